What follows belongs to an exercise in optimizing a design on an open flow for a short achievable clock period and few clock cycles per item; a production flow would make more cautious choices. The RTL was checked by simulation tests, not by an equivalence proof against the original design. Runs are listed by start time; runs that overlapped did not see each other's results, and the first one shown may already differ from the original design. The series may have gaps, and a smaller design here may also do less where the tests do not look. In runs 5 to 16 the design's own scripts or RTL, not TritonCTS, make the clock network. The clock input has no modelled driver; a real chip could not lean on it and would need a root buffer or a full tree. Power is estimated from default activity; no workload was simulated.

==> flow/design.v <==
package prsld_pkg;
    localparam int PALETTE_ENTRIES_DEF = 256;
    localparam int MAX_WIDTH_DEF       = 4096;
    localparam int FRAME_WIDTH_W = 12;
    localparam int COLUMN_W      = 12;
    localparam int COLOR_W       = 16;
    localparam int ALPHA_W       = 5;
    localparam int PIXEL_W       = ALPHA_W + COLOR_W;
    localparam int RUN_W         = 6;
    localparam int BYTE_W        = 8;
    localparam int INDEX_W       = 8;
    localparam logic [FRAME_WIDTH_W-1:0] FRAME_WIDTH_RESET = 12'd1;
    localparam logic [ALPHA_W-1:0]       ALPHA_OPAQUE      = 5'h1F;
    localparam logic [1:0] TK_ALPHA   = 2'b00;
    localparam logic [1:0] TK_LITERAL = 2'b01;
    localparam logic [1:0] TK_REPEAT  = 2'b10;
    localparam logic [1:0] TK_SKIP    = 2'b11;
    typedef enum logic [3:0] {
        PH_TOKEN     = 4'b0001,
        PH_RUN_ALPHA = 4'b0010,
        PH_RUN_INDEX = 4'b0100,
        PH_LITERAL   = 4'b1000
    } phase_t;
    typedef enum logic [2:0] {
        ST_IDLE   = 3'b001,
        ST_DECODE = 3'b010,
        ST_EMIT   = 3'b100
    } ctl_state_t;
    typedef struct packed {
        logic                 action;
        logic                 line_start;
        logic [BYTE_W-1:0]    data_byte;
        logic [INDEX_W-1:0]   palette_index;
        logic [COLOR_W-1:0]   palette_color;
    } item_t;
    typedef struct packed {
        logic                 pixel_valid;
        logic [COLUMN_W-1:0]  column;
        logic [PIXEL_W-1:0]   pixel_value;
        logic                 line_done;
        logic                 overrun;
        logic                 last;
    } result_t;
    typedef struct packed {
        logic                 wr_en;
        logic                 rd_en;
        logic [INDEX_W-1:0]   index;
        logic [COLOR_W-1:0]   color;
    } pal_req_t;
endpackage
module prsld_ram #(
    parameter int WIDTH = 16,
    parameter int DEPTH = 256,
    localparam int AW = $clog2(DEPTH)
) (
    input  logic             aclk,
    input  logic             we,
    input  logic             re,
    input  logic [AW-1:0]    addr,
    input  logic [WIDTH-1:0] wdata,
    output logic [WIDTH-1:0] rdata
);
    logic [WIDTH-1:0] mem_reg [DEPTH];
    logic [WIDTH-1:0] rdata_reg;
    always_ff @(posedge aclk) begin
        if (we) begin
            mem_reg[addr] <= wdata;
        end
        if (re) begin
            rdata_reg <= mem_reg[addr];
        end
    end
    assign rdata = rdata_reg;
endmodule
import prsld_pkg::*;
module prsld_palette #(
    parameter int ENTRIES = prsld_pkg::PALETTE_ENTRIES_DEF,
    localparam int AW = $clog2(ENTRIES)
) (
    input  logic               aclk,
    input  logic               aresetn,
    input  prsld_pkg::pal_req_t           req,
    output logic [prsld_pkg::COLOR_W-1:0] rd_color
);
    logic [ENTRIES-1:0] valid_reg;
    logic [ENTRIES-1:0] valid_next;
    logic               hit_reg;
    logic               hit_next;
    logic [AW-1:0]      addr;
    logic [COLOR_W-1:0] ram_q;
    assign addr = AW'(req.index);
    always_comb begin
        valid_next = valid_reg;
        if (req.wr_en) begin
            valid_next[addr] = 1'b1;
        end
        hit_next = hit_reg;
        if (req.rd_en) begin
            hit_next = valid_reg[addr];
        end
    end
    always_ff @(posedge aclk) begin
        if (!aresetn) begin
            valid_reg <= '0;
            hit_reg   <= 1'b0;
        end else begin
            valid_reg <= valid_next;
            hit_reg   <= hit_next;
        end
    end
    prsld_ram #(
        .WIDTH (COLOR_W),
        .DEPTH (ENTRIES)
    ) u_ram (
        .aclk  (aclk),
        .we    (req.wr_en),
        .re    (req.rd_en),
        .addr  (addr),
        .wdata (req.color),
        .rdata (ram_q)
    );
    assign rd_color = hit_reg ? ram_q : '0;
endmodule
import prsld_pkg::*;
module prsld_core #(
    parameter int MAX_WIDTH = prsld_pkg::MAX_WIDTH_DEF,
    localparam int CW = $clog2(MAX_WIDTH + 2**prsld_pkg::RUN_W)
) (
    input  logic               aclk,
    input  logic               aresetn,
    input  logic               in_valid,
    output logic               in_ready,
    input  prsld_pkg::item_t              in_item,
    input  logic [CW-1:0]      w_eff,
    output prsld_pkg::pal_req_t           pal_req,
    input  logic [prsld_pkg::COLOR_W-1:0] pal_color,
    output logic               out_valid,
    input  logic               out_ready,
    output prsld_pkg::result_t            out_res
);
    prsld_pkg::ctl_state_t           state_reg, state_next;
    prsld_pkg::phase_t               phase_reg, phase_next;
    logic [RUN_W-1:0]     run_reg, run_next;
    logic [ALPHA_W-1:0]   alpha_reg, alpha_next;
    logic [CW-1:0]        col_reg, col_next;
    logic                 fin_reg, fin_next;
    logic                 out_valid_reg, out_valid_next;
    prsld_pkg::result_t              out_res_reg, out_res_next;
    logic                 lstart_reg, lstart_next;
    logic [BYTE_W-1:0]    byte_reg, byte_next;
    logic [PIXEL_W-1:0]   pix_reg, pix_next;
    prsld_pkg::phase_t               ph_eff;
    logic [RUN_W-1:0]     run_eff;
    logic [ALPHA_W-1:0]   alpha_eff;
    logic [CW-1:0]        col_eff;
    logic                 fin_eff;
    prsld_pkg::phase_t               dec_ph;
    logic [RUN_W-1:0]     dec_run;
    logic [ALPHA_W-1:0]   dec_alpha;
    logic [CW-1:0]        dec_col;
    logic                 dec_fin;
    logic                 dec_drop;
    logic                 dec_pix;
    logic [PIXEL_W-1:0]   dec_val;
    logic                 dec_emit;
    logic [CW-1:0]        skip_sum;
    logic [CW-1:0]        col_plus_run;
    logic [CW-1:0]        col_plus_one;
    logic [CW-1:0]        emit_inc;
    logic [CW-1:0]        emit_end;
    logic                 out_free;
    logic                 load_out;
    assign out_free = !out_valid_reg || out_ready;
    always_comb begin
        ph_eff    = phase_reg;
        run_eff   = run_reg;
        alpha_eff = alpha_reg;
        col_eff   = col_reg;
        fin_eff   = fin_reg;
        if (lstart_reg) begin
            ph_eff    = PH_TOKEN;
            run_eff   = '0;
            alpha_eff = '0;
            col_eff   = '0;
            fin_eff   = 1'b0;
        end
    end
    assign skip_sum     = col_eff + CW'(byte_reg[RUN_W-1:0]);
    assign col_plus_run = col_eff + CW'(run_eff);
    assign col_plus_one = col_eff + CW'(1);
    always_comb begin
        dec_ph    = ph_eff;
        dec_run   = run_eff;
        dec_alpha = alpha_eff;
        dec_col   = col_eff;
        dec_fin   = fin_eff;
        dec_drop  = 1'b0;
        dec_pix   = 1'b0;
        dec_val   = '0;
        dec_emit  = 1'b0;
        if (!fin_eff) begin
            case (ph_eff)
                PH_TOKEN: begin
                    case (byte_reg[7:6])
                        TK_ALPHA: begin
                            if (byte_reg[5]) begin
                                dec_alpha = byte_reg[ALPHA_W-1:0];
                                dec_run   = RUN_W'(1);
                                dec_ph    = PH_RUN_INDEX;
                            end else if (byte_reg != '0) begin
                                dec_run = {1'b0, byte_reg[ALPHA_W-1:0]};
                                dec_ph  = PH_RUN_ALPHA;
                            end else if (col_eff != '0) begin
                                dec_fin = 1'b1;
                            end
                        end
                        TK_LITERAL: begin
                            dec_run = byte_reg[RUN_W-1:0];
                            if (byte_reg[RUN_W-1:0] != '0) begin
                                dec_ph = PH_LITERAL;
                            end else begin
                                dec_ph  = PH_TOKEN;
                                dec_fin = (col_eff >= w_eff);
                            end
                        end
                        TK_REPEAT: begin
                            dec_run   = byte_reg[RUN_W-1:0];
                            dec_alpha = ALPHA_OPAQUE;
                            dec_ph    = PH_RUN_INDEX;
                        end
                        TK_SKIP: begin
                            dec_col  = skip_sum;
                            dec_drop = (skip_sum > w_eff);
                            dec_ph   = PH_TOKEN;
                            dec_fin  = (skip_sum >= w_eff);
                        end
                        default: begin
                            dec_ph = PH_TOKEN;
                        end
                    endcase
                end
                PH_RUN_ALPHA: begin
                    dec_alpha = byte_reg[ALPHA_W-1:0];
                    dec_ph    = PH_RUN_INDEX;
                end
                PH_RUN_INDEX: begin
                    dec_val = {alpha_eff, pal_color};
                    if (run_eff == '0) begin
                        dec_ph  = PH_TOKEN;
                        dec_fin = (col_eff >= w_eff);
                    end else if (col_eff < w_eff) begin
                        dec_emit = 1'b1;
                    end else begin
                        dec_col  = col_plus_run;
                        dec_run  = '0;
                        dec_drop = 1'b1;
                        dec_ph   = PH_TOKEN;
                        dec_fin  = (col_plus_run >= w_eff);
                    end
                end
                PH_LITERAL: begin
                    dec_val = {ALPHA_OPAQUE, pal_color};
                    if (col_eff < w_eff) begin
                        dec_pix = 1'b1;
                    end else begin
                        dec_drop = 1'b1;
                    end
                    dec_col = col_plus_one;
                    dec_run = run_eff - RUN_W'(1);
                    if (dec_run == '0) begin
                        dec_ph  = PH_TOKEN;
                        dec_fin = (col_plus_one >= w_eff);
                    end
                end
                default: begin
                    dec_ph = PH_TOKEN;
                end
            endcase
        end
    end
    assign emit_inc = col_reg + CW'(1);
    assign emit_end = col_reg + CW'(run_reg);
    always_comb begin
        state_next   = state_reg;
        phase_next   = phase_reg;
        run_next     = run_reg;
        alpha_next   = alpha_reg;
        col_next     = col_reg;
        fin_next     = fin_reg;
        lstart_next  = lstart_reg;
        byte_next    = byte_reg;
        pix_next     = pix_reg;
        out_res_next = out_res_reg;
        load_out     = 1'b0;
        pal_req      = '0;
        case (state_reg)
            ST_IDLE: begin
                if (in_valid) begin
                    if (!in_item.action) begin
                        pal_req.wr_en = 1'b1;
                        pal_req.index = in_item.palette_index;
                        pal_req.color = in_item.palette_color;
                    end else begin
                        pal_req.rd_en = 1'b1;
                        pal_req.index = in_item.data_byte;
                        lstart_next   = in_item.line_start;
                        byte_next     = in_item.data_byte;
                        state_next    = ST_DECODE;
                    end
                end
            end
            ST_DECODE: begin
                if (dec_emit || out_free) begin
                    phase_next  = dec_ph;
                    run_next    = dec_run;
                    alpha_next  = dec_alpha;
                    col_next    = dec_col;
                    fin_next    = dec_fin;
                    lstart_next = 1'b0;
                    if (dec_emit) begin
                        pix_next   = dec_val;
                        state_next = ST_EMIT;
                    end else begin
                        load_out                 = 1'b1;
                        out_res_next.pixel_valid = dec_pix;
                        out_res_next.column      = dec_pix ? COLUMN_W'(col_eff) : '0;
                        out_res_next.pixel_value = dec_pix ? dec_val : '0;
                        out_res_next.line_done   = dec_fin;
                        out_res_next.overrun     = dec_drop;
                        out_res_next.last        = 1'b1;
                        state_next               = ST_IDLE;
                    end
                end
            end
            ST_EMIT: begin
                if (out_free) begin
                    load_out                 = 1'b1;
                    out_res_next.pixel_valid = 1'b1;
                    out_res_next.column      = COLUMN_W'(col_reg);
                    out_res_next.pixel_value = pix_reg;
                    out_res_next.line_done   = 1'b0;
                    out_res_next.overrun     = 1'b0;
                    out_res_next.last        = 1'b0;
                    if (run_reg == RUN_W'(1) || emit_inc >= w_eff) begin
                        out_res_next.last      = 1'b1;
                        out_res_next.overrun   = (run_reg != RUN_W'(1));
                        out_res_next.line_done = (emit_end >= w_eff);
                        col_next               = emit_end;
                        run_next               = '0;
                        phase_next             = PH_TOKEN;
                        fin_next               = (emit_end >= w_eff);
                        state_next             = ST_IDLE;
                    end else begin
                        col_next = emit_inc;
                        run_next = run_reg - RUN_W'(1);
                    end
                end
            end
            default: begin
                state_next = ST_IDLE;
            end
        endcase
        out_valid_next = load_out ? 1'b1 : (out_ready ? 1'b0 : out_valid_reg);
    end
    always_ff @(posedge aclk) begin
        if (!aresetn) begin
            state_reg     <= ST_IDLE;
            phase_reg     <= PH_TOKEN;
            run_reg       <= '0;
            alpha_reg     <= '0;
            col_reg       <= '0;
            fin_reg       <= 1'b1;
            out_valid_reg <= 1'b0;
        end else begin
            state_reg     <= state_next;
            phase_reg     <= phase_next;
            run_reg       <= run_next;
            alpha_reg     <= alpha_next;
            col_reg       <= col_next;
            fin_reg       <= fin_next;
            out_valid_reg <= out_valid_next;
        end
    end
    always_ff @(posedge aclk) begin
        lstart_reg  <= lstart_next;
        byte_reg    <= byte_next;
        pix_reg     <= pix_next;
        out_res_reg <= out_res_next;
    end
    assign in_ready  = (state_reg == ST_IDLE);
    assign out_valid = out_valid_reg;
    assign out_res   = out_res_reg;
endmodule
import prsld_pkg::*;
module palette_rle_sprite_line_decoder #(
    parameter int PALETTE_ENTRIES = prsld_pkg::PALETTE_ENTRIES_DEF,
    parameter int MAX_WIDTH       = prsld_pkg::MAX_WIDTH_DEF
) (
    input  logic                      aclk,
    input  logic                      aresetn,
    input  logic                      cfg_we,
    input  logic [prsld_pkg::FRAME_WIDTH_W-1:0]  cfg_wdata,
    input  logic                      s_valid,
    output logic                      s_ready,
    input  logic                      s_action,
    input  logic                      s_line_start,
    input  logic [prsld_pkg::BYTE_W-1:0]         s_data_byte,
    input  logic [prsld_pkg::INDEX_W-1:0]        s_palette_index,
    input  logic [prsld_pkg::COLOR_W-1:0]        s_palette_color,
    output logic                      m_valid,
    input  logic                      m_ready,
    output logic                      m_pixel_valid,
    output logic [prsld_pkg::COLUMN_W-1:0]       m_column,
    output logic [prsld_pkg::PIXEL_W-1:0]        m_pixel_value,
    output logic                      m_line_done,
    output logic                      m_overrun,
    output logic                      m_last
);
    localparam int CW = $clog2(MAX_WIDTH + 2**RUN_W);
    logic [FRAME_WIDTH_W-1:0] frame_width_reg;
    logic [FRAME_WIDTH_W-1:0] frame_width_next;
    logic [CW-1:0]            w_eff;
    prsld_pkg::item_t                    in_item;
    prsld_pkg::result_t                  out_res;
    prsld_pkg::pal_req_t                 pal_req;
    logic [COLOR_W-1:0]       pal_color;
    assign frame_width_next = cfg_we ? cfg_wdata : frame_width_reg;
    always_ff @(posedge aclk) begin
        if (!aresetn) begin
            frame_width_reg <= FRAME_WIDTH_RESET;
        end else begin
            frame_width_reg <= frame_width_next;
        end
    end
    always_comb begin
        if (frame_width_reg == '0) begin
            w_eff = CW'(1);
        end else if (32'(frame_width_reg) > 32'(MAX_WIDTH)) begin
            w_eff = CW'(MAX_WIDTH);
        end else begin
            w_eff = CW'(frame_width_reg);
        end
    end
    assign in_item.action        = s_action;
    assign in_item.line_start    = s_line_start;
    assign in_item.data_byte     = s_data_byte;
    assign in_item.palette_index = s_palette_index;
    assign in_item.palette_color = s_palette_color;
    prsld_palette #(
        .ENTRIES (PALETTE_ENTRIES)
    ) u_palette (
        .aclk     (aclk),
        .aresetn  (aresetn),
        .req      (pal_req),
        .rd_color (pal_color)
    );
    prsld_core #(
        .MAX_WIDTH (MAX_WIDTH)
    ) u_core (
        .aclk      (aclk),
        .aresetn   (aresetn),
        .in_valid  (s_valid),
        .in_ready  (s_ready),
        .in_item   (in_item),
        .w_eff     (w_eff),
        .pal_req   (pal_req),
        .pal_color (pal_color),
        .out_valid (m_valid),
        .out_ready (m_ready),
        .out_res   (out_res)
    );
    assign m_pixel_valid = out_res.pixel_valid;
    assign m_column      = out_res.column;
    assign m_pixel_value = out_res.pixel_value;
    assign m_line_done   = out_res.line_done;
    assign m_overrun     = out_res.overrun;
    assign m_last        = out_res.last;
endmodule
==> flow/run.sh <==
#!/bin/bash
# synth_recipe.tcl (not shown) runs the flow's synth.tcl, then flattens the netlist and writes it again
# the make line also repeats each setting of config.mk as NAME=value (left out here)
make -C /OpenROAD-flow-scripts/flow DESIGN_CONFIG=/design/flow/config.mk WORK_HOME=/design/flow/orfs CLKGATE_MAP_FILE= SYNTH_SCRIPT=/design/flow/synth_recipe.tcl finish
==> flow/config.mk <==
export PLATFORM = sky130hd
export DESIGN_NAME = palette_rle_sprite_line_decoder
export DESIGN_NICKNAME = palette_rle_sprite_line_decoder
export VERILOG_FILES = /design/flow/design.v
export SDC_FILE = /design/flow/constraint.sdc
export NUM_CORES = 4
export LEC_CHECK = 0
export CAP_MARGIN = 20
export CORE_MARGIN = 2
export CORE_UTILIZATION = 40
export SLEW_MARGIN = 20
==> flow/constraint.sdc <==
create_clock -name core_clock -period 6.0 [get_ports {aclk}]
set_input_delay 1.2000 -clock core_clock [delete_from_list [all_inputs] [get_ports {aclk}]]
set_output_delay 1.2000 -clock core_clock [all_outputs]
set_load 0.01 [all_outputs]
==> results of run 1 <==
-- worst min path at each step --
stage	startpoint	endpoint	slack, ns	cells after the start
2_1_floorplan	u_palette.valid_reg[117]$_SDFFE_PN0P_	u_palette.valid_reg[117]$_SDFFE_PN0P_	0.43	2
3_3_place_gp	u_palette.valid_reg[85]$_SDFFE_PN0P_	u_palette.valid_reg[85]$_SDFFE_PN0P_	0.44	2
3_5_place_dp	u_palette.valid_reg[156]$_SDFFE_PN0P_	u_palette.valid_reg[156]$_SDFFE_PN0P_	0.45	1
4_1_cts	u_palette.valid_reg[156]$_SDFFE_PN0P_	u_palette.valid_reg[156]$_SDFFE_PN0P_	0.46	1
5_1_grt	u_palette.valid_reg[124]$_SDFFE_PN0P_	u_palette.valid_reg[124]$_SDFFE_PN0P_	0.47	1
6_report	u_palette.valid_reg[91]$_SDFFE_PN0P_	u_palette.valid_reg[91]$_SDFFE_PN0P_	0.46	1
-- placed cells by master, fill, tap and decap left out, types with 23 or more instances in the layout --
cell / n
clkdlybuf4s50_1: 87
edfxtp_1: 4179
inv_1: 46
nor2_1: 640
a31oi_1: 624
nor2b_1: 33
buf_12: 189
buf_4: 821
clkbuf_16: 447
clkbuf_1: 90
a21oi_1: 188
nand3_1: 2115
ha_1: 94
dfxtp_1: 302
bufinv_16: 31
mux2i_1: 23
and2_1: 33
clkinv_2: 63
nand4_1: 26
nor3_1: 40
and3_1: 280
a21o_1: 28
mux2_2: 29
xnor2_1: 43
o21ai_0: 134
o21a_1: 128
a32oi_1: 243
clkinv_1: 116
nand2_1: 4397
-- logic make-up after synthesis --
kind of cell | Yosys count | synth area share (%)
and+or+nand+nor | 7714 | 18.0
DFF | 4481 | 72.0
AOI/OAI and AO/OA | 1592 | 5.98
buffers and inverters | 1102 | 2.65
adders and majority gates | 100 | 0.685
xor gates and xnor gates | 64 | 0.307
muxes | 60 | 0.377
-- layer usage --
layer	share of wire (%)	GRT usage [%]
met5	0.029	0
met4	3.9	9.06
met3	10	4.94
met2	46	38.8
met1	40	34.7
-- through the flow --
step | instances | power (mW) | area [um2]
finish | 22000 | 67.8 | 211000
detailed placement | 21200 | 40.8 | 197000
global route | 22000 | 69.5 | 211000
CTS | 22000 | 67.9 | 211000
global placement | 21200 | 40.8 | 197000
floorplan | 15100 | 38.0 | 183000
-- power groups by stage --
stage                     Clock (mW)  Sequential, mW  Combinational (mW)
after floorplan                    0            34.9                3.20
after global placement             0            34.8                5.94
after detailed placement           0            34.8                5.98
after CTS                       27.8            34.2                6.00
after global routing            28.9            34.2                6.42
final                           27.5            34.2                6.09
-- final cells by class --
class | count | area share [%]
Clock buffer | 548 | 5.52
Sequential cell | 4481 | 62.2
Timing Repair Buffer | 1101 | 5.13
Multi-Input combinational cell | 9530 | 22.2
Antenna cell | 19 | 0.0225
Inverter | 50 | 0.0983
Clock inverter | 259 | 1.21
Tap cell | 6000 | 3.55
==> summary.md, run 1 <==
| Metric | Value |
|---|---|
| NetSw | 16.8 mW |
| Most used DFF post-synth | edfxtp_1 |
| Post-CTS setup buffer count | 0 |
| # Max-Cap Violations | 0 |
| Slew at the pin closest to its max-slew limit | 1.11 ns |
| Num rows | 248 |
| HPWL Detailed | 369000 um |
| Clock buffer depth | 4 |
| CTS root buffer | clkbuf_16 |
| Post-Route WL | 595000 um |
| Cells after Synth | 15100 |
| CTS clk-pin slew, worst paths | 0.06 ns |
| Hold_buf cts | 0 |
| Flop2flop setup slack | 1.08 ns |
| PostCTS Resize Cnt | 0 |
| # IOs | 90 |
| CTS H-tree lvls | 5 |
| FMAX | 201 MHz |
| CP Class | in -> reg |
| Initial DRC count | 17300 |
| Share of layout cells above drive strength 1 | 11.1% |
| Tmin final | 4.97 ns |
| Wire length per cell | 27.1 um |
| Utilization after layout | 46.4% |
| Antenna-violating nets left | 0 |
| RSZ-0062 raised after global routing | false |
| Reg2reg path depth | 15 |
| Setup Skew | 0.0594 ns |
| Cell repeated most along the worst path | buf_12 |
| # nets final | 15800 |
| Vias per cell | 5.83 |
| Starting Density | 40.1% |
| CP peak stage delay | 0.74 ns |
| Die area | 0.462 mm2 |
| Die H | 680 um |
| Post-Syn Nets | 15300 |
| Vias | 128000 |
| Hold crit path type | reg -> reg |
| Worst path required time | 6.77 ns |
| Pwr dens | 321 mW/mm2 |
| Synth cell types | 98 |
| Final worst-path cycle share | 82.9% |
| Leak | 71.8 nW |
| Hold Vio Cnt, Final | 0 |
| Setup TNS | 0 ns |
| Critical Path End Type | flip-flop |
| Synth Warn # | 4 |
| Gr usage total | 24.9% |
| First-pass GRT wire length | 854000 um |
| CP endpoint | u_palette.u_ram.rdata_reg[11]$_DFFE_PP_ |
| Vias in the first global route | 119000 |
| Chip Width | 680 um |
| Post-synth EDFFs | 4179 |
| DRT Pass-1 Iters | 8 |
| Number of fill cells | 40400 |
| Port Buffers | 89 |
| Sequential share of the synthesized area | 72.0% |
| Internal | 51.0 mW |
| Worst r2r src | u_core.lstart_reg$_SDFFCE_PP0P_ |
| Yosys reg bits | 4481 |
| Clock power share | 40.6% |
| Crit-path cells | clkdlybuf4s50_1, and4bb_2, nand2_4, inv_8, buf_12, buf_12, nand3_1, a32oi_1, a31oi_1, or4_1, nor3_1, nand4_1 |
| RePlAce Congestion | 0.913 |
| Core Region | 0.456 mm2 |
| Peak supply drop | 0.270 mV |
| Dominant cell type by area after synthesis | edfxtp_1 |
| Worst setup margin | 1.03 ns |
| CP Buf/Inv Count | 4 |
| Ranking of synthesized cells by area | edfxtp_1 (69%), nand2_1 (9.0%), nand3_1 (5.8%), dfxtp_1 (3.3%), a31oi_1 (2.1%) |
| Syn_area_per_cell | 12.1 um2 |
| CTS Buf Count | 446 |
| Mapped Area | 0.183 mm2 |
| Worst r2r dst | u_core.col_reg[12]$_SDFFE_PN0P_ |
| Post-synthesis async set-or-reset flop share | 0% |
| Max Slew Vio Count | 0 |
| Later-pin clock latency in the skew report | 1.05 ns |
| Post-place setup slack | -0.117 ns |
| Comb pwr share | 9.0% |
| Slowest cell on the critical path | nor3_1 |
| Start point of the critical path | s_valid |
| Initial antenna violation count | 30 |
| Sequential power share | 50.4% |
| Post-synth top cells | nand2_1 (4401), edfxtp_1 (4179), nand3_1 (2130), nor2_1 (658), a31oi_1 (626) |
| Setup crit start kind | input port |
| Hold Slack | 0.463 ns |
| Cell count along the critical path | 12 |
| Post-synth top area share | 68.7% |
| Switching share of power | 24.7% |
| Worst Path Arrival | 5.74 ns |
| GR Overflow Total | 0 |
| CP top delay family | simple AND/OR/NAND/NOR gates |
| Worst Path Max Fanout | 34 |
| Drt drc | 0 |
| Footprint of the multi-input gates | 0.0470 mm2 |
| CTS tree | done |
| Worst slew margin | 25.6% |
| Final setup viols | 0 |
| Reg area | 0.132 mm2 |
| Largest net degree at the start of global routing | 111 |
| CTS sink count | 4481 |
| Run status | no timing/DRC/antenna violations |
| Most common cell in the netlist | nand2_1 |
| Largest register FFs | 4096 |
| P&R area growth vs syn | 15.6% |
Testbench counts, summed over its fixed seeds: cycles 97,435, items 37,997.
==> run 2: changes to the inputs <==
==> flow/design.v (replaced) <==
package prsld_pkg;
    localparam int FRAME_WIDTH_W = 12;
    localparam int COLUMN_W      = 12;
    localparam int COLOR_W       = 16;
    localparam int ALPHA_W       = 5;
    localparam int PIXEL_W       = ALPHA_W + COLOR_W;
    localparam int RUN_W         = 6;
    localparam int BYTE_W        = 8;
    localparam int INDEX_W       = 8;
    localparam int COL_W         = 13;    
    localparam int REM_W         = 14;    
    localparam logic [FRAME_WIDTH_W-1:0] FRAME_WIDTH_RESET = 12'd1;
    localparam logic [ALPHA_W-1:0]       ALPHA_OPAQUE      = 5'h1F;
    localparam logic [1:0] PH_TOKEN     = 2'd0;
    localparam logic [1:0] PH_RUN_ALPHA = 2'd1;
    localparam logic [1:0] PH_RUN_INDEX = 2'd2;
    localparam logic [1:0] PH_LITERAL   = 2'd3;
endpackage
module prsld_ram #(
    parameter int WIDTH = 16,
    parameter int DEPTH = 256
) (
    input  logic                    aclk,
    input  logic                    clr,
    input  logic                    we,
    input  logic [DEPTH-1:0]        sel,
    input  logic [WIDTH-1:0]        wdata,
    output logic [WIDTH-1:0]        rdata
);
    logic [DEPTH-1:0][WIDTH-1:0] mem_reg;
    always_ff @(posedge aclk) begin
        for (int i = 0; i < DEPTH; i++) begin
            if (clr) begin
                mem_reg[i] <= '0;
            end else if (we && sel[i]) begin
                mem_reg[i] <= wdata;
            end
        end
    end
    always_comb begin
        rdata = '0;
        for (int i = 0; i < DEPTH; i++) begin
            rdata = rdata | (mem_reg[i] & {WIDTH{sel[i]}});
        end
    end
endmodule
module prsld_palette #(
    parameter int ENTRIES = 256
) (
    input  logic         aclk,
    input  logic         clr,
    input  logic         item_valid,
    input  logic         item_action,
    input  logic [7:0]   item_byte,
    input  logic [7:0]   item_index,
    input  logic [15:0]  item_color,
    output logic [15:0]  rd_color
);
    logic [ENTRIES-1:0] sel_q;
    logic               we_q;
    logic [15:0]        wd_q;
    logic [15:0]        rdata;
    logic [15:0]        rd_q;
    logic [7:0]         addr;
    assign addr = item_action ? item_byte : item_index;
    always_ff @(posedge aclk) begin
        for (int i = 0; i < ENTRIES; i++) begin
            sel_q[i] <= (addr == 8'(i));
        end
        we_q  <= item_valid && !item_action;
        wd_q  <= item_color;
        rd_q  <= rdata;
    end
    prsld_ram #(
        .WIDTH (16),
        .DEPTH (ENTRIES)
    ) u_ram (
        .aclk  (aclk),
        .clr   (clr),
        .we    (we_q),
        .sel   (sel_q),
        .wdata (wd_q),
        .rdata (rdata)
    );
    assign rd_color = rd_q;
endmodule
import prsld_pkg::*;
module prsld_core #(
    parameter int FD = 16
) (
    input  logic                      aclk,
    input  logic                      aresetn,
    input  logic                      cfg_we,
    input  logic [FRAME_WIDTH_W-1:0]  cfg_wdata,
    input  logic                      s_valid,
    output logic                      s_ready,
    input  logic                      s_action,
    input  logic                      s_line_start,
    input  logic [BYTE_W-1:0]         s_data_byte,
    input  logic [INDEX_W-1:0]        s_palette_index,
    input  logic [COLOR_W-1:0]        s_palette_color,
    output logic                      m_valid,
    input  logic                      m_ready,
    output logic                      m_pixel_valid,
    output logic [COLUMN_W-1:0]       m_column,
    output logic [PIXEL_W-1:0]        m_pixel_value,
    output logic                      m_line_done,
    output logic                      m_overrun,
    output logic                      m_last
);
    localparam int PW = $clog2(FD);
    logic                      rst_q;
    logic [FRAME_WIDTH_W-1:0]  fw_q;
    logic                      wchg_q;
    logic [REM_W-1:0]          w_now;
    logic [REM_W-1:0]          weff_q;
    assign w_now = (fw_q == '0) ? REM_W'(1) : REM_W'(fw_q);
    always_ff @(posedge aclk) begin
        rst_q  <= !aresetn;
        weff_q <= w_now;
        if (!aresetn) begin
            fw_q   <= FRAME_WIDTH_RESET;
            wchg_q <= 1'b0;
        end else begin
            if (cfg_we) begin
                fw_q <= cfg_wdata;
            end
            wchg_q <= cfg_we;
        end
    end
    logic                s_ready_q;
    logic                s0_v;
    logic                s0_act;
    logic                s0_ls;
    logic [BYTE_W-1:0]   s0_b;
    logic [INDEX_W-1:0]  s0_pi;
    logic [COLOR_W-1:0]  s0_pc;
    logic                s0_byte;
    always_ff @(posedge aclk) begin
        s0_v   <= s_valid && s_ready_q && aresetn;
        s0_act <= s_action;
        s0_ls  <= s_line_start;
        s0_b   <= s_data_byte;
        s0_pi  <= s_palette_index;
        s0_pc  <= s_palette_color;
    end
    assign s0_byte = s0_v && s0_act;
    logic [COLOR_W-1:0]  pal_color;
    prsld_palette u_palette (
        .aclk        (aclk),
        .clr         (rst_q),
        .item_valid  (s0_v),
        .item_action (s0_act),
        .item_byte   (s0_b),
        .item_index  (s0_pi),
        .item_color  (s0_pc),
        .rd_color    (pal_color)
    );
    logic [1:0]               ph_q, ph_e, ph_d;
    logic [RUN_W-1:0]         n_q, n_e, n_d;
    logic [ALPHA_W-1:0]       al_q, al_e, al_d;
    logic [COL_W-1:0]         col_q, col_e, col_d, col_x;
    logic signed [REM_W-1:0]  r_q, r_e, r_d, r_x;
    logic                     fin_q, fin_e, fin_d;
    logic                     colz_q, colz_e, colz_d;
    logic [RUN_W-1:0]         x;
    logic signed [REM_W-1:0]  xs;
    logic                     lt, le, rpos;
    logic                     d_pv, d_ov;
    logic [RUN_W-1:0]         d_cnt;
    logic [BYTE_W-1:0]        b;
    assign b = s0_b;
    always_comb begin
        ph_e   = s0_ls ? PH_TOKEN : ph_q;
        n_e    = s0_ls ? '0 : n_q;
        al_e   = s0_ls ? '0 : al_q;
        col_e  = s0_ls ? '0 : col_q;
        r_e    = s0_ls ? weff_q : r_q;
        fin_e  = s0_ls ? 1'b0 : fin_q;
        colz_e = s0_ls ? 1'b1 : colz_q;
    end
    always_comb begin
        case (ph_e)
            PH_TOKEN:     x = (b[7:6] == 2'b11) ? b[RUN_W-1:0] : '0;
            PH_RUN_INDEX: x = n_e;
            PH_LITERAL:   x = RUN_W'(1);
            default:      x = '0;
        endcase
    end
    assign xs    = {{(REM_W-RUN_W){1'b0}}, x};
    assign r_x   = r_e - xs;
    assign col_x = col_e + COL_W'(x);
    assign lt    = r_e < xs;
    assign le    = r_e <= xs;
    assign rpos  = !r_e[REM_W-1] && (r_e != '0);
    always_comb begin
        ph_d   = ph_e;
        n_d    = n_e;
        al_d   = al_e;
        col_d  = col_e;
        r_d    = r_e;
        fin_d  = fin_e;
        colz_d = colz_e;
        d_pv   = 1'b0;
        d_cnt  = '0;
        d_ov   = 1'b0;
        if (!fin_e) begin
            case (ph_e)
                PH_TOKEN: begin
                    case (b[7:6])
                        2'b00: begin
                            if (b[5]) begin
                                al_d = b[ALPHA_W-1:0];
                                n_d  = RUN_W'(1);
                                ph_d = PH_RUN_INDEX;
                            end else if (b[4:0] != '0) begin
                                n_d  = RUN_W'(b[4:0]);
                                ph_d = PH_RUN_ALPHA;
                            end else if (!colz_e) begin
                                fin_d = 1'b1;
                            end
                        end
                        2'b01: begin
                            n_d = b[RUN_W-1:0];
                            if (b[RUN_W-1:0] != '0) begin
                                ph_d = PH_LITERAL;
                            end else begin
                                fin_d = !rpos;
                            end
                        end
                        2'b10: begin
                            n_d  = b[RUN_W-1:0];
                            al_d = ALPHA_OPAQUE;
                            ph_d = PH_RUN_INDEX;
                        end
                        default: begin
                            col_d  = col_x;
                            r_d    = r_x;
                            colz_d = colz_e && (x == '0);
                            d_ov   = lt;
                            fin_d  = le;
                        end
                    endcase
                end
                PH_RUN_ALPHA: begin
                    al_d = b[ALPHA_W-1:0];
                    ph_d = PH_RUN_INDEX;
                end
                PH_RUN_INDEX: begin
                    ph_d = PH_TOKEN;
                    if (n_e == '0) begin
                        fin_d = !rpos;
                    end else begin
                        col_d  = col_x;
                        r_d    = r_x;
                        colz_d = 1'b0;
                        d_ov   = lt;
                        fin_d  = le;
                        if (rpos) begin
                            d_pv  = 1'b1;
                            d_cnt = lt ? r_e[RUN_W-1:0] : n_e;
                        end
                    end
                end
                default: begin
                    col_d  = col_x;
                    r_d    = r_x;
                    colz_d = 1'b0;
                    n_d    = n_e - RUN_W'(1);
                    if (rpos) begin
                        d_pv  = 1'b1;
                        d_cnt = RUN_W'(1);
                    end else begin
                        d_ov = 1'b1;
                    end
                    if (n_e == RUN_W'(1)) begin
                        ph_d  = PH_TOKEN;
                        fin_d = le;
                    end
                end
            endcase
        end
    end
    always_ff @(posedge aclk) begin
        if (rst_q) begin
            ph_q  <= PH_TOKEN;
            fin_q <= 1'b1;
        end else if (s0_byte) begin
            ph_q   <= ph_d;
            n_q    <= n_d;
            al_q   <= al_d;
            col_q  <= col_d;
            r_q    <= r_d;
            fin_q  <= fin_d;
            colz_q <= colz_d;
        end else if (wchg_q) begin
            r_q <= w_now - {1'b0, col_q};
        end
    end
    localparam int DW = 1 + COLUMN_W + RUN_W + ALPHA_W + 2;
    localparam int EW = DW + COLOR_W;
    logic [DW-1:0] d1_q, d2_q;
    logic          d1_v, d2_v;
    always_ff @(posedge aclk) begin
        d1_v <= s0_byte;
        d2_v <= d1_v && !rst_q;
        d1_q <= {d_pv,
                 d_pv ? col_e[COLUMN_W-1:0] : COLUMN_W'(0),
                 d_pv ? d_cnt - RUN_W'(1) : RUN_W'(0),
                 d_pv ? ((ph_e == PH_LITERAL) ? ALPHA_OPAQUE : al_e) : ALPHA_W'(0),
                 fin_d,
                 d_ov};
        d2_q <= d1_q;
    end
    logic [EW-1:0]       q_mem [FD];
    logic [PW:0]         wp_q, rp_q;
    logic [PW:0]         occ;
    logic                q_ne;
    always_ff @(posedge aclk) begin
        if (d2_v) begin
            q_mem[wp_q[PW-1:0]] <= {d2_q, d2_q[DW-1] ? pal_color : COLOR_W'(0)};
        end
    end
    assign q_ne = (wp_q != rp_q);
    assign occ  = (wp_q - rp_q) + (PW+1)'(s0_byte) + (PW+1)'(d1_v) + (PW+1)'(d2_v);
    logic                 mv_q;
    logic                 o_pv;
    logic [COLUMN_W-1:0]  o_col;
    logic [PIXEL_W-1:0]   o_val;
    logic                 o_ld, o_ov, o_last;
    logic [RUN_W-1:0]     left_q;
    logic                 c_ld, c_ov;
    logic                 adv;
    logic [EW-1:0]        h;
    logic                 h_pv, h_ld, h_ov;
    logic [COLUMN_W-1:0]  h_col;
    logic [RUN_W-1:0]     h_left;
    logic [ALPHA_W-1:0]   h_alpha;
    logic [COLOR_W-1:0]   h_color;
    assign adv = !mv_q || m_ready;
    assign h   = q_mem[rp_q[PW-1:0]];
    assign {h_pv, h_col, h_left, h_alpha, h_ld, h_ov, h_color} = h;
    always_ff @(posedge aclk) begin
        if (rst_q) begin
            wp_q      <= '0;
            rp_q      <= '0;
            left_q    <= '0;
            s_ready_q <= 1'b1;
        end else begin
            if (d2_v) begin
                wp_q <= wp_q + 1'b1;
            end
            s_ready_q <= (32'(occ) + 32'(s_ready_q) + 1) <= FD;
            if (adv) begin
                if (left_q != '0) begin
                    left_q <= left_q - RUN_W'(1);
                end else if (q_ne) begin
                    left_q <= h_left;
                    rp_q   <= rp_q + 1'b1;
                end
            end
        end
    end
    always_ff @(posedge aclk) begin
        if (!aresetn || rst_q) begin
            mv_q <= 1'b0;
        end else if (adv) begin
            mv_q <= (left_q != '0) || q_ne;
        end
    end
    always_ff @(posedge aclk) begin
        if (adv) begin
            if (left_q != '0) begin
                o_col  <= o_col + COLUMN_W'(1);
                o_last <= (left_q == RUN_W'(1));
                o_ld   <= (left_q == RUN_W'(1)) && c_ld;
                o_ov   <= (left_q == RUN_W'(1)) && c_ov;
            end else begin
                o_pv   <= h_pv;
                o_col  <= h_col;
                o_val  <= {h_alpha, h_color};
                o_last <= (h_left == '0);
                o_ld   <= (h_left == '0) && h_ld;
                o_ov   <= (h_left == '0) && h_ov;
                c_ld   <= h_ld;
                c_ov   <= h_ov;
            end
        end
    end
    assign s_ready       = s_ready_q;
    assign m_valid       = mv_q;
    assign m_pixel_valid = o_pv;
    assign m_column      = o_col;
    assign m_pixel_value = o_val;
    assign m_line_done   = o_ld;
    assign m_overrun     = o_ov;
    assign m_last        = o_last;
endmodule
import prsld_pkg::*;
module palette_rle_sprite_line_decoder #(
    parameter int PALETTE_ENTRIES = 256,
    parameter int MAX_WIDTH       = 4096
) (
    input  logic                      aclk,
    input  logic                      aresetn,
    input  logic                      cfg_we,
    input  logic [prsld_pkg::FRAME_WIDTH_W-1:0]  cfg_wdata,
    input  logic                      s_valid,
    output logic                      s_ready,
    input  logic                      s_action,
    input  logic                      s_line_start,
    input  logic [prsld_pkg::BYTE_W-1:0]         s_data_byte,
    input  logic [prsld_pkg::INDEX_W-1:0]        s_palette_index,
    input  logic [prsld_pkg::COLOR_W-1:0]        s_palette_color,
    output logic                      m_valid,
    input  logic                      m_ready,
    output logic                      m_pixel_valid,
    output logic [prsld_pkg::COLUMN_W-1:0]       m_column,
    output logic [prsld_pkg::PIXEL_W-1:0]        m_pixel_value,
    output logic                      m_line_done,
    output logic                      m_overrun,
    output logic                      m_last
);
    prsld_core u_core (
        .aclk            (aclk),
        .aresetn         (aresetn),
        .cfg_we          (cfg_we),
        .cfg_wdata       (cfg_wdata),
        .s_valid         (s_valid),
        .s_ready         (s_ready),
        .s_action        (s_action),
        .s_line_start    (s_line_start),
        .s_data_byte     (s_data_byte),
        .s_palette_index (s_palette_index),
        .s_palette_color (s_palette_color),
        .m_valid         (m_valid),
        .m_ready         (m_ready),
        .m_pixel_valid   (m_pixel_valid),
        .m_column        (m_column),
        .m_pixel_value   (m_pixel_value),
        .m_line_done     (m_line_done),
        .m_overrun       (m_overrun),
        .m_last          (m_last)
    );
endmodule
--- a/flow/config.mk
+++ b/flow/config.mk
@@ -6,6 +6,9 @@
 export NUM_CORES = 4
 export LEC_CHECK = 0
+export ABC_CLOCK_PERIOD_IN_PS = 2000
 export CAP_MARGIN = 20
 export CORE_MARGIN = 2
 export CORE_UTILIZATION = 40
+export SETUP_SLACK_MARGIN = 3.6
 export SLEW_MARGIN = 20
+export TNS_END_PERCENT = 100
==> summary.md, run 2 <==
| Metric | Value |
|---|---|
| Run status | did not finish |
| Fail Step | global routing (5_1_grt) |
| Error msg | [ERROR GRT-0116] Global routing finished with congestion. Check the congestion regions in the DRC Viewer. |
| Most common cell in the netlist | nand2_1 |
| CTS H-tree lvls | 6 (+1) |
| Hold_buf cts | 0 (unchanged) |
| Num rows | 264 (+6.5%) |
| Post-synth top area share | 43.8% (-25 points) |
| CTS sink count | 5275 (+18%) |
| Gr usage total | 80.2% |
| Most used DFF post-synth | dfxtp_1 |
| Vias in the first global route | 226000 |
| GR Overflow Total | 22 |
| Starting Density | 40.1% (about the same) |
| Die H | 723 um (+6.4%) |
| RePlAce Congestion | 1.34 (+47%) |
| Dominant cell type by area after synthesis | dfxtp_1 |
| Post-synthesis async set-or-reset flop share | 0% (unchanged) |
| Post-place setup slack | 1.30 ns (+1.42 ns) |
| Port Buffers | 89 (unchanged) |
| DP Cell Count | 30200 (+43%) |
| Sequential share of the synthesized area | 54.6% (-17 points) |
| Post-synth EDFFs | 750 (-82%) |
| Mapped Area | 0.207 mm2 (+13%) |
| Post-synth top cells | nand2_1 (8568), dfxtp_1 (4525), a21oi_1 (4170), clkbuf_1 (2314), edfxtp_1 (750) |
| Cells after Synth | 24300 (+61%) |
| Chip Width | 723 um (+6.4%) |
| CTS root buffer | clkbuf_16 |
| Syn_area_per_cell | 8.52 um2 (-30%) |
| CTS Buf Count | 598 (+34%) |
| Synth cell types | 74 (-24%) |
| HPWL Detailed | 1380000 um (+270%) |
| Largest net degree at the start of global routing | 201 |
| Ranking of synthesized cells by area | dfxtp_1 (44%), nand2_1 (16%), edfxtp_1 (11%), a21oi_1 (10%), clkbuf_1 (4.2%) |
| Yosys reg bits | 5275 (+18%) |
| # IOs | 90 (unchanged) |
| Clock buffer depth | 4 (unchanged) |
| First-pass GRT wire length | 2720000 um |
| Post-Syn Nets | 24400 (+60%) |
| Synth Warn # | 3 (-1) |
## run 2: changes by cell type after synthesis, moves of 698 or more
cell,previous run,this run
a221oi_1,16,724
clkbuf_1,347,2314
nand2_1,4401,8568
a22o_1,18,716
dfxtp_1,302,4525
edfxtp_1,4179,750
a21oi_1,190,4170
nand3_1,2130,83
## run 2: logic make-up after synthesis
logic type                 count (synthesis)  synth area share [%]
and+or+nand+nor                         9829                  18.9
adders and majority gates                 62                 0.393
xor gates and xnor gates                  49                 0.207
muxes                                    240                  2.44
DFF                                     5275                  54.6
AOI/OAI and AO/OA                       6402                  19.0
buffers and inverters                   2441                  4.44
## run 2: how the worst min path moves through the flow
stage                                    from                           endpoint  slack, ns  cells past startpoint
CTS                  u_core.s0_pc[14]$_DFF_P_  u_core.u_palette.wd_q[14]$_DFF_P_       0.32                      0
detailed placement   u_core.s0_pc[14]$_DFF_P_  u_core.u_palette.wd_q[14]$_DFF_P_       0.31                      0
global placement      u_core.s0_pc[3]$_DFF_P_   u_core.u_palette.wd_q[3]$_DFF_P_       0.31                      0
floorplan           u_core.d1_q[0]$_SDFF_PP0_             u_core.d2_q[0]$_DFF_P_       0.31                      0
## run 2: stage by stage
step,instance area [um2],hold WS [ns],utilization [%],power (mW)
2_1_floorplan,207000,0.310,-,38.5
3_3_place_gp,220000,0.310,42.6,40.3
3_5_place_dp,221000,0.313,42.7,40.3
4_1_cts,252000,0.325,48.9,77.5
## run 2: routing by layer
| metal | track usage [%] | overflow |
|---|---|---|
| met1 | 82.5 | 1 |
| met2 | 88.1 | 13 |
| met3 | 72.3 | 0 |
| met4 | 74.6 | 8 |
| met5 | 59.6 | 0 |
## run 2: power by group through the flow
stage	combinational [mW]	clock [mW]	sequential [mW]
2_1_floorplan	1.58	0	36.9
3_3_place_gp	3.16	0	37.1
3_5_place_dp	3.16	0	37.1
4_1_cts	3.56	37.7	36.3
## run 2: timing repair
action / in CTS
cloned: 17
pin swaps: 302
setup buffers: 400
setup endpoints to repair: 4767
gates resized for setup: 1718
Testbench counts for the RTL of run 2, summed over its fixed seeds: cycles 56,983, items 37,997.
==> run 3: changes to the inputs <==
--- a/flow/design.v
+++ b/flow/design.v
@@ -113,10 +113,16 @@
     logic [FRAME_WIDTH_W-1:0]  fw_q;
     logic                      wchg_q;
-    logic [REM_W-1:0]          w_now;
-    logic [REM_W-1:0]          weff_q;
-    assign w_now = (fw_q == '0) ? REM_W'(1) : REM_W'(fw_q);
+    logic [FRAME_WIDTH_W-1:0]  w_now;
+    logic [5:0]                wh_q, wl_q;
+    logic [7:0]                whm1_q;
+    logic                      whz_q, wh1_q;
+    assign w_now = (fw_q == '0) ? FRAME_WIDTH_W'(1) : fw_q;
     always_ff @(posedge aclk) begin
         rst_q  <= !aresetn;
-        weff_q <= w_now;
+        wh_q   <= w_now[11:6];
+        wl_q   <= w_now[5:0];
+        whm1_q <= {2'b00, w_now[11:6]} - 8'd1;
+        whz_q  <= (w_now[11:6] == 6'd0);
+        wh1_q  <= (w_now[11:6] == 6'd1);
         if (!aresetn) begin
             fw_q   <= FRAME_WIDTH_RESET;
@@ -161,13 +167,17 @@
     logic [ALPHA_W-1:0]       al_q, al_e, al_d;
     logic [COL_W-1:0]         col_q, col_e, col_d, col_x;
-    logic signed [REM_W-1:0]  r_q, r_e, r_d, r_x;
+    logic [7:0]               h_q, h_e, h_d, hm1_e;
+    logic [5:0]               l_q, l_e, l_d, l_x;
+    logic                     hneg_e, hz_e, h1_e;
     logic                     fin_q, fin_e, fin_d;
     logic                     colz_q, colz_e, colz_d;
+    logic                     is_skip;
     logic [RUN_W-1:0]         x;
-    logic signed [REM_W-1:0]  xs;
+    logic                     borrow, lex;
     logic                     lt, le, rpos;
     logic                     d_pv, d_ov;
     logic [RUN_W-1:0]         d_cnt;
     logic [BYTE_W-1:0]        b;
+    logic [COL_W:0]           wmc;
     assign b = s0_b;
     always_comb begin
@@ -176,11 +186,17 @@
         al_e   = s0_ls ? '0 : al_q;
         col_e  = s0_ls ? '0 : col_q;
-        r_e    = s0_ls ? weff_q : r_q;
         fin_e  = s0_ls ? 1'b0 : fin_q;
         colz_e = s0_ls ? 1'b1 : colz_q;
+        h_e    = s0_ls ? {2'b00, wh_q} : h_q;
+        hm1_e  = s0_ls ? whm1_q : h_q - 8'd1;
+        l_e    = s0_ls ? wl_q : l_q;
+        hneg_e = s0_ls ? 1'b0 : h_q[7];
+        hz_e   = s0_ls ? whz_q : (h_q == 8'd0);
+        h1_e   = s0_ls ? wh1_q : (h_q == 8'd1);
     end
+    assign is_skip = (b[7:6] == 2'b11);
     always_comb begin
         case (ph_e)
-            PH_TOKEN:     x = (b[7:6] == 2'b11) ? b[RUN_W-1:0] : '0;
+            PH_TOKEN:     x = is_skip ? b[RUN_W-1:0] : '0;
             PH_RUN_INDEX: x = n_e;
             PH_LITERAL:   x = RUN_W'(1);
@@ -188,10 +204,11 @@
         endcase
     end
-    assign xs    = {{(REM_W-RUN_W){1'b0}}, x};
-    assign r_x   = r_e - xs;
-    assign col_x = col_e + COL_W'(x);
-    assign lt    = r_e < xs;
-    assign le    = r_e <= xs;
-    assign rpos  = !r_e[REM_W-1] && (r_e != '0);
+    assign borrow = l_e < x;
+    assign lex    = l_e <= x;
+    assign l_x    = l_e - x;
+    assign col_x  = col_e + COL_W'(x);
+    assign lt     = hneg_e || (hz_e && borrow);
+    assign le     = hneg_e || (hz_e && lex);
+    assign rpos   = !hneg_e && !(hz_e && (l_e == '0));
     always_comb begin
         ph_d   = ph_e;
@@ -199,9 +216,10 @@
         al_d   = al_e;
         col_d  = col_e;
-        r_d    = r_e;
+        h_d    = h_e;
+        l_d    = l_e;
         fin_d  = fin_e;
         colz_d = colz_e;
         d_pv   = 1'b0;
-        d_cnt  = '0;
+        d_cnt  = n_e;
         d_ov   = 1'b0;
         if (!fin_e) begin
@@ -236,5 +254,6 @@
                         default: begin
                             col_d  = col_x;
-                            r_d    = r_x;
+                            l_d    = l_x;
+                            h_d    = borrow ? hm1_e : h_e;
                             colz_d = colz_e && (x == '0);
                             d_ov   = lt;
@@ -253,25 +272,22 @@
                     end else begin
                         col_d  = col_x;
-                        r_d    = r_x;
+                        l_d    = l_x;
+                        h_d    = borrow ? hm1_e : h_e;
                         colz_d = 1'b0;
                         d_ov   = lt;
                         fin_d  = le;
-                        if (rpos) begin
-                            d_pv  = 1'b1;
-                            d_cnt = lt ? r_e[RUN_W-1:0] : n_e;
-                        end
+                        d_pv   = rpos;
+                        d_cnt  = lt ? l_e : n_e;
                     end
                 end
                 default: begin
                     col_d  = col_x;
-                    r_d    = r_x;
+                    l_d    = l_x;
+                    h_d    = borrow ? hm1_e : h_e;
                     colz_d = 1'b0;
                     n_d    = n_e - RUN_W'(1);
-                    if (rpos) begin
-                        d_pv  = 1'b1;
-                        d_cnt = RUN_W'(1);
-                    end else begin
-                        d_ov = 1'b1;
-                    end
+                    d_pv   = rpos;
+                    d_cnt  = RUN_W'(1);
+                    d_ov   = !rpos;
                     if (n_e == RUN_W'(1)) begin
                         ph_d  = PH_TOKEN;
@@ -282,4 +298,5 @@
         end
     end
+    assign wmc = {2'b00, w_now} - {1'b0, col_q};
     always_ff @(posedge aclk) begin
         if (rst_q) begin
@@ -291,25 +308,37 @@
             al_q   <= al_d;
             col_q  <= col_d;
-            r_q    <= r_d;
+            h_q    <= h_d;
+            l_q    <= l_d;
             fin_q  <= fin_d;
             colz_q <= colz_d;
         end else if (wchg_q) begin
-            r_q <= w_now - {1'b0, col_q};
+            h_q <= wmc[COL_W:6];
+            l_q <= wmc[5:0];
         end
     end
     localparam int DW = 1 + COLUMN_W + RUN_W + ALPHA_W + 2;
     localparam int EW = DW + COLOR_W;
-    logic [DW-1:0] d1_q, d2_q;
-    logic          d1_v, d2_v;
+    logic                 d1_v, d2_v;
+    logic                 d1_pv, d1_lit, d1_ld, d1_ov;
+    logic [COLUMN_W-1:0]  d1_col;
+    logic [RUN_W-1:0]     d1_cnt;
+    logic [ALPHA_W-1:0]   d1_al;
+    logic [DW-1:0]        d2_q;
     always_ff @(posedge aclk) begin
-        d1_v <= s0_byte;
-        d2_v <= d1_v && !rst_q;
-        d1_q <= {d_pv,
-                 d_pv ? col_e[COLUMN_W-1:0] : COLUMN_W'(0),
-                 d_pv ? d_cnt - RUN_W'(1) : RUN_W'(0),
-                 d_pv ? ((ph_e == PH_LITERAL) ? ALPHA_OPAQUE : al_e) : ALPHA_W'(0),
-                 fin_d,
-                 d_ov};
-        d2_q <= d1_q;
+        d1_v   <= s0_byte;
+        d2_v   <= d1_v && !rst_q;
+        d1_pv  <= d_pv && !fin_e && (ph_e == PH_RUN_INDEX || ph_e == PH_LITERAL);
+        d1_lit <= (ph_e == PH_LITERAL);
+        d1_col <= col_e[COLUMN_W-1:0];
+        d1_cnt <= d_cnt;
+        d1_al  <= al_e;
+        d1_ld  <= fin_d;
+        d1_ov  <= d_ov;
+        d2_q <= {d1_pv,
+                 d1_pv ? d1_col : COLUMN_W'(0),
+                 d1_pv ? d1_cnt - RUN_W'(1) : RUN_W'(0),
+                 d1_pv ? (d1_lit ? ALPHA_OPAQUE : d1_al) : ALPHA_W'(0),
+                 d1_ld,
+                 d1_ov};
     end
     logic [EW-1:0]       q_mem [FD];
--- a/flow/config.mk
+++ b/flow/config.mk
@@ -6,9 +6,8 @@
 export NUM_CORES = 4
 export LEC_CHECK = 0
-export ABC_CLOCK_PERIOD_IN_PS = 2000
+export ABC_CLOCK_PERIOD_IN_PS = 3000
 export CAP_MARGIN = 20
 export CORE_MARGIN = 2
 export CORE_UTILIZATION = 40
-export SETUP_SLACK_MARGIN = 3.6
+export SETUP_SLACK_MARGIN = 2.9
 export SLEW_MARGIN = 20
-export TNS_END_PERCENT = 100
==> summary.md, run 3 <==
| Metric | Value |
|---|---|
| First-pass GRT wire length | 2650000 um |
| DP Cell Count | 30300 (+0.24%) |
| Chip Width | 724 um (+0.12%) |
| Vias in the first global route | 219000 |
| Synth Warn # | 3 (unchanged) |
| Num rows | 264 (unchanged) |
| RePlAce Congestion | 1.36 (+1.2%) |
| CTS sink count | 5284 (+0.17%) |
| Fail Step | global routing (5_1_grt) |
| Mapped Area | 0.208 mm2 (+0.25%) |
| Most common cell in the netlist | nand2_1 |
| Most used DFF post-synth | dfxtp_1 |
| Starting Density | 40.1% (+0.048 points) |
| Largest net degree at the start of global routing | 208 |
| Post-synthesis async set-or-reset flop share | 0% (unchanged) |
| Cells after Synth | 24400 (+0.28%) |
| Dominant cell type by area after synthesis | dfxtp_1 |
| Error msg | [ERROR GRT-0116] Global routing finished with congestion. Check the congestion regions in the DRC Viewer. |
| GR Overflow Total | 4 |
| Synth cell types | 68 (-8.1%) |
| CTS root buffer | clkbuf_16 |
| Sequential share of the synthesized area | 54.6% (about the same) |
| Post-synth top area share | 43.7% (about the same) |
| Post-synth top cells | nand2_1 (8570), dfxtp_1 (4534), a21oi_1 (4164), clkbuf_1 (2326), edfxtp_1 (750) |
| Hold_buf cts | 0 (unchanged) |
| Gr usage total | 78.3% |
| HPWL Detailed | 1370000 um (-1.1%) |
| Run status | did not finish |
| # IOs | 90 (unchanged) |
| Clock buffer depth | 4 (unchanged) |
| Yosys reg bits | 5284 (+0.17%) |
| CTS H-tree lvls | 6 (unchanged) |
| Post-synth EDFFs | 750 (unchanged) |
| Post-Syn Nets | 24500 (+0.29%) |
| Die H | 724 um (+0.12%) |
| CTS Buf Count | 594 (-0.67%) |
| Ranking of synthesized cells by area | dfxtp_1 (44%), nand2_1 (16%), edfxtp_1 (11%), a21oi_1 (10%), clkbuf_1 (4.2%) |
| Port Buffers | 89 (unchanged) |
| Syn_area_per_cell | 8.52 um2 (about the same) |
-- run 3: worst max-delay path by stage --
stage                                              from                          endpoint  slack, ns  cells after the start
floorplan                          u_core.s0_ls$_DFF_P_           u_core.h_q[6]$_DFFE_PP_       2.60                     19
global placement    u_core.u_palette.sel_q[212]$_DFF_P_  u_core.u_palette.rd_q[5]$_DFF_P_       1.31                      6
detailed placement  u_core.u_palette.sel_q[212]$_DFF_P_  u_core.u_palette.rd_q[5]$_DFF_P_       1.78                      6
CTS                 u_core.u_palette.sel_q[159]$_DFF_P_  u_core.u_palette.rd_q[5]$_DFF_P_       2.53                      7
-- run 3: kinds of logic after synthesis --
logic type	synth area share (%)
compound gates	19.0
xor+xnor	0.219
fa+ha+maj	0.416
buf+inv	4.47
flops	54.6
mux	2.42
simple gates	18.9
-- run 3: repair_timing --
item	in CTS
gates cloned	3
pin swaps	141
setup buffers	70
resized for setup	548
setup endpoints to repair	1544
-- run 3: power groups by stage --
| stage | Combinational [mW] | Sequential (mW) | Clock, mW |
|---|---|---|---|
| 2_1_floorplan | 1.58 | 37.0 | 0 |
| 3_3_place_gp | 3.25 | 37.2 | 0 |
| 3_5_place_dp | 3.24 | 37.2 | 0 |
| 4_1_cts | 3.35 | 36.4 | 37.6 |
-- run 3: metal layers --
layer | global-route usage (%) | GRT overflow
met1 | 80.4 | 0
met2 | 86.1 | 2
met3 | 71.0 | 0
met4 | 72.4 | 2
met5 | 56.9 | 0
-- run 3: stage by stage --
step	util, %	setup slack, ns	area, um2
4_1_cts	47.2	2.53	244000
3_5_place_dp	42.8	1.78	221000
3_3_place_gp	42.6	1.31	220000
2_1_floorplan	-	2.60	208000
Testbench counts for the RTL of run 3, summed over its fixed seeds: cycles 56,983, items 37,997.
==> run 4: changes to the inputs <==
--- a/flow/design.v
+++ b/flow/design.v
@@ -19,5 +19,6 @@
 module prsld_ram #(
     parameter int WIDTH = 16,
-    parameter int DEPTH = 256
+    parameter int DEPTH = 256,
+    parameter int GROUP = 16
 ) (
     input  logic                    aclk,
@@ -28,18 +29,38 @@
     output logic [WIDTH-1:0]        rdata
 );
+    localparam int NG = DEPTH / GROUP;
     logic [DEPTH-1:0][WIDTH-1:0] mem_reg;
+    logic [DEPTH-1:0]            valid_reg;
+    logic [DEPTH-1:0]            rsel;
+    logic [NG-1:0][WIDTH-1:0]    part_d;
+    logic [NG-1:0][WIDTH-1:0]    part_q;
     always_ff @(posedge aclk) begin
         for (int i = 0; i < DEPTH; i++) begin
+            if (we && sel[i]) begin
+                mem_reg[i] <= wdata;
+            end
             if (clr) begin
-                mem_reg[i] <= '0;
+                valid_reg[i] <= 1'b0;
             end else if (we && sel[i]) begin
-                mem_reg[i] <= wdata;
+                valid_reg[i] <= 1'b1;
+            end
+        end
+    end
+    assign rsel = sel & valid_reg;
+    always_comb begin
+        for (int g = 0; g < NG; g++) begin
+            part_d[g] = '0;
+            for (int k = 0; k < GROUP; k++) begin
+                part_d[g] = part_d[g] | (mem_reg[g*GROUP+k] & {WIDTH{rsel[g*GROUP+k]}});
             end
         end
     end
+    always_ff @(posedge aclk) begin
+        part_q <= part_d;
+    end
     always_comb begin
         rdata = '0;
-        for (int i = 0; i < DEPTH; i++) begin
-            rdata = rdata | (mem_reg[i] & {WIDTH{sel[i]}});
+        for (int g = 0; g < NG; g++) begin
+            rdata = rdata | part_q[g];
         end
     end
@@ -87,5 +108,5 @@
 import prsld_pkg::*;
 module prsld_core #(
-    parameter int FD = 16
+    parameter int FD = 8
 ) (
     input  logic                      aclk,
@@ -204,8 +225,28 @@
         endcase
     end
-    assign borrow = l_e < x;
-    assign lex    = l_e <= x;
-    assign l_x    = l_e - x;
-    assign col_x  = col_e + COL_W'(x);
+    logic [5:0]  lsk;
+    logic        bor_b, lex_b, bor_n, lex_n, bor_1, lex_1;
+    logic [5:0]  lx_b, lx_n, lx_1;
+    logic [COL_W-1:0] col_b, col_n, col_1;
+    assign lsk   = s0_ls ? wl_q : l_q;
+    assign bor_b = lsk < b[5:0];
+    assign lex_b = lsk <= b[5:0];
+    assign lx_b  = lsk - b[5:0];
+    assign bor_n = l_q < n_q;
+    assign lex_n = l_q <= n_q;
+    assign lx_n  = l_q - n_q;
+    assign bor_1 = (l_q == 6'd0);
+    assign lex_1 = (l_q <= 6'd1);
+    assign lx_1  = l_q - 6'd1;
+    assign col_b = (s0_ls ? COL_W'(0) : col_q) + COL_W'(b[5:0]);
+    assign col_n = col_q + COL_W'(n_q);
+    assign col_1 = col_q + COL_W'(1);
+    always_comb begin
+        case (ph_e)
+            PH_RUN_INDEX: begin borrow = bor_n; lex = lex_n; l_x = lx_n; col_x = col_n; end
+            PH_LITERAL:   begin borrow = bor_1; lex = lex_1; l_x = lx_1; col_x = col_1; end
+            default:      begin borrow = bor_b; lex = lex_b; l_x = lx_b; col_x = col_b; end
+        endcase
+    end
     assign lt     = hneg_e || (hz_e && borrow);
     assign le     = hneg_e || (hz_e && lex);
@@ -324,8 +365,11 @@
     logic [RUN_W-1:0]     d1_cnt;
     logic [ALPHA_W-1:0]   d1_al;
-    logic [DW-1:0]        d2_q;
+    logic [DW-1:0]        d2_q, d3_q;
+    logic                 d3_v;
     always_ff @(posedge aclk) begin
         d1_v   <= s0_byte;
         d2_v   <= d1_v && !rst_q;
+        d3_v   <= d2_v && !rst_q;
+        d3_q   <= d2_q;
         d1_pv  <= d_pv && !fin_e && (ph_e == PH_RUN_INDEX || ph_e == PH_LITERAL);
         d1_lit <= (ph_e == PH_LITERAL);
@@ -347,10 +391,10 @@
     logic                q_ne;
     always_ff @(posedge aclk) begin
-        if (d2_v) begin
-            q_mem[wp_q[PW-1:0]] <= {d2_q, d2_q[DW-1] ? pal_color : COLOR_W'(0)};
+        if (d3_v) begin
+            q_mem[wp_q[PW-1:0]] <= {d3_q, d3_q[DW-1] ? pal_color : COLOR_W'(0)};
         end
     end
     assign q_ne = (wp_q != rp_q);
-    assign occ  = (wp_q - rp_q) + (PW+1)'(s0_byte) + (PW+1)'(d1_v) + (PW+1)'(d2_v);
+    assign occ  = (wp_q - rp_q) + (PW+1)'(s0_byte) + (PW+1)'(d1_v) + (PW+1)'(d2_v) + (PW+1)'(d3_v);
     logic                 mv_q;
     logic                 o_pv;
@@ -377,5 +421,5 @@
             s_ready_q <= 1'b1;
         end else begin
-            if (d2_v) begin
+            if (d3_v && !rst_q) begin
                 wp_q <= wp_q + 1'b1;
             end
==> summary.md, run 4 <==
| Metric | Value |
|---|---|
| CTS H-tree lvls | 6 (unchanged) |
| # nets final | 11400 |
| Commonest non-fill, non-tap cell in the layout | edfxtp_1 |
| Synth Warn # | 3 (unchanged) |
| FMAX | 313 MHz |
| # IOs | 90 (unchanged) |
| Dominant cell type by area after synthesis | edfxtp_1 |
| Slowest cell on the critical path | dfxtp_4 |
| Hold_buf cts | 0 (unchanged) |
| First-pass GRT wire length | 779000 um |
| Footprint of the multi-input gates | 0.0354 mm2 |
| CTS sink count | 5484 (+3.8%) |
| CP Buf/Inv Count | 3 |
| Core Region | 0.479 mm2 |
| CTS clk-pin slew, worst paths | 0.06 ns |
| Setup Skew | 0.0612 ns |
| Wire length per cell | 30.5 um |
| Final worst-path cycle share | 53.2% |
| Synth cell types | 84 (+24%) |
| Num rows | 254 (-3.8%) |
| Gr usage total | 21.9% |
| Reg area | 0.155 mm2 |
| RePlAce Congestion | 0.850 (-37%) |
| Flop2flop setup slack | 2.81 ns |
| GR Overflow Total | 0 |
| Post-synth top area share | 70.3% (+27 points) |
| Setup crit start kind | flip-flop |
| Setup TNS | 0 ns |
| Starting Density | 40.2% (+0.068 points) |
| Port Buffers | 89 (unchanged) |
| Antenna-violating nets left | 0 |
| Most frequent cells in the layout | edfxtp_1 (4510), a221oi_1 (1029), a22o_1 (1024) |
| Hold path cells | 0 |
| CTS root buffer | clkbuf_16 |
| Ranking of synthesized cells by area | edfxtp_1 (70%), dfxtp_1 (10%), a221oi_1 (4.7%), a22o_1 (4.7%), and2_1 (1.8%) |
| Post-route design area | 0.220 mm2 |
| Hold Vio Cnt, Final | 0 |
| Placed inst area | 0.202 mm2 (-8.8%) |
| CP top delay family | compound AO/OA/AOI/OAI gates |
| Sequential share of the synthesized area | 80.5% (+26 points) |
| Clock buffer depth | 4 (unchanged) |
| Initial antenna violation count | 39 |
| Vias per cell | 5.91 |
| Post-Syn Nets | 11100 (-55%) |
| Slew at the pin closest to its max-slew limit | 1.29 ns |
| # Max-Cap Violations | 0 |
| Worst path required time | 6.79 ns |
| Drt drc | 0 |
| Peak supply drop | 0.334 mV |
| Largest net degree at the start of global routing | 186 |
| Tmin final | 3.19 ns |
| Most used DFF post-synth | edfxtp_1 |
| HPWL Detailed | 310000 um (-77%) |
| Number of fill cells | 40000 |
| CP peak stage delay | 0.46 ns |
| Reg2reg path depth | 15 |
| Share of layout cells above drive strength 1 | 12.5% |
| Worst slew margin | 13.9% |
| Hold crit path type | reg -> reg |
| Initial DRC count | 14400 |
| Worst r2r dst | u_core.col_q[12]$_DFFE_PP_ |
| Worst Path Max Fanout | 15 |
| Pwr dens | 355 mW/mm2 |
| Mapped Area | 0.193 mm2 (-7.2%) |
| Crit-path cells | inv_6, nand2_4, inv_4, ha_4, or2_4, ha_4, inv_2, fa_2, nor2b_1, o21a_1, o21a_1, a31o_2, mux2_2, a32oi_1, o21ai_1 |
| Worst Path Arrival | 3.99 ns |
| Worst r2r src | u_core.s0_ls$_DFF_P_ |
| CTS Buf Count | 554 (-6.7%) |
| Syn_area_per_cell | 17.5 um2 (+110%) |
| P&R area growth vs syn | 14.5% |
| Cells after Synth | 11000 (-55%) |
| Run status | no timing/DRC/antenna violations |
| CP Class | reg -> reg |
| Max Slew Vio Count | 0 |
| Most common cell in the netlist | edfxtp_1 |
| Yosys reg bits | 5484 (+3.8%) |
| Final setup viols | 0 |
| RSZ-0062 raised after global routing | true |
| Post-Route WL | 554000 um |
| CTS tree | done |
| Post-synthesis async set-or-reset flop share | 0% (unchanged) |
| DRT Pass-1 Iters | 6 |
| Leak | 70.8 nW |
| Critical Path End Type | flip-flop |
| Worst hold path startpoint | u_core.s0_pc[7]$_DFF_P_ |
| Vias | 107000 |
| Largest register FFs | 4096 |
| Die H | 698 um (-3.6%) |
| Later-pin clock latency in the skew report | 1.07 ns |
| Post-synth top cells | edfxtp_1 (4510), a221oi_1 (1030), a22o_1 (1024), dfxtp_1 (974), nor2_1 (889) |
| Worst Hold End | u_core.u_palette.wd_q[7]$_DFF_P_ |
| Vias in the first global route | 105000 |
| Die area | 0.487 mm2 |
| Chip Width | 698 um (-3.6%) |
| Post-synth EDFFs | 4510 (+500%) |
-- run 4: cell count changes after synthesis, moves of 648 or more --
cell,before,now
a22oi_1,651,3
edfxtp_1,750,4510
nand2_1,8570,135
dfxtp_1,4534,974
clkbuf_1,2326,631
a21oi_1,4164,73
-- run 4: how the worst max path moves through the flow --
stage / to / cells past startpoint / slack, ns / start
2_1_floorplan: u_core.col_q[12]$_DFFE_PP_ / 19 / 2.72 / u_core.s0_ls$_DFF_P_
6_report: u_core.col_q[12]$_DFFE_PP_ / 15 / 2.81 / u_core.s0_ls$_DFF_P_
4_1_cts: u_core.col_q[12]$_DFFE_PP_ / 15 / 2.88 / u_core.s0_ls$_DFF_P_
5_1_grt: u_core.col_q[8]$_DFFE_PP_ / 15 / 2.71 / u_core.s0_ls$_DFF_P_
3_5_place_dp: u_core.col_q[11]$_DFFE_PP_ / 12 / 1.43 / u_core.ph_q[1]$_SDFFE_PP0P_
3_3_place_gp: u_core.col_q[11]$_DFFE_PP_ / 12 / 1.26 / u_core.ph_q[1]$_SDFFE_PP0P_
-- run 4: final cells by class --
cell class              count  share of cell area (%)
clock inverters           251                    1.05
inverters                  97                   0.170
multi-input cells        4722                    16.0
diodes                     15                  0.0170
clock buffers             764                    7.02
well taps                6400                    3.63
repair inverters            1                 0.00227
flip-flops and latches   5484                    70.3
repair buffers            416                    1.73
-- run 4: cells by family after synthesis --
family                   synth area share (%)
XOR/XNOR                                0.246
multiplexers                             1.34
AO/OA/AOI/OAI                            10.5
buffers and inverters                    1.56
adder cells (fa/ha/maj)                 0.538
AND/OR/NAND/NOR                          5.41
flip-flops                               80.5
-- run 4: power breakdown --
part / total (mW) / internal (mW) / switching, mW / leakage, nW
sequential: 41.8 / 41.4 / 0.337 / 48.0
clock: 33.9 / 19.3 / 14.6 / 8.71
combinational: 2.53 / 0.908 / 1.62 / 14.1
total: 78.2 / 61.7 / 16.5 / 70.8
-- run 4: per-stage QoR --
step | util (%) | std cells | worst slack (ns) | power, mW | hold WS (ns)
2_1_floorplan | - | 11000 | 2.72 | 44.0 | 0.310
3_3_place_gp | 42.1 | 17100 | 1.26 | 45.0 | 0.311
3_5_place_dp | 42.1 | 17100 | 1.43 | 45.1 | 0.312
4_1_cts | 45.9 | 18100 | 2.88 | 78.5 | 0.324
5_1_grt | 46.0 | 18100 | 2.71 | 80.2 | 0.326
6_report | 46.0 | 18200 | 2.81 | 78.2 | 0.323
-- run 4: what timing repair did --
action,4_1_cts,5_1_grt
pin swaps,9,3
cloned,3,0
setup buffers,27,3
hold endpoints to repair,0,0
gates resized for setup,82,33
endpoints found under the setup margin,101,184
-- run 4: routing by layer --
metal	track usage, %	up-vias	share of wire (%)
li1	-	45000	-
met1	30.2	55700	40
met2	35.5	5691	47
met3	3.72	903	9.2
met4	7.22	12	3.5
met5	0	-	0.012
Testbench counts for the RTL of run 4, summed over its fixed seeds: cycles 57,018, items 37,997.
==> run 5: changes to the inputs <==
--- a/flow/design.v
+++ b/flow/design.v
@@ -135,15 +135,7 @@
     logic                      wchg_q;
     logic [FRAME_WIDTH_W-1:0]  w_now;
-    logic [5:0]                wh_q, wl_q;
-    logic [7:0]                whm1_q;
-    logic                      whz_q, wh1_q;
     assign w_now = (fw_q == '0) ? FRAME_WIDTH_W'(1) : fw_q;
     always_ff @(posedge aclk) begin
         rst_q  <= !aresetn;
-        wh_q   <= w_now[11:6];
-        wl_q   <= w_now[5:0];
-        whm1_q <= {2'b00, w_now[11:6]} - 8'd1;
-        whz_q  <= (w_now[11:6] == 6'd0);
-        wh1_q  <= (w_now[11:6] == 6'd1);
         if (!aresetn) begin
             fw_q   <= FRAME_WIDTH_RESET;
@@ -159,5 +151,4 @@
     logic                s0_v;
     logic                s0_act;
-    logic                s0_ls;
     logic [BYTE_W-1:0]   s0_b;
     logic [INDEX_W-1:0]  s0_pi;
@@ -167,5 +158,4 @@
         s0_v   <= s_valid && s_ready_q && aresetn;
         s0_act <= s_action;
-        s0_ls  <= s_line_start;
         s0_b   <= s_data_byte;
         s0_pi  <= s_palette_index;
@@ -203,16 +193,16 @@
     assign b = s0_b;
     always_comb begin
-        ph_e   = s0_ls ? PH_TOKEN : ph_q;
-        n_e    = s0_ls ? '0 : n_q;
-        al_e   = s0_ls ? '0 : al_q;
-        col_e  = s0_ls ? '0 : col_q;
-        fin_e  = s0_ls ? 1'b0 : fin_q;
-        colz_e = s0_ls ? 1'b1 : colz_q;
-        h_e    = s0_ls ? {2'b00, wh_q} : h_q;
-        hm1_e  = s0_ls ? whm1_q : h_q - 8'd1;
-        l_e    = s0_ls ? wl_q : l_q;
-        hneg_e = s0_ls ? 1'b0 : h_q[7];
-        hz_e   = s0_ls ? whz_q : (h_q == 8'd0);
-        h1_e   = s0_ls ? wh1_q : (h_q == 8'd1);
+        ph_e   = ph_q;
+        n_e    = n_q;
+        al_e   = al_q;
+        col_e  = col_q;
+        fin_e  = fin_q;
+        colz_e = colz_q;
+        h_e    = h_q;
+        hm1_e  = h_q - 8'd1;
+        l_e    = l_q;
+        hneg_e = h_q[7];
+        hz_e   = (h_q == 8'd0);
+        h1_e   = (h_q == 8'd1);
     end
     assign is_skip = (b[7:6] == 2'b11);
@@ -229,5 +219,5 @@
     logic [5:0]  lx_b, lx_n, lx_1;
     logic [COL_W-1:0] col_b, col_n, col_1;
-    assign lsk   = s0_ls ? wl_q : l_q;
+    assign lsk   = l_q;
     assign bor_b = lsk < b[5:0];
     assign lex_b = lsk <= b[5:0];
@@ -239,5 +229,5 @@
     assign lex_1 = (l_q <= 6'd1);
     assign lx_1  = l_q - 6'd1;
-    assign col_b = (s0_ls ? COL_W'(0) : col_q) + COL_W'(b[5:0]);
+    assign col_b = col_q + COL_W'(b[5:0]);
     assign col_n = col_q + COL_W'(n_q);
     assign col_1 = col_q + COL_W'(1);
@@ -340,6 +330,17 @@
     end
     assign wmc = {2'b00, w_now} - {1'b0, col_q};
+    logic take_ls;
+    assign take_ls = s_valid && s_ready_q && aresetn && s_action && s_line_start;
     always_ff @(posedge aclk) begin
-        if (rst_q) begin
+        if (take_ls) begin
+            ph_q   <= PH_TOKEN;
+            n_q    <= '0;
+            al_q   <= '0;
+            col_q  <= '0;
+            h_q    <= {2'b00, w_now[11:6]};
+            l_q    <= w_now[5:0];
+            fin_q  <= 1'b0;
+            colz_q <= 1'b1;
+        end else if (rst_q) begin
             ph_q  <= PH_TOKEN;
             fin_q <= 1'b1;
==> flow/flow/run.sh (new file) <==
#!/bin/bash
# Standard ORFS layout, except that the clock tree is built by flow/manual_cts.tcl:
# the clock port drives 4 root buffers, each drives mid buffers, each drives leaf
# buffers over compact clusters of registers (all clkbuf_16, 3 buffers to every
# register). Each tool's log stays in orfs/logs; this script's output in flow_run.log.
set -euo pipefail
here=$(pwd)
export MCTS_DIR=$here/flow
export PRE_CTS_TCL=$here/flow/pre_cts.tcl
export MCTS_LEAF_SIZE=22
export MCTS_MID_SIZE=15
export MCTS_ROOTS=4
bash standard.sh finish 2>&1 | tee $here/flow_run.log
==> flow/flow/manual_cts.tcl (new file) <==
# Manual three-level clock tree: root -> mid buffers -> leaf buffers -> registers.
# Sinks are grouped into compact clusters of about LEAF_SIZE registers by slicing the
# die into columns by x and then chunking each column by y; leaf buffers are grouped
# the same way under mid buffers. Every register sees the same number of buffers.

proc mcts_centroid {pts} {
  set sx 0; set sy 0; set n 0
  foreach p $pts { set sx [expr {$sx + [lindex $p 1]}]; set sy [expr {$sy + [lindex $p 2]}]; incr n }
  return [list [expr {int($sx / $n)}] [expr {int($sy / $n)}]]
}

# pts: list of {id x y}; returns list of clusters (each a list of pts) of about size each.
proc mcts_cluster {pts size} {
  set n [llength $pts]
  set nclu [expr {max(1, int(round(double($n) / $size)))}]
  set ncol [expr {max(1, int(round(sqrt($nclu))))}]
  set sorted [lsort -integer -index 1 $pts]
  set clusters {}
  set per_col [expr {double($n) / $ncol}]
  for {set c 0} {$c < $ncol} {incr c} {
    set a [expr {int(round($c * $per_col))}]
    set b [expr {int(round(($c + 1) * $per_col)) - 1}]
    set col [lsort -integer -index 2 [lrange $sorted $a $b]]
    set m [llength $col]
    set k [expr {max(1, int(round(double($m) / $size)))}]
    set per [expr {double($m) / $k}]
    for {set j 0} {$j < $k} {incr j} {
      set a2 [expr {int(round($j * $per))}]
      set b2 [expr {int(round(($j + 1) * $per)) - 1}]
      # serpentine order keeps neighbouring clusters adjacent
      lappend clusters [lrange $col $a2 $b2]
    }
  }
  return $clusters
}

proc mcts_make_buf {block master name x y in_net} {
  set inst [odb::dbInst_create $block $master $name]
  $inst setLocation $x $y
  $inst setPlacementStatus PLACED
  set net [odb::dbNet_create $block "${name}_net"]
  $net setSigType CLOCK
  [$inst findITerm A] connect $in_net
  [$inst findITerm X] connect $net
  return [list $inst $net]
}

proc manual_clock_tree {args} {
  set leaf_size [expr {[info exists ::env(MCTS_LEAF_SIZE)] ? $::env(MCTS_LEAF_SIZE) : 24}]
  set mid_size  [expr {[info exists ::env(MCTS_MID_SIZE)] ? $::env(MCTS_MID_SIZE) : 14}]
 set nroots    [expr {[info exists ::env(MCTS_ROOTS)] ? $::env(MCTS_ROOTS) : 4}]
  set bufname   [expr {[info exists ::env(MCTS_BUF)] ? $::env(MCTS_BUF) : "sky130_fd_sc_hd__clkbuf_16"}]
  set block [ord::get_db_block]
  set master [[ord::get_db] findMaster $bufname]
  set clk [$block findNet aclk]
  $clk setSigType CLOCK
  set sinks {}
  set i 0
  foreach it [$clk getITerms] {
    set inst [$it getInst]
    set bb [$inst getBBox]
    set x [expr {([$bb xMin] + [$bb xMax]) / 2}]
    set y [expr {([$bb yMin] + [$bb yMax]) / 2}]
    lappend sinks [list $i $x $y]
    set iterm($i) $it
    incr i
  }
  puts "manual_clock_tree: [llength $sinks] sinks"
  set w [$master getWidth]
  set h [$master getHeight]
  # leaves
  set leaves [mcts_cluster $sinks $leaf_size]
  set leafpts {}
  set li 0
  foreach cl $leaves {
    set c [mcts_centroid $cl]
    lappend leafpts [list $li [lindex $c 0] [lindex $c 1]]
    set leafcl($li) $cl
    incr li
  }
  set mids [mcts_cluster $leafpts $mid_size]
  set midpts {}
  set mi 0
  foreach mcl $mids {
    set c [mcts_centroid $mcl]
    lappend midpts [list $mi [lindex $c 0] [lindex $c 1]]
    set midcl($mi) $mcl
    incr mi
  }
  # the port drives up to nroots root buffers directly, each in its own region
  set roots [mcts_cluster $midpts [expr {double([llength $midpts]) / $nroots}]]
  puts "manual_clock_tree: [llength $leaves] leaves, [llength $mids] mid buffers, [llength $roots] roots"
  set ri 0
  foreach rcl $roots {
    set c [mcts_centroid $rcl]
    set root [mcts_make_buf $block $master "mcts_root_$ri" [expr {[lindex $c 0] - $w/2}] [expr {[lindex $c 1] - $h/2}] $clk]
    set root_net [lindex $root 1]
    incr ri
    foreach mp $rcl {
    set mi [lindex $mp 0]
    set mcl $midcl($mi)
    set mid [mcts_make_buf $block $master "mcts_mid_$mi" [expr {[lindex $mp 1] - $w/2}] [expr {[lindex $mp 2] - $h/2}] $root_net]
    set mid_net [lindex $mid 1]
    foreach lp $mcl {
      set lid [lindex $lp 0]
      set leaf [mcts_make_buf $block $master "mcts_leaf_$lid" [expr {[lindex $lp 1] - $w/2}] [expr {[lindex $lp 2] - $h/2}] $mid_net]
      set leaf_net [lindex $leaf 1]
      foreach sp $leafcl($lid) {
        set it $iterm([lindex $sp 0])
        $it disconnect
        $it connect $leaf_net
      }
    }
    }
  }
  global_connect
}
==> flow/flow/pre_cts.tcl (new file) <==
# Replaces TritonCTS in ORFS's cts step with the manual three-level tree of
# manual_cts.tcl; the rest of the cts step (placement legalisation, timing repair)
# runs as usual, on the propagated clock.
source $::env(MCTS_DIR)/manual_cts.tcl
rename clock_tree_synthesis __tritoncts_clock_tree_synthesis
proc clock_tree_synthesis {args} {
  puts "clock_tree_synthesis replaced by manual_clock_tree (args ignored: $args)"
  manual_clock_tree
  set_propagated_clock [all_clocks]
}
==> flow/standard.sh (new file) <==
#!/bin/bash
# synth_recipe.tcl (not shown) runs the flow's synth.tcl, then flattens the netlist and writes it again
# the make line also repeats each setting of config.mk as NAME=value (left out here)
make -C /OpenROAD-flow-scripts/flow DESIGN_CONFIG=/design/flow/config.mk WORK_HOME=/design/flow/orfs CLKGATE_MAP_FILE= SYNTH_SCRIPT=/design/flow/synth_recipe.tcl "${@:-finish}"
--- a/flow/config.mk
+++ b/flow/config.mk
@@ -6,8 +6,8 @@
 export NUM_CORES = 4
 export LEC_CHECK = 0
-export ABC_CLOCK_PERIOD_IN_PS = 3000
+export ABC_CLOCK_PERIOD_IN_PS = 2500
 export CAP_MARGIN = 20
 export CORE_MARGIN = 2
 export CORE_UTILIZATION = 40
-export SETUP_SLACK_MARGIN = 2.9
+export SETUP_SLACK_MARGIN = 3.25
 export SLEW_MARGIN = 20
removed: flow/run.sh
==> summary.md, run 5 <==
| Metric | Value |
|---|---|
| Met3 global-route usage | 2.65% (-1.1 points) |
| Core Region | 0.474 mm2 (-0.99%) |
| First-pass GRT wire length | 753000 um (-3.4%) |
| Placed inst area | 0.199 mm2 (-1.4%) |
| Chip Width | 694 um (-0.58%) |
| Hold path cells | 0 (unchanged) |
| Vias per cell | 6.07 (+2.7%) |
| CP peak stage delay | 0.86 ns (+0.40 ns) |
| Post-synth top cells | edfxtp_1 (4483), a22o_1 (1029), a221oi_1 (1027), dfxtp_1 (980), nor2_1 (880) |
| FMAX | 352 MHz (+12%) |
| Global route hottest layer | met2 |
| Ranking of synthesized cells by area | edfxtp_1 (71%), dfxtp_1 (10%), a22o_1 (4.7%), a221oi_1 (4.7%), and2_1 (1.8%) |
| Most frequent cells in the layout | edfxtp_1 (4483), a22o_1 (1029), a221oi_1 (1027) |
| Worst Path Max Fanout | 16 (+1) |
| Max Slew Vio Count | 0 (unchanged) |
| CTS clk-pin slew, worst paths | 0.10 ns (+0.04 ns) |
| Final setup viols | 0 (unchanged) |
| Wire length per cell | 31.8 um (+4.1%) |
| Reg2reg path depth | 6 (-9) |
| Largest register FFs | 4096 (unchanged) |
| Leak | 64.6 nW (-8.8%) |
| Largest net degree at the start of global routing | 193 (+3.8%) |
| CP Class | reg -> reg |
| Syn_area_per_cell | 17.7 um2 (+1.2%) |
| Hold Vio Cnt, Final | 0 (unchanged) |
| Worst path required time | 6.62 ns (-0.17 ns) |
| # nets final | 10800 (-5.1%) |
| Synth Warn # | 3 (unchanged) |
| Antenna-violating nets left | 0 (unchanged) |
| Post-route design area | 0.207 mm2 (-6.1%) |
| Worst Path Arrival | 3.46 ns (-0.53 ns) |
| DRT Pass-1 Iters | 6 (unchanged) |
| Vias | 103000 (-4.0%) |
| Post-Route WL | 539000 um (-2.6%) |
| Crit-path cells | buf_12, buf_12, nor2_1, a32o_1, nand2_1, nor2_1 |
| HPWL Detailed | 308000 um (-0.46%) |
| P&R area growth vs syn | 8.70% |
| RePlAce Congestion | 0.854 (+0.46%) |
| Initial antenna violation count | 45 (+15%) |
| Post-Syn Nets | 10800 (-2.4%) |
| Pwr Total | 62.8 mW (-20%) |
| Share of layout cells above drive strength 1 | 9.35% (-3.2 points) |
| Post-synth top area share | 70.7% (+0.40 points) |
| Pwr dens | 304 mW/mm2 (-14%) |
| Mapped Area | 0.190 mm2 (-1.2%) |
| Worst r2r src | u_core.s0_act$_DFF_P_ |
| Die H | 694 um (-0.58%) |
| RSZ-0062 raised after global routing | true |
| Gr usage total | 21.5% (-0.47 points) |
| Num rows | 253 (-0.39%) |
| Initial DRC count | 14600 (+1.3%) |
| Worst slew margin | 8.38% (-5.5 points) |
| Yosys reg bits | 5463 (-0.38%) |
| GR Overflow Total | 0 (unchanged) |
| Post-synthesis async set-or-reset flop share | 0% (unchanged) |
| Critical Path End Type | flip-flop |
| Most used DFF post-synth | edfxtp_1 |
| Peak supply drop | 0.250 mV (-25%) |
| Synth cell types | 74 (-12%) |
| Setup crit start kind | flip-flop |
| Port Buffers | 89 (unchanged) |
| Worst r2r dst | u_core.u_palette.sel_q[96]$_DFF_P_ |
| Cells after Synth | 10700 (-2.3%) |
| Run status | no timing/DRC/antenna violations |
| Sequential share of the synthesized area | 81.0% (+0.58 points) |
| Dominant cell type by area after synthesis | edfxtp_1 |
| Vias in the first global route | 98800 (-5.7%) |
| Commonest non-fill, non-tap cell in the layout | edfxtp_1 |
| # IOs | 90 (unchanged) |
| Worst Hold End | u_core.u_palette.wd_q[2]$_DFF_P_ |
| Later-pin clock latency in the skew report | 0.75 ns (-0.32 ns) |
| Final worst-path cycle share | 47.3% (-5.9 points) |
| Most common cell in the netlist | edfxtp_1 |
| Slew at the pin closest to its max-slew limit | 1.37 ns (+0.0827 ns) |
| Number of fill cells | 40500 (+1.2%) |
| Footprint of the multi-input gates | 0.0343 mm2 (-3.2%) |
| Starting Density | 40.1% (-0.068 points) |
| Slowest cell on the critical path | nand2_1 |
| Grt met1 use | 30.6% (+0.41 points) |
| Drt drc | 0 (unchanged) |
| Setup Skew | 0.0525 ns (-0.00869 ns) |
| Setup TNS | 0 ns (unchanged) |
| # Max-Cap Violations | 0 (unchanged) |
| Post-synth EDFFs | 4483 (-0.60%) |
| Die area | 0.481 mm2 (-1.2%) |
| Worst hold path startpoint | u_core.s0_pc[2]$_DFF_P_ |
| GR Util met2 | 35.1% (-0.42 points) |
| Reg area | 0.154 mm2 (-0.43%) |
| Tmin final | 2.84 ns (-0.352 ns) |
| Flop2flop setup slack | 3.16 ns (+0.35 ns) |
| Hold crit path type | reg -> reg |
| Utilization after layout | 43.6% (-2.4 points) |
==> run 5: cell types whose count changed after synthesis, moves of 11 or more <==
cell / delta
a21oi_1: -12
buf_1: -12
edfxtp_1: -27
inv_1: -27
nand2_1: -35
o21ai_0: -11
o32ai_1: -14
==> run 5: how the worst max path moves through the flow <==
| stage | from | endpoint | slack (ns) |
|---|---|---|---|
| final | u_core.s0_act$_DFF_P_ | u_core.u_palette.sel_q[96]$_DFF_P_ | 3.16 |
| after global routing | u_core.fw_q[3]$_SDFFE_PN0P_ | u_core.h_q[4]$_DFFE_PP_ | 3.17 |
| after CTS | u_core.o_val[14]$_DFFE_PP_ | m_pixel_value[14] | 3.25 |
| after detailed placement | aresetn | u_core.l_q[5]$_DFFE_PP_ | 2.52 |
| after global placement | u_core.ph_q[0]$_SDFFE_PP0P_ | u_core.col_q[9]$_SDFFE_PP0P_ | 2.55 |
| after floorplan | u_core.wp_q[0]$_SDFFE_PP0P_ | u_core.q_mem[6][0]$_DFFE_PP_ | 3.15 |
==> run 5: final cells by class <==
| class | instances | share of cell area, % |
|---|---|---|
| Timing Repair Buffer | 359 | 1.57 |
| Inverter | 69 | 0.130 |
| Antenna cell | 23 | 0.0278 |
| Buffer | 276 | 3.34 |
| Multi-Input combinational cell | 4532 | 16.6 |
| Sequential cell | 5463 | 74.6 |
| Tap cell | 6247 | 3.78 |
| Timing Repair inverter | 1 | 0.00302 |
==> run 5: worst max-delay path, delay by kind of cell, from the launching register on <==
family | cells | cell delay, ns
AO/OA/AOI/OAI | 1 | 0.64
buffers and inverters | 2 | 0.28
flip-flops | 1 | 0.39
AND/OR/NAND/NOR | 3 | 1.32
==> run 5: stage by stage <==
stage          worst slack [ns]  hold slack (ns)  instances
6_report                   3.16            0.321      17000
5_1_grt                    3.17            0.332      17000
4_1_cts                    3.25            0.327      16900
3_5_place_dp               2.52            0.312      16600
3_3_place_gp               2.55            0.312      16600
2_1_floorplan              3.15            0.310      10700
==> run 5: power by group <==
| group | total [mW] | switching, mW | internal (mW) |
|---|---|---|---|
| logic | 2.08 | 1.44 | 0.644 |
| registers | 41.5 | 0.336 | 41.2 |
| clock network | 19.2 | 11.1 | 8.13 |
==> run 5: what timing repair did <==
item	4_1_cts	5_1_grt
hold buffers	0	0
pin swaps	18	27
endpoints found under the setup margin	2591	248
gates resized for setup	242	46
setup buffers	23	25
cloned	0	2
==> run 5: logic make-up (layout without fill, tap and decap cells) <==
| kind of cell | count (synthesis) | in the layout | synth area share [%] |
|---|---|---|---|
| simple gates | 1995 | 1995 | 5.27 |
| other cells | 0 | 23 | 0 |
| compound gates | 2273 | 2273 | 10.2 |
| flops | 5463 | 5463 | 81.0 |
| xor+xnor | 58 | 58 | 0.267 |
| buf+inv | 736 | 705 | 1.47 |
| fa+ha+maj | 67 | 67 | 0.468 |
| mux | 139 | 139 | 1.30 |
==> run 5: routing by layer <==
layer  up-vias  wire (um)
met3       650      46600
met2      5249     256000
met1     54300     221000
li1      42800          -
met5         -         44
met4         6      15600
Testbench counts for the RTL of run 5, summed over its fixed seeds: cycles 57,018, items 37,997.
==> run 6: changes to the inputs <==
--- a/flow/flow/run.sh
+++ b/flow/flow/run.sh
@@ -11,3 +11,5 @@
 export MCTS_MID_SIZE=15
 export MCTS_ROOTS=4
+# every port keeps its buffer, a buf_4 rather than the default pick
+export BUFFER_PORTS_ARGS="-buffer_cell sky130_fd_sc_hd__buf_4"
 bash standard.sh finish 2>&1 | tee $here/flow_run.log
--- a/flow/config.mk
+++ b/flow/config.mk
@@ -10,4 +10,4 @@
 export CORE_MARGIN = 2
 export CORE_UTILIZATION = 40
-export SETUP_SLACK_MARGIN = 3.25
+export SETUP_SLACK_MARGIN = 3.4
 export SLEW_MARGIN = 20
==> summary.md, run 6 <==
| Metric | Value |
|---|---|
| RSZ-0062 raised after global routing | true |
| Num rows | 253 (unchanged) |
| Die H | 694 um (unchanged) |
| Tmin final | 2.73 ns (-0.112 ns) |
| Run status | no timing/DRC/antenna violations |
| Final setup viols | 0 (unchanged) |
| Worst slew margin | 11.2% (+2.9 points) |
| Wire length per cell | 31.6 um (-0.59%) |
| Drt drc | 0 (unchanged) |
| Starting Density | 40.1% (unchanged) |
| Yosys reg bits | 5463 (unchanged) |
| Most frequent cells in the layout | edfxtp_1 (4483), a22o_1 (1029), a221oi_1 (1027) |
| Slew at the pin closest to its max-slew limit | 1.33 ns (-0.0430 ns) |
| Dominant cell type by area after synthesis | edfxtp_1 |
| Die area | 0.481 mm2 (unchanged) |
| Core Region | 0.474 mm2 (unchanged) |
| First-pass GRT wire length | 751000 um (-0.18%) |
| Setup Skew | 0.0599 ns (+0.00742 ns) |
| # nets final | 10900 (+0.70%) |
| Share of layout cells above drive strength 1 | 9.98% (+0.63 points) |
| Synth cell types | 74 (unchanged) |
| Hold Slack | 0.329 ns (+0.00794 ns) |
| Most common cell in the netlist | edfxtp_1 |
| Post-synthesis async set-or-reset flop share | 0% (unchanged) |
| Gr usage total | 21.4% (-0.031 points) |
| Ranking of synthesized cells by area | edfxtp_1 (71%), dfxtp_1 (10%), a22o_1 (4.7%), a221oi_1 (4.7%), and2_1 (1.8%) |
| Post-synth top area share | 70.7% (unchanged) |
| RePlAce Congestion | 0.850 (-0.49%) |
| Worst r2r src | u_core.l_q[0]$_DFFE_PP_ |
| Worst hold path startpoint | u_core.s0_pc[13]$_DFF_P_ |
| Critical Path End Type | flip-flop |
| Syn_area_per_cell | 17.7 um2 (unchanged) |
| Hold crit path type | reg -> reg |
| P&R area growth vs syn | 8.93% |
| Start point of the critical path | u_core.l_q[0]$_DFFE_PP_ |
| Post-synth top cells | edfxtp_1 (4483), a22o_1 (1029), a221oi_1 (1027), dfxtp_1 (980), nor2_1 (880) |
| Pwr dens | 303 mW/mm2 (-0.34%) |
| Initial DRC count | 14500 (-0.50%) |
| Mapped Area | 0.190 mm2 (unchanged) |
| HPWL Detailed | 305000 um (-0.92%) |
| GR Overflow Total | 0 (unchanged) |
| # Max-Cap Violations | 0 (unchanged) |
| CTS clk-pin slew, worst paths | 0.10 ns (about the same) |
| Post-Syn Nets | 10800 (unchanged) |
| Hold Vio Cnt, Final | 0 (unchanged) |
| Vias in the first global route | 98700 (-0.027%) |
| Worst Path Max Fanout | 6 (-10) |
| Max Slew Vio Count | 0 (unchanged) |
| Initial antenna violation count | 36 (-20%) |
| DRT Pass-1 Iters | 6 (unchanged) |
| Vias per cell | 6.06 (-0.14%) |
| Port Buffers | 89 (unchanged) |
| Peak supply drop | 0.277 mV (+11%) |
| # IOs | 90 (unchanged) |
| Post-synth EDFFs | 4483 (unchanged) |
| Largest register FFs | 4096 (unchanged) |
| Setup crit start kind | flip-flop |
| Leak | 65.0 nW (+0.66%) |
| Sequential share of the synthesized area | 81.0% (unchanged) |
| Vias | 103000 (+0.26%) |
| Setup TNS | 0 ns (unchanged) |
| Final worst-path cycle share | 45.5% (-1.9 points) |
| Number of fill cells | 40400 (-0.20%) |
| Chip Width | 694 um (unchanged) |
| Later-pin clock latency in the skew report | 0.76 ns (about the same) |
| FMAX | 366 MHz (+4.1%) |
| Worst path required time | 6.52 ns (-0.10 ns) |
| CP Class | reg -> reg |
| Largest net degree at the start of global routing | 193 (unchanged) |
| Worst Path Arrival | 3.25 ns (-0.21 ns) |
| Antenna-violating nets left | 0 (unchanged) |
| Most used DFF post-synth | edfxtp_1 |
| Cells after Synth | 10700 (unchanged) |
| Post-Route WL | 538000 um (-0.19%) |
| Synth Warn # | 3 (unchanged) |
| Commonest non-fill, non-tap cell in the layout | edfxtp_1 |
## run 6: cell counts after synthesis
No cell type changed its count.
## run 6: kinds of logic (layout without fill, tap and decap cells)
| kind of cell | Yosys count | in the layout | synth area share [%] |
|---|---|---|---|
| adders and majority gates | 67 | 67 | 0.468 |
| xor gates and xnor gates | 58 | 58 | 0.267 |
| muxes | 139 | 139 | 1.30 |
| buffers and inverters | 736 | 781 | 1.47 |
| AOI/OAI and AO/OA | 2273 | 2273 | 10.2 |
| other | 0 | 15 | 0 |
| DFF | 5463 | 5463 | 81.0 |
| and+or+nand+nor | 1995 | 1995 | 5.27 |
## run 6: layer usage
metal | global-route usage, % | wire (um) | share of wire [%]
met2 | 35.0 | 254000 | 47
met4 | 5.71 | 17600 | 3.3
met3 | 2.59 | 49200 | 9.1
met5 | 0 | 27 | 0.0050
met1 | 30.5 | 217000 | 40
## run 6: final timing paths
check | end | slack, ns | cells past startpoint
worst max-delay path | u_core.h_q[0]$_DFFE_PP_ | 3.27 | 9
worst min-delay path | u_core.u_palette.wd_q[13]$_DFF_P_ | 0.33 | 0
worst max register to register | u_core.h_q[0]$_DFFE_PP_ | 3.27 | 9
worst min register to register | u_core.u_palette.wd_q[13]$_DFF_P_ | 0.33 | 0
## run 6: final cells by class
class | instances | area (um2) | share of cell area (%)
Sequential cell | 5463 | 154000 | 74.4
Multi-Input combinational cell | 4532 | 34200 | 16.5
Tap cell | 6247 | 7820 | 3.77
Buffer | 276 | 6910 | 3.33
Timing Repair Buffer | 436 | 3720 | 1.80
Inverter | 69 | 278 | 0.134
Antenna cell | 15 | 37.5 | 0.0181
## run 6: critical path, cell delays in order (launching register included)
cell      delay, ns
edfxtp_1       0.41
inv_2          0.09
ha_4           0.17
fa_2           0.34
nand2b_4       0.16
a211oi_2       0.21
nor2_1         0.07
a221o_2        0.46
o22a_2         0.27
or2_4          0.30
## run 6: repair_timing
| action | in CTS | in global routing |
|---|---|---|
| setup endpoints to repair | 111 | 209 |
| hold buffers | 0 | 0 |
| gates resized for setup | 64 | 64 |
| setup buffers | 27 | 30 |
| gates cloned | 1 | 1 |
| pin swaps | 29 | 41 |
| endpoints found under the hold margin | 0 | 0 |
## run 6: power by group
group          switching [mW]  internal [mW]  total [mW]
combinational            1.37          0.661        2.03
clock                    11.1           8.12        19.2
sequential              0.332           41.2        41.5
## run 6: stage by stage
step | instances | cell area [um2] | total power, mW | setup WS, ns | util [%]
3_3_place_gp | 16700 | 199000 | 44.2 | 2.87 | 42.0
4_1_cts | 17000 | 207000 | 62.8 | 3.27 | 43.6
3_5_place_dp | 16700 | 199000 | 44.2 | 2.81 | 42.0
6_report | 17000 | 207000 | 62.7 | 3.27 | 43.7
2_1_floorplan | 10700 | 191000 | 43.3 | 3.12 | -
5_1_grt | 17000 | 207000 | 64.3 | 3.21 | 43.7
==> run 7: changes to the inputs <==
--- a/flow/design.v
+++ b/flow/design.v
@@ -24,5 +24,5 @@
     input  logic                    aclk,
     input  logic                    clr,
-    input  logic                    we,
+    input  logic [DEPTH-1:0]        wsel,
     input  logic [DEPTH-1:0]        sel,
     input  logic [WIDTH-1:0]        wdata,
@@ -37,10 +37,10 @@
     always_ff @(posedge aclk) begin
         for (int i = 0; i < DEPTH; i++) begin
-            if (we && sel[i]) begin
+            if (wsel[i]) begin
                 mem_reg[i] <= wdata;
             end
             if (clr) begin
                 valid_reg[i] <= 1'b0;
-            end else if (we && sel[i]) begin
+            end else if (wsel[i]) begin
                 valid_reg[i] <= 1'b1;
             end
@@ -79,15 +79,13 @@
 );
     logic [ENTRIES-1:0] sel_q;
-    logic               we_q;
+    logic [ENTRIES-1:0] wsel_q;
     logic [15:0]        wd_q;
     logic [15:0]        rdata;
     logic [15:0]        rd_q;
-    logic [7:0]         addr;
-    assign addr = item_action ? item_byte : item_index;
     always_ff @(posedge aclk) begin
         for (int i = 0; i < ENTRIES; i++) begin
-            sel_q[i] <= (addr == 8'(i));
+            sel_q[i]  <= (item_byte == 8'(i));
+            wsel_q[i] <= item_valid && !item_action && (item_index == 8'(i));
         end
-        we_q  <= item_valid && !item_action;
         wd_q  <= item_color;
         rd_q  <= rdata;
@@ -99,5 +97,5 @@
         .aclk  (aclk),
         .clr   (clr),
-        .we    (we_q),
+        .wsel  (wsel_q),
         .sel   (sel_q),
         .wdata (wd_q),
@@ -151,4 +149,5 @@
     logic                s0_v;
     logic                s0_act;
+    logic                s0_ls;
     logic [BYTE_W-1:0]   s0_b;
     logic [INDEX_W-1:0]  s0_pi;
@@ -158,4 +157,5 @@
         s0_v   <= s_valid && s_ready_q && aresetn;
         s0_act <= s_action;
+        s0_ls  <= s_line_start;
         s0_b   <= s_data_byte;
         s0_pi  <= s_palette_index;
@@ -177,5 +177,4 @@
     logic [RUN_W-1:0]         n_q, n_e, n_d;
     logic [ALPHA_W-1:0]       al_q, al_e, al_d;
-    logic [COL_W-1:0]         col_q, col_e, col_d, col_x;
     logic [7:0]               h_q, h_e, h_d, hm1_e;
     logic [5:0]               l_q, l_e, l_d, l_x;
@@ -196,5 +195,4 @@
         n_e    = n_q;
         al_e   = al_q;
-        col_e  = col_q;
         fin_e  = fin_q;
         colz_e = colz_q;
@@ -218,5 +216,4 @@
     logic        bor_b, lex_b, bor_n, lex_n, bor_1, lex_1;
     logic [5:0]  lx_b, lx_n, lx_1;
-    logic [COL_W-1:0] col_b, col_n, col_1;
     assign lsk   = l_q;
     assign bor_b = lsk < b[5:0];
@@ -229,12 +226,9 @@
     assign lex_1 = (l_q <= 6'd1);
     assign lx_1  = l_q - 6'd1;
-    assign col_b = col_q + COL_W'(b[5:0]);
-    assign col_n = col_q + COL_W'(n_q);
-    assign col_1 = col_q + COL_W'(1);
     always_comb begin
         case (ph_e)
-            PH_RUN_INDEX: begin borrow = bor_n; lex = lex_n; l_x = lx_n; col_x = col_n; end
-            PH_LITERAL:   begin borrow = bor_1; lex = lex_1; l_x = lx_1; col_x = col_1; end
-            default:      begin borrow = bor_b; lex = lex_b; l_x = lx_b; col_x = col_b; end
+            PH_RUN_INDEX: begin borrow = bor_n; lex = lex_n; l_x = lx_n; end
+            PH_LITERAL:   begin borrow = bor_1; lex = lex_1; l_x = lx_1; end
+            default:      begin borrow = bor_b; lex = lex_b; l_x = lx_b; end
         endcase
     end
@@ -246,5 +240,4 @@
         n_d    = n_e;
         al_d   = al_e;
-        col_d  = col_e;
         h_d    = h_e;
         l_d    = l_e;
@@ -284,5 +277,4 @@
                         end
                         default: begin
-                            col_d  = col_x;
                             l_d    = l_x;
                             h_d    = borrow ? hm1_e : h_e;
@@ -302,5 +294,4 @@
                         fin_d = !rpos;
                     end else begin
-                        col_d  = col_x;
                         l_d    = l_x;
                         h_d    = borrow ? hm1_e : h_e;
@@ -313,5 +304,4 @@
                 end
                 default: begin
-                    col_d  = col_x;
                     l_d    = l_x;
                     h_d    = borrow ? hm1_e : h_e;
@@ -329,5 +319,5 @@
         end
     end
-    assign wmc = {2'b00, w_now} - {1'b0, col_q};
+    assign wmc = {2'b00, w_now} - {1'b0, colacc_q};
     logic take_ls;
     assign take_ls = s_valid && s_ready_q && aresetn && s_action && s_line_start;
@@ -337,5 +327,4 @@
             n_q    <= '0;
             al_q   <= '0;
-            col_q  <= '0;
             h_q    <= {2'b00, w_now[11:6]};
             l_q    <= w_now[5:0];
@@ -349,5 +338,4 @@
             n_q    <= n_d;
             al_q   <= al_d;
-            col_q  <= col_d;
             h_q    <= h_d;
             l_q    <= l_d;
@@ -362,10 +350,12 @@
     localparam int EW = DW + COLOR_W;
     logic                 d1_v, d2_v;
-    logic                 d1_pv, d1_lit, d1_ld, d1_ov;
-    logic [COLUMN_W-1:0]  d1_col;
-    logic [RUN_W-1:0]     d1_cnt;
+    logic                 d1_pv, d1_lit, d1_idx, d1_lt, d1_ld, d1_ov, d1_ls;
+    logic [RUN_W-1:0]     d1_l, d1_n, d1_xc, d2_cnt;
     logic [ALPHA_W-1:0]   d1_al;
+    logic [COL_W-1:0]     colacc_q, d1_col0;
     logic [DW-1:0]        d2_q, d3_q;
     logic                 d3_v;
+    assign d1_col0 = d1_ls ? '0 : colacc_q;
+    assign d2_cnt  = d1_lit ? RUN_W'(1) : (d1_lt ? d1_l : d1_n);
     always_ff @(posedge aclk) begin
         d1_v   <= s0_byte;
@@ -375,12 +365,18 @@
         d1_pv  <= d_pv && !fin_e && (ph_e == PH_RUN_INDEX || ph_e == PH_LITERAL);
         d1_lit <= (ph_e == PH_LITERAL);
-        d1_col <= col_e[COLUMN_W-1:0];
-        d1_cnt <= d_cnt;
+        d1_lt  <= lt;
+        d1_l   <= l_e;
+        d1_n   <= n_e;
+        d1_xc  <= fin_e ? '0 : x;
+        d1_ls  <= s0_ls;
         d1_al  <= al_e;
         d1_ld  <= fin_d;
         d1_ov  <= d_ov;
+        if (d1_v) begin
+            colacc_q <= d1_col0 + COL_W'(d1_xc);
+        end
         d2_q <= {d1_pv,
-                 d1_pv ? d1_col : COLUMN_W'(0),
-                 d1_pv ? d1_cnt - RUN_W'(1) : RUN_W'(0),
+                 d1_pv ? d1_col0[COLUMN_W-1:0] : COLUMN_W'(0),
+                 d1_pv ? d2_cnt - RUN_W'(1) : RUN_W'(0),
                  d1_pv ? (d1_lit ? ALPHA_OPAQUE : d1_al) : ALPHA_W'(0),
                  d1_ld,
@@ -389,5 +385,4 @@
     logic [EW-1:0]       q_mem [FD];
     logic [PW:0]         wp_q, rp_q;
-    logic [PW:0]         occ;
     logic                q_ne;
     always_ff @(posedge aclk) begin
@@ -397,5 +392,7 @@
     end
     assign q_ne = (wp_q != rp_q);
-    assign occ  = (wp_q - rp_q) + (PW+1)'(s0_byte) + (PW+1)'(d1_v) + (PW+1)'(d2_v) + (PW+1)'(d3_v);
+    logic [PW:0] cnt_q, cnt_next;
+    logic        take_byte, pop;
+    assign take_byte = s_valid && s_ready_q && aresetn && s_action;
     logic                 mv_q;
     logic                 o_pv;
@@ -413,4 +410,6 @@
     logic [COLOR_W-1:0]   h_color;
     assign adv = !mv_q || m_ready;
+    assign pop = adv && (left_q == '0) && q_ne;
+    assign cnt_next = cnt_q + (PW+1)'(take_byte) - (PW+1)'(pop);
     assign h   = q_mem[rp_q[PW-1:0]];
     assign {h_pv, h_col, h_left, h_alpha, h_ld, h_ov, h_color} = h;
@@ -421,9 +420,11 @@
             left_q    <= '0;
             s_ready_q <= 1'b1;
+            cnt_q     <= (PW+1)'(take_byte);
         end else begin
             if (d3_v && !rst_q) begin
                 wp_q <= wp_q + 1'b1;
             end
-            s_ready_q <= (32'(occ) + 32'(s_ready_q) + 1) <= FD;
+            s_ready_q <= cnt_next < FD;
+            cnt_q     <= cnt_next;
             if (adv) begin
                 if (left_q != '0) begin
==> summary.md, run 7 <==
| Metric | Value |
|---|---|
| Post-Route WL | 576000 um (+7.0%) |
| Tmin final | 2.88 ns (+0.146 ns) |
| DRT Pass-1 Iters | 6 (unchanged) |
| Worst Path Max Fanout | 15 (+9) |
| Worst r2r dst | u_core.u_palette.wsel_q[234]$_DFF_P_ |
| Worst Path Arrival | 3.52 ns (+0.27 ns) |
| Worst slew margin | 7.21% (-4.0 points) |
| Hold Vio Cnt, Final | 0 (unchanged) |
| Compound-Gate Fraction of Synth Area | 9.86% (-0.34 points) |
| Slowest cell on the critical path | nor3b_2 |
| Peak supply drop | 0.264 mV (-4.5%) |
| Post-synth top cells | edfxtp_1 (4496), dfxtp_1 (1229), nor2_1 (1144), a221oi_1 (1027), a22o_1 (1024) |
| Synth cell types | 75 (+1.4%) |
| Leak | 66.3 nW (+2.0%) |
| Post-synth top area share | 69.2% (-1.5 points) |
| Post-synthesis mux area share | 1.29% (-0.014 points) |
| Slew at the pin closest to its max-slew limit | 1.39 ns (+0.0606 ns) |
| Port Buffers | 89 (unchanged) |
| Vias | 107000 (+3.5%) |
| Num rows | 256 (+1.2%) |
| Hold_buf cts | 0 (unchanged) |
| Starting Density | 40.2% (about the same) |
| Final setup viols | 0 (unchanged) |
| Vias in the first global route | 101000 (+2.8%) |
| Utilization after layout | 43.7% (about the same) |
| CP endpoint | u_core.u_palette.wsel_q[234]$_DFF_P_ |
| P&R area growth vs syn | 8.88% (about the same) |
| Largest family of logic cells by synthesized area | compound AO/OA/AOI/OAI gates |
| Xor and xnor area share after synthesis | 0.260% (-0.0066 points) |
| Die H | 702 um (+1.2%) |
| CP Buf/Inv Count | 0 (-1) |
| Critical Path End Type | flip-flop |
| Drt drc | 0 (unchanged) |
| Chip Width | 702 um (+1.2%) |
| Post-Syn Nets | 11100 (+2.5%) |
| Most used DFF post-synth | edfxtp_1 |
| Post-place setup slack | 2.38 ns (-0.433 ns) |
| Setup Skew | 0.0414 ns (-0.0185 ns) |
| # Max-Cap Violations | 0 (unchanged) |
| Antenna-violating nets left | 0 (unchanged) |
| Initial antenna violation count | 36 (unchanged) |
| Setup crit start kind | flip-flop |
| Vias per cell | 6.09 (+0.41%) |
| Run status | no timing/DRC/antenna violations |
| FMAX | 348 MHz (-5.1%) |
| Worst r2r src | u_core.s0_act$_DFF_P_ |
| Sequential share of the synthesized area | 81.8% (+0.76 points) |
| Later-pin clock latency in the skew report | 0.75 ns (about the same) |
| GR Overflow Total | 0 (unchanged) |
| Commonest non-fill, non-tap cell in the layout | edfxtp_1 |
| First-pass GRT wire length | 790000 um (+5.2%) |
| Hold Slack | 0.326 ns (-0.00282 ns) |
| Cell count along the critical path | 4 (-5) |
| Wire length per cell | 32.8 um (+3.8%) |
| Ranking of synthesized cells by area | edfxtp_1 (69%), dfxtp_1 (13%), a221oi_1 (4.6%), a22o_1 (4.6%), nor2_1 (2.2%) |
| Most frequent cells in the layout | edfxtp_1 (4496), nor2_1 (1132), dfxtp_1 (1119) |
| Syn_area_per_cell | 17.7 um2 (about the same) |
| Start point of the critical path | u_core.s0_act$_DFF_P_ |
| CTS clk-pin slew, worst paths | 0.09 ns (about the same) |
| Largest register FFs | 4096 (unchanged) |
| Largest net degree at the start of global routing | 194 (+0.52%) |
| Gr usage total | 22.4% (+0.96 points) |
| Yosys reg bits | 5725 (+4.8%) |
| Worst setup margin | 3.12 ns (-0.146 ns) |
| Final worst-path cycle share | 47.9% (+2.4 points) |
| Initial DRC count | 16100 (+11%) |
| Crit-path cells | nand2b_1, nor3b_2, nand2_2, nor2_1 |
| Setup TNS | 0 ns (unchanged) |
| Most common cell in the netlist | edfxtp_1 |
| Post-synthesis async set-or-reset flop share | 0% (unchanged) |
| HPWL Detailed | 324000 um (+6.2%) |
| # nets final | 11200 (+2.7%) |
| CP Class | reg -> reg |
| Worst path required time | 6.64 ns (+0.12 ns) |
| Post-synth EDFFs | 4496 (+0.29%) |
| Cells after Synth | 11000 (+2.5%) |
| Share of layout cells above drive strength 1 | 10.2% (+0.21 points) |
| Number of fill cells | 41500 (+2.6%) |
| Dominant cell type by area after synthesis | edfxtp_1 |
| Flop2flop setup slack | 3.12 ns (-0.15 ns) |
| Simple-Gate Fraction of Synth Area | 4.96% (-0.31 points) |
| Max Slew Vio Count | 0 (unchanged) |
| RePlAce Congestion | 0.855 (+0.56%) |
| Synth Warn # | 3 (unchanged) |
| CP top delay family | simple AND/OR/NAND/NOR gates |
| Adder-Cell Fraction of Synth Area | 0.404% (-0.064 points) |
| Die area | 0.493 mm2 (+2.5%) |
| CP peak stage delay | 0.75 ns (+0.29 ns) |
| Core Region | 0.486 mm2 (+2.5%) |
| Reg2reg path depth | 4 (-5) |
| # IOs | 90 (unchanged) |
| Pwr dens | 305 mW/mm2 (+0.84%) |
| RSZ-0062 raised after global routing | true |
| Mapped Area | 0.195 mm2 (+2.5%) |
| Hold crit path type | reg -> reg |
-- run 7: cell count changes in the layout (fill, tap and decap cells not counted), sizes merged, moves of 11 or more --
cell / previous run / this run
dfxtp: 980 / 1229
nor2b: 16 / 31
nor2: 880 / 1148
nand3: 22 / 33
a21oi: 62 / 47
edfxtp: 4483 / 4496
buf: 434 / 472
diode: 15 / 27
and2: 549 / 296
nand2: 101 / 88
-- run 7: worst min path at each step --
stage                                        to  slack [ns]                        from  cells past startpoint
2_1_floorplan  u_core.u_palette.wd_q[0]$_DFF_P_        0.31     u_core.s0_pc[0]$_DFF_P_                      0
3_3_place_gp   u_core.u_palette.wd_q[5]$_DFF_P_        0.31     u_core.s0_pc[5]$_DFF_P_                      0
3_5_place_dp            u_core.d3_q[10]$_DFF_P_        0.31  u_core.d2_q[10]$_SDFF_PN0_                      0
4_1_cts        u_core.u_palette.wd_q[5]$_DFF_P_        0.33     u_core.s0_pc[5]$_DFF_P_                      0
5_1_grt        u_core.u_palette.wd_q[2]$_DFF_P_        0.33     u_core.s0_pc[2]$_DFF_P_                      0
6_report       u_core.u_palette.wd_q[2]$_DFF_P_        0.33     u_core.s0_pc[2]$_DFF_P_                      0
-- run 7: power by group --
group	leakage, nW	switching (mW)	internal (mW)
Combinational	12.9	1.30	0.640
Clock	3.40	11.5	8.14
Sequential	50.1	0.362	42.9
-- run 7: area by class of cell --
class | count | area [um2] | area share [%]
sequential | 5725 | 160000 | 75.2
multi-input combinational | 4543 | 33500 | 15.8
tap | 6450 | 8070 | 3.80
timing repair buffer | 472 | 3870 | 1.82
inverter | 63 | 236 | 0.111
buffer | 276 | 6910 | 3.25
antenna | 27 | 67.6 | 0.0318
-- run 7: metal layers --
layer | routed length [um] | share of wire (%) | up-vias | GRT usage [%]
met4 | 22500 | 3.9 | 18 | 7.26
li1 | - | - | 43800 | -
met3 | 60100 | 10 | 863 | 3.80
met1 | 231000 | 40 | 56100 | 31.9
met5 | 125 | 0.022 | - | 0
met2 | 262000 | 45 | 6113 | 35.1
-- run 7: timing repair --
item / CTS / global route
pin swaps: 25 / 16
endpoints found under the setup margin: 431 / 210
gates resized for setup: 63 / 38
cloned: 1 / 2
setup buffers: 24 / 16
-- run 7: worst reg2reg max path, stage by stage, from the launching register on --
cell and delay [ns]:
dfxtp_1 0.32, nand2b_1 0.58, nor3b_2 0.78, nand2_2 0.75, nor2_1 0.35
-- run 7: cells by family after synthesis --
logic type | Yosys count
flip-flops | 5725
AO/OA/AOI/OAI | 2241
AND/OR/NAND/NOR | 2039
buffers and inverters | 739
multiplexers | 142
adder cells (fa/ha/maj) | 60
XOR/XNOR | 58
-- run 7: per-stage QoR --
step | instances | instance area, um2 | total power [mW]
4_1_cts | 17500 | 212000 | 64.9
3_3_place_gp | 17200 | 204000 | 45.9
3_5_place_dp | 17200 | 205000 | 45.9
6_report | 17600 | 212000 | 64.8
5_1_grt | 17500 | 212000 | 66.5
2_1_floorplan | 11000 | 195000 | 45.0
Testbench counts for the RTL of run 7, summed over its fixed seeds: cycles 57,007, items 37,997.
==> run 8: changes to the inputs <==
--- a/flow/design.v
+++ b/flow/design.v
@@ -71,8 +71,8 @@
     input  logic         aclk,
     input  logic         clr,
+    input  logic [7:0]   in_byte,
+    input  logic [7:0]   in_index,
     input  logic         item_valid,
     input  logic         item_action,
-    input  logic [7:0]   item_byte,
-    input  logic [7:0]   item_index,
     input  logic [15:0]  item_color,
     output logic [15:0]  rd_color
@@ -83,8 +83,17 @@
     logic [15:0]        rdata;
     logic [15:0]        rd_q;
+    logic [15:0]        rlo_q, rhi_q, wlo_q, whi_q;
+    always_ff @(posedge aclk) begin
+        for (int k = 0; k < 16; k++) begin
+            rlo_q[k] <= (in_byte[3:0] == 4'(k));
+            rhi_q[k] <= (in_byte[7:4] == 4'(k));
+            wlo_q[k] <= (in_index[3:0] == 4'(k));
+            whi_q[k] <= (in_index[7:4] == 4'(k));
+        end
+    end
     always_ff @(posedge aclk) begin
         for (int i = 0; i < ENTRIES; i++) begin
-            sel_q[i]  <= (item_byte == 8'(i));
-            wsel_q[i] <= item_valid && !item_action && (item_index == 8'(i));
+            sel_q[i]  <= rhi_q[i / 16] && rlo_q[i % 16];
+            wsel_q[i] <= item_valid && !item_action && whi_q[i / 16] && wlo_q[i % 16];
         end
         wd_q  <= item_color;
@@ -131,17 +140,22 @@
     logic                      rst_q;
     logic [FRAME_WIDTH_W-1:0]  fw_q;
-    logic                      wchg_q;
+    logic                      wchg_q, wchg2_q;
     logic [FRAME_WIDTH_W-1:0]  w_now;
+    logic [FRAME_WIDTH_W-1:0]  weff_q;
     assign w_now = (fw_q == '0) ? FRAME_WIDTH_W'(1) : fw_q;
     always_ff @(posedge aclk) begin
         rst_q  <= !aresetn;
         if (!aresetn) begin
-            fw_q   <= FRAME_WIDTH_RESET;
-            wchg_q <= 1'b0;
+            fw_q    <= FRAME_WIDTH_RESET;
+            weff_q  <= FRAME_WIDTH_RESET;
+            wchg_q  <= 1'b0;
+            wchg2_q <= 1'b0;
         end else begin
             if (cfg_we) begin
                 fw_q <= cfg_wdata;
             end
-            wchg_q <= cfg_we;
+            weff_q  <= w_now;
+            wchg_q  <= cfg_we;
+            wchg2_q <= wchg_q;
         end
     end
@@ -151,5 +165,4 @@
     logic                s0_ls;
     logic [BYTE_W-1:0]   s0_b;
-    logic [INDEX_W-1:0]  s0_pi;
     logic [COLOR_W-1:0]  s0_pc;
     logic                s0_byte;
@@ -159,5 +172,4 @@
         s0_ls  <= s_line_start;
         s0_b   <= s_data_byte;
-        s0_pi  <= s_palette_index;
         s0_pc  <= s_palette_color;
     end
@@ -167,8 +179,8 @@
         .aclk        (aclk),
         .clr         (rst_q),
+        .in_byte     (s_data_byte),
+        .in_index    (s_palette_index),
         .item_valid  (s0_v),
         .item_action (s0_act),
-        .item_byte   (s0_b),
-        .item_index  (s0_pi),
         .item_color  (s0_pc),
         .rd_color    (pal_color)
@@ -177,5 +189,6 @@
     logic [RUN_W-1:0]         n_q, n_e, n_d;
     logic [ALPHA_W-1:0]       al_q, al_e, al_d;
-    logic [7:0]               h_q, h_e, h_d, hm1_e;
+    logic [7:0]               h_q, h_e, hm1_e;
+    logic                     bq_q, bq_d;
     logic [5:0]               l_q, l_e, l_d, l_x;
     logic                     hneg_e, hz_e, h1_e;
@@ -200,7 +213,7 @@
         hm1_e  = h_q - 8'd1;
         l_e    = l_q;
-        hneg_e = h_q[7];
-        hz_e   = (h_q == 8'd0);
-        h1_e   = (h_q == 8'd1);
+        hneg_e = bq_q ? (h_q[7] || h_q == 8'd0) : h_q[7];
+        hz_e   = bq_q ? (h_q == 8'd1) : (h_q == 8'd0);
+        h1_e   = bq_q ? (h_q == 8'd2) : (h_q == 8'd1);
     end
     assign is_skip = (b[7:6] == 2'b11);
@@ -240,5 +253,5 @@
         n_d    = n_e;
         al_d   = al_e;
-        h_d    = h_e;
+        bq_d   = 1'b0;
         l_d    = l_e;
         fin_d  = fin_e;
@@ -278,5 +291,5 @@
                         default: begin
                             l_d    = l_x;
-                            h_d    = borrow ? hm1_e : h_e;
+                            bq_d   = borrow;
                             colz_d = colz_e && (x == '0);
                             d_ov   = lt;
@@ -295,5 +308,5 @@
                     end else begin
                         l_d    = l_x;
-                        h_d    = borrow ? hm1_e : h_e;
+                        bq_d   = borrow;
                         colz_d = 1'b0;
                         d_ov   = lt;
@@ -305,5 +318,5 @@
                 default: begin
                     l_d    = l_x;
-                    h_d    = borrow ? hm1_e : h_e;
+                    bq_d   = borrow;
                     colz_d = 1'b0;
                     n_d    = n_e - RUN_W'(1);
@@ -319,4 +332,8 @@
         end
     end
+    logic [COL_W:0] wmc_q;
+    always_ff @(posedge aclk) begin
+        wmc_q <= wmc;
+    end
     assign wmc = {2'b00, w_now} - {1'b0, colacc_q};
     logic take_ls;
@@ -327,6 +344,7 @@
             n_q    <= '0;
             al_q   <= '0;
-            h_q    <= {2'b00, w_now[11:6]};
-            l_q    <= w_now[5:0];
+            h_q    <= {2'b00, weff_q[11:6]};
+            bq_q   <= 1'b0;
+            l_q    <= weff_q[5:0];
             fin_q  <= 1'b0;
             colz_q <= 1'b1;
@@ -338,11 +356,13 @@
             n_q    <= n_d;
             al_q   <= al_d;
-            h_q    <= h_d;
+            h_q    <= bq_q ? hm1_e : h_q;
+            bq_q   <= bq_d;
             l_q    <= l_d;
             fin_q  <= fin_d;
             colz_q <= colz_d;
-        end else if (wchg_q) begin
-            h_q <= wmc[COL_W:6];
-            l_q <= wmc[5:0];
+        end else if (wchg2_q) begin
+            h_q  <= wmc_q[COL_W:6];
+            bq_q <= 1'b0;
+            l_q <= wmc_q[5:0];
         end
     end
@@ -419,5 +439,5 @@
             rp_q      <= '0;
             left_q    <= '0;
-            s_ready_q <= 1'b1;
+            s_ready_q <= !cfg_we;
             cnt_q     <= (PW+1)'(take_byte);
         end else begin
@@ -425,5 +445,5 @@
                 wp_q <= wp_q + 1'b1;
             end
-            s_ready_q <= cnt_next < FD;
+            s_ready_q <= (cnt_next < FD) && !cfg_we;
             cnt_q     <= cnt_next;
             if (adv) begin
--- a/flow/config.mk
+++ b/flow/config.mk
@@ -9,5 +9,5 @@
 export CAP_MARGIN = 20
 export CORE_MARGIN = 2
-export CORE_UTILIZATION = 40
-export SETUP_SLACK_MARGIN = 3.4
+export CORE_UTILIZATION = 55
+export SETUP_SLACK_MARGIN = 3.5
 export SLEW_MARGIN = 20
==> summary.md, run 8 <==
| Metric | Value |
|---|---|
| CP Class | reg -> reg |
| GR Overflow Total | 0 (unchanged) |
| Leak | 68.7 nW (+3.6%) |
| First-pass GRT wire length | 786000 um (-0.52%) |
| Commonest non-fill, non-tap cell in the layout | edfxtp_1 |
| Reg area | 0.162 mm2 (+1.1%) |
| Post-Route WL | 569000 um (-1.2%) |
| Critical Path End Type | flip-flop |
| Peak supply drop | 0.255 mV (-3.5%) |
| Number of fill cells | 26200 (-37%) |
| DRT Pass-1 Iters | 6 (unchanged) |
| Final worst-path cycle share | 43.8% (-4.1 points) |
| Most frequent cells in the layout | edfxtp_1 (4496), dfxtp_1 (1145), a221oi_1 (1025) |
| Dominant cell type by area after synthesis | edfxtp_1 |
| Later-pin clock latency in the skew report | 0.72 ns (-0.03 ns) |
| Max Slew Vio Count | 0 (unchanged) |
| Post-synth EDFFs | 4496 (unchanged) |
| Share of layout cells above drive strength 1 | 9.41% (-0.78 points) |
| Ranking of synthesized cells by area | edfxtp_1 (68%), dfxtp_1 (13%), a221oi_1 (4.5%), a22o_1 (4.5%), and2_1 (1.8%) |
| RePlAce Congestion | 0.870 (+1.7%) |
| Compound-Gate Fraction of Synth Area | 9.72% (-0.13 points) |
| Sequential share of the synthesized area | 81.3% (-0.45 points) |
| Wire length per cell | 35.6 um (+8.6%) |
| Num rows | 220 (-14%) |
| CTS clk-pin slew, worst paths | 0.08 ns (about the same) |
| Core Region | 0.359 mm2 (-26%) |
| Chip Width | 604 um (-14%) |
| Setup TNS | 0 ns (unchanged) |
| Slew at the pin closest to its max-slew limit | 1.35 ns (-0.0445 ns) |
| Largest net degree at the start of global routing | 193 (-0.52%) |
| Post-synthesis mux area share | 1.29% (+0.0016 points) |
| Worst slew margin | 9.35% (+2.1 points) |
| Antenna-violating nets left | 0 (unchanged) |
| Die area | 0.365 mm2 (-26%) |
| Worst path required time | 6.26 ns (-0.38 ns) |
| Synth cell types | 77 (+2.7%) |
| Setup crit start kind | flip-flop |
| Post-synthesis async set-or-reset flop share | 0% (unchanged) |
| Worst Path Max Fanout | 16 (+1) |
| Drt drc | 0 (unchanged) |
| FMAX | 381 MHz (+9.5%) |
| Hold crit path type | reg -> reg |
| Setup Skew | 0.0461 ns (+0.00468 ns) |
| Port Buffers | 89 (unchanged) |
| Synth Warn # | 3 (unchanged) |
| Most common cell in the netlist | edfxtp_1 |
| P&R area growth vs syn | 7.55% |
| Post-synth top area share | 68.1% (-1.1 points) |
| Post-synth top cells | edfxtp_1 (4496), dfxtp_1 (1313), a221oi_1 (1027), a22o_1 (1024), clkbuf_1 (672) |
| Largest register FFs | 4096 (unchanged) |
| Adder-Cell Fraction of Synth Area | 0.397% (-0.0064 points) |
| # IOs | 90 (unchanged) |
| Vias | 107000 (+0.25%) |
| Cells after Synth | 11100 (+1.2%) |
| Syn_area_per_cell | 17.8 um2 (+0.38%) |
| Pwr dens | 312 mW/mm2 (+2.2%) |
| # Max-Cap Violations | 0 (unchanged) |
| Die H | 604 um (-14%) |
| Utilization after layout | 59.4% (+16 points) |
| Vias per cell | 6.71 (+10%) |
| RSZ-0062 raised after global routing | true |
| Xor and xnor area share after synthesis | 0.230% (-0.031 points) |
| Yosys reg bits | 5809 (+1.5%) |
| Most used DFF post-synth | edfxtp_1 |
| HPWL Detailed | 325000 um (+0.24%) |
| Worst Path Arrival | 2.89 ns (-0.63 ns) |
| Starting Density | 55.2% (+15 points) |
| Vias in the first global route | 101000 (-0.20%) |
| Simple-Gate Fraction of Synth Area | 5.56% (+0.60 points) |
| Initial antenna violation count | 63 (+75%) |
| Run status | no timing/DRC/antenna violations |
| Hold Vio Cnt, Final | 0 (unchanged) |
| Post-Syn Nets | 11300 (+1.2%) |
| Initial DRC count | 15600 (-3.0%) |
| Footprint of the multi-input gates | 0.0346 mm2 (+3.1%) |
| # nets final | 11200 (+0.40%) |
| Largest family of logic cells by synthesized area | compound AO/OA/AOI/OAI gates |
| Final setup viols | 0 (unchanged) |
| Gr usage total | 30.4% (+8.0 points) |
| Mapped Area | 0.198 mm2 (+1.6%) |
| Tmin final | 2.63 ns (-0.249 ns) |
run 8: path summary, 6_finish.rpt:
path | start | to | slack [ns] | depth (start not counted)
worst max-delay path | u_core.u_palette.sel_q[191]$_DFF_P_ | u_core.u_palette.u_ram.part_q[183]$_DFF_P_ | 3.37 | 5
worst min-delay path | u_core.s0_pc[6]$_DFF_P_ | u_core.u_palette.wd_q[6]$_DFF_P_ | 0.32 | 0
worst max register to register | u_core.u_palette.sel_q[191]$_DFF_P_ | u_core.u_palette.u_ram.part_q[183]$_DFF_P_ | 3.37 | 5
worst min register to register | u_core.s0_pc[6]$_DFF_P_ | u_core.u_palette.wd_q[6]$_DFF_P_ | 0.32 | 0
run 8: per-layer routing:
metal | GRT usage (%) | wire (um) | vias to the layer above | share of wire (%)
li1 | - | - | 44400 | -
met1 | 43.8 | 227000 | 56000 | 40
met2 | 48.6 | 267000 | 5899 | 47
met3 | 4.49 | 55700 | 846 | 9.8
met4 | 8.89 | 18800 | 12 | 3.3
met5 | 0 | 88 | - | 0.015
run 8: worst max-delay path: stages (launching register included):
cell and delay [ns]:
dfxtp_1 0.30, and2_1 0.14, buf_4 0.21, a22o_1 0.27, a221oi_2 0.36, nand4_1 0.86
run 8: final cells by class:
cell class              instances  share of cell area, %
diodes                         75                 0.0880
plain buffers                 296                   3.47
inverters                      61                  0.107
multi-input cells            4569                   16.2
flip-flops and latches       5809                   75.8
well taps                    4773                   2.80
repair buffers                389                   1.57
run 8: cells by family after synthesis:
kind of cell,after synthesis
buffers and inverters,762
DFF,5809
muxes,144
AOI/OAI and AO/OA,2258
adders and majority gates,60
and+or+nand+nor,2055
xor gates and xnor gates,52
run 8: what timing repair did:
item | in CTS | in global routing
gates resized for setup | 78 | 38
setup endpoints to repair | 280 | 165
pin swaps | 15 | 28
hold buffers | 0 | 0
setup buffers | 28 | 18
cloned | 1 | 0
run 8: power breakdown:
group	total (mW)	leakage, nW	switching, mW	internal (mW)
Combinational	2.08	14.4	1.33	0.756
Clock	20.4	3.65	11.7	8.74
Sequential	44.0	50.7	0.444	43.5
Total	66.5	68.7	13.5	53.0
run 8: through the flow:
stage,hold slack (ns),instances,setup slack (ns),total power [mW],cell area [um2]
4_1_cts,0.331,15900,3.38,66.6,213000
5_1_grt,0.335,15900,3.37,68.1,213000
3_5_place_dp,0.313,15600,2.57,46.7,205000
3_3_place_gp,0.312,15500,2.52,46.6,205000
2_1_floorplan,0.310,11100,3.14,45.7,198000
6_report,0.324,16000,3.37,66.5,213000
Testbench counts for the RTL of run 8, summed over its fixed seeds: cycles 57,007, items 37,997.
==> run 9: changes to the inputs <==
--- a/flow/design.v
+++ b/flow/design.v
@@ -429,5 +429,15 @@
     logic [ALPHA_W-1:0]   h_alpha;
     logic [COLOR_W-1:0]   h_color;
-    assign adv = !mv_q || m_ready;
+    localparam int OW = 1 + COLUMN_W + PIXEL_W + 3;
+    logic          xv_q;
+    logic          room;
+    logic [OW-1:0] rq_mem [4];
+    logic [1:0]    rwp_q, rrp_q;
+    logic [2:0]    rc_q;
+    logic          hand;
+    logic [OW-1:0] r_q;
+    assign room = (rc_q != 3'd4);
+    assign adv  = !xv_q || room;
+    assign hand = mv_q && m_ready;
     assign pop = adv && (left_q == '0) && q_ne;
     assign cnt_next = cnt_q + (PW+1)'(take_byte) - (PW+1)'(pop);
@@ -458,9 +468,35 @@
     end
     always_ff @(posedge aclk) begin
+        if (rst_q) begin
+            xv_q <= 1'b0;
+        end else if (adv) begin
+            xv_q <= (left_q != '0) || q_ne;
+        end
+    end
+    always_ff @(posedge aclk) begin
+        if (xv_q && room) begin
+            rq_mem[rwp_q] <= {o_pv, o_col, o_val, o_ld, o_ov, o_last};
+        end
+        if (rst_q) begin
+            rwp_q <= 2'd0;
+            rrp_q <= 2'd0;
+            rc_q  <= 3'd0;
+        end else begin
+            if (xv_q && room) begin
+                rwp_q <= rwp_q + 2'd1;
+            end
+            if (hand) begin
+                rrp_q <= rrp_q + 2'd1;
+            end
+            rc_q <= rc_q + 3'(xv_q && room) - 3'(hand);
+        end
+    end
+    always_ff @(posedge aclk) begin
         if (!aresetn || rst_q) begin
             mv_q <= 1'b0;
-        end else if (adv) begin
-            mv_q <= (left_q != '0) || q_ne;
+        end else begin
+            mv_q <= rc_q > 3'(hand);
         end
+        r_q <= hand ? rq_mem[rrp_q + 2'd1] : rq_mem[rrp_q];
     end
     always_ff @(posedge aclk) begin
@@ -483,12 +519,7 @@
         end
     end
-    assign s_ready       = s_ready_q;
-    assign m_valid       = mv_q;
-    assign m_pixel_valid = o_pv;
-    assign m_column      = o_col;
-    assign m_pixel_value = o_val;
-    assign m_line_done   = o_ld;
-    assign m_overrun     = o_ov;
-    assign m_last        = o_last;
+    assign s_ready = s_ready_q;
+    assign m_valid = mv_q;
+    assign {m_pixel_valid, m_column, m_pixel_value, m_line_done, m_overrun, m_last} = r_q;
 endmodule
 import prsld_pkg::*;
--- a/flow/config.mk
+++ b/flow/config.mk
@@ -10,4 +10,4 @@
 export CORE_MARGIN = 2
 export CORE_UTILIZATION = 55
-export SETUP_SLACK_MARGIN = 3.5
+export SETUP_SLACK_MARGIN = 3.6
 export SLEW_MARGIN = 20
==> summary.md, run 9 <==
| Metric | Value |
|---|---|
| Syn_area_per_cell | 17.8 um2 (about the same) |
| Worst Path Arrival | 3.10 ns (+0.21 ns) |
| Ranking of synthesized cells by area | edfxtp_1 (68%), dfxtp_1 (13%), a221oi_1 (4.4%), a22o_1 (4.4%), and2_1 (1.7%) |
| Worst r2r src | u_core.s0_b[4]$_DFF_P_ |
| Run status | no timing/DRC/antenna violations |
| Cell repeated most along the worst path | o21ai_0 |
| Initial antenna violation count | 70 (+11%) |
| # nets final | 11700 (+4.2%) |
| P&R area growth vs syn | 7.59% (about the same) |
| Chip Width | 616 um (+2.0%) |
| Slew at the pin closest to its max-slew limit | 1.39 ns (+0.0432 ns) |
| Post-synth top area share | 67.6% (-0.45 points) |
| Share of layout cells above drive strength 1 | 10.4% (+0.96 points) |
| Num rows | 224 (+1.8%) |
| DRT Pass-1 Iters | 8 (+2) |
| Critical Path End Type | flip-flop |
| # Max-Cap Violations | 0 (unchanged) |
| Gr usage total | 30.5% (+0.065 points) |
| Largest net degree at the start of global routing | 210 (+8.8%) |
| Clock power share | 29.8% (-0.9 points) |
| Post-synth top cells | edfxtp_1 (4644), dfxtp_1 (1360), a221oi_1 (1027), a22o_1 (1025), nor2_1 (679) |
| Yosys reg bits | 6004 (+3.4%) |
| Antenna-violating nets left | 0 (unchanged) |
| Hold path cells | 0 (unchanged) |
| Worst path required time | 6.61 ns (+0.35 ns) |
| Setup crit start kind | flip-flop |
| Vias | 111000 (+3.3%) |
| Pwr Total | 69.6 mW (+4.7%) |
| Worst hold path startpoint | u_core.s0_pc[6]$_DFF_P_ |
| NetSw | 14.4 mW (+6.7%) |
| Wire length per cell | 35.6 um (-0.12%) |
| FMAX | 402 MHz (+5.7%) |
| Slowest cell on the critical path | dfxtp_1 |
| Start point of the critical path | u_core.s0_b[4]$_DFF_P_ |
| Vias in the first global route | 106000 (+4.2%) |
| Final setup viols | 0 (unchanged) |
| Tmin final | 2.49 ns (-0.141 ns) |
| Starting Density | 55.3% (+0.070 points) |
| Commonest non-fill, non-tap cell in the layout | edfxtp_1 |
| Dominant cell type by area after synthesis | edfxtp_1 |
| Sequential power share | 66.4% (+0.3 points) |
| Hold Vio Cnt, Final | 0 (unchanged) |
| Most common cell in the netlist | edfxtp_1 |
| Crit-path cells | inv_1, ha_1, o21ai_0, o21ai_0, o211ai_1, o221ai_2, a21oi_1, o31a_1 |
| Post-synthesis async set-or-reset flop share | 0% (unchanged) |
| Initial DRC count | 15200 (-2.7%) |
| HPWL Detailed | 336000 um (+3.4%) |
| Worst r2r dst | u_core.fin_q$_SDFFE_PP0P_ |
| Most frequent cells in the layout | edfxtp_1 (4644), dfxtp_1 (1162), a221oi_1 (1027) |
| Port Buffers | 89 (unchanged) |
| Hold crit path type | reg -> reg |
| Die H | 616 um (+2.0%) |
| Cells after Synth | 11600 (+4.0%) |
| Peak supply drop | 0.256 mV (+0.55%) |
| First-pass GRT wire length | 819000 um (+4.2%) |
| Vias per cell | 6.65 (-0.88%) |
| Worst Hold End | u_core.u_palette.wd_q[6]$_DFF_P_ |
| Most used DFF post-synth | edfxtp_1 |
| Core Region | 0.373 mm2 (+3.8%) |
| Final worst-path cycle share | 41.4% (-2.3 points) |
| RSZ-0062 raised after global routing | true |
| Max Slew Vio Count | 0 (unchanged) |
| Worst slew margin | 7.30% (-2.0 points) |
| RePlAce Congestion | 0.887 (+2.0%) |
| Setup Skew | 0.0475 ns (+0.00136 ns) |
| Drt drc | 0 (unchanged) |
| CTS clk-pin slew, worst paths | 0.09 ns (about the same) |
| Flop2flop setup slack | 3.51 ns (+0.14 ns) |
| Internal | 55.2 mW (+4.2%) |
| Reg2reg path depth | 8 (+3) |
| # IOs | 90 (unchanged) |
| Mapped Area | 0.206 mm2 (+4.0%) |
| Post-Route WL | 592000 um (+4.0%) |
| Pwr dens | 314 mW/mm2 (+0.66%) |
| Comb pwr share | 3.8% (+0.7 points) |
| Leak | 71.8 nW (+4.4%) |
| CP Class | reg -> reg |
| Setup TNS | 0 ns (unchanged) |
| Later-pin clock latency in the skew report | 0.73 ns (about the same) |
| Post-Syn Nets | 11700 (+4.1%) |
| Number of fill cells | 27200 (+3.6%) |
| Largest register FFs | 4096 (unchanged) |
| GR Overflow Total | 0 (unchanged) |
| CP peak stage delay | 0.69 ns (-0.17 ns) |
| Worst Path Max Fanout | 4 (-12) |
| Sequential share of the synthesized area | 80.8% (-0.50 points) |
| Synth Warn # | 3 (unchanged) |
| Post-synth EDFFs | 4644 (+3.3%) |
| Die area | 0.380 mm2 (+4.0%) |
| Switching share of power | 20.6% (+0.38 points) |
| Synth cell types | 70 (-9.1%) |
[run 9: power groups by stage]
stage / clock (mW) / combinational [mW] / sequential, mW
after detailed placement: 0 / 2.48 / 47.1
after CTS: 21.0 / 2.59 / 46.2
after global placement: 0 / 2.42 / 47.1
after global routing: 22.3 / 2.85 / 46.3
final: 20.8 / 2.61 / 46.2
after floorplan: 0 / 1.27 / 47.0
[run 9: through the flow]
stage                     std cells  setup slack, ns  area [um2]  hold slack, ns  util (%)
after detailed placement      16200             2.69      213000           0.313      57.2
final                         16600             3.51      222000           0.328      59.5
after CTS                     16500             3.49      221000           0.331      59.4
after global placement        16200             2.64      213000           0.312      57.2
after global routing          16600             3.45      222000           0.341      59.5
after floorplan               11600             3.16      206000           0.309         -
[run 9: logic make-up (layout without fill, tap and decap cells)]
family / Yosys count / in the layout / share of synthesized area (%)
AO/OA/AOI/OAI: 2260 / 2260 / 9.38
XOR/XNOR: 60 / 60 / 0.255
adder cells (fa/ha/maj): 69 / 69 / 0.441
buffers and inverters: 790 / 785 / 1.46
flip-flops: 6004 / 6004 / 80.8
multiplexers: 219 / 219 / 2.04
other: 0 / 81 / 0
AND/OR/NAND/NOR: 2188 / 2188 / 5.59
[run 9: worst max-delay path by stage]
stage | to | slack [ns] | cells after the start
3_3_place_gp | u_core.rc_q[1]$_SDFF_PP0_ | 2.64 | 9
5_1_grt | u_core.wmc_q[12]$_DFF_P_ | 3.45 | 11
3_5_place_dp | u_core.rc_q[1]$_SDFF_PP0_ | 2.69 | 9
4_1_cts | u_core.wmc_q[12]$_DFF_P_ | 3.49 | 11
6_report | u_core.fin_q$_SDFFE_PP0P_ | 3.51 | 8
2_1_floorplan | u_core.q_mem[2][0]$_DFFE_PP_ | 3.16 | 3
[run 9: area by class of cell]
class	count	area [um2]	area share, %
multi-input combinational	4796	37100	16.7
antenna	81	203	0.0914
inverter	66	264	0.119
timing repair buffer	423	3710	1.67
sequential	6004	167000	75.3
tap	4972	6220	2.80
buffer	296	7410	3.34
[run 9: worst max-delay path: cells and delay by family (launching register included)]
family	cells	cell delay (ns)
adders and majority gates	1	0.41
buffers and inverters	1	0.22
AOI/OAI and AO/OA	6	1.04
DFF	1	0.69
[run 9: timing repair]
action                     in CTS  in global routing
cloned                          0                  1
setup buffers                  21                 11
pin swaps                      15                 16
hold buffers                    0                  0
setup endpoints to repair     283                 93
resized for setup             121                 52
[run 9: per-layer routing]
layer  share of wire (%)  vias up  global-route usage (%)
li1                    -    46100                       -
met1                  38    57900                    42.0
met2                  49     5768                    50.3
met3                 9.1      835                    4.05
met4                 3.9        6                    10.8
met5              0.0057        -                       0
Testbench counts for the RTL of run 9, summed over its fixed seeds: cycles 57,055, items 37,997.
==> run 10: changes to the inputs <==
--- a/flow/design.v
+++ b/flow/design.v
@@ -102,5 +102,6 @@
     prsld_ram #(
         .WIDTH (16),
-        .DEPTH (ENTRIES)
+        .DEPTH (ENTRIES),
+        .GROUP (8)
     ) u_ram (
         .aclk  (aclk),
@@ -140,5 +141,5 @@
     logic                      rst_q;
     logic [FRAME_WIDTH_W-1:0]  fw_q;
-    logic                      wchg_q, wchg2_q;
+    logic                      wchg_q, wchg2_q, wchg3_q;
     logic [FRAME_WIDTH_W-1:0]  w_now;
     logic [FRAME_WIDTH_W-1:0]  weff_q;
@@ -151,4 +152,5 @@
             wchg_q  <= 1'b0;
             wchg2_q <= 1'b0;
+            wchg3_q <= 1'b0;
         end else begin
             if (cfg_we) begin
@@ -158,4 +160,5 @@
             wchg_q  <= cfg_we;
             wchg2_q <= wchg_q;
+            wchg3_q <= wchg2_q;
         end
     end
@@ -336,5 +339,5 @@
         wmc_q <= wmc;
     end
-    assign wmc = {2'b00, w_now} - {1'b0, colacc_q};
+    assign wmc = {2'b00, weff_q} - {1'b0, colacc_q};
     logic take_ls;
     assign take_ls = s_valid && s_ready_q && aresetn && s_action && s_line_start;
@@ -361,5 +364,5 @@
             fin_q  <= fin_d;
             colz_q <= colz_d;
-        end else if (wchg2_q) begin
+        end else if (wchg3_q) begin
             h_q  <= wmc_q[COL_W:6];
             bq_q <= 1'b0;
@@ -406,7 +409,15 @@
     logic [PW:0]         wp_q, rp_q;
     logic                q_ne;
+    logic [FD-1:0]       wpo_q;
     always_ff @(posedge aclk) begin
-        if (d3_v) begin
-            q_mem[wp_q[PW-1:0]] <= {d3_q, d3_q[DW-1] ? pal_color : COLOR_W'(0)};
+        if (rst_q) begin
+            wpo_q <= FD'(1);
+        end else if (d3_v) begin
+            wpo_q <= {wpo_q[FD-2:0], wpo_q[FD-1]};
+        end
+        for (int k = 0; k < FD; k++) begin
+            if (d3_v && wpo_q[k]) begin
+                q_mem[k] <= {d3_q, d3_q[DW-1] ? pal_color : COLOR_W'(0)};
+            end
         end
     end
@@ -449,5 +460,5 @@
             rp_q      <= '0;
             left_q    <= '0;
-            s_ready_q <= !cfg_we;
+            s_ready_q <= !cfg_we && !wchg_q;
             cnt_q     <= (PW+1)'(take_byte);
         end else begin
@@ -455,5 +466,5 @@
                 wp_q <= wp_q + 1'b1;
             end
-            s_ready_q <= (cnt_next < FD) && !cfg_we;
+            s_ready_q <= (cnt_next < FD) && !cfg_we && !wchg_q;
             cnt_q     <= cnt_next;
             if (adv) begin
--- a/flow/config.mk
+++ b/flow/config.mk
@@ -10,4 +10,4 @@
 export CORE_MARGIN = 2
 export CORE_UTILIZATION = 55
-export SETUP_SLACK_MARGIN = 3.6
+export SETUP_SLACK_MARGIN = 3.7
 export SLEW_MARGIN = 20
==> summary.md, run 10 <==
| Metric | Value |
|---|---|
| Setup crit start kind | flip-flop |
| Footprint of the multi-input gates | 0.0368 mm2 (-0.78%) |
| CP top delay family | compound AO/OA/AOI/OAI gates |
| Number of fill cells | 27900 (+2.7%) |
| Most common cell in the netlist | edfxtp_1 |
| Hold Vio Cnt, Final | 0 (unchanged) |
| Final setup viols | 0 (unchanged) |
| Max Slew Vio Count | 0 (unchanged) |
| Post-Syn Nets | 12500 (+6.9%) |
| CP Buf/Inv Count | 3 (+2) |
| Failed Checks | antenna violations |
| GR Overflow Total | 0 (unchanged) |
| Dominant cell type by area after synthesis | edfxtp_1 |
| Tmin final | 2.55 ns (+0.0651 ns) |
| Post-synth top area share | 66.1% (-1.5 points) |
| Drt drc | 0 (unchanged) |
| Reg2reg path depth | 10 (+2) |
| Port Buffers | 89 (unchanged) |
| Critical Path End Type | flip-flop |
| Antenna-violating nets left | 3 (+3) |
| Core Region | 0.382 mm2 (+2.5%) |
| Leak | 73.1 nW (+1.8%) |
| Commonest non-fill, non-tap cell in the layout | edfxtp_1 |
| Mapped Area | 0.211 mm2 (+2.3%) |
| RePlAce Congestion | 0.858 (-3.3%) |
| Start point of the critical path | u_core.rp_q[1]$_SDFFE_PP0P_ |
| Cell count along the critical path | 10 (+2) |
| Vias per cell | 6.48 (-2.5%) |
| Synth Warn # | 4 (+1) |
| Most used DFF post-synth | edfxtp_1 |
| Most frequent cells in the layout | edfxtp_1 (4644), a22oi_1 (2099), dfxtp_1 (1507) |
| Initial antenna violation count | 65 (-7.1%) |
| Gr usage total | 28.7% (-1.8 points) |
| Largest register FFs | 4096 (unchanged) |
| Worst r2r src | u_core.rp_q[1]$_SDFFE_PP0P_ |
| Pwr dens | 320 mW/mm2 (+2.0%) |
| Vias | 114000 (+2.6%) |
| Sequential share of the synthesized area | 81.5% (+0.64 points) |
| Syn_area_per_cell | 17.0 um2 (-4.3%) |
| Later-pin clock latency in the skew report | 0.74 ns (about the same) |
| Die H | 623 um (+1.2%) |
| Post-synth top cells | edfxtp_1 (4644), a22oi_1 (2100), dfxtp_1 (1622), nor2_1 (705), clkbuf_1 (700) |
| CP Class | reg -> reg |
| Hold crit path type | reg -> reg |
| Cells after Synth | 12400 (+6.9%) |
| Setup TNS | 0 ns (unchanged) |
| Final worst-path cycle share | 42.5% (+1.1 points) |
| Share of layout cells above drive strength 1 | 8.10% (-2.3 points) |
| Post-route design area | 0.227 mm2 (+2.3%) |
| Reg area | 0.172 mm2 (+3.1%) |
| # IOs | 90 (unchanged) |
| Hold_buf cts | 0 (unchanged) |
| Worst hold path startpoint | u_core.d2_q[16]$_SDFF_PN0_ |
| Post-Route WL | 574000 um (-3.1%) |
| CP peak stage delay | 0.39 ns (-0.30 ns) |
| # Max-Cap Violations | 0 (unchanged) |
| CTS clk-pin slew, worst paths | 0.09 ns (about the same) |
| Peak supply drop | 0.295 mV (+15%) |
| CP endpoint | u_core.o_ld$_DFFE_PN_ |
| Worst r2r dst | u_core.o_ld$_DFFE_PN_ |
| First-pass GRT wire length | 801000 um (-2.2%) |
| Vias in the first global route | 107000 (+1.2%) |
| Post-synth EDFFs | 4644 (unchanged) |
| Run status | finished with violations |
| Wire length per cell | 32.7 um (-7.9%) |
| Worst path required time | 6.60 ns (about the same) |
| Slowest cell on the critical path | dfxtp_4 |
| Crit-path cells | buf_6, ha_4, and2_4, buf_8, a222oi_1, nor3b_4, buf_4, o2111ai_4, a2111oi_4, a22o_1 |
| Worst Path Max Fanout | 5 (+1) |
| Slew at the pin closest to its max-slew limit | 1.27 ns (-0.118 ns) |
| Worst Path Arrival | 3.15 ns (+0.05 ns) |
| Setup Skew | 0.0433 ns (-0.00420 ns) |
| Utilization after layout | 59.4% (-0.10 points) |
| Chip Width | 623 um (+1.2%) |
| Flop2flop setup slack | 3.45 ns (-0.07 ns) |
| FMAX | 392 MHz (-2.6%) |
| RSZ-0062 raised after global routing | true |
| Starting Density | 55.2% (-0.080 points) |
| Placed inst area | 0.217 mm2 (+1.6%) |
| Largest net degree at the start of global routing | 193 (-8.1%) |
| DRT Pass-1 Iters | 7 (-1) |
| Initial DRC count | 15400 (+1.3%) |
| Num rows | 227 (+1.3%) |
| Synth cell types | 79 (+13%) |
| # nets final | 12400 (+6.0%) |
| Die area | 0.389 mm2 (+2.3%) |
| Yosys reg bits | 6266 (+4.4%) |
| P&R area growth vs syn | 7.56% (about the same) |
| HPWL Detailed | 322000 um (-4.1%) |
| Worst slew margin | 15.2% (+7.9 points) |
| Post-synthesis async set-or-reset flop share | 0% (unchanged) |
| Ranking of synthesized cells by area | edfxtp_1 (66%), dfxtp_1 (15%), a22oi_1 (7.5%), and2_1 (1.7%), nand4_1 (1.6%) |
==> run 10: cell count changes after synthesis, moves of 40 or more <==
| cell | change |
|---|---|
| a221oi_1 | -1022 |
| a222oi_1 | +40 |
| a22o_1 | -1018 |
| a22oi_1 | +2091 |
| dfxtp_1 | +262 |
| mux4_2 | -82 |
| nand4_1 | +269 |
| nor4_1 | +68 |
==> run 10: metrics by stage <==
stage,hold slack [ns],total power [mW],setup WS [ns],cells
final,0.313,72.7,3.45,17500
after global routing,0.334,74.6,3.33,17400
after CTS,0.320,72.9,3.48,17300
after detailed placement,0.312,51.7,2.74,16900
after global placement,0.309,51.6,2.70,16900
after floorplan,0.309,50.3,3.52,12400
==> run 10: final cells by class <==
class / instances / share of cell area [%]
Buffer: 313 / 3.45
Sequential cell: 6266 / 75.9
Timing Repair Buffer: 315 / 1.36
Antenna cell: 194 / 0.214
Multi-Input combinational cell: 5306 / 16.2
Tap cell: 5038 / 2.78
Inverter: 82 / 0.146
==> run 10: logic make-up (layout without fill, tap and decap cells) <==
kind of cell / Yosys count / in the layout / synth area share [%]
adder cells (fa/ha/maj): 75 / 75 / 0.466
multiplexers: 141 / 141 / 1.13
AO/OA/AOI/OAI: 2422 / 2422 / 8.58
XOR/XNOR: 55 / 55 / 0.228
AND/OR/NAND/NOR: 2612 / 2613 / 6.64
flip-flops: 6266 / 6266 / 81.5
buffers and inverters: 818 / 710 / 1.47
other: 0 / 194 / 0
==> run 10: worst min-delay path by stage <==
stage,depth (start not counted),to,slack [ns]
floorplan,0,u_core.u_palette.wd_q[0]$_DFF_P_,0.31
global placement,0,u_core.u_palette.wd_q[11]$_DFF_P_,0.31
detailed placement,0,u_core.u_palette.wd_q[1]$_DFF_P_,0.31
CTS,0,u_core.d3_q[16]$_DFF_P_,0.32
global route,0,u_core.u_palette.wd_q[15]$_DFF_P_,0.33
finish,0,u_core.d3_q[16]$_DFF_P_,0.31
==> run 10: per-layer routing <==
metal	track usage, %	wire length, um
met2	46.1	274000
met5	0	84
met4	7.85	15600
met3	3.33	51800
met1	41.8	232000
==> run 10: timing repair <==
item | 4_1_cts | 5_1_grt
pin swaps | 29 | 46
setup buffers | 45 | 38
endpoints found under the setup margin | 161 | 267
gates cloned | 4 | 1
gates resized for setup | 155 | 79
==> run 10: report_power, final <==
part | total (mW) | leakage [nW] | switching (mW) | internal, mW
Combinational | 2.88 | 13.8 | 1.73 | 1.15
Clock | 21.7 | 3.86 | 12.4 | 9.23
Sequential | 48.1 | 55.4 | 0.826 | 47.3
Testbench counts for the RTL of run 10, summed over its fixed seeds: cycles 57,079, items 37,997.
==> run 11: changes to the inputs <==
--- a/flow/design.v
+++ b/flow/design.v
@@ -374,4 +374,5 @@
     logic                 d1_v, d2_v;
     logic                 d1_pv, d1_lit, d1_idx, d1_lt, d1_ld, d1_ov, d1_ls;
+    logic                 d1_fin, d1_skip, d1_nz, d1_rpos;
     logic [RUN_W-1:0]     d1_l, d1_n, d1_xc, d2_cnt;
     logic [ALPHA_W-1:0]   d1_al;
@@ -380,4 +381,6 @@
     logic                 d3_v;
     assign d1_col0 = d1_ls ? '0 : colacc_q;
+    assign d1_pv   = !d1_fin && d1_rpos && ((d1_idx && d1_nz) || d1_lit);
+    assign d1_ov   = !d1_fin && ((d1_skip && d1_lt) || (d1_idx && d1_nz && d1_lt) || (d1_lit && !d1_rpos));
     assign d2_cnt  = d1_lit ? RUN_W'(1) : (d1_lt ? d1_l : d1_n);
     always_ff @(posedge aclk) begin
@@ -386,6 +389,10 @@
         d3_v   <= d2_v && !rst_q;
         d3_q   <= d2_q;
-        d1_pv  <= d_pv && !fin_e && (ph_e == PH_RUN_INDEX || ph_e == PH_LITERAL);
-        d1_lit <= (ph_e == PH_LITERAL);
+        d1_fin  <= fin_e;
+        d1_lit  <= (ph_e == PH_LITERAL);
+        d1_idx  <= (ph_e == PH_RUN_INDEX);
+        d1_skip <= (ph_e == PH_TOKEN) && is_skip;
+        d1_nz   <= (n_e != '0);
+        d1_rpos <= rpos;
         d1_lt  <= lt;
         d1_l   <= l_e;
@@ -395,5 +402,4 @@
         d1_al  <= al_e;
         d1_ld  <= fin_d;
-        d1_ov  <= d_ov;
         if (d1_v) begin
             colacc_q <= d1_col0 + COL_W'(d1_xc);
--- a/flow/config.mk
+++ b/flow/config.mk
@@ -10,4 +10,4 @@
 export CORE_MARGIN = 2
 export CORE_UTILIZATION = 55
-export SETUP_SLACK_MARGIN = 3.7
+export SETUP_SLACK_MARGIN = 3.8
 export SLEW_MARGIN = 20
==> summary.md, run 11 <==
| Metric | Value |
|---|---|
| Later-pin clock latency in the skew report | 0.74 ns (about the same) |
| Final cell count without fillers | 17500 (-0.26%) |
| Largest register FFs | 4096 (unchanged) |
| Dominant cell type by area after synthesis | edfxtp_1 |
| DP Cell Count | 16900 (+0.035%) |
| CP Class | reg -> out |
| CTS clk-pin slew, worst paths | 0.09 ns (about the same) |
| Die H | 623 um (about the same) |
| Failed Checks | antenna violations |
| Crit-path cells | buf_6 |
| CP peak stage delay | 0.37 ns (-0.02 ns) |
| GR Overflow Total | 0 (unchanged) |
| First-pass GRT wire length | 800000 um (about the same) |
| Peak supply drop | 0.264 mV (-11%) |
| Reg area | 0.172 mm2 (about the same) |
| DRT Pass-1 Iters | 6 (-1) |
| Share of layout cells above drive strength 1 | 8.39% (+0.28 points) |
| Mapped Area | 0.211 mm2 (about the same) |
| Critical Path End Type | output pin |
| Die area | 0.388 mm2 (about the same) |
| Setup TNS | 0 ns (unchanged) |
| Footprint of the multi-input gates | 0.0368 mm2 (+0.16%) |
| RSZ-0062 raised after global routing | true |
| Post-synthesis async set-or-reset flop share | 0% (unchanged) |
| Port Buffers | 89 (unchanged) |
| Core Region | 0.382 mm2 (unchanged) |
| Synth Warn # | 4 (unchanged) |
| Synth cell types | 77 (-2.5%) |
| Slew at the pin closest to its max-slew limit | 1.22 ns (-0.0563 ns) |
| Hold_buf cts | 0 (unchanged) |
| Gr usage total | 28.8% (+0.11 points) |
| Chip Width | 623 um (about the same) |
| Post-Syn Nets | 12500 (-0.016%) |
| Drt drc | 0 (unchanged) |
| Hold crit path type | reg -> reg |
| Run status | finished with violations |
| Worst setup margin | 3.59 ns (+0.143 ns) |
| Post-synth top area share | 66.1% (about the same) |
| Leak | 72.8 nW (-0.35%) |
| Wire length per cell | 33.0 um (+0.73%) |
| Syn_area_per_cell | 17.0 um2 (about the same) |
| Yosys reg bits | 6269 (+0.048%) |
| Tmin final | 2.41 ns (-0.143 ns) |
| # Max-Cap Violations | 0 (unchanged) |
| Setup crit start kind | flip-flop |
| Initial antenna violation count | 78 (+20%) |
| Vias per cell | 6.48 (about the same) |
| Post-Route WL | 576000 um (+0.46%) |
| Initial DRC count | 16700 (+8.8%) |
| Post-synth top cells | edfxtp_1 (4644), a22oi_1 (2106), dfxtp_1 (1625), nor2_1 (729), clkbuf_1 (709) |
| Slowest cell on the critical path | dfxtp_4 |
| Ranking of synthesized cells by area | edfxtp_1 (66%), dfxtp_1 (15%), a22oi_1 (7.5%), and2_1 (1.7%), nand4_1 (1.7%) |
| CP top delay family | flip-flops |
| Final worst-path cycle share | 40.1% (-2.4 points) |
| Pwr dens | 320 mW/mm2 (-0.19%) |
| Max Slew Vio Count | 0 (unchanged) |
| HPWL Detailed | 324000 um (+0.63%) |
| Vias | 113000 (-0.30%) |
| Antenna-violating nets left | 1 (-2) |
| Cells after Synth | 12400 (-0.0081%) |
| Post-synth EDFFs | 4644 (unchanged) |
| RePlAce Congestion | 0.842 (-1.9%) |
| Post-place setup slack | 2.72 ns (-0.0275 ns) |
| P&R area growth vs syn | 7.68% |
| # IOs | 90 (unchanged) |
| Setup Skew | 0.0491 ns (+0.00584 ns) |
| FMAX | 415 MHz (+5.9%) |
| Most common cell in the netlist | edfxtp_1 |
| Worst Path Max Fanout | 2 (-3) |
| Most used DFF post-synth | edfxtp_1 |
| Final setup viols | 0 (unchanged) |
| Worst Path Arrival | 1.21 ns (-1.94 ns) |
| Number of fill cells | 27900 (+0.039%) |
| Sequential share of the synthesized area | 81.5% (about the same) |
| Starting Density | 55.2% (about the same) |
| Hold Vio Cnt, Final | 0 (unchanged) |
| Most frequent cells in the layout | edfxtp_1 (4644), a22oi_1 (2105), dfxtp_1 (1512) |
| Worst path required time | 4.80 ns (-1.80 ns) |
| Worst slew margin | 18.9% (+3.8 points) |
| Commonest non-fill, non-tap cell in the layout | edfxtp_1 |
| Vias in the first global route | 106000 (-0.62%) |
| Largest net degree at the start of global routing | 177 (-8.3%) |
| CP Buf/Inv Count | 1 (-2) |
| Num rows | 227 (unchanged) |
| # nets final | 12400 (unchanged) |
==> run 11: cell families after synthesis <==
| kind of cell | Yosys count | synth area share (%) |
|---|---|---|
| DFF | 6269 | 81.5 |
| muxes | 131 | 1.08 |
| AOI/OAI and AO/OA | 2423 | 8.56 |
| adders and majority gates | 74 | 0.460 |
| buffers and inverters | 815 | 1.47 |
| xor gates and xnor gates | 57 | 0.237 |
| and+or+nand+nor | 2619 | 6.65 |
==> run 11: what timing repair did <==
action                                  CTS  global route
gates resized for setup                 196            81
pin swaps                                39            48
setup buffers                            49            23
gates cloned                              9             4
endpoints found under the setup margin  966           470
==> run 11: worst paths after layout <==
path | start | slack [ns] | to | cells past startpoint
worst min register to register | u_core.s0_pc[0]$_DFF_P_ | 0.32 | u_core.u_palette.wd_q[0]$_DFF_P_ | 0
worst max register to register | u_core.rp_q[1]$_SDFFE_PP0P_ | 3.59 | u_core.o_ov$_DFFE_PN_ | 8
worst max-delay path | u_core.s_ready_q$_DFF_P_ | 3.59 | s_ready | 1
worst min-delay path | u_core.s0_pc[0]$_DFF_P_ | 0.32 | u_core.u_palette.wd_q[0]$_DFF_P_ | 0
==> run 11: layout make-up <==
cell class,instances,share of cell area (%)
well taps,5038,2.78
repair inverters,1,0.00386
repair buffers,318,1.43
multi-input cells,5308,16.2
plain buffers,313,3.45
diodes,147,0.162
inverters,74,0.136
flip-flops and latches,6269,75.8
==> run 11: power by group <==
group	switching, mW	internal [mW]	total [mW]
clock	12.4	9.23	21.7
sequential	0.778	47.2	48.0
combinational	1.76	1.13	2.89
total	15.0	57.6	72.6
==> run 11: metrics by stage <==
stage	cell area [um2]	power, mW	hold slack, ns	utilization, %
final	227000	72.6	0.316	59.5
after floorplan	211000	50.2	0.309	-
after global placement	217000	51.5	0.309	56.7
after CTS	226000	72.7	0.323	59.2
after detailed placement	217000	51.6	0.312	56.8
after global routing	227000	74.6	0.330	59.4
==> run 11: routing by layer <==
layer,track usage (%),vias to the layer above,part of all wire (%)
met1,42.3,58500,41
met5,0,-,0.012
met2,45.7,5880,47
li1,-,48200,-
met3,3.95,608,9.6
met4,7.46,12,2.5
Testbench counts for the RTL of run 11, summed over its fixed seeds: cycles 57,079, items 37,997.
==> run 12: changes to the inputs <==
--- a/flow/config.mk
+++ b/flow/config.mk
@@ -9,5 +9,6 @@
 export CAP_MARGIN = 20
 export CORE_MARGIN = 2
-export CORE_UTILIZATION = 55
+export CORE_UTILIZATION = 65
+export PLACE_DENSITY = 0.72
 export SETUP_SLACK_MARGIN = 3.8
 export SLEW_MARGIN = 20
==> summary.md, run 12 <==
| Metric | Value |
|---|---|
| Most used DFF post-synth | edfxtp_1 |
| GR Util met2 | 51.4% (+5.7 points) |
| Antenna-violating nets left | 0 (-1) |
| Drt drc | 0 (unchanged) |
| Leak | 72.8 nW (about the same) |
| Largest family of logic cells by synthesized area | compound AO/OA/AOI/OAI gates |
| Final cell count without fillers | 16800 (-3.7%) |
| Synth cell types | 77 (unchanged) |
| Num rows | 209 (-7.9%) |
| Reg area | 0.172 mm2 (about the same) |
| Global route hottest layer | met2 |
| Worst Path Arrival | 3.08 ns (+1.87 ns) |
| First-pass GRT wire length | 776000 um (-3.1%) |
| Grt met1 use | 45.5% (+3.3 points) |
| Later-pin clock latency in the skew report | 0.74 ns (about the same) |
| Post-synth EDFFs | 4644 (unchanged) |
| Worst slew margin | 14.8% (-4.1 points) |
| Post-Syn Nets | 12500 (unchanged) |
| Post-synthesis async set-or-reset flop share | 0% (unchanged) |
| Chip Width | 574 um (-8.0%) |
| Post-synthesis mux area share | 1.08% (unchanged) |
| Final worst-path cycle share | 41.7% (+1.6 points) |
| Hold Vio Cnt, Final | 0 (unchanged) |
| Vias | 116000 (+2.3%) |
| Wire length per cell | 32.9 um (-0.19%) |
| Vias in the first global route | 109000 (+2.4%) |
| Worst Path Max Fanout | 5 (+3) |
| Syn_area_per_cell | 17.0 um2 (unchanged) |
| Worst path required time | 6.58 ns (+1.78 ns) |
| Initial DRC count | 18100 (+8.3%) |
| CP endpoint | u_core.o_ld$_DFFE_PN_ |
| Die H | 574 um (-8.0%) |
| Pwr Total | 72.3 mW (-0.31%) |
| Worst r2r dst | u_core.o_ld$_DFFE_PN_ |
| RSZ-0062 raised after global routing | true |
| GR Overflow Total | 0 (unchanged) |
| Most frequent cells in the layout | edfxtp_1 (4644), a22oi_1 (2105), dfxtp_1 (1525) |
| CTS clk-pin slew, worst paths | 0.09 ns (about the same) |
| Setup Skew | 0.0506 ns (+0.00147 ns) |
| FMAX | 399 MHz (-3.9%) |
| Mapped Area | 0.211 mm2 (unchanged) |
| Post-route design area | 0.226 mm2 (-0.37%) |
| Xor and xnor area share after synthesis | 0.237% (unchanged) |
| RePlAce Congestion | 0.881 (+4.7%) |
| Post-synth top area share | 66.1% (unchanged) |
| Core Region | 0.323 mm2 (-15%) |
| Ranking of synthesized cells by area | edfxtp_1 (66%), dfxtp_1 (15%), a22oi_1 (7.5%), and2_1 (1.7%), nand4_1 (1.7%) |
| Cells after Synth | 12400 (unchanged) |
| Max Slew Vio Count | 0 (unchanged) |
| Yosys reg bits | 6269 (unchanged) |
| Largest register FFs | 4096 (unchanged) |
| Share of layout cells above drive strength 1 | 8.23% (-0.15 points) |
| Post-place setup slack | 2.48 ns (-0.241 ns) |
| Vias per cell | 6.89 (+6.3%) |
| DP Cell Count | 16200 (-4.2%) |
| Post-synth top cells | edfxtp_1 (4644), a22oi_1 (2106), dfxtp_1 (1625), nor2_1 (729), clkbuf_1 (709) |
| # Max-Cap Violations | 0 (unchanged) |
| Slew at the pin closest to its max-slew limit | 1.27 ns (+0.0504 ns) |
| Number of fill cells | 20100 (-28%) |
| Die area | 0.329 mm2 (-15%) |
| Setup crit start kind | flip-flop |
| Run status | no timing/DRC/antenna violations |
| Footprint of the multi-input gates | 0.0368 mm2 (-0.16%) |
| CP Class | reg -> reg |
| Final setup viols | 0 (unchanged) |
| Commonest non-fill, non-tap cell in the layout | edfxtp_1 |
| Pwr dens | 320 mW/mm2 (about the same) |
| # nets final | 12400 (-0.0081%) |
| Placed inst area | 0.216 mm2 (-0.42%) |
| Sequential share of the synthesized area | 81.5% (unchanged) |
| Simple-Gate Fraction of Synth Area | 6.65% (unchanged) |
| Most common cell in the netlist | edfxtp_1 |
| Port Buffers | 89 (unchanged) |
| Initial antenna violation count | 76 (-2.6%) |
| Post-Route WL | 554000 um (-3.9%) |
| Worst r2r src | u_core.rp_q[2]$_SDFFE_PP0P_ |
| Worst setup margin | 3.50 ns (-0.0965 ns) |
| Gr usage total | 32.6% (+3.9 points) |
| Hold crit path type | reg -> reg |
| P&R area growth vs syn | 7.28% |
| HPWL Detailed | 315000 um (-2.9%) |
| Start point of the critical path | u_core.rp_q[2]$_SDFFE_PP0P_ |
| Critical Path End Type | flip-flop |
| DRT Pass-1 Iters | 9 (+3) |
| Met3 global-route usage | 6.04% (+2.1 points) |
| Hold_buf cts | 0 (unchanged) |
| Setup TNS | 0 ns (unchanged) |
| Peak supply drop | 0.300 mV (+13%) |
| Hold Slack | 0.308 ns (-0.00794 ns) |
| Dominant cell type by area after synthesis | edfxtp_1 |
| Starting Density | 65.2% (+10 points) |
| Adder-Cell Fraction of Synth Area | 0.460% (unchanged) |
| Worst hold path startpoint | u_core.s0_pc[12]$_DFF_P_ |
| Synth Warn # | 4 (unchanged) |
| Utilization after layout | 69.9% (+10 points) |
| Compound-Gate Fraction of Synth Area | 8.56% (unchanged) |
| Reg2reg path depth | 10 (+2) |
| Flop2flop setup slack | 3.50 ns (-0.10 ns) |
| Tmin final | 2.50 ns (+0.0965 ns) |
| # IOs | 90 (unchanged) |
| Largest net degree at the start of global routing | 209 (+18%) |
## run 12: cell counts after synthesis
No cell type changed its count.
## run 12: metal layers
metal	part of all wire, %	vias to the layer above	wire, um
met3	12	1059	64900
met4	4.0	30	22300
met5	0.036	-	199
met1	36	58800	202000
met2	48	7717	265000
li1	-	48300	-
## run 12: worst min-delay path by stage
stage                                        endpoint  slack (ns)  depth (start not counted)
floorplan            u_core.u_palette.wd_q[0]$_DFF_P_        0.31                          0
global placement    u_core.u_palette.wd_q[11]$_DFF_P_        0.31                          0
detailed placement  u_core.u_palette.wd_q[10]$_DFF_P_        0.31                          0
CTS                           u_core.d1_al[0]$_DFF_P_        0.32                          0
global route         u_core.u_palette.wd_q[3]$_DFF_P_        0.33                          0
finish              u_core.u_palette.wd_q[12]$_DFF_P_        0.31                          0
## run 12: power by group
group	switching (mW)	total, mW	internal [mW]
clock network	12.2	21.5	9.22
logic	1.79	2.89	1.10
registers	0.751	48.0	47.2
## run 12: timing repair
| item | in CTS | in global routing |
|---|---|---|
| gates cloned | 5 | 6 |
| pin swaps | 41 | 56 |
| setup endpoints to repair | 828 | 638 |
| gates resized for setup | 185 | 79 |
| setup buffers | 43 | 35 |
## run 12: layout make-up
cell class	instances	share of cell area, %
inverter	74	0.133
buffer	313	3.46
timing repair buffer	319	1.42
timing repair inverter	1	0.00387
multi-input combinational	5306	16.3
sequential	6269	76.1
antenna	213	0.236
tap	4325	2.39
## run 12: critical path, stage by stage, from the launching register on
cell and delay, ns:
dfxtp_4 0.37, buf_12 0.15, buf_16 0.13, ha_4 0.17, buf_12 0.13, a22o_1 0.20, a221o_1 0.27, o32ai_2 0.28
nand3_1 0.12, or3_4 0.41, o21ai_2 0.13
## run 12: kinds of logic (layout without fill, tap and decap cells)
| family | count (synthesis) | after routing |
|---|---|---|
| fa+ha+maj | 74 | 74 |
| buf+inv | 815 | 707 |
| compound gates | 2423 | 2423 |
| simple gates | 2619 | 2621 |
| other cells | 0 | 213 |
| mux | 131 | 131 |
| xor+xnor | 57 | 57 |
| flops | 6269 | 6269 |
==> run 13: changes to the inputs <==
--- a/flow/design.v
+++ b/flow/design.v
@@ -73,6 +73,5 @@
     input  logic [7:0]   in_byte,
     input  logic [7:0]   in_index,
-    input  logic         item_valid,
-    input  logic         item_action,
+    input  logic         in_write,
     input  logic [15:0]  item_color,
     output logic [15:0]  rd_color
@@ -89,5 +88,5 @@
             rhi_q[k] <= (in_byte[7:4] == 4'(k));
             wlo_q[k] <= (in_index[3:0] == 4'(k));
-            whi_q[k] <= (in_index[7:4] == 4'(k));
+            whi_q[k] <= in_write && (in_index[7:4] == 4'(k));
         end
     end
@@ -95,5 +94,5 @@
         for (int i = 0; i < ENTRIES; i++) begin
             sel_q[i]  <= rhi_q[i / 16] && rlo_q[i % 16];
-            wsel_q[i] <= item_valid && !item_action && whi_q[i / 16] && wlo_q[i % 16];
+            wsel_q[i] <= whi_q[i / 16] && wlo_q[i % 16];
         end
         wd_q  <= item_color;
@@ -170,4 +169,5 @@
     logic [COLOR_W-1:0]  s0_pc;
     logic                s0_byte;
+    logic                s0_skip, s0_lo5nz, s0_lo6nz;
     always_ff @(posedge aclk) begin
         s0_v   <= s_valid && s_ready_q && aresetn;
@@ -175,4 +175,7 @@
         s0_ls  <= s_line_start;
         s0_b   <= s_data_byte;
+        s0_skip  <= (s_data_byte[7:6] == 2'b11);
+        s0_lo5nz <= (s_data_byte[4:0] != '0);
+        s0_lo6nz <= (s_data_byte[5:0] != '0);
         s0_pc  <= s_palette_color;
     end
@@ -184,6 +187,5 @@
         .in_byte     (s_data_byte),
         .in_index    (s_palette_index),
-        .item_valid  (s0_v),
-        .item_action (s0_act),
+        .in_write    (s_valid && s_ready_q && aresetn && !s_action),
         .item_color  (s0_pc),
         .rd_color    (pal_color)
@@ -220,5 +222,5 @@
         h1_e   = bq_q ? (h_q == 8'd2) : (h_q == 8'd1);
     end
-    assign is_skip = (b[7:6] == 2'b11);
+    assign is_skip = s0_skip;
     always_comb begin
         case (ph_e)
@@ -272,5 +274,5 @@
                                 n_d  = RUN_W'(1);
                                 ph_d = PH_RUN_INDEX;
-                            end else if (b[4:0] != '0) begin
+                            end else if (s0_lo5nz) begin
                                 n_d  = RUN_W'(b[4:0]);
                                 ph_d = PH_RUN_ALPHA;
@@ -281,5 +283,5 @@
                         2'b01: begin
                             n_d = b[RUN_W-1:0];
-                            if (b[RUN_W-1:0] != '0) begin
+                            if (s0_lo6nz) begin
                                 ph_d = PH_LITERAL;
                             end else begin
--- a/flow/flow/run.sh
+++ b/flow/flow/run.sh
@@ -13,3 +13,6 @@
 # every port keeps its buffer, a buf_4 rather than the default pick
 export BUFFER_PORTS_ARGS="-buffer_cell sky130_fd_sc_hd__buf_4"
+# more antenna repair passes after global and detailed routing than the default 5
+export MAX_REPAIR_ANTENNAS_ITER_GRT=10
+export MAX_REPAIR_ANTENNAS_ITER_DRT=15
 bash standard.sh finish 2>&1 | tee $here/flow_run.log
--- a/flow/config.mk
+++ b/flow/config.mk
@@ -9,6 +9,5 @@
 export CAP_MARGIN = 20
 export CORE_MARGIN = 2
-export CORE_UTILIZATION = 65
-export PLACE_DENSITY = 0.72
-export SETUP_SLACK_MARGIN = 3.8
+export CORE_UTILIZATION = 55
+export SETUP_SLACK_MARGIN = 3.7
 export SLEW_MARGIN = 20
==> summary.md, run 13 <==
| Metric | Value |
|---|---|
| Top Metal Used | met5 |
| Utilization after layout | 59.4% (-11 points) |
| # nets final | 12400 (-0.30%) |
| P&R area growth vs syn | 7.62% |
| Critical Path End Type | flip-flop |
| Largest net degree at the start of global routing | 177 (-15%) |
| Core Region | 0.382 mm2 (+18%) |
| Mapped Area | 0.211 mm2 (about the same) |
| Worst r2r src | u_core.rp_q[0]$_SDFFE_PP0P_ |
| Peak supply drop | 0.244 mV (-19%) |
| Final cell count without fillers | 17500 (+4.2%) |
| Synth Warn # | 4 (unchanged) |
| Comb pwr share | 3.7% (-0.3 points) |
| Largest register FFs | 4096 (unchanged) |
| Start point of the critical path | u_core.rp_q[0]$_SDFFE_PP0P_ |
| Sequential share of the synthesized area | 81.6% (about the same) |
| Most frequent cells in the layout | edfxtp_1 (4644), a22oi_1 (2118), dfxtp_1 (1522) |
| Max Slew Vio Count | 0 (unchanged) |
| Footprint of the multi-input gates | 0.0366 mm2 (-0.38%) |
| Post-Syn Nets | 12500 (-0.31%) |
| Share of layout cells above drive strength 1 | 7.94% (-0.29 points) |
| Port Buffers | 89 (unchanged) |
| DP Cell Count | 16900 (+4.2%) |
| Hold Slack | 0.322 ns (+0.0141 ns) |
| Vias in the first global route | 106000 (-2.9%) |
| RePlAce Congestion | 0.861 (-2.2%) |
| Worst r2r dst | u_core.o_ld$_DFFE_PN_ |
| Starting Density | 55.2% (-10 points) |
| Slew at the pin closest to its max-slew limit | 1.34 ns (+0.0730 ns) |
| Gr usage total | 28.8% (-3.8 points) |
| Met1 WL | 232000 um (+15%) |
| Worst Path Arrival | 3.15 ns (+0.07 ns) |
| Hold_buf cts | 0 (unchanged) |
| Leak | 71.7 nW (-1.5%) |
| Worst slew margin | 9.86% (-5.0 points) |
| Placed inst area | 0.217 mm2 (+0.36%) |
| Pwr Total | 72.5 mW (+0.23%) |
| CTS clk-pin slew, worst paths | 0.09 ns (about the same) |
| Post-route design area | 0.227 mm2 (+0.27%) |
| Reg2reg path depth | 9 (-1) |
| Vias per cell | 6.44 (-6.6%) |
| DRT Pass-1 Iters | 9 (unchanged) |
| Num rows | 227 (+8.6%) |
| Post-synth top area share | 66.2% (about the same) |
| CP endpoint | u_core.o_ld$_DFFE_PN_ |
| Post-synth top cells | edfxtp_1 (4644), a22oi_1 (2119), dfxtp_1 (1628), and2_1 (817), nor2_1 (725) |
| Run status | no timing/DRC/antenna violations |
| Clock power share | 29.9% (+0.2 points) |
| Die H | 623 um (+8.6%) |
| NetSw | 15.0 mW (+1.4%) |
| Commonest non-fill, non-tap cell in the layout | edfxtp_1 |
| Sequential power share | 66.4% (about the same) |
| Syn_area_per_cell | 17.1 um2 (+0.26%) |
| Final setup viols | 0 (unchanged) |
| Post-synthesis async set-or-reset flop share | 0% (unchanged) |
| Pwr dens | 320 mW/mm2 (about the same) |
| Worst Path Max Fanout | 5 (unchanged) |
| Vias | 113000 (-2.7%) |
| # IOs | 90 (unchanged) |
| Antenna-violating nets left | 0 (unchanged) |
| Most used DFF post-synth | edfxtp_1 |
| Setup Skew | 0.0483 ns (-0.00229 ns) |
| Internal | 57.5 mW (about the same) |
| Hold crit path type | reg -> reg |
| Setup TNS | 0 ns (unchanged) |
| Synth cell types | 76 (-1.3%) |
| Number of fill cells | 28000 (+39%) |
| Slowest cell on the critical path | or3b_4 |
| Initial DRC count | 16200 (-11%) |
| Worst path required time | 6.61 ns (+0.03 ns) |
| Dominant cell type by area after synthesis | edfxtp_1 |
| Post-place setup slack | 2.49 ns (+0.0103 ns) |
| First-pass GRT wire length | 801000 um (+3.2%) |
| Most common cell in the netlist | edfxtp_1 |
| Yosys reg bits | 6272 (+0.048%) |
| Wire length per cell | 32.9 um (about the same) |
| CP peak stage delay | 0.45 ns (+0.04 ns) |
| FMAX | 393 MHz (-1.5%) |
| Reg area | 0.172 mm2 (about the same) |
| RSZ-0062 raised after global routing | true |
| HPWL Detailed | 328000 um (+4.2%) |
| Final worst-path cycle share | 42.4% (+0.64 points) |
| GR Overflow Total | 0 (unchanged) |
| CP Class | reg -> reg |
| Routed wire length on met3 | 53600 um (-17%) |
| Post-Route WL | 577000 um (+4.1%) |
| Switching share of power | 20.7% (+0.24 points) |
| Crit-path cells | ha_4, ha_4, buf_6, a22o_1, a221o_1, o32ai_2, nand4_1, or3b_4, o21ai_2 |
| Chip Width | 623 um (+8.6%) |
| Hold Vio Cnt, Final | 0 (unchanged) |
| Cell repeated most along the worst path | ha_4 |
| Met2 routed WL | 276000 um (+4.2%) |
| Flop2flop setup slack | 3.46 ns (-0.04 ns) |
| Initial antenna violation count | 69 (-9.2%) |
| Die area | 0.388 mm2 (+18%) |
| Tmin final | 2.54 ns (+0.0382 ns) |
| Drt drc | 0 (unchanged) |
| # Max-Cap Violations | 0 (unchanged) |
| Setup crit start kind | flip-flop |
| Later-pin clock latency in the skew report | 0.75 ns (about the same) |
| Post-synth EDFFs | 4644 (unchanged) |
| Ranking of synthesized cells by area | edfxtp_1 (66%), dfxtp_1 (15%), a22oi_1 (7.5%), and2_1 (2.4%), nand4_1 (1.7%) |
| Cells after Synth | 12300 (-0.31%) |
| Worst setup margin | 3.46 ns (-0.0382 ns) |
-- run 13: worst min path at each step --
stage / end / slack [ns] / start / cells after the start
final: u_core.d3_q[8]$_DFF_P_ / 0.32 / u_core.d2_q[8]$_SDFF_PN0_ / 0
after global routing: u_core.d1_ls$_DFF_P_ / 0.33 / u_core.s0_ls$_DFF_P_ / 0
after CTS: u_core.d1_ls$_DFF_P_ / 0.32 / u_core.s0_ls$_DFF_P_ / 0
after detailed placement: u_core.u_palette.wd_q[0]$_DFF_P_ / 0.31 / u_core.s0_pc[0]$_DFF_P_ / 0
after global placement: u_core.u_palette.wd_q[14]$_DFF_P_ / 0.31 / u_core.s0_pc[14]$_DFF_P_ / 0
after floorplan: u_core.u_palette.wd_q[0]$_DFF_P_ / 0.31 / u_core.s0_pc[0]$_DFF_P_ / 0
-- run 13: critical path, delay by kind of cell (launching register included) --
kind | cells | cell delay (ns)
fa+ha+maj | 2 | 0.38
buf+inv | 1 | 0.14
simple gates | 2 | 0.65
flops | 1 | 0.40
compound gates | 4 | 0.84
-- run 13: cell families after synthesis --
kind of cell | count (synthesis) | synth area share (%)
flops | 6272 | 81.6
simple gates | 2609 | 6.65
compound gates | 2426 | 8.59
buf+inv | 791 | 1.42
mux | 121 | 1.02
fa+ha+maj | 74 | 0.461
xor+xnor | 56 | 0.233
-- run 13: per-layer routing --
metal,track usage [%],vias up
li1,-,48000
met1,42.0,58200
met2,46.3,5904
met3,3.45,727
met4,8.28,2
met5,0,-
-- run 13: layout make-up --
class,count,area share (%)
flip-flops and latches,6272,76.0
multi-input cells,5289,16.1
plain buffers,313,3.45
well taps,5038,2.78
repair buffers,292,1.26
diodes,240,0.265
inverters,79,0.146
-- run 13: what timing repair did --
item	CTS	global route
gates resized for setup	160	78
cloned	4	3
setup buffers	46	26
pin swaps	32	45
endpoints found under the setup margin	297	426
-- run 13: power by group through the flow --
stage / Sequential [mW] / Combinational [mW] / Clock [mW]
floorplan: 48.7 / 1.32 / 0
global placement: 49.0 / 2.44 / 0
detailed placement: 49.1 / 2.49 / 0
CTS: 48.1 / 2.63 / 21.9
global route: 48.2 / 2.95 / 23.3
finish: 48.1 / 2.72 / 21.7
Testbench counts for the RTL of run 13, summed over its fixed seeds: cycles 57,079, items 37,997.
==> run 14: changes to the inputs <==
--- a/flow/config.mk
+++ b/flow/config.mk
@@ -9,5 +9,6 @@
 export CAP_MARGIN = 20
 export CORE_MARGIN = 2
-export CORE_UTILIZATION = 55
-export SETUP_SLACK_MARGIN = 3.7
+export CORE_UTILIZATION = 65
+export PLACE_DENSITY = 0.72
+export SETUP_SLACK_MARGIN = 3.8
 export SLEW_MARGIN = 20
==> summary.md, run 14 <==
| Metric | Value |
|---|---|
| RSZ-0062 raised after global routing | true |
| Final worst-path cycle share | 42.5% (+0.13 points) |
| Largest net degree at the start of global routing | 189 (+6.8%) |
| CTS clk-pin slew, worst paths | 0.09 ns (about the same) |
| Crit-path cells | inv_4, ha_4, buf_12, and2_4, buf_12, a221o_1, o32ai_2, nand4_1, or3b_4, o21ai_2 |
| Post-route design area | 0.226 mm2 (-0.35%) |
| RePlAce Congestion | 0.881 (+2.3%) |
| Post-synth top cells | edfxtp_1 (4644), a22oi_1 (2119), dfxtp_1 (1628), and2_1 (817), nor2_1 (725) |
| Vias per cell | 6.85 (+6.4%) |
| Worst r2r src | u_core.rp_q[1]$_SDFFE_PP0P_ |
| Placed inst area | 0.216 mm2 (-0.43%) |
| Mapped Area | 0.211 mm2 (unchanged) |
| Syn_area_per_cell | 17.1 um2 (unchanged) |
| Gr usage total | 32.1% (+3.3 points) |
| First-pass GRT wire length | 766000 um (-4.3%) |
| CP Buf/Inv Count | 3 (+2) |
| # Max-Cap Violations | 0 (unchanged) |
| Setup TNS | 0 ns (unchanged) |
| DP Cell Count | 16200 (-4.2%) |
| Setup Skew | 0.0565 ns (+0.00819 ns) |
| Worst slew margin | 16.5% (+6.6 points) |
| Die H | 573 um (-8.0%) |
| Initial DRC count | 18300 (+13%) |
| Commonest non-fill, non-tap cell in the layout | edfxtp_1 |
| Pwr Total | 72.2 mW (-0.39%) |
| Post-Syn Nets | 12500 (unchanged) |
| Post-synth EDFFs | 4644 (unchanged) |
| Hold Vio Cnt, Final | 0 (unchanged) |
| FMAX | 392 MHz (-0.32%) |
| Sequential share of the synthesized area | 81.6% (unchanged) |
| Pwr dens | 319 mW/mm2 (about the same) |
| GR Overflow Total | 0 (unchanged) |
| Share of layout cells above drive strength 1 | 8.29% (+0.36 points) |
| Final cell count without fillers | 16700 (-4.5%) |
| Vias in the first global route | 108000 (+2.4%) |
| Slowest cell on the critical path | or3b_4 |
| Die area | 0.329 mm2 (-15%) |
| Leak | 71.8 nW (+0.22%) |
| Most frequent cells in the layout | edfxtp_1 (4644), a22oi_1 (2117), dfxtp_1 (1525) |
| Hold_buf cts | 0 (unchanged) |
| Core Region | 0.323 mm2 (-15%) |
| Run status | no timing/DRC/antenna violations |
| Max Slew Vio Count | 0 (unchanged) |
| Num rows | 209 (-7.9%) |
| Vias | 115000 (+1.6%) |
| Yosys reg bits | 6272 (unchanged) |
| Port Buffers | 89 (unchanged) |
| Worst Path Max Fanout | 5 (unchanged) |
| Peak supply drop | 0.279 mV (+14%) |
| Hold crit path type | reg -> reg |
| Slew at the pin closest to its max-slew limit | 1.25 ns (-0.0867 ns) |
| Worst hold path startpoint | u_core.s0_pc[7]$_DFF_P_ |
| Dominant cell type by area after synthesis | edfxtp_1 |
| CP Class | reg -> reg |
| Starting Density | 65.2% (+10 points) |
| Post-synthesis async set-or-reset flop share | 0% (unchanged) |
| Drt drc | 0 (unchanged) |
| Start point of the critical path | u_core.rp_q[1]$_SDFFE_PP0P_ |
| Setup crit start kind | flip-flop |
| # nets final | 12400 (+0.048%) |
| Most common cell in the netlist | edfxtp_1 |
| Antenna-violating nets left | 0 (unchanged) |
| Tmin final | 2.55 ns (+0.00804 ns) |
| Cell repeated most along the worst path | buf_12 |
| Cells after Synth | 12300 (unchanged) |
| CP peak stage delay | 0.42 ns (-0.03 ns) |
| # IOs | 90 (unchanged) |
| Post-Route WL | 543000 um (-5.8%) |
| Wire length per cell | 32.5 um (-1.3%) |
| P&R area growth vs syn | 7.25% |
| HPWL Detailed | 308000 um (-6.0%) |
| Synth Warn # | 4 (unchanged) |
| Worst path required time | 6.59 ns (-0.02 ns) |
| Number of fill cells | 20200 (-28%) |
| Ranking of synthesized cells by area | edfxtp_1 (66%), dfxtp_1 (15%), a22oi_1 (7.5%), and2_1 (2.4%), nand4_1 (1.7%) |
| Later-pin clock latency in the skew report | 0.74 ns (about the same) |
| Post-synth top area share | 66.2% (unchanged) |
| Worst Path Arrival | 3.14 ns (about the same) |
| DRT Pass-1 Iters | 8 (-1) |
| Largest register FFs | 4096 (unchanged) |
| Synth cell types | 76 (unchanged) |
| Most used DFF post-synth | edfxtp_1 |
| Chip Width | 573 um (-8.0%) |
| CP top delay family | simple AND/OR/NAND/NOR gates |
| Critical Path End Type | flip-flop |
| Initial antenna violation count | 72 (+4.3%) |
| Final setup viols | 0 (unchanged) |
run 14: cell counts after synthesis:
No cell type changed its count.
run 14: cell type report:
cell class                 instances  area, um2  share of cell area [%]
tap                             4325       5410                    2.39
inverter                          79        328                   0.145
antenna                          152        380                   0.168
multi-input combinational       5291      37000                    16.4
timing repair buffer             296       2880                    1.27
buffer                           313       7830                    3.46
sequential                      6272     172000                    76.2
run 14: logic make-up (layout without fill, tap and decap cells):
group           after synthesis  after routing  synth area share (%)
other cells                   0            152                     0
buf+inv                     791            688                  1.42
xor+xnor                     56             56                 0.233
fa+ha+maj                    74             74                 0.461
compound gates             2426           2426                  8.59
flops                      6272           6272                  81.6
simple gates               2609           2614                  6.65
mux                         121            121                  1.02
run 14: worst register-to-register path: cells and delay by family, from the launching register on:
family / cells / cell delay (ns)
adders and majority gates: 1 / 0.18
buffers and inverters: 3 / 0.32
and+or+nand+nor: 3 / 0.77
DFF: 1 / 0.41
AOI/OAI and AO/OA: 3 / 0.73
run 14: path summary, 6_finish.rpt:
path | to | slack (ns) | cells after the start
max | u_core.o_ld$_DFFE_PN_ | 3.45 | 10
min | u_core.u_palette.wd_q[7]$_DFF_P_ | 0.33 | 0
max reg2reg | u_core.o_ld$_DFFE_PN_ | 3.45 | 10
min reg2reg | u_core.u_palette.wd_q[7]$_DFF_P_ | 0.33 | 0
run 14: report_power, final:
part           switching, mW  leakage (nW)  total [mW]  internal, mW
combinational           1.70          12.9        2.85          1.15
clock                   12.2          3.86        21.4          9.23
sequential             0.727          55.0        48.0          47.2
run 14: stage by stage:
stage	utilization, %	hold WS (ns)	setup WS [ns]
floorplan	-	0.309	3.52
global placement	66.7	0.312	2.29
detailed placement	66.7	0.312	2.28
CTS	69.5	0.332	3.43
global route	69.8	0.338	3.36
finish	69.9	0.325	3.45
run 14: layer usage:
layer  part of all wire (%)  track usage [%]  wire length [um]  vias to the layer above
li1                       -                -                 -                    47900
met1                     37             47.2            204000                    58100
met2                     47             49.8            254000                     7720
met3                     12             5.29             65500                      949
met4                    3.7             10.8             19900                       14
met5                  0.017                0                94                        -
run 14: timing repair:
action / CTS / global route
pin swaps: 37 / 45
hold endpoints to repair: 0 / 0
setup endpoints to repair: 559 / 948
gates cloned: 3 / 6
gates resized for setup: 189 / 125
setup buffers: 52 / 30
==> run 15: changes to the inputs <==
--- a/flow/design.v
+++ b/flow/design.v
@@ -372,5 +372,5 @@
         end
     end
-    localparam int DW = 1 + COLUMN_W + RUN_W + ALPHA_W + 2;
+    localparam int DW = 1 + COLUMN_W + RUN_W + ALPHA_W + 3;
     localparam int EW = DW + COLOR_W;
     logic                 d1_v, d2_v;
@@ -411,4 +411,5 @@
                  d1_pv ? d2_cnt - RUN_W'(1) : RUN_W'(0),
                  d1_pv ? (d1_lit ? ALPHA_OPAQUE : d1_al) : ALPHA_W'(0),
+                 !d1_pv || (d2_cnt == RUN_W'(1)),
                  d1_ld,
                  d1_ov};
@@ -430,5 +431,6 @@
         end
     end
-    assign q_ne = (wp_q != rp_q);
+    logic [PW:0]         qn_q;
+    assign q_ne = (qn_q != '0);
     logic [PW:0] cnt_q, cnt_next;
     logic        take_byte, pop;
@@ -443,5 +445,5 @@
     logic                 adv;
     logic [EW-1:0]        h;
-    logic                 h_pv, h_ld, h_ov;
+    logic                 h_pv, h_ld, h_ov, h_last0;
     logic [COLUMN_W-1:0]  h_col;
     logic [RUN_W-1:0]     h_left;
@@ -462,9 +464,10 @@
     assign cnt_next = cnt_q + (PW+1)'(take_byte) - (PW+1)'(pop);
     assign h   = q_mem[rp_q[PW-1:0]];
-    assign {h_pv, h_col, h_left, h_alpha, h_ld, h_ov, h_color} = h;
+    assign {h_pv, h_col, h_left, h_alpha, h_last0, h_ld, h_ov, h_color} = h;
     always_ff @(posedge aclk) begin
         if (rst_q) begin
             wp_q      <= '0;
             rp_q      <= '0;
+            qn_q      <= '0;
             left_q    <= '0;
             s_ready_q <= !cfg_we && !wchg_q;
@@ -474,6 +477,7 @@
                 wp_q <= wp_q + 1'b1;
             end
-            s_ready_q <= (cnt_next < FD) && !cfg_we && !wchg_q;
+            s_ready_q <= ((cnt_q + (PW+1)'(take_byte)) < (PW+1)'(FD)) && !cfg_we && !wchg_q;
             cnt_q     <= cnt_next;
+            qn_q      <= qn_q + (PW+1)'(d3_v) - (PW+1)'(pop);
             if (adv) begin
                 if (left_q != '0) begin
@@ -530,7 +534,7 @@
                 o_col  <= h_col;
                 o_val  <= {h_alpha, h_color};
-                o_last <= (h_left == '0);
-                o_ld   <= (h_left == '0) && h_ld;
-                o_ov   <= (h_left == '0) && h_ov;
+                o_last <= h_last0;
+                o_ld   <= h_last0 && h_ld;
+                o_ov   <= h_last0 && h_ov;
                 c_ld   <= h_ld;
                 c_ov   <= h_ov;
==> summary.md, run 15 <==
| Metric | Value |
|---|---|
| CTS clk-pin slew, worst paths | 0.09 ns (about the same) |
| Synth cell types | 77 (+1.3%) |
| Initial DRC count | 17900 (-2.5%) |
| Wire length per cell | 32.5 um (+0.18%) |
| RePlAce Congestion | 0.857 (-2.7%) |
| # nets final | 12400 (+0.40%) |
| Post-Syn Nets | 12500 (+0.34%) |
| Footprint of the multi-input gates | 0.0369 mm2 (-0.31%) |
| Leak | 72.0 nW (+0.26%) |
| Worst r2r src | u_core.u_palette.u_ram.part_q[403]$_DFF_P_ |
| FMAX | 414 MHz (+5.7%) |
| GR Overflow Total | 0 (unchanged) |
| Dominant cell type by area after synthesis | edfxtp_1 |
| Reg area | 0.172 mm2 (+0.15%) |
| Starting Density | 65.2% (+0.084 points) |
| Yosys reg bits | 6281 (+0.14%) |
| # Max-Cap Violations | 0 (unchanged) |
| HPWL Detailed | 311000 um (+0.67%) |
| Worst r2r dst | u_core.u_palette.rd_q[3]$_DFF_P_ |
| Most used DFF post-synth | edfxtp_1 |
| Most common cell in the netlist | edfxtp_1 |
| Die H | 574 um (+0.10%) |
| Sequential share of the synthesized area | 81.6% (about the same) |
| Share of layout cells above drive strength 1 | 8.41% (+0.12 points) |
| Run status | no timing/DRC/antenna violations |
| Chip Width | 574 um (+0.10%) |
| Initial antenna violation count | 83 (+15%) |
| Post-route design area | 0.226 mm2 (+0.16%) |
| Pwr Total | 73.6 mW (+1.9%) |
| Port Buffers | 89 (unchanged) |
| Vias | 115000 (+0.14%) |
| Worst Hold End | u_core.u_palette.wd_q[2]$_DFF_P_ |
| Worst slew margin | 15.2% (-1.2 points) |
| Drt drc | 0 (unchanged) |
| Setup TNS | 0 ns (unchanged) |
| Tmin final | 2.41 ns (-0.137 ns) |
| Pwr dens | 325 mW/mm2 (+1.8%) |
| Number of fill cells | 20200 (+0.10%) |
| Cells after Synth | 12400 (+0.30%) |
| Largest register FFs | 4096 (unchanged) |
| Final setup viols | 0 (unchanged) |
| Routed wire length on met3 | 64800 um (-1.1%) |
| CP Buf/Inv Count | 1 (-2) |
| Worst Path Arrival | 1.21 ns (-1.93 ns) |
| DRT Pass-1 Iters | 9 (+1) |
| Hold path cells | 0 (unchanged) |
| Post-synthesis async set-or-reset flop share | 0% (unchanged) |
| Top Metal Used | met5 |
| RSZ-0062 raised after global routing | true |
| DP Cell Count | 16200 (+0.30%) |
| Slew at the pin closest to its max-slew limit | 1.27 ns (+0.0183 ns) |
| Post-synth top cells | edfxtp_1 (4652), a22oi_1 (2087), dfxtp_1 (1629), and2_1 (818), nor2_1 (730) |
| Core Region | 0.324 mm2 (about the same) |
| Final worst-path cycle share | 40.2% (-2.3 points) |
| Vias per cell | 6.83 (-0.31%) |
| Later-pin clock latency in the skew report | 0.73 ns (about the same) |
| Setup crit start kind | flip-flop |
| Syn_area_per_cell | 17.1 um2 (about the same) |
| Slowest cell on the critical path | dfxtp_4 |
| Met1 WL | 203000 um (-0.53%) |
| Commonest non-fill, non-tap cell in the layout | edfxtp_1 |
| CP top delay family | flip-flops |
| Placed inst area | 0.216 mm2 (+0.18%) |
| Max Slew Vio Count | 0 (unchanged) |
| Setup Skew | 0.0416 ns (-0.0149 ns) |
| Critical Path End Type | output pin |
| # IOs | 90 (unchanged) |
| Start point of the critical path | u_core.mv_q$_SDFF_PP0_ |
| Utilization after layout | 69.9% (about the same) |
| Most frequent cells in the layout | edfxtp_1 (4652), a22oi_1 (2087), dfxtp_1 (1525) |
| Hold crit path type | reg -> reg |
| Final cell count without fillers | 16800 (+0.45%) |
| Met2 routed WL | 257000 um (+0.99%) |
| Post-synth top area share | 66.1% (about the same) |
| Largest net degree at the start of global routing | 203 (+7.4%) |
| Reg2reg path depth | 3 (-7) |
| CP Class | reg -> out |
| Synth Warn # | 4 (unchanged) |
| CP peak stage delay | 0.37 ns (-0.05 ns) |
| Hold Vio Cnt, Final | 0 (unchanged) |
| Post-place setup slack | 2.73 ns (+0.445 ns) |
| Crit-path cells | buf_6 |
| Worst setup margin | 3.59 ns (+0.137 ns) |
| First-pass GRT wire length | 770000 um (+0.43%) |
| Post-synth EDFFs | 4652 (+0.17%) |
| Die area | 0.330 mm2 (+0.21%) |
| Worst Path Max Fanout | 2 (-3) |
| Flop2flop setup slack | 3.65 ns (+0.20 ns) |
| Worst hold path startpoint | u_core.s0_pc[2]$_DFF_P_ |
| Post-Route WL | 547000 um (+0.63%) |
| Hold Slack | 0.309 ns (-0.0162 ns) |
| Gr usage total | 32.3% (+0.19 points) |
| P&R area growth vs syn | 7.20% (about the same) |
| Hold_buf cts | 0 (unchanged) |
| Antenna-violating nets left | 0 (unchanged) |
| Mapped Area | 0.211 mm2 (+0.21%) |
| Num rows | 209 (unchanged) |
| Ranking of synthesized cells by area | edfxtp_1 (66%), dfxtp_1 (15%), a22oi_1 (7.4%), and2_1 (2.4%), nand4_1 (1.7%) |
| Worst path required time | 4.80 ns (-1.79 ns) |
| Vias in the first global route | 109000 (+0.66%) |
| Peak supply drop | 0.282 mV (+1.3%) |
[run 15: cell types whose count changed in the layout (fill, tap and decap cells not counted), moves of 9 or more]
cell | previous run | this run
nor4_4 | 16 | 6
a222oi_1 | 37 | 49
a21oi_1 | 54 | 45
diode_2 | 152 | 183
nand2_1 | 187 | 211
a22oi_1 | 2117 | 2087
mux2_2 | 18 | 42
[run 15: kinds of logic after synthesis]
family | count (synthesis) | share of synthesized area [%]
flip-flops | 6281 | 81.6
XOR/XNOR | 54 | 0.224
adder cells (fa/ha/maj) | 79 | 0.489
buffers and inverters | 795 | 1.43
AO/OA/AOI/OAI | 2401 | 8.49
multiplexers | 137 | 1.11
AND/OR/NAND/NOR | 2639 | 6.68
[run 15: layout make-up]
class,count,area share [%]
flip-flops and latches,6281,76.2
diodes,183,0.202
multi-input cells,5313,16.3
well taps,4325,2.39
inverters,82,0.150
plain buffers,313,3.46
repair buffers,305,1.33
repair inverters,1,0.00387
[run 15: report_power, final]
part | internal (mW) | leakage, nW | total (mW) | switching, mW
clock | 9.22 | 3.86 | 21.5 | 12.3
sequential | 47.5 | 55.2 | 48.2 | 0.743
combinational | 1.62 | 13.0 | 3.94 | 2.31
total | 58.3 | 72.0 | 73.6 | 15.3
[run 15: repair_timing]
action,in CTS,in global routing
hold endpoints to repair,0,0
cloned,3,5
setup buffers,39,38
setup endpoints to repair,1109,608
gates resized for setup,198,73
pin swaps,35,44
[run 15: worst max path at each step]
| stage | to | cells past startpoint |
|---|---|---|
| final | m_valid | 1 |
| after global routing | m_valid | 1 |
| after CTS | m_valid | 1 |
| after detailed placement | u_core.rc_q[1]$_SDFF_PP0_ | 9 |
| after global placement | u_core.rc_q[2]$_SDFF_PP0_ | 10 |
| after floorplan | u_core.rc_q[1]$_SDFF_PP0_ | 9 |
[run 15: routing by layer]
| metal | GRT usage, % | up-vias |
|---|---|---|
| li1 | - | 48000 |
| met5 | 0 | - |
| met3 | 6.24 | 952 |
| met4 | 12.8 | 26 |
| met2 | 50.3 | 7471 |
| met1 | 45.8 | 58300 |
Testbench counts for the RTL of run 15, summed over its fixed seeds: cycles 57,090, items 37,997.
==> run 16: changes to the inputs <==
--- a/flow/config.mk
+++ b/flow/config.mk
@@ -6,9 +6,9 @@
 export NUM_CORES = 4
 export LEC_CHECK = 0
-export ABC_CLOCK_PERIOD_IN_PS = 2500
+export ABC_CLOCK_PERIOD_IN_PS = 2000
 export CAP_MARGIN = 20
 export CORE_MARGIN = 2
 export CORE_UTILIZATION = 65
 export PLACE_DENSITY = 0.72
-export SETUP_SLACK_MARGIN = 3.8
+export SETUP_SLACK_MARGIN = 3.9
 export SLEW_MARGIN = 20
==> summary.md, run 16 <==
| Metric | Value |
|---|---|
| Hold Vio Cnt, Final | 0 (unchanged) |
| Post-synth EDFFs | 4652 (unchanged) |
| Final worst-path cycle share | 40.4% (+0.20 points) |
| Yosys reg bits | 6281 (unchanged) |
| Worst r2r dst | u_core.l_q[5]$_DFFE_PP_ |
| Share of layout cells above drive strength 1 | 9.12% (+0.71 points) |
| HPWL Detailed | 313000 um (+0.93%) |
| Max Slew Vio Count | 0 (unchanged) |
| Vias | 116000 (+0.92%) |
| Gr usage total | 32.9% (+0.64 points) |
| Starting Density | 65.2% (unchanged) |
| First-pass GRT wire length | 782000 um (+1.7%) |
| Worst r2r src | u_core.l_q[1]$_DFFE_PP_ |
| CTS clk-pin slew, worst paths | 0.09 ns (about the same) |
| Wire length per cell | 33.2 um (+1.9%) |
| CP Buf/Inv Count | 1 (unchanged) |
| Tmin final | 2.43 ns (+0.0120 ns) |
| Ranking of synthesized cells by area | edfxtp_1 (66%), dfxtp_1 (15%), a22oi_1 (7.4%), and2_1 (2.4%), nand4_1 (1.7%) |
| Most frequent cells in the layout | edfxtp_1 (4652), a22oi_1 (2087), dfxtp_1 (1521) |
| Reg2reg path depth | 7 (+4) |
| Antenna-violating nets left | 0 (unchanged) |
| Initial antenna violation count | 75 (-9.6%) |
| Drt drc | 0 (unchanged) |
| Vias in the first global route | 109000 (-0.22%) |
| Utilization after layout | 70.2% (+0.30 points) |
| Mapped Area | 0.211 mm2 (unchanged) |
| Core Region | 0.324 mm2 (unchanged) |
| Setup TNS | 0 ns (unchanged) |
| Synth cell types | 77 (unchanged) |
| Setup crit start kind | flip-flop |
| FMAX | 412 MHz (-0.50%) |
| Sequential share of the synthesized area | 81.6% (unchanged) |
| Critical Path End Type | output pin |
| Most used DFF post-synth | edfxtp_1 |
| GR Overflow Total | 0 (unchanged) |
| P&R area growth vs syn | 7.66% |
| Final setup viols | 0 (unchanged) |
| Post-synthesis async set-or-reset flop share | 0% (unchanged) |
| Setup Skew | 0.0482 ns (+0.00660 ns) |
| Die area | 0.330 mm2 (unchanged) |
| Crit-path cells | buf_6 |
| Leak | 72.4 nW (+0.48%) |
| Worst Hold End | u_core.u_palette.wd_q[12]$_DFF_P_ |
| Most common cell in the netlist | edfxtp_1 |
| RSZ-0062 raised after global routing | true |
| Synth Warn # | 4 (unchanged) |
| Die H | 574 um (unchanged) |
| # Max-Cap Violations | 0 (unchanged) |
| Initial DRC count | 18200 (+1.9%) |
| Post-Route WL | 559000 um (+2.3%) |
| Later-pin clock latency in the skew report | 0.73 ns (about the same) |
| # nets final | 12500 (+0.26%) |
| CP top delay family | flip-flops |
| # IOs | 90 (unchanged) |
| Worst path required time | 4.80 ns (about the same) |
| Commonest non-fill, non-tap cell in the layout | edfxtp_1 |
| CP peak stage delay | 0.40 ns (+0.03 ns) |
| Largest register FFs | 4096 (unchanged) |
| Num rows | 209 (unchanged) |
| CP Class | reg -> out |
| Post-synth top cells | edfxtp_1 (4652), a22oi_1 (2087), dfxtp_1 (1629), and2_1 (818), nor2_1 (730) |
| Worst slew margin | 17.7% (+2.5 points) |
| Port Buffers | 89 (unchanged) |
| Worst Path Arrival | 1.23 ns (+0.02 ns) |
| Syn_area_per_cell | 17.1 um2 (unchanged) |
| Worst Path Max Fanout | 2 (unchanged) |
| Vias per cell | 6.87 (+0.55%) |
| DRT Pass-1 Iters | 8 (-1) |
| Hold_buf cts | 0 (unchanged) |
| Chip Width | 574 um (unchanged) |
| Slew at the pin closest to its max-slew limit | 1.23 ns (-0.0387 ns) |
| Largest net degree at the start of global routing | 201 (-0.99%) |
| Slowest cell on the critical path | dfxtp_4 |
| Hold crit path type | reg -> reg |
| Peak supply drop | 0.285 mV (+0.90%) |
| Hold path cells | 0 (unchanged) |
| Flop2flop setup slack | 3.69 ns (+0.04 ns) |
| Worst hold path startpoint | u_core.s0_pc[12]$_DFF_P_ |
| Post-Syn Nets | 12500 (unchanged) |
| Cells after Synth | 12400 (unchanged) |
| Run status | no timing/DRC/antenna violations |
| Post-synth top area share | 66.1% (unchanged) |
| Dominant cell type by area after synthesis | edfxtp_1 |
| RePlAce Congestion | 0.877 (+2.4%) |
| Pwr dens | 325 mW/mm2 (about the same) |
==> run 16: changes by cell type in the layout (fill, tap and decap cells not counted), sizes merged <==
cell / previous run / this run
or3: 6 / 7
clkinvlp: 1 / 2
bufbuf: 2 / 4
buf: 300 / 329
clkinv: 2 / 0
diode: 183 / 213
inv: 80 / 81
==> run 16: cell type report <==
cell class	instances	area (um2)
Antenna cell	213	533
Timing Repair Buffer	336	3400
Sequential cell	6281	173000
Timing Repair inverter	1	8.76
Inverter	82	347
Buffer	313	7830
Tap cell	4325	5410
Fill cell	20100	96300
Multi-Input combinational cell	5314	37400
==> run 16: stage by stage <==
step | setup WS, ns | hold WS, ns | cells | power (mW) | instance area (um2)
after CTS | 3.50 | 0.329 | 16600 | 73.6 | 226000
after detailed placement | 2.78 | 0.312 | 16200 | 52.5 | 216000
final | 3.57 | 0.328 | 16900 | 74.0 | 227000
after global placement | 2.76 | 0.310 | 16200 | 52.4 | 216000
after global routing | 3.55 | 0.332 | 16700 | 75.8 | 227000
after floorplan | 3.52 | 0.309 | 12400 | 50.9 | 212000
==> run 16: worst max path at each step <==
stage / slack (ns) / endpoint / from / cells after the start
4_1_cts: 3.50 / m_valid / u_core.mv_q$_SDFF_PP0_ / 1
3_5_place_dp: 2.78 / u_core.rc_q[1]$_SDFF_PP0_ / m_ready / 9
3_3_place_gp: 2.76 / u_core.u_palette.rd_q[4]$_DFF_P_ / u_core.u_palette.u_ram.part_q[68]$_DFF_P_ / 3
5_1_grt: 3.55 / m_valid / u_core.mv_q$_SDFF_PP0_ / 1
2_1_floorplan: 3.52 / u_core.rc_q[1]$_SDFF_PP0_ / m_ready / 9
6_report: 3.57 / m_valid / u_core.mv_q$_SDFF_PP0_ / 1
==> run 16: report_power, final <==
| group | switching, mW | internal [mW] | leakage (nW) |
|---|---|---|---|
| sequential | 0.789 | 47.5 | 55.2 |
| clock | 12.3 | 9.22 | 3.86 |
| combinational | 2.46 | 1.76 | 13.4 |
| total | 15.5 | 58.4 | 72.4 |
==> run 16: cell families (layout without fill, tap and decap cells) <==
group / after synthesis / after routing / share of synthesized area, %
simple gates: 2639 / 2643 / 6.68
xor+xnor: 54 / 54 / 0.224
other cells: 0 / 213 / 0
buf+inv: 795 / 732 / 1.43
mux: 137 / 137 / 1.11
fa+ha+maj: 79 / 79 / 0.489
flops: 6281 / 6281 / 81.6
compound gates: 2401 / 2401 / 8.49
==> run 16: routing by layer <==
metal	track usage (%)	up-vias	share of wire, %
met5	0	-	0.011
met4	12.7	10	4.0
met3	6.41	1006	12
met2	51.6	7825	47
met1	46.5	58800	36
li1	-	48200	-
==> run 16: repair_timing <==
action,CTS,global route
hold endpoints to repair,0,0
endpoints found under the setup margin,1246,683
gates resized for setup,210,93
pin swaps,59,65
setup buffers,56,62
cloned,9,4

separate check: timing with driven ports:
Ports are ideal in the flow. The routed layouts listed here were re-timed in OpenROAD.
Step 1 sets driving cells, clkbuf_16 on the clock port and buf_2 on the other inputs (assumed; they add their load-dependent delay and slew).
Step 2 moves the port delays by t, midway between the first and last clock arrival at a register: inputs arrive t later, outputs are due t later. That takes back most of the time a late clock gives input paths.
Three values: ideal, step 1, step 2; two values: the first two.
run | shift t [ns] | setup WS [ns] | hold WS [ns]
run 1 | 1.156 | 1.026 / 1.084 / -0.041 | 0.463 / 0.463 / 0.463
run 4 | 1.154 | 2.807 / 2.807 / 2.486 | 0.323 / 0.323 / 0.323
run 5 | 0.970 | 3.159 / 3.061 / 2.808 | 0.321 / 0.321 / 0.321
run 6 | 0.977 | 3.271 / 3.178 / 2.976 | 0.329 / 0.329 / 0.329
run 7 | 0.988 | 3.125 / 3.124 / 2.919 | 0.326 / 0.325 / 0.326
run 8 | 0.945 | 3.373 / 3.190 / 2.904 | 0.324 / 0.324 / 0.324
run 9 | 0.953 | 3.514 / 3.365 / 2.971 | 0.328 / 0.328 / 0.328
run 10 | 0.966 | 3.449 / 3.334 / 3.061 | 0.313 / 0.313 / 0.313
run 11 | 0.963 | 3.592 / 3.345 / 3.123 | 0.316 / 0.316 / 0.316
run 12 | 0.966 | 3.496 / 3.325 / 3.144 | 0.308 / 0.308 / 0.308
run 13 | 0.972 | 3.458 / 3.320 / 3.019 | 0.322 / 0.322 / 0.322
run 14 | 0.957 | 3.450 / 3.350 / 3.162 | 0.325 / 0.325 / 0.325
run 15 | 0.944 | 3.587 / 3.355 / 3.173 | 0.309 / 0.309 / 0.309
run 16 | 0.955 | 3.575 / 3.330 / 3.199 | 0.328 / 0.328 / 0.328
Met with ideal ports but missed after step 2: setup timing in run 1. The setup slack of run 1, which loses most, moves by +0.058 ns with the drivers and by -1.067 ns with both steps.
